Background: an optimization exercise with open tools, aiming at small area and a short achievable clock period. Do not read the settings as production practice.
The RTL was checked by simulation tests, not by an equivalence proof against the original design.
Order is by start time. A run may have started before the one above it ended, and the first run may already hold edits.
The series may have gaps, and a smaller design here may also do less where the tests do not look.
Power figures rest on the tool's default switching activity, not on a simulated workload.

`design/flow/design.v`:
```
module leaf_stream_fifo #(
  parameter int WIDTH    = 32,
  parameter int DEPTH    = 16,
  parameter int CNT_BITS = $clog2(DEPTH) + 1
) (
  input  logic                clk,
  input  logic                ap_rst_n,
  input  logic                flush,
  input  logic                rst_done,
  input  logic [WIDTH-1:0]    wr_data,
  input  logic                wr_valid,
  output logic                wr_ready,
  output logic [WIDTH-1:0]    rd_data,
  output logic                rd_valid,
  input  logic                rd_ready,
  output logic [CNT_BITS-1:0] level
);
  localparam int AW = $clog2(DEPTH);
  logic [WIDTH-1:0]    mem [DEPTH];
  logic [AW-1:0]       wr_ptr;
  logic [AW-1:0]       rd_ptr;
  logic [CNT_BITS-1:0] count;
  logic                full;
  logic                push;
  logic                pop;
  assign full     = (count == CNT_BITS'(DEPTH));
  assign wr_ready = rst_done & ~full & ~flush;
  assign rd_valid = (count != '0);
  assign push     = wr_valid & wr_ready;
  assign pop      = rd_valid & rd_ready;
  assign rd_data  = mem[rd_ptr];
  assign level    = count;
  always_ff @(posedge clk) begin
    if (push) begin
      mem[wr_ptr] <= wr_data;
    end
  end
  always_ff @(posedge clk or negedge ap_rst_n) begin
    if (!ap_rst_n) begin
      wr_ptr <= '0;
      rd_ptr <= '0;
      count  <= '0;
    end else if (flush) begin
      wr_ptr <= '0;
      rd_ptr <= '0;
      count  <= '0;
    end else begin
      if (push) begin
        wr_ptr <= wr_ptr + 1'b1;
      end
      if (pop) begin
        rd_ptr <= rd_ptr + 1'b1;
      end
      if (push && !pop) begin
        count <= count + 1'b1;
      end else if (pop && !push) begin
        count <= count - 1'b1;
      end
    end
  end
endmodule
module leaf_stream_bridge #(
  parameter int NUM_IN_PORTS  = 2,
  parameter int NUM_OUT_PORTS = 2,
  parameter int PAYLOAD_BITS  = 32,
  parameter int FIFO_DEPTH    = 16,
  parameter int CNT_BITS      = $clog2(FIFO_DEPTH) + 1
) (
  input  logic                              clk,
  input  logic                              ap_rst_n,
  input  logic                              flush,
  input  logic [15:0]                       frame_len,
  input  logic [NUM_IN_PORTS*PAYLOAD_BITS-1:0]  dout_leaf_interface2user,
  input  logic [NUM_IN_PORTS-1:0]               vld_interface2user,
  output logic [NUM_IN_PORTS-1:0]               ack_user2interface,
  output logic [NUM_OUT_PORTS*PAYLOAD_BITS-1:0] din_leaf_user2interface,
  output logic [NUM_OUT_PORTS-1:0]              vld_user2interface,
  input  logic [NUM_OUT_PORTS-1:0]              ack_interface2user,
  output logic [NUM_IN_PORTS*PAYLOAD_BITS-1:0]  Input_TDATA,
  output logic [NUM_IN_PORTS-1:0]               Input_TVALID,
  output logic [NUM_IN_PORTS-1:0]               Input_TLAST,
  input  logic [NUM_IN_PORTS-1:0]               Input_TREADY,
  input  logic [NUM_OUT_PORTS*PAYLOAD_BITS-1:0] Output_TDATA,
  input  logic [NUM_OUT_PORTS-1:0]              Output_TVALID,
  output logic [NUM_OUT_PORTS-1:0]              Output_TREADY,
  output logic [NUM_IN_PORTS*CNT_BITS-1:0]  in_level,
  output logic [NUM_OUT_PORTS*CNT_BITS-1:0] out_level
);
  logic rst_done;
  always_ff @(posedge clk or negedge ap_rst_n) begin
    if (!ap_rst_n) begin
      rst_done <= 1'b0;
    end else begin
      rst_done <= 1'b1;
    end
  end
  for (genvar i = 0; i < NUM_IN_PORTS; i++) begin : g_in
    logic [PAYLOAD_BITS-1:0] rd_data;
    logic                    rd_valid;
    logic                    wr_ready;
    logic [CNT_BITS-1:0]     level;
    logic [15:0]             wcnt;
    logic                    tlast;
    logic                    pop;
    leaf_stream_fifo #(
      .WIDTH    (PAYLOAD_BITS),
      .DEPTH    (FIFO_DEPTH),
      .CNT_BITS (CNT_BITS)
    ) u_fifo (
      .clk      (clk),
      .ap_rst_n (ap_rst_n),
      .flush    (flush),
      .rst_done (rst_done),
      .wr_data  (dout_leaf_interface2user[i*PAYLOAD_BITS +: PAYLOAD_BITS]),
      .wr_valid (vld_interface2user[i]),
      .wr_ready (wr_ready),
      .rd_data  (rd_data),
      .rd_valid (rd_valid),
      .rd_ready (Input_TREADY[i]),
      .level    (level)
    );
    assign tlast = rd_valid & (frame_len != 16'd0) & (wcnt == frame_len - 16'd1);
    assign pop   = rd_valid & Input_TREADY[i];
    assign ack_user2interface[i]                          = wr_ready;
    assign Input_TDATA[i*PAYLOAD_BITS +: PAYLOAD_BITS]    = rd_data;
    assign Input_TVALID[i]                                = rd_valid;
    assign Input_TLAST[i]                                 = tlast;
    assign in_level[i*CNT_BITS +: CNT_BITS]                   = level;
    always_ff @(posedge clk or negedge ap_rst_n) begin
      if (!ap_rst_n) begin
        wcnt <= '0;
      end else if (flush) begin
        wcnt <= '0;
      end else if (pop) begin
        wcnt <= tlast ? 16'd0 : wcnt + 16'd1;
      end
    end
  end
  for (genvar j = 0; j < NUM_OUT_PORTS; j++) begin : g_out
    logic [PAYLOAD_BITS-1:0] rd_data;
    logic                    rd_valid;
    logic                    wr_ready;
    logic [CNT_BITS-1:0]     level;
    leaf_stream_fifo #(
      .WIDTH    (PAYLOAD_BITS),
      .DEPTH    (FIFO_DEPTH),
      .CNT_BITS (CNT_BITS)
    ) u_fifo (
      .clk      (clk),
      .ap_rst_n (ap_rst_n),
      .flush    (flush),
      .rst_done (rst_done),
      .wr_data  (Output_TDATA[j*PAYLOAD_BITS +: PAYLOAD_BITS]),
      .wr_valid (Output_TVALID[j]),
      .wr_ready (wr_ready),
      .rd_data  (rd_data),
      .rd_valid (rd_valid),
      .rd_ready (ack_interface2user[j]),
      .level    (level)
    );
    assign Output_TREADY[j]                                     = wr_ready;
    assign din_leaf_user2interface[j*PAYLOAD_BITS +: PAYLOAD_BITS] = rd_data;
    assign vld_user2interface[j]                                = rd_valid;
    assign out_level[j*CNT_BITS +: CNT_BITS]                        = level;
  end
endmodule
```
`design/flow/run.sh`:
```
#!/bin/bash
# synth_recipe.tcl (not shown) runs the flow's synth.tcl, then flattens the netlist and writes it again
# the make line also repeats each setting of config.mk as NAME=value (left out here)
make -C /OpenROAD-flow-scripts/flow DESIGN_CONFIG=/design/flow/config.mk WORK_HOME=/design/flow/orfs CLKGATE_MAP_FILE= SYNTH_SCRIPT=/design/flow/synth_recipe.tcl finish
```
`design/flow/config.mk`:
```
export PLATFORM = sky130hd
export DESIGN_NAME = leaf_stream_bridge
export DESIGN_NICKNAME = leaf_stream_bridge
export VERILOG_FILES = /design/flow/design.v
export SDC_FILE = /design/flow/constraint.sdc
export NUM_CORES = 4
export LEC_CHECK = 0
export CAP_MARGIN = 20
export CORE_MARGIN = 2
export CORE_UTILIZATION = 40
export SLEW_MARGIN = 20
```
`design/flow/constraint.sdc`:
```
create_clock -name core_clock -period 4.5 [get_ports {clk}]
set_input_delay 0.9000 -clock core_clock [delete_from_list [all_inputs] [get_ports {clk}]]
set_output_delay 0.9000 -clock core_clock [all_outputs]
set_load 0.01 [all_outputs]
```
==> results of run 1 <==
## worst max-delay path: stages
cell	delay (ps)
clkdlybuf4s50_1	420
or4_4	550
or4_4	510
a2111oi_4	370
nand3_1	100
nor2_1	150
and4b_1	240
dlygate4sd2_1	270
## metrics by stage
stage / instance area, µm² / setup WS [ps] / hold WS [ps] / TNS (ps) / instances
6_report: 99200 / 77.6 / 142 / 0 / 7621
5_1_grt: 99200 / -22.4 / 158 / -36.4 / 7619
4_1_cts: 99000 / 12.1 / 125 / 0 / 7593
3_5_place_dp: 92000 / -298 / 582 / -540 / 7198
3_3_place_gp: 92000 / -282 / 569 / -504 / 7198
2_1_floorplan: 83900 / -887 / 532 / -113460 / 4124
## where the power goes
part | switching [mW] | internal, mW | total (mW)
Clock | 7.47 | 9.93 | 17.4
Sequential | 0.358 | 22.0 | 22.4
Combinational | 4.22 | 4.66 | 8.88
Total | 12.0 | 36.6 | 48.6
## cell type report
class | count | area share (%)
diodes | 14 | 0.0353
clock buffers | 275 | 5.74
clock inverters | 117 | 1.20
inverters | 36 | 0.136
multi-input cells | 1724 | 19.7
flip-flops and latches | 2133 | 64.2
well taps | 2805 | 3.54
repair buffers | 517 | 5.48
## sequential cells by signal, indices dropped and copies added, names as in the netlist
signal               cells
g_in.u_fifo.count       10
g_out.u_fifo.rd_ptr      8
g_out.u_fifo.count      10
g_in.u_fifo.rd_ptr       8
g_out.u_fifo.wr_ptr      8
g_out.u_fifo.mem      1024
g_in.wcnt               32
rst_done                 1
g_in.u_fifo.mem       1024
g_in.u_fifo.wr_ptr       8
## repair_timing
item / in CTS / in global routing
setup buffers: 2 / 14
setup endpoints to repair: 38 / 17
resized for setup: 16 / 3
pin swaps: 1 / 0
cloned: 1 / 0
## cells in the mapped netlist (all sizes together) (3+ instances only)
library cell	count
edfxtp	2048
mux4	448
mux2i	210
nand2	177
clkbuf	155
o21ai	141
a21oi	88
dfrtp	85
buf	76
nor2	72
a22oi	65
a221oi	64
mux2	53
xnor2	44
xor2	43
and2	41
ha	36
inv	36
nor3	32
nand3	28
and3	25
nor4	18
nand4	17
a21o	13
a22o	8
o211ai	8
or3	8
or4	8
nor2b	7
xnor3	7
nand2b	6
nand3b	6
o32ai	6
a32o	5
a31oi	4
fa	4
o31ai	4
or2	4
a21boi	3
## worst paths after layout
kind	cells past startpoint	endpoint	from	slack, ps
hold / removal	1	g_in[1].u_fifo.wr_ptr[0]	ap_rst_n	140
setup reg to reg	13	g_out[1].u_fifo.count[4]	g_out[1].u_fifo.count[1]	1250
hold reg to reg	1	g_out[0].u_fifo.count[2]	g_out[0].u_fifo.count[2]	580
min in group core_clock	2	g_out[1].u_fifo.wr_ptr[2]	flush	350
max in group asynchronous	2	g_in[0].wcnt[12]	ap_rst_n	3340
setup / recovery	8	Input_TLAST[1]	frame_len[2]	80
## layout by cell type, fill, tap and decap left out, types with 65 or more instances in the layout
cell / n
clkbuf_16: 217
nand2_1: 176
a21oi_1: 88
mux2i_1: 210
o21ai_0: 139
a22oi_1: 65
edfxtp_1: 2048
mux4_2: 448
buf_4: 146
clkdlybuf4s50_1: 306
dfrtp_1: 71
## cells by family (layout without fill, tap and decap cells)
logic type | after synthesis | in the layout
xor+xnor | 94 | 94
fa+ha+maj | 40 | 40
other cells | 1 | 15
flops | 2133 | 2133
compound gates | 421 | 421
mux | 711 | 711
simple gates | 457 | 457
buf+inv | 267 | 945
## routing by layer
metal / GRT usage, % / up-vias
met5: 0 / -
met4: 5.37 / 24
li1: - / 18000
met3: 3.39 / 279
met2: 30.2 / 1133
met1: 25.5 / 22200
==> metrics.yaml, run 1 <==
syn2layout_area_growth_pct: 18.2
tritoncts: "built"
yosys.area_share.adder_pct: 0.632
critPathCaptureType: "output port"
synth_edf_count: 2048
synth_ff_type: "edfxtp_1"
wl_per_cell_um: 26.2
drc: 0
cts_made_buffers: 216
wl_met2_mm: 97.9
placementRows: 168
nets: 4823
grt_antenna_before_repair: 24
wl_met1_mm: 85.2
core_area_mm2: 0.209
arrival_ps: 3520
hold_viol: 0
start_util_pct: 40.2
die_w_um: 462
clk_pin_slew_worst_paths_ps: 60
ir_drop_mv: 0.393
ant_nets: 0
cp_max_fo: 2
port_buffers: 312
synth_compound_area_share_pct: 3.23
vias_per_cell: 5.47
totalPowerFinal_mw: 48.6
dieArea_mm2: 0.213
cts_htree_levels: 4
critPathLaunchType: "input port"
grt_start_max_net_pins: 89
routed_wl_mm: 200
synth_comb_area_leader: "multiplexers"
skew_ps: 48.5
muxShareOfSynthArea_pct: 15.2
ctsHoldBuffers: 0
grt_usage_pct: 18.5
status: "finished clean"
synthTopCellsByArea: "edfxtp_1, mux4_2, dfrtp_1"
cp.required_ps: 3600
clock_sinks: 2133
leakage_nw: 31.1
hold_class: "in -> async"
fin_util_pct: 47.5
drv_slew: 0
syn-num-nets: 4319
clkLatencyLatePin_ps: 860
max_freq_mhz: 226
grt_pass1_vias: 42500
ys_ff_latch: 2133
place_congestion: 0.877
max_cap_violations: 0
netlist_area_mm2: 0.0839
first_pass_iters: 7
yosys_warnings: 2
grt_first_pass_wirelength_mm: 289
ys_seq_area_share_pct: 75.8
synthDistinctLibCells: 65
initialDrtViolationCount: 3560
cts_buffer_depth: 3
syn_inst: 4124
vias: 41700
async_flop_share_pct: 3.98
synthSimpleGateAreaFrac_pct: 2.66
final-seq-area_mm2: 0.0637
slew_headroom_pct: 37.2
layout_min_cycle_time_ps: 4420
fillers: 17400
pin_count: 313
p_per_area_mw_per_mm2: 490
fp.dieH_um: 462
synth_top_area_share_pct: 73.3
worst-setup-path-type: "in -> out"
wl_met3_mm: 11.3
syn_avg_cell_area_um2: 20.3
highest-signal-layer: "met5"
period_share_pct: 98.3
synth_xor_area_share_pct: 1.10
hpwl_mm: 112
finalSetupViolations: 0
overflow: 0
drive_gt1_share_pct: 23.0
yosysTopAreaCell: "edfxtp_1"
clk_root_buffer_cell: "clkbuf_16"
multiInputGateArea_mm2: 0.0195
worstMarginPinSlew_ps: 937
==> run 2: changes to the inputs <==
==> design/flow/design.v (replaced) <==
module leaf_stream_fifo #(
  parameter int WIDTH = 32
) (
  input  logic             clk,
  input  logic             ap_rst_n,
  input  logic             flush,
  input  logic [WIDTH-1:0] wr_data,
  input  logic             wr_valid,
  output logic             wr_ready,
  output logic [WIDTH-1:0] rd_data,
  output logic             rd_valid,
  input  logic             rd_ready,
  output logic [4:0]       level,
  output logic             pop,
  output logic             valid_next
);
  logic [4:0]       count;
  logic             vld_q;     
  logic             two_q;     
  logic             rdy_q;     
  logic [3:0]       wp, rp;    
  logic [WIDTH-1:0] head;
  logic [WIDTH-1:0] store [1:15];
  logic             push;
  logic             ld_in;
  logic             ld_st;
  logic             st_we;
  logic [4:0]       count_d;
  logic [WIDTH-1:0] st_out;
  logic [WIDTH-1:0] head_d;
  assign wr_ready = rdy_q & ~flush;
  assign rd_valid = vld_q;
  assign rd_data  = head;
  assign level    = count;
  assign push  = wr_valid & rdy_q & ~flush;
  assign pop   = vld_q & rd_ready & ~flush;
  assign ld_in = push & (~vld_q | (~two_q & pop));
  assign ld_st = pop & two_q;
  assign st_we = push & ~ld_in;
  always_comb begin
    st_out = '0;
    for (int k = 1; k < 16; k++) begin
      st_out = st_out | ({WIDTH{rp == 4'(k)}} & store[k]);
    end
  end
  assign head_d = two_q ? st_out : wr_data;
  always_comb begin
    count_d = count;
    if (flush)            count_d = '0;
    else if (push & ~pop) count_d = count + 5'd1;
    else if (pop & ~push) count_d = count - 5'd1;
  end
  assign valid_next = (count_d != 5'd0);
  logic [3:0] wp_nx, rp_nx;
  assign wp_nx = {wp[2:0], wp[3] ^ wp[2]};
  assign rp_nx = {rp[2:0], rp[3] ^ rp[2]};
  always_ff @(posedge clk) begin
    if (ld_in | ld_st) head <= head_d;
  end
  for (genvar k = 1; k < 16; k++) begin : g_row
    always_ff @(posedge clk) begin
      if (st_we && wp == 4'(k)) store[k] <= wr_data;
    end
  end
  always_ff @(posedge clk or negedge ap_rst_n) begin
    if (!ap_rst_n) begin
      count <= '0;
      vld_q <= 1'b0;
      two_q <= 1'b0;
      rdy_q <= 1'b0;
      wp    <= 4'd1;
      rp    <= 4'd1;
    end else begin
      count <= count_d;
      vld_q <= (count_d != 5'd0);
      two_q <= (count_d > 5'd1);
      rdy_q <= (count_d != 5'd16);
      if (flush) begin
        wp <= 4'd1;
        rp <= 4'd1;
      end else begin
        if (st_we) wp <= wp_nx;
        if (ld_st) rp <= rp_nx;
      end
    end
  end
endmodule
module leaf_stream_bridge #(
  parameter int NUM_IN_PORTS  = 2,
  parameter int NUM_OUT_PORTS = 2,
  parameter int PAYLOAD_BITS  = 32,
  parameter int FIFO_DEPTH    = 16,
  parameter int CNT_BITS      = $clog2(FIFO_DEPTH) + 1
) (
  input  logic                              clk,
  input  logic                              ap_rst_n,
  input  logic                              flush,
  input  logic [15:0]                       frame_len,
  input  logic [NUM_IN_PORTS*PAYLOAD_BITS-1:0]  dout_leaf_interface2user,
  input  logic [NUM_IN_PORTS-1:0]               vld_interface2user,
  output logic [NUM_IN_PORTS-1:0]               ack_user2interface,
  output logic [NUM_OUT_PORTS*PAYLOAD_BITS-1:0] din_leaf_user2interface,
  output logic [NUM_OUT_PORTS-1:0]              vld_user2interface,
  input  logic [NUM_OUT_PORTS-1:0]              ack_interface2user,
  output logic [NUM_IN_PORTS*PAYLOAD_BITS-1:0]  Input_TDATA,
  output logic [NUM_IN_PORTS-1:0]               Input_TVALID,
  output logic [NUM_IN_PORTS-1:0]               Input_TLAST,
  input  logic [NUM_IN_PORTS-1:0]               Input_TREADY,
  input  logic [NUM_OUT_PORTS*PAYLOAD_BITS-1:0] Output_TDATA,
  input  logic [NUM_OUT_PORTS-1:0]              Output_TVALID,
  output logic [NUM_OUT_PORTS-1:0]              Output_TREADY,
  output logic [NUM_IN_PORTS*CNT_BITS-1:0]  in_level,
  output logic [NUM_OUT_PORTS*CNT_BITS-1:0] out_level
);
  for (genvar i = 0; i < NUM_IN_PORTS; i++) begin : g_in
    logic        pop;
    logic        valid_next;
    logic        tlast;
    logic [15:0] wnext;
    logic [15:0] wnext_d;
    logic        tl_en;
    leaf_stream_fifo #(
      .WIDTH (PAYLOAD_BITS)
    ) u_fifo (
      .clk        (clk),
      .ap_rst_n   (ap_rst_n),
      .flush      (flush),
      .wr_data    (dout_leaf_interface2user[i*PAYLOAD_BITS +: PAYLOAD_BITS]),
      .wr_valid   (vld_interface2user[i]),
      .wr_ready   (ack_user2interface[i]),
      .rd_data    (Input_TDATA[i*PAYLOAD_BITS +: PAYLOAD_BITS]),
      .rd_valid   (Input_TVALID[i]),
      .rd_ready   (Input_TREADY[i]),
      .level      (in_level[i*CNT_BITS +: CNT_BITS]),
      .pop        (pop),
      .valid_next (valid_next)
    );
    assign tlast = tl_en & (frame_len == wnext);
    assign Input_TLAST[i] = tlast;
    always_comb begin
      wnext_d = wnext;
      if (flush)    wnext_d = 16'd1;
      else if (pop) wnext_d = tlast ? 16'd1 : wnext + 16'd1;
    end
    always_ff @(posedge clk or negedge ap_rst_n) begin
      if (!ap_rst_n) begin
        wnext <= 16'd1;
        tl_en <= 1'b0;
      end else begin
        wnext <= wnext_d;
        tl_en <= valid_next & (wnext_d != 16'd0);
      end
    end
  end
  for (genvar j = 0; j < NUM_OUT_PORTS; j++) begin : g_out
    logic pop;
    logic valid_next;
    leaf_stream_fifo #(
      .WIDTH (PAYLOAD_BITS)
    ) u_fifo (
      .clk        (clk),
      .ap_rst_n   (ap_rst_n),
      .flush      (flush),
      .wr_data    (Output_TDATA[j*PAYLOAD_BITS +: PAYLOAD_BITS]),
      .wr_valid   (Output_TVALID[j]),
      .wr_ready   (Output_TREADY[j]),
      .rd_data    (din_leaf_user2interface[j*PAYLOAD_BITS +: PAYLOAD_BITS]),
      .rd_valid   (vld_user2interface[j]),
      .rd_ready   (ack_interface2user[j]),
      .level      (out_level[j*CNT_BITS +: CNT_BITS]),
      .pop        (pop),
      .valid_next (valid_next)
    );
  end
endmodule
==> metrics.yaml, run 2 <==
skew_ps: 33.8  # -14.7 ps
arrival_ps: 2950  # -570 ps
die_w_um: 457  # -1.1%
grt_first_pass_wirelength_mm: 349  # +20%
yosys.area_share.adder_pct: 0.652  # +0.020 points
leakage_nw: 31.1  # about the same
tritoncts: "built"
core_area_mm2: 0.204  # -2.2%
cp.required_ps: 3600  # about the same
place_congestion: 0.817  # -6.9%
vias_per_cell: 5.97  # +9.2%
cp-startpoint: "g_in[0].wnext[7]"
worst-setup-path-type: "reg -> out"
wl_met1_mm: 97.5  # +14%
crit_path_end: "Input_TLAST[0]"
ir_drop_mv: 0.412  # +4.8%
clk_root_buffer_cell: "clkbuf_16"
yosysTopAreaCell: "edfxtp_1"
drv_slew: 0  # unchanged
synthTopCellsByArea: "edfxtp_1, a22oi_1, dfrtp_1"
ys_seq_area_share_pct: 77.9  # +2.0 points
fp.dieH_um: 457  # -1.1%
synthDistinctLibCells: 83  # +28%
hold_class: "in -> async"
r2r-end: "g_in[0].u_fifo.head[10]"
initialDrtViolationCount: 6203  # +74%
worstMarginPinSlew_ps: 1120  # +187 ps
async_flop_share_pct: 4.57  # +0.58 points
cts_buffer_depth: 3  # unchanged
post_cts_resized: 0  # -16
switching_power_mw: 11.6  # -3.6%
regToRegSetupSlack_ps: 1060  # -190 ps
synthTopCellsByCount: "edfxtp_1, nand2_1, a22oi_1"
nets: 5585  # +16%
hold_viol: 0  # unchanged
critPathCaptureType: "output port"
finalSetupViolations: 0  # unchanged
fin_cells: 8266  # +8.5%
dieArea_mm2: 0.209  # -2.1%
drc: 0  # unchanged
layout_min_cycle_time_ps: 3850  # -572 ps
yosysMostFrequentCell: "edfxtp_1"
clk_pin_slew_worst_paths_ps: 60  # about the same
routed_wl_mm: 244  # +23%
r2r_cells: 8  # -5
combPwrFrac_pct: 12.0  # -6.3 points
totalPowerFinal_mw: 46.7  # -4.0%
ys_ff_latch: 2146  # +0.61%
highest-signal-layer: "met5"
critPathLaunchType: "flip-flop"
period_share_pct: 85.6  # -13 points
synth_ff_type: "edfxtp_1"
status: "finished clean"
synth_top_area_share_pct: 74.9  # +1.6 points
layout_commonest_cell: "edfxtp_1"
muxShareOfSynthArea_pct: 1.93  # -13 points
max_freq_mhz: 260  # +15%
grt_pass1_vias: 48100  # +13%
max_cap_violations: 0  # unchanged
synth_edf_count: 2048  # unchanged
wl_met3_mm: 20.1  # +77%
port_buffers: 312  # unchanged
slew_headroom_pct: 25.1  # -12 points
placed_cells: 7861  # +9.2%
grt_start_max_net_pins: 66  # -26%
cts_made_buffers: 213  # -1.4%
p_seq_share_pct: 49.7  # +3.7 points
synth_compound_area_share_pct: 11.0  # +7.8 points
placementRows: 166  # -1.2%
r2r-start: "g_in[0].u_fifo.rp[2]"
switching_share_pct: 24.9  # +0.12 points
cts_setup_buffers: 0  # -2
grt_usage_pct: 22.9  # +4.4 points
pin_count: 313  # unchanged
drive_gt1_share_pct: 13.6  # -9.5 points
syn_avg_cell_area_um2: 16.7  # -18%
synthSimpleGateAreaFrac_pct: 5.86  # +3.2 points
layout_common_cells: "edfxtp_1, nand2_1, clkdlybuf4s50_1, a22oi_1, buf_4"
hold_ws_ps: 121  # -20.6 ps
start_util_pct: 40.2  # about the same
tns_ps: 0  # unchanged
syn_inst: 4924  # +19%
top_regs: "g_in.u_fifo.store x960, g_out.u_fifo.store x960"
intPower_mw: 35.1  # -4.2%
cp_max_fo: 10  # +8
p_per_area_mw_per_mm2: 481  # -2.0%
synth_xor_area_share_pct: 0.779  # -0.32 points
clkPwrFrac_pct: 38.3  # +2.5 points
clkLatencyLatePin_ps: 870  # about the same
grt_setup_unrepaired: "false"
syn-num-nets: 5121  # +19%
netlist_area_mm2: 0.0821  # -2.1%
ctsHoldBuffers: 0  # unchanged
vias: 49400  # +18%
syn2layout_area_growth_pct: 18.2  # about the same
wl_per_cell_um: 29.6  # +13%
synth_comb_area_leader: "compound AO/OA/AOI/OAI gates"
first_pass_iters: 6  # -1
cts_htree_levels: 4  # unchanged
overflow: 0  # unchanged
clock_sinks: 2146  # +0.61%
wl_met2_mm: 119  # +22%
ant_nets: 0  # unchanged
hpwl_mm: 145  # +29%
grt_antenna_before_repair: 22  # -8.3%
yosys_warnings: 3  # +1
[run 2: worst max-delay path, stage by stage (launching register included)]
cell and delay [ps]:
dfrtp_1 520, xor2_1 240, nor4_1 310, nand2_1 110, nor4_1 320, clkdlybuf4s50_1 590
[run 2: cells by family after synthesis]
logic type / after synthesis
AO/OA/AOI/OAI: 1161
XOR/XNOR: 73
adder cells (fa/ha/maj): 43
buffers and inverters: 357
flip-flops: 2146
multiplexers: 145
AND/OR/NAND/NOR: 999
[run 2: layout make-up]
class | count | area (µm²)
sequential | 2146 | 64000
clock buffer | 263 | 5650
timing repair buffer | 566 | 5320
inverter | 40 | 150
clock inverter | 133 | 1370
fill | 17200 | 107000
antenna | 9 | 22.5
multi-input combinational | 2421 | 17200
tap | 2688 | 3360
[run 2: power by group through the flow]
stage,logic (mW),registers (mW),clock network (mW)
floorplan,2.78,23.5,0
global placement,5.60,23.6,0
detailed placement,5.63,23.6,0
CTS,5.66,23.2,18.1
global route,5.99,23.3,18.9
finish,5.61,23.2,17.9
[run 2: stage by stage]
step | util, % | worst slack (ps) | area (µm²)
6_report | 47.5 | 650 | 97100
5_1_grt | 47.5 | 442 | 97100
4_1_cts | 47.5 | 543 | 97100
3_5_place_dp | 44.1 | 522 | 90000
3_3_place_gp | 44.0 | 529 | 90000
2_1_floorplan | - | -112 | 82200
[run 2: worst min path at each step]
stage,startpoint,cells after the start,slack (ps),to
6_report,ap_rst_n,1,120,g_in[1].u_fifo.count[2]
5_1_grt,ap_rst_n,1,180,g_in[1].u_fifo.rdy_q
4_1_cts,ap_rst_n,1,150,g_in[1].u_fifo.count[1]
3_5_place_dp,g_in[0].u_fifo.wp[3],2,570,g_in[0].u_fifo.wp[3]
3_3_place_gp,g_out[1].u_fifo.rp[3],2,560,g_out[1].u_fifo.rp[3]
2_1_floorplan,g_in[0].u_fifo.wp[0],2,520,g_in[0].u_fifo.wp[0]
[run 2: per-layer routing]
| metal | GRT usage (%) | vias up |
|---|---|---|
| met3 | 3.86 | 393 |
| met1 | 30.7 | 25600 |
| met5 | 0 | - |
| li1 | - | 20900 |
| met2 | 37.9 | 2453 |
| met4 | 7.34 | 14 |
==> run 3: changes to the inputs <==
--- a/design/flow/config.mk
+++ b/design/flow/config.mk
@@ -8,4 +8,5 @@
 export CAP_MARGIN = 20
 export CORE_MARGIN = 2
 export CORE_UTILIZATION = 40
+export SETUP_SLACK_MARGIN = 2.0
 export SLEW_MARGIN = 20
==> metrics.yaml, run 3 <==
dieArea_mm2: 0.209  # unchanged
totalPowerFinal_mw: 47.3  # +1.3%
cts_htree_levels: 4  # unchanged
yosysTopAreaCell: "edfxtp_1"
overflow: 0  # unchanged
grt_setup_unrepaired: "true"
wl_per_cell_um: 29.1  # -1.8%
highest-signal-layer: "met5"
layout_min_cycle_time_ps: 3480  # -375 ps
syn-num-nets: 5121  # unchanged
placementRows: 166  # unchanged
slew_headroom_pct: 40.6  # +16 points
grt_usage_pct: 22.7  # -0.18 points
grt_pass1_vias: 49000  # +1.9%
core_area_mm2: 0.204  # unchanged
critPathLaunchType: "input port"
vias: 50100  # +1.4%
cts_buffer_depth: 3  # unchanged
cts_made_buffers: 215  # +0.94%
grt_first_pass_wirelength_mm: 348  # -0.10%
max_freq_mhz: 288  # +11%
ant_nets: 0  # unchanged
cp_slowest_cell: "clkdlybuf4s50_1"
worstMarginPinSlew_ps: 891  # -233 ps
placed_cells: 7837  # -0.31%
p_per_area_mw_per_mm2: 472  # -1.9%
synthDistinctLibCells: 83  # unchanged
syn_inst: 4924  # unchanged
layout_commonest_cell: "edfxtp_1"
clkLatencyLatePin_ps: 880  # about the same
drc: 0  # unchanged
pin_count: 313  # unchanged
hpwl_mm: 137  # -5.5%
critPathCaptureType: "output port"
cp_cell_sequence: "clkdlybuf4s50_1, xor2_1, nor4_2, nand2_2, nor4_4, buf_6, buf_6"
multiInputGateArea_mm2: 0.0184  # +7.1%
hold_viol: 0  # unchanged
clk_pin_slew_worst_paths_ps: 60  # about the same
top_regs: "g_in.u_fifo.store x960, g_out.u_fifo.store x960"
netlist_area_mm2: 0.0821  # unchanged
synthTopCellsByCount: "edfxtp_1, nand2_1, a22oi_1"
clk_root_buffer_cell: "clkbuf_16"
leakage_nw: 32.7  # +4.9%
final-seq-area_mm2: 0.0640  # about the same
skew_ps: 48.1  # +14.3 ps
first_pass_iters: 7  # +1
synth_top_area_share_pct: 74.9  # unchanged
syn2layout_area_growth_pct: 22.1
regToRegSetupSlack_ps: 1510  # +450 ps
yosys_warnings: 3  # unchanged
async_flop_share_pct: 4.57  # unchanged
tns_ps: 0  # unchanged
fin_cells: 8402  # +1.6%
arrival_ps: 2580  # -370 ps
layout_common_cells: "edfxtp_1, a22oi_1, nand2_1, buf_4, clkbuf_16"
synthTopCellsByArea: "edfxtp_1, a22oi_1, dfrtp_1"
cp_max_fo: 2  # -8
fp.dieH_um: 457  # unchanged
ys_ff_latch: 2146  # unchanged
cp.required_ps: 3600  # about the same
grt_antenna_before_repair: 19  # -14%
slowest_delay_ps: 470  # -120 ps
vias_per_cell: 5.96  # -0.22%
syn_avg_cell_area_um2: 16.7  # unchanged
initialDrtViolationCount: 6350  # +2.4%
wl_met3_mm: 19.9  # -1.1%
nets: 5720  # +2.4%
ys_seq_area_share_pct: 77.9  # unchanged
routed_wl_mm: 244  # -0.15%
synth_ff_type: "edfxtp_1"
hold_class: "in -> async"
yosysMostFrequentCell: "edfxtp_1"
status: "finished clean"
period_share_pct: 77.2  # -8.3 points
drive_gt1_share_pct: 20.1  # +6.5 points
grt_start_max_net_pins: 67  # +1.5%
fin_util_pct: 49.1  # +1.6 points
wl_met1_mm: 98.3  # +0.83%
tritoncts: "built"
ir_drop_mv: 0.393  # -4.6%
synth_edf_count: 2048  # unchanged
fillers: 17000  # -1.3%
drv_slew: 0  # unchanged
cp_common_cell: "buf_6"
finalSetupViolations: 0  # unchanged
port_buffers: 312  # unchanged
max_cap_violations: 0  # unchanged
die_w_um: 457  # unchanged
place_congestion: 0.830  # +1.6%
worst-setup-path-type: "in -> out"
wl_met2_mm: 118  # -1.1%
clock_sinks: 2146  # unchanged
start_util_pct: 40.2  # unchanged
## run 3: cell counts after synthesis
Identical to the previous run, type by type.
## run 3: routing by layer
metal | vias to the layer above | global-route usage, %
met5 | - | 0
met2 | 2457 | 37.0
li1 | 21200 | -
met1 | 26000 | 31.1
met4 | 8 | 7.86
met3 | 414 | 3.52
## run 3: power breakdown
part | switching (mW) | leakage, nW | internal, mW | total [mW]
clock network | 7.77 | 3.47 | 10.4 | 18.2
registers | 0.328 | 19.7 | 22.7 | 23.0
logic | 3.83 | 9.51 | 2.29 | 6.11
## run 3: path summary, 6_finish.rpt
kind,start,depth (start not counted),to
min,ap_rst_n,1,g_out[1].u_fifo.count[3]
min reg2reg,g_in[0].u_fifo.wp[3],2,g_in[0].u_fifo.wp[3]
max in group asynchronous,ap_rst_n,2,g_in[1].wnext[0]
min in group core_clock,flush,2,g_in[1].u_fifo.rp[2]
max reg2reg,g_in[0].wnext[5],15,g_in[0].wnext[14]
max,frame_len[1],7,Input_TLAST[1]
## run 3: area by class of cell
cell class / count / area share, %
antenna: 8 / 0.0200
inverter: 40 / 0.160
timing repair buffer: 699 / 7.07
tap: 2688 / 3.35
clock inverter: 142 / 1.61
sequential: 2146 / 63.9
multi-input combinational: 2421 / 18.4
clock buffer: 258 / 5.55
## run 3: kinds of logic (layout without fill, tap and decap cells)
logic type,count (synthesis),in the layout,synth area share [%]
other cells,0,8,0
compound gates,1161,1161,11.0
mux,145,145,1.93
buf+inv,357,1139,1.85
simple gates,999,999,5.86
flops,2146,2146,77.9
xor+xnor,73,73,0.779
fa+ha+maj,43,43,0.652
## run 3: critical path, delay by kind of cell
kind,cells,cell delay [ps]
buffers and inverters,3,780
AND/OR/NAND/NOR,3,670
XOR/XNOR,1,210
## run 3: through the flow
| step | hold slack, ps | worst slack (ps) | area (µm²) |
|---|---|---|---|
| 4_1_cts | 91.8 | 926 | 99000 |
| 6_report | 86.4 | 1020 | 100000 |
| 5_1_grt | 127 | 912 | 100000 |
| 2_1_floorplan | 531 | 1510 | 82900 |
| 3_5_place_dp | 570 | 639 | 90100 |
| 3_3_place_gp | 559 | 436 | 90100 |
## run 3: what timing repair did
action                     4_1_cts  5_1_grt
hold buffers                     0        0
resized for setup              585      174
setup buffers                   93       58
setup endpoints to repair      932      508
cloned                           2        4
pin swaps                       38       77
==> run 4: changes to the inputs <==
--- a/design/flow/design.v
+++ b/design/flow/design.v
@@ -119,6 +119,7 @@
     logic [15:0] wnext;
     logic [15:0] wnext_d;
     logic        tl_en;
+    logic        wnz_d;
     leaf_stream_fifo #(
       .WIDTH (PAYLOAD_BITS)
     ) u_fifo (
@@ -137,6 +138,7 @@
     );
     assign tlast = tl_en & (frame_len == wnext);
     assign Input_TLAST[i] = tlast;
+    assign wnz_d = flush | (pop ? (tlast | ~(&wnext)) : (|wnext));
     always_comb begin
       wnext_d = wnext;
       if (flush)    wnext_d = 16'd1;
@@ -148,7 +150,7 @@
         tl_en <= 1'b0;
       end else begin
         wnext <= wnext_d;
-        tl_en <= valid_next & (wnext_d != 16'd0);
+        tl_en <= valid_next & wnz_d;
       end
     end
   end
--- a/design/flow/config.mk
+++ b/design/flow/config.mk
@@ -7,6 +7,6 @@
 export LEC_CHECK = 0
 export CAP_MARGIN = 20
 export CORE_MARGIN = 2
-export CORE_UTILIZATION = 40
-export SETUP_SLACK_MARGIN = 2.0
+export CORE_UTILIZATION = 60
+export SETUP_SLACK_MARGIN = 2.2
 export SLEW_MARGIN = 20
==> metrics.yaml, run 4 <==
cts_htree_levels: 4  # unchanged
grt_usage_pct: 35.7  # +13 points
nets: 6144  # +7.4%
syn-num-nets: 5157  # +0.70%
ctsHoldBuffers: 0  # unchanged
wl_met2_mm: 121  # +2.0%
hold_class: "in -> async"
cts_made_buffers: 209  # -2.8%
initialDrtViolationCount: 7931  # +25%
vias: 53800  # +7.5%
synth_ff_type: "edfxtp_1"
period_share_pct: 73.8  # -3.5 points
top_regs: "g_in.u_fifo.store x960, g_out.u_fifo.store x960"
p_per_area_mw_per_mm2: 463  # -1.8%
cp_max_fo: 2  # unchanged
status: "finished clean"
fp.dieH_um: 374  # -18%
grt_pass1_vias: 51100  # +4.3%
yosysMostFrequentCell: "edfxtp_1"
ant_nets: 0  # unchanged
pin_count: 313  # unchanged
layout_commonest_cell: "edfxtp_1"
arrival_ps: 2420  # -160 ps
wl_met3_mm: 29.2  # +47%
first_pass_iters: 9  # +2
max_cap_violations: 0  # unchanged
place_area_mm2: 0.0888  # -1.4%
cp_common_cell: "nor4_2"
synthTopCellsByArea: "edfxtp_1, dfrtp_1, a22oi_1"
synth_top_area_share_pct: 74.8  # -0.14 points
cp_cell_sequence: "clkdlybuf4s50_1, xor2_1, nor4_2, nand2_1, nor4_2, buf_2"
syn_avg_cell_area_um2: 16.6  # -0.51%
muxShareOfSynthArea_pct: 2.09  # +0.16 points
hold_viol: 0  # unchanged
tns_ps: 0  # unchanged
syn_inst: 4958  # +0.69%
cp_slowest_cell: "clkdlybuf4s50_1"
hpwl_mm: 134  # -2.2%
synthDistinctLibCells: 88  # +6.0%
wl_per_cell_um: 32.4  # +12%
tritoncts: "built"
leakage_nw: 35.7  # +9.4%
vias_per_cell: 6.79  # +14%
totalPowerFinal_mw: 48.5  # +2.6%
synthSimpleGateAreaFrac_pct: 5.82  # -0.046 points
skew_ps: 22.5  # -25.7 ps
worst-setup-path-type: "in -> out"
yosys.area_share.adder_pct: 0.669  # +0.017 points
slowest_delay_ps: 460  # about the same
worst_slack_ps: 1180  # +157 ps
max_freq_mhz: 301  # +4.7%
regToRegSetupSlack_ps: 1950  # +440 ps
placementRows: 135  # -19%
fin_area_mm2: 0.105  # +4.5%
grt_setup_unrepaired: "true"
critPathCaptureType: "output port"
clock_sinks: 2146  # unchanged
hold_ws_ps: 121  # +34.4 ps
wl_met1_mm: 96.2  # -2.1%
slew_headroom_pct: 41.5  # +0.88 points
dieArea_mm2: 0.140  # -33%
synth_comb_area_leader: "compound AO/OA/AOI/OAI gates"
die_w_um: 374  # -18%
grt_start_max_net_pins: 71  # +6.0%
drc: 0  # unchanged
worstMarginPinSlew_ps: 875  # -15.9 ps
highest-signal-layer: "met5"
synth_compound_area_share_pct: 11.2  # +0.18 points
grt_antenna_before_repair: 10  # -9
place_congestion: 0.847  # +2.1%
clk_pin_slew_worst_paths_ps: 60  # about the same
clkLatencyLatePin_ps: 850  # -30 ps
ir_drop_mv: 0.432  # +10%
clk_root_buffer_cell: "clkbuf_16"
routed_wl_mm: 257  # +5.2%
async_flop_share_pct: 4.57  # unchanged
overflow: 0  # unchanged
cp.required_ps: 3600  # about the same
synth_edf_count: 2048  # unchanged
syn2layout_area_growth_pct: 27.4
synthTopCellsByCount: "edfxtp_1, nand2_1, a22oi_1"
place_ws_ps: 588  # -50.9 ps
ys_seq_area_share_pct: 77.7  # -0.14 points
grt_first_pass_wirelength_mm: 361  # +3.8%
port_buffers: 312  # unchanged
yosys_warnings: 3  # unchanged
synth_xor_area_share_pct: 0.458  # -0.32 points
start_util_pct: 60.6  # +20 points
critPathLaunchType: "input port"
drive_gt1_share_pct: 30.4  # +10 points
ys_ff_latch: 2146  # unchanged
layout_min_cycle_time_ps: 3320  # -157 ps
core_area_mm2: 0.136  # -34%
layout_common_cells: "edfxtp_1, buf_4, nand2_1, clkbuf_16, a22oi_1"
yosysTopAreaCell: "edfxtp_1"
drv_slew: 0  # unchanged
netlist_area_mm2: 0.0823  # +0.18%
cts_buffer_depth: 3  # unchanged
finalSetupViolations: 0  # unchanged
==> run 4: kinds of logic (layout without fill, tap and decap cells) <==
group / count (synthesis) / count (layout)
AOI/OAI and AO/OA: 1188 / 1188
other: 0 / 5
buffers and inverters: 377 / 1548
muxes: 161 / 161
and+or+nand+nor: 999 / 1000
DFF: 2146 / 2146
adders and majority gates: 44 / 44
xor gates and xnor gates: 43 / 43
==> run 4: stage by stage <==
stage          std cells  utilization [%]
3_5_place_dp        6940             65.4
3_3_place_gp        6940             65.4
4_1_cts             7763             75.1
6_report            7916             77.2
5_1_grt             7914             77.2
2_1_floorplan       4958                -
==> run 4: path summary, 6_finish.rpt <==
path,end,from,depth (start not counted)
worst max register to register,g_in[0].u_fifo.head[23],g_in[0].u_fifo.rp[0],9
max in group asynchronous,g_in[1].wnext[0],ap_rst_n,2
worst min register to register,g_in[0].wnext[0],g_in[0].wnext[0],2
worst min-delay path,g_in[0].wnext[13],ap_rst_n,1
worst max-delay path,Input_TLAST[1],frame_len[14],6
min in group core_clock,g_in[0].u_fifo.count[0],flush,2
==> run 4: power by group <==
part / total (mW) / leakage (nW) / internal (mW) / switching, mW
Clock: 17.1 / 3.24 / 9.61 / 7.48
Combinational: 8.25 / 12.8 / 3.49 / 4.76
Sequential: 23.2 / 19.7 / 22.8 / 0.406
==> run 4: routing by layer <==
metal / vias to the layer above / track usage (%)
li1: 22100 / -
met1: 27200 / 50.1
met2: 3838 / 55.6
met3: 600 / 7.19
met4: 10 / 14.5
met5: - / 0
==> run 4: what timing repair did <==
| item | CTS | global route |
|---|---|---|
| endpoints found under the setup margin | 2111 | 1194 |
| gates cloned | 30 | 8 |
| endpoints found under the hold margin | 0 | 0 |
| resized for setup | 1411 | 333 |
| setup buffers | 397 | 140 |
| pin swaps | 282 | 256 |
==> run 4: final cells by class <==
class	count	area, µm²
sequential	2146	64000
inverter	44	168
antenna	5	12.5
timing repair buffer	1108	11900
clock buffer	277	5680
clock inverter	119	970
tap	1781	2230
fill	7710	31000
multi-input combinational	2436	19900
==> run 4: worst max-delay path, delay by kind of cell <==
family	cells	cell delay (ps)
buf+inv	2	640
simple gates	3	690
xor+xnor	1	190
==> run 5: changes to the inputs <==
--- a/design/flow/config.mk
+++ b/design/flow/config.mk
@@ -7,6 +7,7 @@
 export LEC_CHECK = 0
 export CAP_MARGIN = 20
 export CORE_MARGIN = 2
-export CORE_UTILIZATION = 60
+export CORE_UTILIZATION = 72
+export PLACE_DENSITY = 0.82
 export SETUP_SLACK_MARGIN = 2.2
 export SLEW_MARGIN = 20
==> metrics.yaml, run 5 <==
status: "finished clean"
max_cap_violations: 0  # unchanged
grt_start_max_net_pins: 75  # +5.6%
leakage_nw: 35.9  # +0.53%
critPathLaunchType: "flip-flop"
cts_made_buffers: 198  # -5.3%
critPathCaptureType: "output port"
path_delay_family: "simple AND/OR/NAND/NOR gates"
placed_cells: 6666  # -3.9%
slew_headroom_pct: 3.72  # -38 points
p_per_area_mw_per_mm2: 475  # +2.5%
drv_slew: 0  # unchanged
tritoncts: "built"
routed_wl_mm: 333  # +30%
drive_gt1_share_pct: 32.2  # +1.8 points
synthTopCellsByArea: "edfxtp_1, dfrtp_1, a22oi_1"
syn2layout_area_growth_pct: 27.8
grt_setup_unrepaired: "true"
synth_top_area_share_pct: 74.8  # unchanged
hpwl_mm: 127  # -4.8%
worstMarginPinSlew_ps: 1440  # +569 ps
cp_cell_sequence: "xor2_1, nor4_2, nand2_1, nor4_4, buf_2"
place_congestion: 0.880  # +3.9%
max_freq_mhz: 286  # -5.1%
muxShareOfSynthArea_pct: 2.09  # unchanged
vias_per_cell: 8.32  # +22%
finalSetupViolations: 0  # unchanged
synth_edf_count: 2048  # unchanged
cp.required_ps: 3600  # about the same
synth_comb_area_leader: "compound AO/OA/AOI/OAI gates"
fp.dieH_um: 342  # -8.6%
ir_drop_mv: 0.548  # +27%
syn-num-nets: 5157  # unchanged
pin_count: 313  # unchanged
worst-setup-path-type: "reg -> out"
slowest_delay_ps: 470  # about the same
arrival_ps: 2600  # +180 ps
overflow: 0  # unchanged
clkLatencyLatePin_ps: 870  # +20 ps
yosysTopAreaCell: "edfxtp_1"
yosys_warnings: 3  # unchanged
skew_ps: 40.7  # +18.2 ps
ctsHoldBuffers: 0  # unchanged
tns_ps: 0  # unchanged
port_buffers: 312  # unchanged
layout_min_cycle_time_ps: 3500  # +178 ps
dieArea_mm2: 0.117  # -16%
async_flop_share_pct: 4.57  # unchanged
vias: 63800  # +19%
fillers: 2834  # -63%
syn_inst: 4958  # unchanged
hold_ws_ps: 192  # +70.8 ps
initialDrtViolationCount: 15100  # +91%
cts_htree_levels: 4  # unchanged
first_pass_iters: 10  # +1
clk_pin_slew_worst_paths_ps: 70  # about the same
wl_per_cell_um: 43.4  # +34%
hold_viol: 0  # unchanged
syn_avg_cell_area_um2: 16.6  # unchanged
netlist_area_mm2: 0.0823  # unchanged
yosys.area_share.adder_pct: 0.669  # unchanged
synth_xor_area_share_pct: 0.458  # unchanged
path_buf_inv: 1  # -1
grt_antenna_before_repair: 27  # +17
clock_sinks: 2146  # unchanged
cp_slowest_cell: "dfrtp_2"
synth_ff_type: "edfxtp_1"
hold_class: "in -> async"
yosysMostFrequentCell: "edfxtp_1"
cp_max_fo: 7  # +5
ant_nets: 0  # unchanged
period_share_pct: 77.7  # +4.0 points
top_regs: "g_in.u_fifo.store x960, g_out.u_fifo.store x960"
layout_commonest_cell: "edfxtp_1"
drc: 0  # unchanged
grt_pass1_vias: 58500  # +14%
fin_cells: 7670  # -3.1%
grt_usage_pct: 47.8  # +12 points
cts_buffer_depth: 3  # unchanged
nets: 6167  # +0.37%
synth_compound_area_share_pct: 11.2  # unchanged
core_area_mm2: 0.114  # -16%
synthSimpleGateAreaFrac_pct: 5.82  # unchanged
ys_seq_area_share_pct: 77.7  # unchanged
synthDistinctLibCells: 88  # unchanged
start_util_pct: 72.2  # +12 points
clk_root_buffer_cell: "clkbuf_16"
ys_ff_latch: 2146  # unchanged
die_w_um: 342  # -8.6%
layout_common_cells: "edfxtp_1, buf_4, nand2_1, clkbuf_16, a22oi_1"
placementRows: 124  # -8.1%
synthTopCellsByCount: "edfxtp_1, nand2_1, a22oi_1"
grt_first_pass_wirelength_mm: 400  # +11%
run 5: cell count changes in the layout (fill, tap and decap cells not counted), sizes merged, moves of 2 or more:
cell and delta:
and2 +2, buf +28, bufbuf -4, clkbuf -16, clkinv +4, clkinvlp -3, diode +14, dlygate4sd2 +2
inv -2
run 5: logic make-up after synthesis:
kind of cell | count (synthesis)
xor gates and xnor gates | 43
DFF | 2146
adders and majority gates | 44
muxes | 161
buffers and inverters | 377
and+or+nand+nor | 999
AOI/OAI and AO/OA | 1188
run 5: area by class of cell:
class | count | area (µm²) | share of cell area [%]
sequential | 2146 | 64000 | 60.9
multi-input combinational | 2438 | 20600 | 19.6
timing repair buffer | 1140 | 12100 | 11.5
clock buffer | 253 | 5280 | 5.02
tap | 1512 | 1890 | 1.80
clock inverter | 118 | 1020 | 0.973
inverter | 44 | 176 | 0.168
antenna | 19 | 47.5 | 0.0452
run 5: what timing repair did:
item / 4_1_cts / 5_1_grt
pin swaps: 281 / 306
setup buffers: 372 / 209
setup endpoints to repair: 2276 / 1967
endpoints found under the hold margin: 0 / 0
resized for setup: 1501 / 446
cloned: 21 / 12
run 5: metal layers:
layer	GRT usage [%]	vias up	part of all wire, %
met5	0	-	0.052
met4	30.3	28	11
met3	14.9	3160	19
met2	72.7	9242	43
met1	60.6	29200	27
li1	-	22100	-
run 5: report_power, final:
| group | switching (mW) | internal (mW) | total, mW |
|---|---|---|---|
| clock | 8.32 | 9.09 | 17.4 |
| combinational | 5.79 | 3.38 | 9.17 |
| sequential | 0.521 | 22.8 | 23.3 |
| total | 14.6 | 35.3 | 49.9 |
run 5: worst paths after layout:
kind / slack (ps) / startpoint / cells past startpoint / to
worst max-delay path: 1000 / g_in[1].wnext[5] / 5 / Input_TLAST[1]
worst min-delay path: 190 / ap_rst_n / 1 / g_in[0].wnext[5]
worst max register to register: 1140 / g_in[1].wnext[4] / 15 / g_in[1].wnext[2]
worst min register to register: 630 / g_out[1].u_fifo.store[5][22] / 2 / g_out[1].u_fifo.head[22]
max in group asynchronous: 3200 / ap_rst_n / 2 / g_out[0].u_fifo.two_q
min in group core_clock: 370 / flush / 2 / g_in[1].u_fifo.wp[1]
run 5: worst register-to-register path: stages, from the launching register on:
cell and delay, ps:
dfrtp_1 480, xnor2_1 210, nand2_1 120, buf_4 160
buf_4 130, buf_4 120, buf_4 120, buf_4 130
buf_4 130, buf_4 130, buf_4 130, buf_4 120
nand4bb_1 330, o31a_4 480, a21oi_1 320, mux2i_1 130
run 5: stage by stage:
step | util [%] | power, mW | setup slack [ps] | cell area (µm²)
floorplan | - | 26.8 | 1260 | 82700
global route | 92.3 | 50.1 | 958 | 105000
global placement | 77.6 | 29.5 | 685 | 88300
CTS | 88.7 | 46.9 | 1270 | 101000
finish | 92.3 | 49.9 | 1000 | 105000
detailed placement | 77.6 | 29.7 | 661 | 88300
==> run 6: changes to the inputs <==
==> design/flow/flow/run.sh (new file) <==
#!/bin/bash
set -euo pipefail
cd "$(dirname "$0")/.."
export IO_CONSTRAINTS="$PWD/flow/io.tcl"
export BUFFER_PORTS_ARGS="-buffer_cell sky130_fd_sc_hd__buf_2"
bash standard.sh > standard_flow.log 2>&1
==> design/flow/flow/io.tcl (new file) <==
set_io_pin_constraint -group -order -pin_names {frame_len[0] frame_len[1] frame_len[2] frame_len[3] frame_len[4] frame_len[5] frame_len[6] frame_len[7] Input_TLAST[0] Input_TLAST[1] ack_user2interface[0] flush ack_user2interface[1] Output_TREADY[0] Output_TREADY[1] frame_len[8] frame_len[9] frame_len[10] frame_len[11] frame_len[12] frame_len[13] frame_len[14] frame_len[15]}
==> design/flow/standard.sh (new file) <==
#!/bin/bash
# synth_recipe.tcl (not shown) runs the flow's synth.tcl, then flattens the netlist and writes it again
# the make line also repeats each setting of config.mk as NAME=value (left out here)
make -C /OpenROAD-flow-scripts/flow DESIGN_CONFIG=/design/flow/config.mk WORK_HOME=/design/flow/orfs CLKGATE_MAP_FILE= SYNTH_SCRIPT=/design/flow/synth_recipe.tcl "${@:-finish}"
--- a/design/flow/config.mk
+++ b/design/flow/config.mk
@@ -7,7 +7,6 @@
 export LEC_CHECK = 0
 export CAP_MARGIN = 20
 export CORE_MARGIN = 2
-export CORE_UTILIZATION = 72
-export PLACE_DENSITY = 0.82
-export SETUP_SLACK_MARGIN = 2.2
+export CORE_UTILIZATION = 60
+export SETUP_SLACK_MARGIN = 1.7
 export SLEW_MARGIN = 20
removed: design/flow/run.sh
==> metrics.yaml, run 6 <==
status: "finished clean"
fp.dieH_um: 374  # +9.4%
cts_htree_levels: 4  # unchanged
wl_per_cell_um: 31.8  # -27%
synth_edf_count: 2048  # unchanged
cp_cell_sequence: "xor2_1, nor4_2, nand2_1, nor4_1, buf_2"
max_freq_mhz: 306  # +7.1%
r2r-start: "g_in[0].wnext[15]"
hpwl_mm: 138  # +8.8%
cp_max_fo: 6  # -1
synthDistinctLibCells: 88  # unchanged
cts_buffer_depth: 3  # unchanged
path_buf_inv: 1  # unchanged
grt_use_met2_pct: 50.7  # -22 points
syn-num-nets: 5157  # unchanged
worst-setup-path-type: "reg -> out"
syn2layout_area_growth_pct: 15.4
clk_root_buffer_cell: "clkbuf_16"
initialDrtViolationCount: 7369  # -51%
layout_common_cells: "edfxtp_1, nand2_1, buf_2, a22oi_1, buf_4"
cp.required_ps: 3600  # about the same
skew_ps: 41.9  # +1.21 ps
synthTopCellsByArea: "edfxtp_1, dfrtp_1, a22oi_1"
top_usage_layer: "met2"
place_congestion: 0.858  # -2.6%
path_delay_family: "simple AND/OR/NAND/NOR gates"
netlist_area_mm2: 0.0823  # unchanged
hold_class: "in -> async"
placementRows: 135  # +8.9%
first_pass_iters: 8  # -2
port_buffers: 312  # unchanged
critPathLaunchType: "flip-flop"
synth_top_area_share_pct: 74.8  # unchanged
clock_sinks: 2146  # unchanged
ys_seq_area_share_pct: 77.7  # unchanged
r2r-end: "g_in[0].wnext[7]"
synthTopCellsByCount: "edfxtp_1, nand2_1, a22oi_1"
vias_per_cell: 6.79  # -18%
critPathCaptureType: "output port"
core_area_mm2: 0.136  # +19%
top_regs: "g_in.u_fifo.store x960, g_out.u_fifo.store x960"
syn_inst: 4958  # unchanged
met3_usage_pct: 6.80  # -8.1 points
yosysTopAreaCell: "edfxtp_1"
grt_first_pass_wirelength_mm: 337  # -16%
max_cap_violations: 0  # unchanged
cp_slowest_cell: "dfrtp_1"
slew_headroom_pct: 35.3  # +32 points
finalSetupViolations: 0  # unchanged
grt_antenna_before_repair: 17  # -37%
async_flop_share_pct: 4.57  # unchanged
ir_drop_mv: 0.410  # -25%
grt_pass1_vias: 48200  # -18%
syn_avg_cell_area_um2: 16.6  # unchanged
overflow: 0  # unchanged
tritoncts: "built"
hold_viol: 0  # unchanged
drc: 0  # unchanged
leakage_nw: 31.5  # -12%
regToRegSetupSlack_ps: 1380  # +240 ps
p_per_area_mw_per_mm2: 486  # +2.3%
tns_ps: 0  # unchanged
drv_slew: 0  # unchanged
layout_commonest_cell: "edfxtp_1"
routed_wl_mm: 235  # -29%
period_share_pct: 72.6  # -5.2 points
cts_made_buffers: 210  # +6.1%
clk_pin_slew_worst_paths_ps: 60  # about the same
die_w_um: 374  # +9.4%
ant_nets: 0  # unchanged
yosysMostFrequentCell: "edfxtp_1"
hold_ws_ps: 64.7  # -127 ps
nets: 5638  # -8.6%
layout_min_cycle_time_ps: 3270  # -232 ps
yosys_warnings: 3  # unchanged
slowest_delay_ps: 460  # about the same
ys_ff_latch: 2146  # unchanged
use_met1_pct: 48.3  # -12 points
arrival_ps: 2370  # -230 ps
fillers: 8986  # +220%
r2r_cells: 15  # unchanged
clkLatencyLatePin_ps: 850  # -20 ps
synth_ff_type: "edfxtp_1"
pin_count: 313  # unchanged
grt_setup_unrepaired: "true"
dieArea_mm2: 0.140  # +20%
grt_start_max_net_pins: 93  # +24%
start_util_pct: 60.6  # -12 points
grt_usage_pct: 33.1  # -15 points
worstMarginPinSlew_ps: 971  # -473 ps
drive_gt1_share_pct: 20.6  # -12 points
vias: 50200  # -21%
## run 6: metal layers
layer,vias up,routed length (µm)
li1,21100,-
met2,3004,109000
met3,413,25000
met4,20,6530
met1,25700,94100
met5,-,126
## run 6: layout make-up
| class | instances | area, µm² | share of cell area, % |
|---|---|---|---|
| Clock buffer | 262 | 5490 | 5.79 |
| Multi-Input combinational cell | 2436 | 17700 | 18.6 |
| Clock inverter | 118 | 1050 | 1.10 |
| Sequential cell | 2146 | 64000 | 67.4 |
| Timing Repair Buffer | 601 | 4290 | 4.52 |
| Inverter | 44 | 165 | 0.174 |
| Antenna cell | 5 | 12.5 | 0.0132 |
| Tap cell | 1781 | 2230 | 2.35 |
## run 6: metrics by stage
| step | setup slack (ps) | instances | utilization (%) | area [µm²] | power [mW] |
|---|---|---|---|---|---|
| finish | 1230 | 7393 | 69.9 | 94900 | 46.1 |
| global route | 1080 | 7390 | 69.9 | 94900 | 47.5 |
| CTS | 1240 | 7352 | 69.5 | 94400 | 46.2 |
| detailed placement | 873 | 6931 | 64.2 | 87200 | 29.3 |
| global placement | 904 | 6931 | 64.2 | 87200 | 29.3 |
| floorplan | 1260 | 4958 | - | 82700 | 26.8 |
## run 6: cell families (layout without fill, tap and decap cells)
group / after synthesis / in the layout / synth area share (%)
XOR/XNOR: 43 / 43 / 0.458
multiplexers: 161 / 161 / 2.09
buffers and inverters: 377 / 1025 / 2.00
flip-flops: 2146 / 2146 / 77.7
adder cells (fa/ha/maj): 44 / 44 / 0.669
other: 0 / 5 / 0
AO/OA/AOI/OAI: 1188 / 1188 / 11.2
AND/OR/NAND/NOR: 999 / 1000 / 5.82
## run 6: repair_timing
item,in CTS,in global routing
hold buffers,0,0
setup endpoints to repair,312,307
setup buffers,40,35
gates resized for setup,101,48
pin swaps,15,15
gates cloned,1,1
## run 6: worst reg2reg max path: cells and delay by family, from the launching register on
family                    cells  cell delay [ps]
buffers and inverters         9              920
AOI/OAI and AO/OA             2              750
and+or+nand+nor               3              690
DFF                           1              450
xor gates and xnor gates      1              180
## run 6: worst max-delay path by stage
| stage | cells after the start | startpoint | to | slack, ps |
|---|---|---|---|---|
| after floorplan | 5 | flush | g_out[1].u_fifo.store[10][0] | 1260 |
| after global placement | 6 | flush | g_in[1].u_fifo.store[8][8] | 900 |
| after detailed placement | 6 | flush | g_in[1].u_fifo.store[8][14] | 870 |
| after CTS | 5 | g_in[0].wnext[0] | Input_TLAST[0] | 1240 |
| after global routing | 5 | g_in[1].wnext[12] | Input_TLAST[1] | 1080 |
| final | 5 | g_in[1].wnext[15] | Input_TLAST[1] | 1230 |
## run 6: report_power, final
group          leakage (nW)  switching, mW  internal, mW
logic                  8.65           3.87          2.02
registers              19.7          0.591          22.8
clock network          3.19           7.27          9.58
==> run 7: changes to the inputs <==
--- a/design/flow/design.v
+++ b/design/flow/design.v
@@ -4,6 +4,7 @@
   input  logic             clk,
   input  logic             ap_rst_n,
   input  logic             flush,
+  input  logic             clr,         
   input  logic [WIDTH-1:0] wr_data,
   input  logic             wr_valid,
   output logic             wr_ready,
@@ -16,8 +17,8 @@
 );
   logic [4:0]       count;
   logic             vld_q;     
+  logic             rdy_q;     
   logic             two_q;     
-  logic             rdy_q;     
   logic [3:0]       wp, rp;    
   logic [WIDTH-1:0] head;
   logic [WIDTH-1:0] store [1:15];
@@ -28,6 +29,7 @@
   logic [4:0]       count_d;
   logic [WIDTH-1:0] st_out;
   logic [WIDTH-1:0] head_d;
+  logic [3:0]       wp_nx, rp_nx;
   assign wr_ready = rdy_q & ~flush;
   assign rd_valid = vld_q;
   assign rd_data  = head;
@@ -51,7 +53,6 @@
     else if (pop & ~push) count_d = count - 5'd1;
   end
   assign valid_next = (count_d != 5'd0);
-  logic [3:0] wp_nx, rp_nx;
   assign wp_nx = {wp[2:0], wp[3] ^ wp[2]};
   assign rp_nx = {rp[2:0], rp[3] ^ rp[2]};
   always_ff @(posedge clk) begin
@@ -66,22 +67,22 @@
     if (!ap_rst_n) begin
       count <= '0;
       vld_q <= 1'b0;
+      rdy_q <= 1'b0;
+    end else begin
+      count <= count_d;
+      vld_q <= (count_d != 5'd0);
+      rdy_q <= (count_d != 5'd16);
+    end
+  end
+  always_ff @(posedge clk) begin
+    if (clr) begin
       two_q <= 1'b0;
-      rdy_q <= 1'b0;
       wp    <= 4'd1;
       rp    <= 4'd1;
     end else begin
-      count <= count_d;
-      vld_q <= (count_d != 5'd0);
       two_q <= (count_d > 5'd1);
-      rdy_q <= (count_d != 5'd16);
-      if (flush) begin
-        wp <= 4'd1;
-        rp <= 4'd1;
-      end else begin
-        if (st_we) wp <= wp_nx;
-        if (ld_st) rp <= rp_nx;
-      end
+      if (st_we) wp <= wp_nx;
+      if (ld_st) rp <= rp_nx;
     end
   end
 endmodule
@@ -112,20 +113,35 @@
   output logic [NUM_IN_PORTS*CNT_BITS-1:0]  in_level,
   output logic [NUM_OUT_PORTS*CNT_BITS-1:0] out_level
 );
+  logic rst_done;
+  logic clr;
+  always_ff @(posedge clk or negedge ap_rst_n) begin
+    if (!ap_rst_n) begin
+      rst_done <= 1'b0;
+    end else begin
+      rst_done <= 1'b1;
+    end
+  end
+  assign clr = flush | ~rst_done;
   for (genvar i = 0; i < NUM_IN_PORTS; i++) begin : g_in
     logic        pop;
     logic        valid_next;
     logic        tlast;
     logic [15:0] wnext;
     logic [15:0] wnext_d;
-    logic        tl_en;
     logic        wnz_d;
+    logic        en_d;
+    logic [15:1] cmp_n;
+    logic        cmp0_hi;
+    logic        cmp0_lo;
+    logic        match0;
     leaf_stream_fifo #(
       .WIDTH (PAYLOAD_BITS)
     ) u_fifo (
       .clk        (clk),
       .ap_rst_n   (ap_rst_n),
       .flush      (flush),
+      .clr        (clr),
       .wr_data    (dout_leaf_interface2user[i*PAYLOAD_BITS +: PAYLOAD_BITS]),
       .wr_valid   (vld_interface2user[i]),
       .wr_ready   (ack_user2interface[i]),
@@ -136,21 +152,27 @@
       .pop        (pop),
       .valid_next (valid_next)
     );
-    assign tlast = tl_en & (frame_len == wnext);
+    assign match0 = frame_len[0] ? cmp0_hi : cmp0_lo;
+    assign tlast  = match0 & ((frame_len[15:1] ^ cmp_n) == 15'h7fff);
     assign Input_TLAST[i] = tlast;
-    assign wnz_d = flush | (pop ? (tlast | ~(&wnext)) : (|wnext));
     always_comb begin
       wnext_d = wnext;
-      if (flush)    wnext_d = 16'd1;
+      if (clr)      wnext_d = 16'd1;
       else if (pop) wnext_d = tlast ? 16'd1 : wnext + 16'd1;
+    end
+    assign wnz_d = clr | (pop ? (tlast | ~(&wnext)) : (|wnext));
+    assign en_d  = valid_next & wnz_d;
+    always_ff @(posedge clk) begin
+      wnext <= wnext_d;
+      cmp_n <= ~wnext_d[15:1];
     end
     always_ff @(posedge clk or negedge ap_rst_n) begin
       if (!ap_rst_n) begin
-        wnext <= 16'd1;
-        tl_en <= 1'b0;
+        cmp0_hi <= 1'b0;
+        cmp0_lo <= 1'b0;
       end else begin
-        wnext <= wnext_d;
-        tl_en <= valid_next & wnz_d;
+        cmp0_hi <= en_d & wnext_d[0];
+        cmp0_lo <= en_d & ~wnext_d[0];
       end
     end
   end
@@ -163,6 +185,7 @@
       .clk        (clk),
       .ap_rst_n   (ap_rst_n),
       .flush      (flush),
+      .clr        (clr),
       .wr_data    (Output_TDATA[j*PAYLOAD_BITS +: PAYLOAD_BITS]),
       .wr_valid   (Output_TVALID[j]),
       .wr_ready   (Output_TREADY[j]),
--- a/design/flow/config.mk
+++ b/design/flow/config.mk
@@ -8,5 +8,5 @@
 export CAP_MARGIN = 20
 export CORE_MARGIN = 2
 export CORE_UTILIZATION = 60
-export SETUP_SLACK_MARGIN = 1.7
+export SETUP_SLACK_MARGIN = 1.8
 export SLEW_MARGIN = 20
==> metrics.yaml, run 7 <==
max_cap_violations: 0  # unchanged
drc: 0  # unchanged
layout_min_cycle_time_ps: 2910  # -351 ps
ys_seq_area_share_pct: 78.1  # +0.32 points
skew_ps: 16.8  # -25.1 ps
vias_per_cell: 6.69  # -1.5%
core_area_mm2: 0.136  # unchanged
worstMarginPinSlew_ps: 974  # +2.91 ps
hold_ws_ps: 159  # +94.5 ps
clk_pin_slew_worst_paths_ps: 60  # about the same
first_pass_iters: 8  # unchanged
worst-setup-path-type: "reg -> out"
cts_buffer_depth: 3  # unchanged
async_flop_share_pct: 1.51  # -3.1 points
synth_edf_count: 2048  # unchanged
layout_common_cells: "edfxtp_1, buf_2, nand2_1, a22oi_1, clkbuf_16"
max_freq_mhz: 343  # +12%
clk_root_buffer_cell: "clkbuf_16"
grt_setup_unrepaired: "true"
syn2layout_area_growth_pct: 15.1
drive_gt1_share_pct: 19.9  # -0.64 points
placed_cells: 6950  # +0.27%
finalSetupViolations: 0  # unchanged
place_congestion: 0.877  # +2.2%
drv_slew: 0  # unchanged
netlist_area_mm2: 0.0823  # about the same
hpwl_mm: 134  # -3.5%
vias: 49400  # -1.6%
p_seq_share_pct: 54.2  # +3.5 points
clkPwrFrac_pct: 39.9  # +3.4 points
layout_commonest_cell: "edfxtp_1"
fin_cells: 7385  # -0.11%
place_ws_ps: 962  # +89.3 ps
syn_avg_cell_area_um2: 16.6  # about the same
slew_headroom_pct: 35.0  # -0.27 points
leakage_nw: 31.0  # -1.6%
clkLatencyLatePin_ps: 830  # -20 ps
nets: 5618  # -0.35%
fp.dieH_um: 374  # about the same
start_util_pct: 60.6  # about the same
ir_drop_mv: 0.409  # -0.28%
hold_viol: 0  # unchanged
synth_top_area_share_pct: 74.7  # about the same
cts_made_buffers: 209  # -0.48%
arrival_ps: 2010  # -360 ps
routed_wl_mm: 232  # -1.3%
ant_nets: 0  # unchanged
initialDrtViolationCount: 6443  # -13%
synthTopCellsByCount: "edfxtp_1, nand2_1, a22oi_1"
synthTopCellsByArea: "edfxtp_1, a22oi_1, dfxtp_1"
hold_class: "in -> async"
yosys_warnings: 3  # unchanged
synth_ff_type: "edfxtp_1"
status: "finished clean"
syn_inst: 4967  # +0.18%
top_regs: "g_in.u_fifo.store x960, g_out.u_fifo.store x960"
final-seq-area_mm2: 0.0643  # +0.50%
grt_pass1_vias: 47600  # -1.2%
intPower_mw: 32.9  # -4.4%
cts_htree_levels: 4  # unchanged
synthDistinctLibCells: 92  # +4.5%
multiInputGateArea_mm2: 0.0175  # -1.3%
critPathLaunchType: "flip-flop"
yosysMostFrequentCell: "edfxtp_1"
critPathCaptureType: "output port"
fin_util_pct: 69.8  # -0.12 points
die_w_um: 374  # about the same
p_per_area_mw_per_mm2: 445  # -8.4%
grt_first_pass_wirelength_mm: 331  # -1.5%
fillers: 9022  # +0.40%
ys_ff_latch: 2179  # +1.5%
switching_share_pct: 22.0  # -3.4 points
grt_usage_pct: 32.6  # -0.48 points
tns_ps: 0  # unchanged
syn-num-nets: 5166  # +0.17%
switching_power_mw: 9.29  # -21%
overflow: 0  # unchanged
dieArea_mm2: 0.140  # about the same
yosysTopAreaCell: "edfxtp_1"
clock_sinks: 2179  # +1.5%
grt_start_max_net_pins: 71  # -24%
combPwrFrac_pct: 5.9  # -6.9 points
cp_max_fo: 2  # -4
grt_antenna_before_repair: 25  # +8
placementRows: 135  # unchanged
tritoncts: "built"
cp.required_ps: 3600  # about the same
port_buffers: 312  # unchanged
worst_slack_ps: 1590  # +351 ps
ctsHoldBuffers: 0  # unchanged
period_share_pct: 64.8  # -7.8 points
pin_count: 313  # unchanged
wl_per_cell_um: 31.4  # -1.2%
run 7: cell types whose count changed after synthesis, sizes merged, moves of 13 or more:
cell	change
nand3	-16
a22o	-23
a31oi	+14
inv	+27
a22oi	+29
o21ai	-13
or2	+13
xnor2	+25
nand2	-16
a21oi	-31
mux2i	-27
dfrtp	-55
dfxtp	+98
run 7: final cells by class:
| cell class | instances | area share (%) |
|---|---|---|
| inverters | 70 | 0.277 |
| flip-flops and latches | 2179 | 67.9 |
| clock buffers | 268 | 5.85 |
| multi-input cells | 2395 | 18.4 |
| repair buffers | 564 | 4.17 |
| well taps | 1781 | 2.35 |
| diodes | 14 | 0.0370 |
| clock inverters | 114 | 1.01 |
run 7: through the flow:
stage	power (mW)	instance area, µm²
2_1_floorplan	24.5	82900
3_3_place_gp	25.7	87300
3_5_place_dp	25.7	87300
4_1_cts	42.3	94200
5_1_grt	43.3	94800
6_report	42.2	94800
run 7: power by group through the flow:
stage	Combinational, mW	Clock, mW	Sequential, mW
after floorplan	1.18	0	23.3
after global placement	2.38	0	23.3
after detailed placement	2.41	0	23.3
after CTS	2.44	17.0	22.9
after global routing	2.67	17.7	22.9
final	2.48	16.8	22.9
run 7: worst paths after layout:
check	from	endpoint	slack, ps	cells after the start
worst min register to register	g_in[1].u_fifo.rp[3]	g_in[1].u_fifo.rp[3]	500	2
max in group asynchronous	ap_rst_n	g_in[0].cmp0_lo	3770	1
worst min-delay path	ap_rst_n	g_out[0].u_fifo.count[4]	160	1
worst max-delay path	g_in[0].cmp0_hi	Input_TLAST[0]	1590	5
worst max register to register	g_in[1].u_fifo.rp[3]	g_in[1].u_fifo.head[8]	1850	8
min in group core_clock	Output_TDATA[27]	g_out[0].u_fifo.store[9][27]	450	1
run 7: worst max-delay path, stage by stage (launching register included):
cell and delay (ps):
dfrtp_2 460, mux2i_1 120, nor4_1 210, nand4_1 200, inv_2 110, buf_6 100
run 7: layer usage:
layer | track usage [%] | wire [µm] | up-vias
met4 | 9.32 | 5670 | 16
met1 | 47.4 | 93100 | 25200
met2 | 50.3 | 108000 | 2819
met5 | 0 | 97 | -
li1 | - | - | 21000
met3 | 7.10 | 24800 | 361
run 7: cell families after synthesis:
logic type / synth area share [%]
and+or+nand+nor: 5.62
adders and majority gates: 0.681
muxes: 1.81
DFF: 78.1
AOI/OAI and AO/OA: 11.1
buffers and inverters: 1.99
xor gates and xnor gates: 0.729
other: 0.00455
run 7: repair_timing:
action / CTS / global route
pin swaps: 8 / 14
setup buffers: 13 / 23
cloned: 0 / 3
resized for setup: 89 / 55
endpoints found under the setup margin: 661 / 331
==> run 8: changes to the inputs <==
--- a/design/flow/design.v
+++ b/design/flow/design.v
@@ -19,9 +19,8 @@
   logic             vld_q;     
   logic             rdy_q;     
   logic             two_q;     
-  logic [3:0]       wp, rp;    
   logic [WIDTH-1:0] head;
-  logic [WIDTH-1:0] store [1:15];
+  logic [WIDTH-1:0] store [15];
   logic             push;
   logic             ld_in;
   logic             ld_st;
@@ -29,7 +28,6 @@
   logic [4:0]       count_d;
   logic [WIDTH-1:0] st_out;
   logic [WIDTH-1:0] head_d;
-  logic [3:0]       wp_nx, rp_nx;
   assign wr_ready = rdy_q & ~flush;
   assign rd_valid = vld_q;
   assign rd_data  = head;
@@ -41,8 +39,8 @@
   assign st_we = push & ~ld_in;
   always_comb begin
     st_out = '0;
-    for (int k = 1; k < 16; k++) begin
-      st_out = st_out | ({WIDTH{rp == 4'(k)}} & store[k]);
+    for (int k = 0; k < 15; k++) begin
+      st_out = st_out | ({WIDTH{count == 5'(k + 2)}} & store[k]);
     end
   end
   assign head_d = two_q ? st_out : wr_data;
@@ -53,14 +51,15 @@
     else if (pop & ~push) count_d = count - 5'd1;
   end
   assign valid_next = (count_d != 5'd0);
-  assign wp_nx = {wp[2:0], wp[3] ^ wp[2]};
-  assign rp_nx = {rp[2:0], rp[3] ^ rp[2]};
   always_ff @(posedge clk) begin
     if (ld_in | ld_st) head <= head_d;
   end
-  for (genvar k = 1; k < 16; k++) begin : g_row
+  always_ff @(posedge clk) begin
+    if (st_we) store[0] <= wr_data;
+  end
+  for (genvar k = 1; k < 15; k++) begin : g_row
     always_ff @(posedge clk) begin
-      if (st_we && wp == 4'(k)) store[k] <= wr_data;
+      if (st_we) store[k] <= store[k-1];
     end
   end
   always_ff @(posedge clk or negedge ap_rst_n) begin
@@ -77,12 +76,8 @@
   always_ff @(posedge clk) begin
     if (clr) begin
       two_q <= 1'b0;
-      wp    <= 4'd1;
-      rp    <= 4'd1;
     end else begin
       two_q <= (count_d > 5'd1);
-      if (st_we) wp <= wp_nx;
-      if (ld_st) rp <= rp_nx;
     end
   end
 endmodule
==> metrics.yaml, run 8 <==
cp_slowest_cell: "dfxtp_2"
clk_root_buffer_cell: "clkbuf_16"
cts_htree_levels: 4  # unchanged
p_per_area_mw_per_mm2: 515  # +16%
synthTopCellsByArea: "edfxtp_1, a22oi_1, a221oi_1"
leakage_nw: 29.3  # -5.7%
clock_sinks: 2147  # -1.5%
cp_max_fo: 2  # unchanged
start_util_pct: 60.3  # -0.31 points
place_congestion: 0.894  # +1.9%
worstMarginPinSlew_ps: 1060  # +85.6 ps
status: "finished clean"
wl_per_cell_um: 28.8  # -8.1%
dieArea_mm2: 0.135  # -3.8%
layout_min_cycle_time_ps: 2930  # +18.7 ps
finalSetupViolations: 0  # unchanged
period_share_pct: 65.2  # +0.42 points
yosys_warnings: 3  # unchanged
async_flop_share_pct: 1.54  # +0.023 points
worst-setup-path-type: "reg -> out"
max_freq_mhz: 341  # -0.64%
die_w_um: 367  # -1.9%
synth_edf_count: 2048  # unchanged
critPathCaptureType: "output port"
place_area_mm2: 0.0836  # -4.2%
ir_drop_mv: 0.399  # -2.4%
grt_first_pass_wirelength_mm: 291  # -12%
layout_common_cells: "edfxtp_1, nand2_1, a22oi_1, buf_2, clkbuf_16"
worst_slack_ps: 1570  # -18.7 ps
grt_usage_pct: 29.1  # -3.5 points
slew_headroom_pct: 29.4  # -5.6 points
yosysTopAreaCell: "edfxtp_1"
clkPwrFrac_pct: 35.6  # -4.3 points
syn2layout_area_growth_pct: 14.8
grt_pass1_vias: 44700  # -6.2%
drc: 0  # unchanged
synthDistinctLibCells: 83  # -9.8%
clkLatencyLatePin_ps: 800  # -30 ps
syn_avg_cell_area_um2: 17.4  # +5.1%
path_buf_inv: 1  # -1
max_cap_violations: 0  # unchanged
initialDrtViolationCount: 6513  # +1.1%
fillers: 8639  # -4.2%
hold_viol: 0  # unchanged
routed_wl_mm: 200  # -14%
fin_util_pct: 69.2  # -0.55 points
vias: 45500  # -7.9%
skew_ps: 22.6  # +5.76 ps
grt_antenna_before_repair: 21  # -16%
drive_gt1_share_pct: 18.6  # -1.3 points
switching_share_pct: 25.2  # +3.2 points
core_area_mm2: 0.131  # -3.3%
path_delay_family: "simple AND/OR/NAND/NOR gates"
slowest_delay_ps: 340  # -120 ps
hpwl_mm: 117  # -13%
hold_class: "in -> async"
ys_seq_area_share_pct: 80.4  # +2.3 points
place_ws_ps: 1110  # +148 ps
combPwrFrac_pct: 11.0  # +5.1 points
tritoncts: "built"
fp.dieH_um: 367  # -1.9%
drv_slew: 0  # unchanged
critPathLaunchType: "flip-flop"
ys_ff_latch: 2147  # -1.5%
switching_power_mw: 11.8  # +27%
pin_count: 313  # unchanged
synth_top_area_share_pct: 77.7  # +3.0 points
port_buffers: 312  # unchanged
intPower_mw: 35.0  # +6.5%
cp.required_ps: 3600  # about the same
clk_pin_slew_worst_paths_ps: 70  # about the same
top_regs: "g_in.u_fifo.store x960, g_out.u_fifo.store x960"
nets: 5188  # -7.7%
cts_made_buffers: 207  # -0.96%
ant_nets: 0  # unchanged
first_pass_iters: 9  # +1
cp_cell_sequence: "xnor2_2, nor4_2, nand2_1, nor3_2, buf_2"
arrival_ps: 2030  # +20 ps
ctsHoldBuffers: 0  # unchanged
synthTopCellsByCount: "edfxtp_1, nand2_1, a22oi_1"
yosysMostFrequentCell: "edfxtp_1"
placementRows: 133  # -1.5%
grt_start_max_net_pins: 146  # +110%
syn-num-nets: 4730  # -8.4%
overflow: 0  # unchanged
vias_per_cell: 6.56  # -1.9%
layout_commonest_cell: "edfxtp_1"
cts_buffer_depth: 3  # unchanged
p_seq_share_pct: 53.4  # -0.8 points
synth_ff_type: "edfxtp_1"
syn_inst: 4547  # -8.5%
hold_ws_ps: 206  # +46.8 ps
netlist_area_mm2: 0.0792  # -3.8%
tns_ps: 0  # unchanged
fin_area_mm2: 0.0909  # -4.1%
grt_setup_unrepaired: "true"
run 8: cell count changes in the layout (fill, tap and decap cells not counted), moves of 41 or more:
cell / before / now
nor2_4: 50 / 9
buf_4: 209 / 134
a41oi_1: 53 / 0
mux2_2: 59 / 5
o21ai_0: 91 / 35
inv_1: 69 / 27
nor2_1: 202 / 146
nand2_1: 299 / 340
run 8: cells by family after synthesis:
group                      count (synthesis)  synth area share (%)
AOI/OAI and AO/OA                       1019                  10.2
other                                      1               0.00474
buffers and inverters                    293                  1.63
xor gates and xnor gates                  67                 0.758
DFF                                     2147                  80.4
muxes                                     81                  1.03
adders and majority gates                 29                 0.455
and+or+nand+nor                          910                  5.54
run 8: cell type report:
type / instances / area [µm²] / share of cell area (%)
clock inverters: 117 / 923 / 1.02
multi-input cells: 2109 / 14900 / 16.4
repair buffers: 503 / 3520 / 3.87
diodes: 9 / 22.5 / 0.0248
well taps: 1755 / 2200 / 2.42
inverters: 37 / 145 / 0.160
flip-flops and latches: 2147 / 63700 / 70.1
clock buffers: 260 / 5520 / 6.07
run 8: worst paths after layout:
check,start,end,slack [ps],depth (start not counted)
min reg2reg,g_in[1].u_fifo.store[12][4],g_in[1].u_fifo.store[13][4],430,0
min,ap_rst_n,g_in[0].u_fifo.count[4],210,1
max in group asynchronous,ap_rst_n,g_out[0].u_fifo.count[3],3630,1
max,g_in[0].cmp_n[11],Input_TLAST[0],1570,5
max reg2reg,g_in[0].cmp_n[11],g_in[0].wnext[1],1700,16
min in group core_clock,dout_leaf_interface2user[62],g_in[1].u_fifo.store[0][30],290,1
run 8: timing repair:
action                                  4_1_cts  5_1_grt
resized for setup                            64       96
gates cloned                                  0        4
hold endpoints to repair                      0        0
endpoints found under the setup margin      141      110
pin swaps                                     8       20
setup buffers                                21       13
run 8: per-layer routing:
metal / track usage, % / vias up / wire length [µm]
li1: - / 19500 / -
met1: 43.6 / 23100 / 83200
met2: 42.8 / 2509 / 90100
met3: 7.08 / 335 / 21200
met4: 8.91 / 16 / 5360
met5: 0 / - / 101
run 8: metrics by stage:
stage / instances / total power [mW]
3_3_place_gp: 6512 / 30.3
2_1_floorplan: 4547 / 28.6
4_1_cts: 6911 / 47.0
6_report: 6937 / 46.8
3_5_place_dp: 6513 / 30.3
5_1_grt: 6935 / 48.4
run 8: power by group through the flow:
stage	Clock (mW)	Combinational, mW	Sequential, mW
2_1_floorplan	0	2.96	25.6
3_3_place_gp	0	4.89	25.4
3_5_place_dp	0	4.93	25.4
4_1_cts	16.9	5.04	25.0
5_1_grt	17.7	5.53	25.2
6_report	16.7	5.15	25.0
==> run 9: changes to the inputs <==
--- a/design/flow/config.mk
+++ b/design/flow/config.mk
@@ -8,5 +8,7 @@
 export CAP_MARGIN = 20
 export CORE_MARGIN = 2
 export CORE_UTILIZATION = 60
+export CTS_CLUSTER_DIAMETER = 70
+export CTS_CLUSTER_SIZE = 25
 export SETUP_SLACK_MARGIN = 1.8
 export SLEW_MARGIN = 20
==> metrics.yaml, run 9 <==
status: "finished clean"
ys_seq_area_share_pct: 80.4  # unchanged
fin_util_pct: 67.7  # -1.5 points
synth_comb_area_leader: "compound AO/OA/AOI/OAI gates"
yosys.area_share.adder_pct: 0.455  # unchanged
grt_usage_pct: 28.8  # -0.26 points
dieArea_mm2: 0.135  # unchanged
layout_min_cycle_time_ps: 3010  # +78.3 ps
r2r_cells: 17  # +1
nets: 5113  # -1.4%
grt_antenna_before_repair: 21  # unchanged
grt_start_max_net_pins: 146  # unchanged
async_flop_share_pct: 1.54  # unchanged
fin_cells: 6796  # -2.0%
worst-setup-path-type: "reg -> out"
drc: 0  # unchanged
cp.required_ps: 3600  # about the same
clkPwrFrac_pct: 30.6  # -5.0 points
p_per_area_mw_per_mm2: 488  # -5.3%
synth_compound_area_share_pct: 10.2  # unchanged
tritoncts: "built"
synth_ff_type: "edfxtp_1"
core_area_mm2: 0.131  # unchanged
place_congestion: 0.894  # unchanged
hold_viol: 0  # unchanged
hold_ws_ps: 220  # +14.1 ps
first_pass_iters: 7  # -2
switching_share_pct: 26.2  # +0.98 points
layout_commonest_cell: "edfxtp_1"
hpwl_mm: 117  # unchanged
syn_avg_cell_area_um2: 17.4  # unchanged
p_seq_share_pct: 57.6  # +4.2 points
critPathLaunchType: "flip-flop"
syn2layout_area_growth_pct: 12.3
leakage_nw: 28.3  # -3.3%
ant_nets: 0  # unchanged
drv_slew: 0  # unchanged
totalPowerFinal_mw: 43.4  # -7.4%
arrival_ps: 2110  # +80 ps
period_share_pct: 66.9  # +1.7 points
hold_class: "in -> async"
cts_made_buffers: 133  # -36%
finalSetupViolations: 0  # unchanged
clk_pin_slew_worst_paths_ps: 100  # +30 ps
syn-num-nets: 4730  # unchanged
grt_first_pass_wirelength_mm: 289  # -0.76%
switching_power_mw: 11.4  # -3.8%
pin_count: 313  # unchanged
cts_htree_levels: 4  # unchanged
wl_per_cell_um: 29.1  # +1.0%
clk_root_buffer_cell: "clkbuf_16"
skew_ps: 31.4  # +8.85 ps
fp.dieH_um: 367  # unchanged
placementRows: 133  # unchanged
placed_cells: 6513  # unchanged
grt_pass1_vias: 43800  # -1.8%
r2r-end: "g_in[0].wnext[1]"
worstMarginPinSlew_ps: 1040  # -15.0 ps
drive_gt1_share_pct: 18.0  # -0.60 points
clock_sinks: 2147  # unchanged
top_regs: "g_in.u_fifo.store x960, g_out.u_fifo.store x960"
slowest_delay_ps: 350  # about the same
routed_wl_mm: 198  # -1.0%
layout_common_cells: "edfxtp_1, nand2_1, a22oi_1, buf_2, a221oi_1"
vias_per_cell: 6.65  # +1.4%
start_util_pct: 60.3  # unchanged
path_delay_family: "simple AND/OR/NAND/NOR gates"
overflow: 0  # unchanged
slew_headroom_pct: 30.4  # +1.0 points
max_cap_violations: 0  # unchanged
combPwrFrac_pct: 11.8  # +0.8 points
max_freq_mhz: 332  # -2.6%
r2r-start: "g_in[0].cmp_n[11]"
cp_cell_sequence: "xnor2_2, nor4_2, nand2_1, nor3_2, buf_2"
port_buffers: 312  # unchanged
synthTopCellsByArea: "edfxtp_1, a22oi_1, a221oi_1"
clkLatencyLatePin_ps: 790  # about the same
initialDrtViolationCount: 6543  # +0.46%
ys_ff_latch: 2147  # unchanged
tns_ps: 0  # unchanged
critPathCaptureType: "output port"
vias: 45200  # -0.68%
yosys_warnings: 3  # unchanged
muxShareOfSynthArea_pct: 1.03  # unchanged
synthDistinctLibCells: 83  # unchanged
die_w_um: 367  # unchanged
yosysMostFrequentCell: "edfxtp_1"
synthTopCellsByCount: "edfxtp_1, nand2_1, a22oi_1"
syn_inst: 4547  # unchanged
synth_xor_area_share_pct: 0.758  # unchanged
cp_slowest_cell: "dfxtp_2"
cp_max_fo: 2  # unchanged
netlist_area_mm2: 0.0792  # unchanged
synth_top_area_share_pct: 77.7  # unchanged
yosysTopAreaCell: "edfxtp_1"
intPower_mw: 32.0  # -8.6%
path_buf_inv: 1  # unchanged
regToRegSetupSlack_ps: 1530  # -170 ps
ir_drop_mv: 0.401  # +0.63%
cts_buffer_depth: 3  # unchanged
synth_edf_count: 2048  # unchanged
synthSimpleGateAreaFrac_pct: 5.54  # unchanged
grt_setup_unrepaired: "true"
==> run 9: changes by cell type in the layout (fill, tap and decap cells not counted), moves of 4 or more <==
cell	before	now
bufinv_16	12	5
clkbuf_1	45	8
clkbuf_16	212	143
clkinv_1	56	4
clkinv_2	34	12
clkinv_4	1	14
clkinvlp_4	4	11
dfxtp_2	9	14
dfxtp_4	9	5
inv_1	27	32
inv_2	8	3
inv_6	6	23
inv_8	0	10
==> run 9: area by class of cell <==
type	count	area, µm²
sequential	2147	63700
fill	8790	42400
multi-input combinational	2109	14800
clock buffer	153	3640
timing repair buffer	502	3510
tap	1755	2200
clock inverter	86	875
inverter	37	145
antenna	7	17.5
==> run 9: logic make-up (layout without fill, tap and decap cells) <==
group	count (synthesis)	after routing
AO/OA/AOI/OAI	1019	1019
adder cells (fa/ha/maj)	29	29
AND/OR/NAND/NOR	910	912
flip-flops	2147	2147
multiplexers	81	81
other	1	8
buffers and inverters	293	778
XOR/XNOR	67	67
==> run 9: power groups by stage <==
stage,logic (mW),clock network [mW],registers (mW)
floorplan,2.96,0,25.6
global placement,4.89,0,25.4
detailed placement,4.93,0,25.4
CTS,5.05,13.5,25.0
global route,5.52,14.2,25.1
finish,5.14,13.3,25.0
==> run 9: repair_timing <==
action / in CTS / in global routing
gates cloned: 0 / 4
setup buffers: 21 / 12
hold buffers: 0 / 0
endpoints found under the hold margin: 0 / 0
endpoints found under the setup margin: 139 / 115
gates resized for setup: 64 / 84
pin swaps: 9 / 11
==> run 9: metrics by stage <==
step / cell area [µm²] / setup slack, ps
6_report: 88900 / 1490
5_1_grt: 88900 / 1350
4_1_cts: 88500 / 1540
3_5_place_dp: 83600 / 1110
3_3_place_gp: 83600 / 1150
2_1_floorplan: 79300 / -12360
==> run 9: per-layer routing <==
| metal | up-vias | track usage [%] | share of wire [%] |
|---|---|---|---|
| met5 | - | 0 | 0.033 |
| met4 | 10 | 8.03 | 2.4 |
| met3 | 308 | 5.30 | 9.6 |
| met2 | 2345 | 43.0 | 46 |
| met1 | 23200 | 44.2 | 42 |
| li1 | 19300 | - | - |
==> run 9: worst max path at each step <==
| stage | slack, ps | startpoint | depth (start not counted) | to |
|---|---|---|---|---|
| global placement | 1150 | flush | 7 | g_out[1].u_fifo.rdy_q |
| global route | 1350 | g_in[0].cmp_n[11] | 5 | Input_TLAST[0] |
| floorplan | -12360 | flush | 4 | g_out[0].u_fifo.store[0][0] |
| CTS | 1540 | g_in[0].cmp_n[11] | 5 | Input_TLAST[0] |
| detailed placement | 1110 | flush | 7 | g_out[1].u_fifo.rdy_q |
| finish | 1490 | g_in[0].cmp_n[11] | 5 | Input_TLAST[0] |
==> run 10: changes to the inputs <==
--- a/design/flow/design.v
+++ b/design/flow/design.v
@@ -148,8 +148,8 @@
       .valid_next (valid_next)
     );
     assign match0 = frame_len[0] ? cmp0_hi : cmp0_lo;
-    assign tlast  = match0 & ((frame_len[15:1] ^ cmp_n) == 15'h7fff);
-    assign Input_TLAST[i] = tlast;
+    assign Input_TLAST[i] = match0 & ((frame_len[15:1] ^ cmp_n) == 15'h7fff);
+    assign tlast = (cmp0_hi | cmp0_lo) & (frame_len == wnext);
     always_comb begin
       wnext_d = wnext;
       if (clr)      wnext_d = 16'd1;
--- a/design/flow/config.mk
+++ b/design/flow/config.mk
@@ -8,7 +8,5 @@
 export CAP_MARGIN = 20
 export CORE_MARGIN = 2
 export CORE_UTILIZATION = 60
-export CTS_CLUSTER_DIAMETER = 70
-export CTS_CLUSTER_SIZE = 25
 export SETUP_SLACK_MARGIN = 1.8
 export SLEW_MARGIN = 20
==> metrics.yaml, run 10 <==
worstMarginPinSlew_ps: 1000  # -40.3 ps
dieArea_mm2: 0.136  # +0.88%
fillers: 8816  # +0.30%
grt_usage_pct: 29.2  # +0.33 points
place_congestion: 0.855  # -4.4%
r2r_cells: 7  # -10
cts_buffer_depth: 3  # unchanged
synth_ff_type: "edfxtp_1"
syn_inst: 4618  # +1.6%
cts_htree_levels: 4  # unchanged
ys_seq_area_share_pct: 79.7  # -0.70 points
port_buffers: 312  # unchanged
clkLatencyLatePin_ps: 800  # about the same
regToRegSetupSlack_ps: 1850  # +320 ps
clk_pin_slew_worst_paths_ps: 60  # -40 ps
combPwrFrac_pct: 12.1  # +0.3 points
grt_first_pass_wirelength_mm: 294  # +1.7%
intPower_mw: 35.1  # +9.7%
vias_per_cell: 6.60  # -0.68%
grt_pass1_vias: 44900  # +2.5%
nets: 5278  # +3.2%
initialDrtViolationCount: 6652  # +1.7%
r2r-start: "g_out[0].u_fifo.count[0]"
overflow: 0  # unchanged
drive_gt1_share_pct: 18.1  # +0.13 points
grt_setup_unrepaired: "true"
final-seq-area_mm2: 0.0637  # about the same
vias: 46300  # +2.5%
multiInputGateArea_mm2: 0.0155  # +4.7%
ir_drop_mv: 0.342  # -15%
synthTopCellsByCount: "edfxtp_1, nand2_1, a221oi_1"
switching_share_pct: 25.4  # -0.76 points
p_seq_share_pct: 52.8  # -4.8 points
layout_min_cycle_time_ps: 2960  # -56.3 ps
switching_power_mw: 12.0  # +5.5%
path_delay_family: "buffers and inverters"
routed_wl_mm: 202  # +2.2%
synthDistinctLibCells: 88  # +6.0%
period_share_pct: 65.7  # -1.3 points
cp_slowest_cell: "nor4_2"
slew_headroom_pct: 32.8  # +2.5 points
drv_slew: 0  # unchanged
synth_top_area_share_pct: 77.0  # -0.68 points
critPathLaunchType: "input port"
tritoncts: "built"
pin_count: 313  # unchanged
die_w_um: 369  # +0.44%
finalSetupViolations: 0  # unchanged
hpwl_mm: 118  # +1.0%
fp.dieH_um: 369  # +0.44%
leakage_nw: 29.5  # +4.3%
cp.required_ps: 3600  # about the same
clk_root_buffer_cell: "clkbuf_16"
yosys_warnings: 3  # unchanged
layout_commonest_cell: "edfxtp_1"
clock_sinks: 2147  # unchanged
max_cap_violations: 0  # unchanged
netlist_area_mm2: 0.0799  # +0.88%
path_buf_inv: 3  # +2
clkPwrFrac_pct: 35.1  # +4.5 points
syn-num-nets: 4801  # +1.5%
top_regs: "g_in.u_fifo.store x960, g_out.u_fifo.store x960"
hold_viol: 0  # unchanged
grt_start_max_net_pins: 137  # -6.2%
drc: 0  # unchanged
syn2layout_area_growth_pct: 14.5
worst-setup-path-type: "in -> out"
tns_ps: 0  # unchanged
start_util_pct: 60.6  # +0.30 points
r2r-end: "g_out[0].u_fifo.head[8]"
ctsHoldBuffers: 0  # unchanged
p_per_area_mw_per_mm2: 515  # +5.5%
cp_max_fo: 4  # +2
placementRows: 133  # unchanged
arrival_ps: 2060  # -50 ps
ys_ff_latch: 2147  # unchanged
synth_edf_count: 2048  # unchanged
max_freq_mhz: 338  # +1.9%
cp_cell_sequence: "buf_2, xor2_1, nand4_1, nor4_2, buf_4, buf_6"
critPathCaptureType: "output port"
yosysTopAreaCell: "edfxtp_1"
layout_common_cells: "edfxtp_1, nand2_1, buf_2, a221oi_1, clkbuf_16"
cts_made_buffers: 206  # +55%
status: "finished clean"
syn_avg_cell_area_um2: 17.3  # -0.67%
async_flop_share_pct: 1.54  # unchanged
totalPowerFinal_mw: 47.1  # +8.6%
first_pass_iters: 10  # +3
hold_class: "in -> async"
slowest_delay_ps: 280  # -70 ps
yosysMostFrequentCell: "edfxtp_1"
ant_nets: 0  # unchanged
synthTopCellsByArea: "edfxtp_1, a221oi_1, a22oi_1"
grt_antenna_before_repair: 17  # -19%
wl_per_cell_um: 28.8  # -0.95%
core_area_mm2: 0.132  # +0.38%
skew_ps: 22.4  # -9.02 ps
[run 10: changes by cell type in the layout (fill, tap and decap cells not counted), moves of 36 or more]
cell / previous run / this run
clkbuf_16: 143 / 213
clkinv_1: 4 / 43
clkbuf_1: 8 / 44
a221oi_1: 163 / 214
xor2_1: 42 / 78
nand3_1: 121 / 83
mux2i_1: 76 / 116
a22oi_1: 315 / 212
clkinv_2: 12 / 50
nand2_1: 340 / 376
[run 10: final cells by class]
class / count / share of cell area [%]
repair buffers: 516 / 3.91
clock inverters: 113 / 0.937
inverters: 39 / 0.160
flip-flops and latches: 2147 / 69.6
clock buffers: 258 / 6.01
diodes: 1 / 0.00273
well taps: 1755 / 2.40
multi-input cells: 2185 / 17.0
[run 10: per-layer routing]
layer	wire, µm	vias up	track usage (%)
li1	-	19800	-
met1	85600	23700	44.5
met2	91900	2488	43.2
met3	20600	343	6.58
met4	4100	18	7.02
met5	105	-	0
[run 10: worst max path at each step]
| stage | startpoint | endpoint | cells past startpoint |
|---|---|---|---|
| 2_1_floorplan | flush | g_out[1].u_fifo.store[0][0] | 4 |
| 3_3_place_gp | flush | g_out[0].u_fifo.store[8][0] | 4 |
| 3_5_place_dp | flush | g_in[0].u_fifo.store[1][12] | 4 |
| 4_1_cts | g_in[1].cmp0_lo | Input_TLAST[1] | 5 |
| 5_1_grt | g_in[1].cmp0_lo | Input_TLAST[1] | 5 |
| 6_report | frame_len[6] | Input_TLAST[1] | 6 |
[run 10: stage by stage]
step,cell area (µm²),utilization [%],setup WS (ps),std cells,hold slack (ps)
2_1_floorplan,80000,-,-12340,4618,420
3_3_place_gp,84400,64.0,1190,6589,423
3_5_place_dp,84400,64.0,1180,6589,427
4_1_cts,91100,69.2,1520,6987,216
5_1_grt,91500,69.4,1440,7014,250
6_report,91500,69.4,1540,7014,233
[run 10: cells by family after synthesis]
| kind of cell | count (synthesis) | share of synthesized area [%] |
|---|---|---|
| flip-flops | 2147 | 79.7 |
| AO/OA/AOI/OAI | 979 | 9.81 |
| AND/OR/NAND/NOR | 944 | 5.72 |
| buffers and inverters | 287 | 1.57 |
| multiplexers | 134 | 1.71 |
| XOR/XNOR | 97 | 1.08 |
| adder cells (fa/ha/maj) | 29 | 0.451 |
| other | 1 | 0.00469 |
[run 10: timing repair]
| item | CTS | global route |
|---|---|---|
| pin swaps | 10 | 8 |
| gates resized for setup | 54 | 40 |
| hold endpoints to repair | 0 | 0 |
| setup buffers | 27 | 24 |
| setup endpoints to repair | 133 | 195 |
| gates cloned | 0 | 2 |
[run 10: power groups by stage]
stage	logic [mW]	clock network (mW)	registers, mW
2_1_floorplan	3.20	0	25.6
6_report	5.69	16.5	24.9
3_5_place_dp	5.29	0	25.3
4_1_cts	5.51	16.8	24.9
3_3_place_gp	5.25	0	25.3
5_1_grt	6.08	17.5	25.0
==> run 11: changes to the inputs <==
--- a/design/flow/design.v
+++ b/design/flow/design.v
@@ -148,8 +148,8 @@
       .valid_next (valid_next)
     );
     assign match0 = frame_len[0] ? cmp0_hi : cmp0_lo;
-    assign Input_TLAST[i] = match0 & ((frame_len[15:1] ^ cmp_n) == 15'h7fff);
-    assign tlast = (cmp0_hi | cmp0_lo) & (frame_len == wnext);
+    assign tlast  = match0 & ((frame_len[15:1] ^ cmp_n) == 15'h7fff);
+    assign Input_TLAST[i] = tlast;
     always_comb begin
       wnext_d = wnext;
       if (clr)      wnext_d = 16'd1;
--- a/design/flow/config.mk
+++ b/design/flow/config.mk
@@ -8,5 +8,5 @@
 export CAP_MARGIN = 20
 export CORE_MARGIN = 2
 export CORE_UTILIZATION = 60
-export SETUP_SLACK_MARGIN = 1.8
+export SETUP_SLACK_MARGIN = 1.5
 export SLEW_MARGIN = 20
==> metrics.yaml, run 11 <==
grt_antenna_before_repair: 21  # +4
grt_start_max_net_pins: 146  # +6.6%
critPathCaptureType: "output port"
fin_area_mm2: 0.0904  # -1.3%
nets: 5168  # -2.1%
place_area_mm2: 0.0836  # -0.90%
netlist_area_mm2: 0.0792  # -0.88%
yosysMostFrequentCell: "edfxtp_1"
grt_pass1_vias: 44600  # -0.71%
start_util_pct: 60.3  # -0.30 points
grt_first_pass_wirelength_mm: 290  # -1.2%
clk_pin_slew_worst_paths_ps: 60  # about the same
top_regs: "g_in.u_fifo.store x960, g_out.u_fifo.store x960"
pin_count: 313  # unchanged
layout_common_cells: "edfxtp_1, nand2_1, a22oi_1, buf_2, clkbuf_16"
vias_per_cell: 6.54  # -0.87%
cp-startpoint: "flush"
tritoncts: "built"
synthTopCellsByArea: "edfxtp_1, a22oi_1, a221oi_1"
routed_wl_mm: 198  # -2.0%
clock_sinks: 2147  # unchanged
first_pass_iters: 6  # -4
vias: 45300  # -2.3%
drc: 0  # unchanged
clkPwrFrac_pct: 35.7  # +0.6 points
place_congestion: 0.894  # +4.6%
cts_htree_levels: 4  # unchanged
cts_made_buffers: 207  # +0.49%
ys_seq_area_share_pct: 80.4  # +0.70 points
cp.required_ps: 3600  # about the same
slowest_delay_ps: 400  # +120 ps
combPwrFrac_pct: 10.7  # -1.4 points
worstMarginPinSlew_ps: 1120  # +112 ps
hold_class: "in -> async"
syn2layout_area_growth_pct: 14.1
syn-num-nets: 4730  # -1.5%
overflow: 0  # unchanged
async_flop_share_pct: 1.54  # unchanged
regToRegSetupSlack_ps: 1590  # -260 ps
skew_ps: 21.9  # -0.530 ps
synthDistinctLibCells: 83  # -5.7%
wl_per_cell_um: 28.7  # -0.57%
intPower_mw: 35.0  # -0.50%
p_per_area_mw_per_mm2: 517  # +0.32%
ant_nets: 0  # unchanged
slew_headroom_pct: 25.6  # -7.2 points
syn_inst: 4547  # -1.5%
port_buffers: 312  # unchanged
switching_share_pct: 25.1  # -0.33 points
grt_setup_unrepaired: "true"
cp_slowest_cell: "nor2b_1"
arrival_ps: 2020  # -40 ps
layout_commonest_cell: "edfxtp_1"
drv_slew: 0  # unchanged
yosysTopAreaCell: "edfxtp_1"
core_area_mm2: 0.131  # -0.38%
period_share_pct: 64.8  # -0.88 points
die_w_um: 367  # -0.44%
max_cap_violations: 0  # unchanged
synth_top_area_share_pct: 77.7  # +0.68 points
clk_root_buffer_cell: "clkbuf_16"
syn_avg_cell_area_um2: 17.4  # +0.67%
cp_cell_sequence: "buf_4, buf_4, nor2b_1, buf_2"
hpwl_mm: 117  # -1.0%
ys_ff_latch: 2147  # unchanged
tns_ps: 0  # unchanged
synthTopCellsByCount: "edfxtp_1, nand2_1, a22oi_1"
worst-setup-path-type: "in -> out"
grt_usage_pct: 29.0  # -0.17 points
finalSetupViolations: 0  # unchanged
hold_viol: 0  # unchanged
fp.dieH_um: 367  # -0.44%
cp_common_cell: "buf_4"
synth_edf_count: 2048  # unchanged
ir_drop_mv: 0.398  # +16%
cp_max_fo: 22  # +18
p_seq_share_pct: 53.6  # +0.8 points
critPathLaunchType: "input port"
ctsHoldBuffers: 0  # unchanged
leakage_nw: 29.1  # -1.4%
r2r-start: "g_in[0].cmp_n[11]"
path_delay_family: "buffers and inverters"
status: "finished clean"
cts_buffer_depth: 3  # unchanged
switching_power_mw: 11.7  # -2.2%
clkLatencyLatePin_ps: 810  # about the same
synth_ff_type: "edfxtp_1"
layout_min_cycle_time_ps: 2920  # -39.6 ps
yosys_warnings: 3  # unchanged
placementRows: 133  # unchanged
path_buf_inv: 3  # unchanged
drive_gt1_share_pct: 17.4  # -0.74 points
dieArea_mm2: 0.135  # -0.87%
initialDrtViolationCount: 6331  # -4.8%
max_freq_mhz: 343  # +1.4%
run 11: changes by cell type in the layout (fill, tap and decap cells not counted), moves of 27 or more:
cell      before  now
a22oi_1      212  315
mux2i_1      116   76
xor2_1        78   42
nand2_1      376  343
a221oi_1     214  163
nand4_1       96   69
nand3_1       83  121
run 11: cells by family after synthesis:
| group | after synthesis | share of synthesized area, % |
|---|---|---|
| AOI/OAI and AO/OA | 1019 | 10.2 |
| xor gates and xnor gates | 67 | 0.758 |
| adders and majority gates | 29 | 0.455 |
| buffers and inverters | 293 | 1.63 |
| DFF | 2147 | 80.4 |
| muxes | 81 | 1.03 |
| other | 1 | 0.00474 |
| and+or+nand+nor | 910 | 5.54 |
run 11: worst register-to-register path, delay by kind of cell, from the launching register on:
kind / cells / cell delay (ps)
XOR/XNOR: 1 / 140
flip-flops: 1 / 330
AND/OR/NAND/NOR: 3 / 600
buffers and inverters: 11 / 1410
AO/OA/AOI/OAI: 1 / 310
run 11: routing by layer:
layer / wire (µm) / part of all wire, % / global-route usage (%)
met1: 83100 / 42 / 43.4
met2: 89200 / 45 / 42.6
met3: 20400 / 10 / 7.14
met4: 5440 / 2.7 / 8.80
met5: 101 / 0.051 / 0
run 11: layout make-up:
type,instances,area [µm²]
Sequential cell,2147,63700
Fill cell,8704,40900
Multi-Input combinational cell,2107,14600
Clock buffer,260,5520
Timing Repair Buffer,485,3270
Tap cell,1755,2200
Clock inverter,117,923
Inverter,37,141
Antenna cell,8,20.0
run 11: power groups by stage:
stage	logic, mW	registers (mW)	clock network, mW
after floorplan	2.96	25.6	0
after global placement	4.89	25.4	0
after detailed placement	4.93	25.4	0
after CTS	4.97	25.0	16.9
after global routing	5.38	25.2	17.7
final	5.01	25.0	16.7
run 11: per-stage QoR:
step,hold slack (ps),utilization (%),cells,total power [mW],setup slack [ps]
2_1_floorplan,420,-,4547,28.6,-12360
3_3_place_gp,427,63.7,6512,30.3,1150
3_5_place_dp,432,63.7,6513,30.3,1110
4_1_cts,193,68.7,6902,46.9,1500
5_1_grt,238,68.8,6915,48.3,1410
6_report,201,68.8,6916,46.7,1580
run 11: what timing repair did:
item                                    in CTS  in global routing
gates resized for setup                     13                 34
pin swaps                                    5                  4
setup buffers                               12                  4
gates cloned                                 0                  2
endpoints found under the hold margin        0                  0
endpoints found under the setup margin      49                 83
run 11: final timing paths:
check | to | cells after the start
setup / recovery | Output_TREADY[1] | 4
hold / removal | g_in[0].u_fifo.count[4] | 1
setup reg to reg | g_in[0].wnext[4] | 16
hold reg to reg | g_in[1].u_fifo.store[13][4] | 0
max in group asynchronous | g_in[1].u_fifo.count[2] | 1
min in group core_clock | g_out[0].u_fifo.store[0][31] | 1
==> run 12: changes to the inputs <==
--- a/design/flow/config.mk
+++ b/design/flow/config.mk
@@ -7,6 +7,6 @@
 export LEC_CHECK = 0
 export CAP_MARGIN = 20
 export CORE_MARGIN = 2
-export CORE_UTILIZATION = 60
-export SETUP_SLACK_MARGIN = 1.5
+export CORE_UTILIZATION = 66
+export SETUP_SLACK_MARGIN = 1.8
 export SLEW_MARGIN = 20
==> metrics.yaml, run 12 <==
status: "finished clean"
syn-num-nets: 4730  # unchanged
place_area_mm2: 0.0833  # -0.41%
grt_antenna_before_repair: 15  # -29%
drv_slew: 0  # unchanged
syn_inst: 4547  # unchanged
max_cap_violations: 0  # unchanged
ant_nets: 0  # unchanged
syn_avg_cell_area_um2: 17.4  # unchanged
worst-setup-path-type: "reg -> out"
cts_buffer_depth: 3  # unchanged
finalSetupViolations: 0  # unchanged
layout_common_cells: "edfxtp_1, nand2_1, a22oi_1, buf_2, clkbuf_16"
placementRows: 127  # -4.5%
layout_commonest_cell: "edfxtp_1"
multiInputGateArea_mm2: 0.0148  # +1.0%
ir_drop_mv: 0.423  # +6.4%
totalPowerFinal_mw: 47.0  # +0.60%
grt_pass1_vias: 44500  # -0.28%
first_pass_iters: 9  # +3
hold_viol: 0  # unchanged
skew_ps: 21.3  # -0.604 ps
synth_ff_type: "edfxtp_1"
pin_count: 313  # unchanged
synthTopCellsByCount: "edfxtp_1, nand2_1, a22oi_1"
clkLatencyLatePin_ps: 830  # +20 ps
wl_per_cell_um: 29.2  # +1.7%
syn2layout_area_growth_pct: 14.2  # about the same
p_per_area_mw_per_mm2: 519  # +0.54%
worstMarginPinSlew_ps: 1030  # -83.0 ps
fin_area_mm2: 0.0904  # about the same
r2r_cells: 6  # -10
arrival_ps: 2030  # about the same
drc: 0  # unchanged
synth_top_area_share_pct: 77.7  # unchanged
slew_headroom_pct: 31.1  # +5.5 points
tns_ps: 0  # unchanged
cts_made_buffers: 203  # -1.9%
port_buffers: 312  # unchanged
r2r-start: "g_in[1].u_fifo.count[4]"
vias: 45700  # +0.93%
die_w_um: 350  # -4.6%
cp.required_ps: 3600  # about the same
layout_min_cycle_time_ps: 2930  # +16.3 ps
critPathLaunchType: "flip-flop"
cts_htree_levels: 4  # unchanged
max_freq_mhz: 341  # -0.56%
routed_wl_mm: 197  # -0.68%
synthDistinctLibCells: 83  # unchanged
regToRegSetupSlack_ps: 1850  # +260 ps
r2r-end: "g_in[1].u_fifo.head[24]"
yosysMostFrequentCell: "edfxtp_1"
top_regs: "g_in.u_fifo.store x960, g_out.u_fifo.store x960"
place_congestion: 0.867  # -3.0%
synth_edf_count: 2048  # unchanged
grt_setup_unrepaired: "true"
period_share_pct: 65.2  # +0.36 points
fillers: 7108  # -18%
fp.dieH_um: 350  # -4.6%
tritoncts: "built"
async_flop_share_pct: 1.54  # unchanged
hpwl_mm: 114  # -2.2%
grt_start_max_net_pins: 129  # -12%
initialDrtViolationCount: 6738  # +6.4%
ys_ff_latch: 2147  # unchanged
ys_seq_area_share_pct: 80.4  # unchanged
yosysTopAreaCell: "edfxtp_1"
clk_pin_slew_worst_paths_ps: 60  # about the same
start_util_pct: 66.3  # +6.0 points
clk_root_buffer_cell: "clkbuf_16"
drive_gt1_share_pct: 17.9  # +0.51 points
cp_max_fo: 2  # -91%
fin_util_pct: 75.7  # +6.8 points
vias_per_cell: 6.76  # +3.3%
yosys_warnings: 3  # unchanged
synthTopCellsByArea: "edfxtp_1, a22oi_1, a221oi_1"
nets: 5155  # -0.25%
core_area_mm2: 0.119  # -9.0%
leakage_nw: 29.1  # about the same
overflow: 0  # unchanged
grt_first_pass_wirelength_mm: 286  # -1.4%
dieArea_mm2: 0.123  # -9.0%
clock_sinks: 2147  # unchanged
grt_usage_pct: 31.8  # +2.8 points
critPathCaptureType: "output port"
hold_class: "in -> async"
final-seq-area_mm2: 0.0637  # about the same
netlist_area_mm2: 0.0792  # unchanged
[run 12: metrics by stage]
| stage | std cells | hold WS (ps) | setup slack (ps) |
|---|---|---|---|
| final | 6756 | 180 | 1570 |
| after global placement | 6345 | 426 | 1220 |
| after global routing | 6755 | 232 | 1450 |
| after floorplan | 4547 | 420 | -12360 |
| after CTS | 6744 | 177 | 1560 |
| after detailed placement | 6345 | 432 | 1200 |
[run 12: metal layers]
layer	vias up	track usage, %	wire, µm
met5	-	0	93
met3	387	7.69	22600
met1	23100	47.2	79100
met2	2774	46.8	89000
li1	19400	-	-
met4	16	11.2	6230
[run 12: final cells by class]
cell class                      count  share of cell area (%)
Sequential cell                  2147                    70.5
Multi-Input combinational cell   2109                    16.3
Clock buffer                      262                    6.18
Timing Repair Buffer              474                    3.61
Tap cell                         1612                    2.23
Clock inverter                    111                    1.01
Inverter                           37                   0.158
Antenna cell                        4                  0.0111
[run 12: critical path, stage by stage (launching register included)]
cell	delay (ps)
dfrtp_2	450
mux2_4	170
nand4_1	130
nor4_4	280
buf_2	180
[run 12: power by group]
part	internal [mW]	total, mW	switching, mW
combinational	1.70	5.08	3.39
clock	9.58	16.8	7.24
sequential	24.0	25.1	1.07
[run 12: repair_timing]
| action | 4_1_cts | 5_1_grt |
|---|---|---|
| gates resized for setup | 83 | 36 |
| hold buffers | 0 | 0 |
| endpoints found under the setup margin | 139 | 44 |
| setup buffers | 25 | 7 |
| gates cloned | 1 | 1 |
| pin swaps | 15 | 6 |
[run 12: cells by family after synthesis]
logic type               share of synthesized area [%]
other                                          0.00474
buffers and inverters                             1.63
XOR/XNOR                                         0.758
flip-flops                                        80.4
multiplexers                                      1.03
AO/OA/AOI/OAI                                     10.2
adder cells (fa/ha/maj)                          0.455
AND/OR/NAND/NOR                                   5.54
[run 12: how the worst max path moves through the flow]
stage                     from                          end  slack [ps]  cells after the start
6_report       g_in[1].cmp0_hi               Input_TLAST[1]        1570                      4
5_1_grt        g_in[1].cmp0_hi               Input_TLAST[1]        1450                      4
4_1_cts        g_in[0].cmp0_hi               Input_TLAST[0]        1560                      5
3_5_place_dp      frame_len[0]               Input_TLAST[1]        1200                      5
3_3_place_gp     frame_len[15]               Input_TLAST[1]        1220                      5
2_1_floorplan            flush  g_out[0].u_fifo.store[0][0]      -12360                      4
==> run 13: changes to the inputs <==
--- a/design/flow/config.mk
+++ b/design/flow/config.mk
@@ -8,5 +8,7 @@
 export CAP_MARGIN = 20
 export CORE_MARGIN = 2
 export CORE_UTILIZATION = 66
-export SETUP_SLACK_MARGIN = 1.8
+export CTS_CLUSTER_DIAMETER = 70
+export CTS_CLUSTER_SIZE = 25
+export SETUP_SLACK_MARGIN = 1.6
 export SLEW_MARGIN = 20
==> metrics.yaml, run 13 <==
status: "finished clean"
synth_edf_count: 2048  # unchanged
critPathCaptureType: "output port"
netlist_area_mm2: 0.0792  # unchanged
leakage_nw: 27.7  # -4.9%
start_util_pct: 66.3  # unchanged
finalSetupViolations: 0  # unchanged
cp.required_ps: 3600  # about the same
max_cap_violations: 0  # unchanged
critPathLaunchType: "flip-flop"
arrival_ps: 2030  # about the same
grt_start_max_net_pins: 129  # unchanged
slew_headroom_pct: 28.8  # -2.3 points
muxShareOfSynthArea_pct: 1.03  # unchanged
top_regs: "g_in.u_fifo.store x960, g_out.u_fifo.store x960"
met3_usage_pct: 7.01  # -0.67 points
drive_gt1_share_pct: 15.8  # -2.1 points
cp_max_fo: 2  # unchanged
overflow: 0  # unchanged
synth_compound_area_share_pct: 10.2  # unchanged
worst-setup-path-type: "reg -> out"
drc: 0  # unchanged
pin_count: 313  # unchanged
first_pass_iters: 7  # -2
grt_pass1_vias: 43100  # -3.0%
period_share_pct: 65.2  # about the same
layout_commonest_cell: "edfxtp_1"
fin_cells: 6569  # -2.8%
syn_avg_cell_area_um2: 17.4  # unchanged
grt_use_met2_pct: 46.1  # -0.68 points
layout_common_cells: "edfxtp_1, nand2_1, a22oi_1, buf_2, a221oi_1"
cts_htree_levels: 3  # -1
multiInputGateArea_mm2: 0.0146  # -0.82%
placementRows: 127  # unchanged
drv_slew: 0  # unchanged
grt_usage_pct: 31.0  # -0.78 points
synth_ff_type: "edfxtp_1"
synthDistinctLibCells: 83  # unchanged
ys_seq_area_share_pct: 80.4  # unchanged
totalPowerFinal_mw: 42.3  # -10%
synthTopCellsByArea: "edfxtp_1, a22oi_1, a221oi_1"
skew_ps: 23.2  # +1.97 ps
syn2layout_area_growth_pct: 10.5
yosysMostFrequentCell: "edfxtp_1"
tritoncts: "built"
hold_viol: 0  # unchanged
hold_ws_ps: 215  # +35.1 ps
slowest_delay_ps: 500  # +50 ps
clock_sinks: 2147  # unchanged
die_w_um: 350  # unchanged
clk_pin_slew_worst_paths_ps: 100  # +40 ps
max_freq_mhz: 341  # about the same
syn_inst: 4547  # unchanged
fillers: 7393  # +4.0%
grt_antenna_before_repair: 19  # +4
port_buffers: 312  # unchanged
cts_made_buffers: 116  # -43%
core_area_mm2: 0.119  # unchanged
ir_drop_mv: 0.457  # +8.1%
synthTopCellsByCount: "edfxtp_1, nand2_1, a22oi_1"
top_usage_layer: "met1"
dieArea_mm2: 0.123  # unchanged
path_buf_inv: 1  # unchanged
initialDrtViolationCount: 6729  # -0.13%
p_per_area_mw_per_mm2: 483  # -7.0%
placed_cells: 6345  # unchanged
syn-num-nets: 4730  # unchanged
clk_root_buffer_cell: "clkbuf_16"
nets: 5043  # -2.2%
synth_top_area_share_pct: 77.7  # unchanged
async_flop_share_pct: 1.54  # unchanged
final-seq-area_mm2: 0.0637  # about the same
clkLatencyLatePin_ps: 770  # -60 ps
synthSimpleGateAreaFrac_pct: 5.54  # unchanged
yosys_warnings: 3  # unchanged
tns_ps: 0  # unchanged
routed_wl_mm: 192  # -2.6%
grt_first_pass_wirelength_mm: 279  # -2.2%
fin_util_pct: 73.2  # -2.4 points
cts_buffer_depth: 3  # unchanged
vias_per_cell: 6.81  # +0.69%
grt_setup_unrepaired: "true"
layout_min_cycle_time_ps: 2930  # -0.130 ps
use_met1_pct: 46.4  # -0.83 points
hpwl_mm: 114  # unchanged
path_delay_family: "flip-flops"
hold_class: "in -> async"
place_congestion: 0.867  # unchanged
cp_slowest_cell: "dfxtp_1"
synth_xor_area_share_pct: 0.758  # unchanged
vias: 44700  # -2.1%
yosysTopAreaCell: "edfxtp_1"
worstMarginPinSlew_ps: 1070  # +35.4 ps
ant_nets: 0  # unchanged
ys_ff_latch: 2147  # unchanged
wl_per_cell_um: 29.2  # +0.20%
fp.dieH_um: 350  # unchanged
cp_cell_sequence: "xor2_1, nand4_1, nor4_4, buf_2"
yosys.area_share.adder_pct: 0.455  # unchanged
synth_comb_area_leader: "compound AO/OA/AOI/OAI gates"
==> run 13: final cells by class <==
class | instances | area share (%)
Tap cell | 1612 | 2.31
Clock inverter | 74 | 1.02
Timing Repair Buffer | 451 | 3.46
Inverter | 37 | 0.166
Clock buffer | 135 | 3.52
Multi-Input combinational cell | 2107 | 16.7
Antenna cell | 6 | 0.0172
Sequential cell | 2147 | 72.8
==> run 13: where the power goes <==
part / leakage [nW] / switching (mW) / internal, mW / total, mW
clock network: 1.94 / 6.69 / 5.62 / 12.3
logic: 6.17 / 3.32 / 1.62 / 4.94
registers: 19.6 / 1.07 / 24.0 / 25.0
total: 27.7 / 11.1 / 31.2 / 42.3
==> run 13: kinds of logic after synthesis <==
kind of cell    count (synthesis)
compound gates               1019
xor+xnor                       67
fa+ha+maj                      29
buf+inv                       293
flops                        2147
mux                            81
other cells                     1
simple gates                  910
==> run 13: worst reg2reg max path: stages (launching register included) <==
cell	delay, ps
dfrtp_2	620
nor2_1	270
and3_2	930
a221oi_1	250
and3_1	260
a21oi_1	300
==> run 13: stage by stage <==
step                setup slack [ps]  instance area [µm²]
floorplan                     -12360                79300
global placement                1220                83300
detailed placement              1200                83300
CTS                             1480                87400
global route                    1470                87500
finish                          1570                87500
==> run 13: layer usage <==
metal	part of all wire (%)	wire [µm]
met5	0.060	115
met2	45	86700
met1	41	78500
met4	3.3	6360
met3	11	20200
==> run 13: path summary, 6_finish.rpt <==
check,from,to,slack [ps],cells past startpoint
max,g_in[1].cmp_n[3],Input_TLAST[1],1570,4
min,ap_rst_n,g_in[0].cmp0_hi,220,1
max reg2reg,g_in[0].u_fifo.count[2],g_in[0].u_fifo.head[19],1680,5
min reg2reg,g_in[1].u_fifo.store[2][16],g_in[1].u_fifo.store[3][16],440,0
max in group asynchronous,ap_rst_n,g_in[1].u_fifo.count[2],3640,1
min in group core_clock,Output_TDATA[41],g_out[1].u_fifo.store[0][9],310,1
==> run 13: timing repair <==
| action | 4_1_cts | 5_1_grt |
|---|---|---|
| hold buffers | 0 | 0 |
| setup buffers | 4 | 5 |
| pin swaps | 5 | 4 |
| setup endpoints to repair | 86 | 51 |
| resized for setup | 20 | 35 |
==> run 14: changes to the inputs <==
==> design/flow/flow/run.sh (replaced) <==
#!/bin/bash
set -euo pipefail
cd "$(dirname "$0")/.."
export IO_CONSTRAINTS="$PWD/flow/io.tcl"
export BUFFER_PORTS_ARGS="-buffer_cell sky130_fd_sc_hd__buf_1"
bash standard.sh > standard_flow.log 2>&1
--- a/design/flow/config.mk
+++ b/design/flow/config.mk
@@ -5,10 +5,10 @@
 export SDC_FILE = /design/flow/constraint.sdc
 export NUM_CORES = 4
 export LEC_CHECK = 0
-export CAP_MARGIN = 20
+export CAP_MARGIN = 10
 export CORE_MARGIN = 2
 export CORE_UTILIZATION = 66
 export CTS_CLUSTER_DIAMETER = 70
 export CTS_CLUSTER_SIZE = 25
 export SETUP_SLACK_MARGIN = 1.6
-export SLEW_MARGIN = 20
+export SLEW_MARGIN = 10
==> metrics.yaml, run 14 <==
core_area_mm2: 0.119  # unchanged
yosysTopAreaCell: "edfxtp_1"
slowest_delay_ps: 340  # -160 ps
vias: 44700  # -0.031%
nets: 5064  # +0.42%
syn_inst: 4547  # unchanged
cp.required_ps: 3600  # about the same
finalSetupViolations: 0  # unchanged
cp.depth: 5  # +1
period_share_pct: 64.4  # -0.79 points
synth_top_area_share_pct: 77.7  # unchanged
grt_pass1_vias: 43100  # -0.20%
skew_ps: 21.1  # -2.10 ps
synthTopCellsByArea: "edfxtp_1, a22oi_1, a221oi_1"
ys_ff_latch: 2147  # unchanged
grt_start_max_net_pins: 180  # +40%
syn_avg_cell_area_um2: 17.4  # unchanged
ys_seq_area_share_pct: 80.4  # unchanged
die_w_um: 350  # unchanged
top_regs: "g_in.u_fifo.store x960, g_out.u_fifo.store x960"
async_flop_share_pct: 1.54  # unchanged
port_buffers: 312  # unchanged
fp.dieH_um: 350  # unchanged
hold_viol: 0  # unchanged
cp-startpoint: "g_in[0].cmp_n[9]"
yosysMostFrequentCell: "edfxtp_1"
pin_count: 313  # unchanged
synthDistinctLibCells: 83  # unchanged
status: "finished clean"
ant_nets: 0  # unchanged
r2r_cells: 8  # +3
clock_sinks: 2147  # unchanged
grt_usage_pct: 30.7  # -0.30 points
clk_root_buffer_cell: "clkbuf_16"
syn2layout_area_growth_pct: 9.70
cts_buffer_depth: 3  # unchanged
regToRegSetupSlack_ps: 1680  # about the same
routed_wl_mm: 191  # -0.51%
first_pass_iters: 6  # -1
drc: 0  # unchanged
path_delay_family: "simple AND/OR/NAND/NOR gates"
overflow: 0  # unchanged
hpwl_mm: 114  # -0.52%
initialDrtViolationCount: 6823  # +1.4%
synthTopCellsByCount: "edfxtp_1, nand2_1, a22oi_1"
worst-setup-path-type: "reg -> out"
cp_slowest_cell: "dfxtp_2"
cts_made_buffers: 111  # -4.3%
placementRows: 127  # unchanged
r2r-start: "g_out[1].u_fifo.count[2]"
hold_class: "in -> async"
grt_setup_unrepaired: "true"
cp_cell_sequence: "xnor2_1, nor4_2, nand2_1, nor3_2, buf_2"
tns_ps: 0  # unchanged
ir_drop_mv: 0.383  # -16%
dieArea_mm2: 0.123  # unchanged
drive_gt1_share_pct: 9.88  # -5.9 points
netlist_area_mm2: 0.0792  # unchanged
critPathCaptureType: "output port"
max_cap_violations: 0  # unchanged
crit_path_end: "Input_TLAST[0]"
p_per_area_mw_per_mm2: 477  # -1.2%
r2r-end: "g_out[1].u_fifo.head[8]"
grt_first_pass_wirelength_mm: 278  # -0.54%
worstMarginPinSlew_ps: 1290  # +219 ps
leakage_nw: 26.8  # -3.3%
layout_common_cells: "edfxtp_1, nand2_1, a22oi_1, buf_1, a221oi_1"
path_buf_inv: 1  # unchanged
wl_per_cell_um: 29.1  # -0.56%
drv_slew: 0  # unchanged
max_freq_mhz: 345  # +1.2%
synth_ff_type: "edfxtp_1"
yosys_warnings: 3  # unchanged
syn-num-nets: 4730  # unchanged
clk_pin_slew_worst_paths_ps: 90  # about the same
synth_edf_count: 2048  # unchanged
start_util_pct: 66.3  # unchanged
vias_per_cell: 6.80  # about the same
layout_commonest_cell: "edfxtp_1"
place_congestion: 0.892  # +2.9%
critPathLaunchType: "flip-flop"
fillers: 7504  # +1.5%
arrival_ps: 2000  # -30 ps
hold_ws_ps: 313  # +97.5 ps
cts_htree_levels: 3  # unchanged
layout_min_cycle_time_ps: 2900  # -35.6 ps
slew_headroom_pct: 14.1  # -15 points
tritoncts: "built"
totalPowerFinal_mw: 41.5  # -1.9%
clkLatencyLatePin_ps: 740  # -30 ps
cp_max_fo: 2  # unchanged
grt_antenna_before_repair: 20  # +1
-- run 14: cell counts after synthesis --
Identical to the previous run, type by type.
-- run 14: layout make-up --
type	instances	area, µm²	area share, %
diodes	9	22.5	0.0259
clock buffers	120	2870	3.31
clock inverters	63	721	0.830
inverters	37	145	0.167
multi-input cells	2107	14600	16.8
flip-flops and latches	2147	63700	73.3
well taps	1612	2020	2.32
repair buffers	477	2770	3.19
-- run 14: what timing repair did --
action	CTS	global route
endpoints found under the setup margin	70	112
setup buffers	12	3
hold buffers	0	0
pin swaps	7	6
gates resized for setup	16	48
-- run 14: stage by stage --
step	instances	utilization [%]	setup slack, ps	area (µm²)
2_1_floorplan	4547	-	-12360	79300
3_3_place_gp	6365	69.5	1240	83000
3_5_place_dp	6365	69.5	1210	83000
4_1_cts	6560	72.6	1520	86700
5_1_grt	6570	72.7	1520	86900
6_report	6572	72.7	1600	86900
-- run 14: worst min path at each step --
| stage | startpoint | endpoint | depth (start not counted) |
|---|---|---|---|
| 2_1_floorplan | g_in[0].u_fifo.store[5][22] | g_in[0].u_fifo.store[6][22] | 0 |
| 3_3_place_gp | g_in[0].u_fifo.store[7][29] | g_in[0].u_fifo.store[8][29] | 0 |
| 3_5_place_dp | g_out[1].u_fifo.store[4][23] | g_out[1].u_fifo.store[5][23] | 0 |
| 4_1_cts | ap_rst_n | g_in[0].cmp0_lo | 1 |
| 5_1_grt | dout_leaf_interface2user[22] | g_in[0].u_fifo.store[0][22] | 1 |
| 6_report | ap_rst_n | g_in[0].cmp0_lo | 1 |
-- run 14: worst reg2reg max path, delay by kind of cell, from the launching register on --
| family | cells | cell delay, ps |
|---|---|---|
| buf+inv | 2 | 920 |
| flops | 1 | 700 |
| simple gates | 3 | 590 |
| compound gates | 3 | 480 |
-- run 14: metal layers --
metal | global-route usage (%) | up-vias | part of all wire, %
met4 | 8.90 | 20 | 2.6
met3 | 6.37 | 298 | 11
met5 | 0 | - | 0.12
met1 | 46.7 | 22700 | 41
met2 | 45.8 | 2517 | 45
li1 | - | 19100 | -
-- run 14: cells by family after synthesis --
kind of cell	Yosys count	synth area share (%)
DFF	2147	80.4
AOI/OAI and AO/OA	1019	10.2
xor gates and xnor gates	67	0.758
other	1	0.00474
buffers and inverters	293	1.63
and+or+nand+nor	910	5.54
adders and majority gates	29	0.455
muxes	81	1.03
-- run 14: power breakdown --
part	switching [mW]	internal (mW)	leakage (nW)
Combinational	3.31	1.56	5.43
Sequential	1.06	24.0	19.6
Clock	6.41	5.18	1.75
Total	10.8	30.7	26.8
==> run 15: changes to the inputs <==
--- a/design/flow/design.v
+++ b/design/flow/design.v
@@ -148,8 +148,8 @@
       .valid_next (valid_next)
     );
     assign match0 = frame_len[0] ? cmp0_hi : cmp0_lo;
-    assign tlast  = match0 & ((frame_len[15:1] ^ cmp_n) == 15'h7fff);
-    assign Input_TLAST[i] = tlast;
+    assign Input_TLAST[i] = match0 & ((frame_len[15:1] ^ cmp_n) == 15'h7fff);
+    assign tlast = (cmp0_hi | cmp0_lo) & (frame_len == wnext);
     always_comb begin
       wnext_d = wnext;
       if (clr)      wnext_d = 16'd1;
==> design/flow/flow/run.sh (replaced) <==
#!/bin/bash
set -euo pipefail
cd "$(dirname "$0")/.."
export IO_CONSTRAINTS="$PWD/flow/io.tcl"
export BUFFER_PORTS_ARGS="-buffer_cell sky130_fd_sc_hd__buf_2"
bash standard.sh > standard_flow.log 2>&1
--- a/design/flow/config.mk
+++ b/design/flow/config.mk
@@ -5,10 +5,10 @@
 export SDC_FILE = /design/flow/constraint.sdc
 export NUM_CORES = 4
 export LEC_CHECK = 0
-export CAP_MARGIN = 10
+export CAP_MARGIN = 20
 export CORE_MARGIN = 2
 export CORE_UTILIZATION = 66
 export CTS_CLUSTER_DIAMETER = 70
 export CTS_CLUSTER_SIZE = 25
 export SETUP_SLACK_MARGIN = 1.6
-export SLEW_MARGIN = 10
+export SLEW_MARGIN = 20
==> metrics.yaml, run 15 <==
layout_commonest_cell: "edfxtp_1"
critPathLaunchType: "input port"
start_util_pct: 66.6  # +0.32 points
grt_pass1_vias: 44300  # +2.9%
ctsHoldBuffers: 0  # unchanged
clock_sinks: 2147  # unchanged
cts_made_buffers: 114  # +2.7%
syn-num-nets: 4801  # +1.5%
netlist_area_mm2: 0.0799  # +0.88%
async_flop_share_pct: 1.54  # unchanged
max_freq_mhz: 344  # -0.30%
p_per_area_mw_per_mm2: 478  # +0.24%
cts_htree_levels: 3  # unchanged
pin_count: 313  # unchanged
layout_min_cycle_time_ps: 2910  # +8.84 ps
initialDrtViolationCount: 6451  # -5.5%
worst-setup-path-type: "in -> out"
max_cap_violations: 0  # unchanged
vias_per_cell: 6.82  # +0.31%
wl_per_cell_um: 28.9  # -0.65%
synth_ff_type: "edfxtp_1"
syn2layout_area_growth_pct: 10.8
drc: 0  # unchanged
drive_gt1_share_pct: 15.9  # +6.1 points
place_congestion: 0.872  # -2.2%
cp_cell_sequence: "buf_2, xor2_1, nand4_1, nor4_2, buf_4, buf_6"
cts_buffer_depth: 3  # unchanged
yosysMostFrequentCell: "edfxtp_1"
grt_usage_pct: 30.6  # -0.078 points
critPathCaptureType: "output port"
grt_first_pass_wirelength_mm: 285  # +2.4%
cp.required_ps: 3600  # about the same
routed_wl_mm: 193  # +1.0%
yosysTopAreaCell: "edfxtp_1"
syn_avg_cell_area_um2: 17.3  # -0.67%
synthDistinctLibCells: 88  # +6.0%
synth_top_area_share_pct: 77.0  # -0.68 points
clkLatencyLatePin_ps: 750  # about the same
hold_class: "in -> async"
leakage_nw: 28.1  # +5.0%
yosys_warnings: 3  # unchanged
status: "finished clean"
tns_ps: 0  # unchanged
ant_nets: 0  # unchanged
slew_headroom_pct: 23.9  # +9.8 points
nets: 5154  # +1.8%
fp.dieH_um: 352  # +0.44%
clk_pin_slew_worst_paths_ps: 100  # about the same
syn_inst: 4618  # +1.6%
arrival_ps: 2010  # about the same
grt_setup_unrepaired: "true"
grt_antenna_before_repair: 21  # +5.0%
layout_common_cells: "edfxtp_1, nand2_1, buf_2, a221oi_1, a22oi_1"
cp_slowest_cell: "nor4_2"
synthTopCellsByArea: "edfxtp_1, a221oi_1, a22oi_1"
ys_seq_area_share_pct: 79.7  # -0.70 points
finalSetupViolations: 0  # unchanged
top_regs: "g_in.u_fifo.store x960, g_out.u_fifo.store x960"
overflow: 0  # unchanged
clk_root_buffer_cell: "clkbuf_16"
period_share_pct: 64.6  # +0.20 points
hpwl_mm: 116  # +1.8%
ys_ff_latch: 2147  # unchanged
hold_viol: 0  # unchanged
core_area_mm2: 0.120  # +0.40%
vias: 45600  # +2.0%
first_pass_iters: 6  # unchanged
worstMarginPinSlew_ps: 1140  # -148 ps
dieArea_mm2: 0.124  # +0.87%
cp_max_fo: 4  # +2
tritoncts: "built"
synthTopCellsByCount: "edfxtp_1, nand2_1, a221oi_1"
drv_slew: 0  # unchanged
synth_edf_count: 2048  # unchanged
placementRows: 127  # unchanged
port_buffers: 312  # unchanged
ir_drop_mv: 0.420  # +9.6%
slowest_delay_ps: 270  # -70 ps
grt_start_max_net_pins: 141  # -22%
skew_ps: 34.2  # +13.1 ps
die_w_um: 352  # +0.44%
hold_ws_ps: 233  # -79.9 ps
==> run 15: changes by cell type after synthesis, sizes merged, moves of 17 or more <==
| cell | delta |
|---|---|
| a221oi | +50 |
| nand4 | +27 |
| nand3 | -36 |
| mux2i | +40 |
| nand2 | +33 |
| clkbuf | -32 |
| a22oi | -103 |
| nor2 | +17 |
| xor2 | +36 |
| buf | +24 |
| o21ai | +18 |
==> run 15: path summary, 6_finish.rpt <==
path                                               startpoint  cells after the start                             to  slack [ps]
worst max-delay path                             frame_len[4]                      6                 Input_TLAST[1]        1590
worst min-delay path                                 ap_rst_n                      1        g_in[0].u_fifo.count[0]         230
worst max register to register        g_in[0].u_fifo.count[4]                      8        g_in[0].u_fifo.head[17]        1670
worst min register to register  g_out[0].u_fifo.store[12][19]                      0  g_out[0].u_fifo.store[13][19]         440
max in group asynchronous                            ap_rst_n                      1       g_out[1].u_fifo.count[3]        3610
min in group core_clock          dout_leaf_interface2user[45]                      1    g_in[1].u_fifo.store[0][13]         340
==> run 15: metal layers <==
metal / wire [µm] / track usage (%)
met1: 78700 / 46.6
met3: 20600 / 5.82
met5: 103 / 0
met2: 88300 / 46.3
met4: 5180 / 8.09
==> run 15: what timing repair did <==
action                                  CTS  global route
resized for setup                        27            26
endpoints found under the setup margin   95            47
hold endpoints to repair                  0             0
setup buffers                            11             5
pin swaps                                 6             3
==> run 15: stage by stage <==
stage          total power, mW  area, µm²  utilization (%)  setup WS (ps)  cells
2_1_floorplan             28.8      80000                -         -12340   4618
3_3_place_gp              30.4      84200             70.2           1050   6451
3_5_place_dp              30.5      84200             70.2           1020   6451
4_1_cts                   42.4      88300             73.6           1540   6669
5_1_grt                   43.7      88500             73.8           1510   6682
6_report                  42.3      88500             73.8           1590   6682
==> run 15: cell families (layout without fill, tap and decap cells) <==
group,Yosys count,after routing,share of synthesized area [%]
muxes,134,134,1.71
adders and majority gates,29,29,0.451
and+or+nand+nor,944,944,5.72
other,1,9,0.00469
DFF,2147,2147,79.7
AOI/OAI and AO/OA,979,979,9.81
buffers and inverters,287,731,1.57
xor gates and xnor gates,97,97,1.08
==> run 15: report_power, final <==
part / switching, mW / leakage [nW] / total, mW / internal (mW)
clock network: 6.60 / 1.90 / 12.1 / 5.48
logic: 3.57 / 6.63 / 5.39 / 1.82
registers: 1.01 / 19.6 / 24.9 / 23.9
total: 11.2 / 28.1 / 42.3 / 31.2
==> run 15: cell type report <==
cell class,count,area [µm²]
well taps,1612,2020
inverters,39,146
flip-flops and latches,2147,63700
diodes,8,20.0
clock buffers,136,3090
multi-input cells,2184,15400
repair buffers,485,3320
fillers,7343,31500
clock inverters,71,795
==> run 15: critical path, delay by kind of cell <==
kind,cells,cell delay (ps)
buf+inv,3,490
simple gates,2,400
xor+xnor,1,200
==> run 16: changes to the inputs <==
--- a/design/flow/design.v
+++ b/design/flow/design.v
@@ -148,8 +148,8 @@
       .valid_next (valid_next)
     );
     assign match0 = frame_len[0] ? cmp0_hi : cmp0_lo;
-    assign Input_TLAST[i] = match0 & ((frame_len[15:1] ^ cmp_n) == 15'h7fff);
-    assign tlast = (cmp0_hi | cmp0_lo) & (frame_len == wnext);
+    assign tlast  = match0 & ((frame_len[15:1] ^ cmp_n) == 15'h7fff);
+    assign Input_TLAST[i] = tlast;
     always_comb begin
       wnext_d = wnext;
       if (clr)      wnext_d = 16'd1;
--- a/design/flow/config.mk
+++ b/design/flow/config.mk
@@ -10,5 +10,5 @@
 export CORE_UTILIZATION = 66
 export CTS_CLUSTER_DIAMETER = 70
 export CTS_CLUSTER_SIZE = 25
-export SETUP_SLACK_MARGIN = 1.6
+export SETUP_SLACK_MARGIN = 1.75
 export SLEW_MARGIN = 20
==> metrics.yaml, run 16 <==
tritoncts: "built"
worst_slack_ps: 1640  # +49.1 ps
skew_ps: 25.5  # -8.71 ps
synthSimpleGateAreaFrac_pct: 5.54  # -0.19 points
r2r-end: "g_out[1].u_fifo.head[16]"
start_util_pct: 66.3  # -0.32 points
drv_slew: 0  # unchanged
clkLatencyLatePin_ps: 770  # +20 ps
slew_headroom_pct: 29.1  # +5.2 points
r2r-start: "g_out[1].u_fifo.count[0]"
finalSetupViolations: 0  # unchanged
ctsHoldBuffers: 0  # unchanged
cp_max_fo: 2  # -2
arrival_ps: 1960  # -50 ps
slowest_delay_ps: 410  # +140 ps
path_buf_inv: 1  # -2
hold_viol: 0  # unchanged
die_w_um: 350  # -0.43%
yosys_warnings: 3  # unchanged
status: "finished clean"
synth_ff_type: "edfxtp_1"
synth_edf_count: 2048  # unchanged
yosysTopAreaCell: "edfxtp_1"
hold_class: "in -> async"
core_area_mm2: 0.119  # -0.40%
layout_min_cycle_time_ps: 2860  # -49.1 ps
syn_inst: 4547  # -1.5%
critPathCaptureType: "output port"
worst-setup-path-type: "reg -> out"
overflow: 0  # unchanged
ys_seq_area_share_pct: 80.4  # +0.70 points
yosys.area_share.adder_pct: 0.455  # +0.0040 points
cts_htree_levels: 3  # unchanged
grt_antenna_before_repair: 19  # -9.5%
vias: 44800  # -1.8%
top_regs: "g_in.u_fifo.store x960, g_out.u_fifo.store x960"
p_per_area_mw_per_mm2: 483  # +0.92%
nets: 5050  # -2.0%
ant_nets: 0  # unchanged
grt_start_max_net_pins: 129  # -8.5%
muxShareOfSynthArea_pct: 1.03  # -0.68 points
grt_usage_pct: 31.0  # +0.40 points
async_flop_share_pct: 1.54  # unchanged
synthTopCellsByCount: "edfxtp_1, nand2_1, a22oi_1"
r2r_cells: 8  # unchanged
cp.required_ps: 3600  # about the same
drive_gt1_share_pct: 16.3  # +0.35 points
hpwl_mm: 114  # -1.2%
max_freq_mhz: 350  # +1.7%
initialDrtViolationCount: 6751  # +4.7%
place_congestion: 0.867  # -0.61%
layout_common_cells: "edfxtp_1, nand2_1, a22oi_1, buf_2, a221oi_1"
period_share_pct: 63.5  # -1.1 points
pin_count: 313  # unchanged
cts_buffer_depth: 3  # unchanged
wl_per_cell_um: 29.4  # +1.7%
leakage_nw: 27.8  # -1.2%
clk_root_buffer_cell: "clkbuf_16"
vias_per_cell: 6.81  # -0.28%
syn2layout_area_growth_pct: 10.8  # about the same
regToRegSetupSlack_ps: 1850  # +180 ps
grt_pass1_vias: 43100  # -2.7%
syn_avg_cell_area_um2: 17.4  # +0.67%
ir_drop_mv: 0.469  # +12%
syn-num-nets: 4730  # -1.5%
synthDistinctLibCells: 83  # -5.7%
max_cap_violations: 0  # unchanged
clock_sinks: 2147  # unchanged
synth_compound_area_share_pct: 10.2  # +0.41 points
clk_pin_slew_worst_paths_ps: 100  # about the same
cts_made_buffers: 116  # +1.8%
tns_ps: 0  # unchanged
synth_xor_area_share_pct: 0.758  # -0.32 points
ys_ff_latch: 2147  # unchanged
placementRows: 127  # unchanged
dieArea_mm2: 0.123  # -0.87%
netlist_area_mm2: 0.0792  # -0.88%
cp_cell_sequence: "xor2_1, nand4_1, nor4_4, buf_2"
routed_wl_mm: 193  # +0.12%
place_ws_ps: 1200  # +186 ps
synth_top_area_share_pct: 77.7  # +0.68 points
first_pass_iters: 6  # unchanged
synth_comb_area_leader: "compound AO/OA/AOI/OAI gates"
grt_setup_unrepaired: "true"
layout_commonest_cell: "edfxtp_1"
critPathLaunchType: "flip-flop"
worstMarginPinSlew_ps: 1060  # -76.1 ps
cp_slowest_cell: "dfxtp_2"
port_buffers: 312  # unchanged
yosysMostFrequentCell: "edfxtp_1"
grt_first_pass_wirelength_mm: 280  # -1.7%
path_delay_family: "simple AND/OR/NAND/NOR gates"
drc: 0  # unchanged
synthTopCellsByArea: "edfxtp_1, a22oi_1, a221oi_1"
fp.dieH_um: 350  # -0.43%
run 16: what timing repair did:
item | in CTS | in global routing
resized for setup | 70 | 32
setup buffers | 9 | 7
pin swaps | 9 | 8
endpoints found under the setup margin | 135 | 47
run 16: cell families after synthesis:
family                   Yosys count
adder cells (fa/ha/maj)           29
XOR/XNOR                          67
buffers and inverters            293
AO/OA/AOI/OAI                   1019
AND/OR/NAND/NOR                  910
other                              1
flip-flops                      2147
multiplexers                      81
run 16: metrics by stage:
stage / hold slack, ps / utilization, % / std cells / instance area (µm²) / power, mW
after floorplan: 420 / - / 4547 / 79300 / 28.6
after global placement: 426 / 69.7 / 6345 / 83300 / 30.2
after detailed placement: 432 / 69.7 / 6345 / 83300 / 30.2
after CTS: 214 / 73.2 / 6563 / 87500 / 42.4
after global routing: 253 / 73.4 / 6576 / 87700 / 43.7
final: 209 / 73.4 / 6577 / 87700 / 42.4
run 16: area by class of cell:
type                       count  area, µm²
timing repair buffer         458       3140
inverter                      37        143
clock buffer                 135       3080
sequential                  2147      63700
fill                        7363      31800
tap                         1612       2020
antenna                        7       17.5
clock inverter                74        896
multi-input combinational   2107      14700
run 16: per-layer routing:
metal / routed length [µm] / track usage, % / vias up
met2: 87100 / 46.2 / 2561
li1: - / - / 19100
met3: 21300 / 6.96 / 386
met1: 78000 / 46.5 / 22700
met5: 102 / 0 / -
met4: 6610 / 9.97 / 20
run 16: report_power, final:
group | switching, mW | leakage [nW] | internal [mW] | total, mW
Clock | 6.71 | 1.94 | 5.62 | 12.3
Sequential | 1.07 | 19.6 | 24.0 | 25.0
Combinational | 3.35 | 6.25 | 1.66 | 5.01
Total | 11.1 | 27.8 | 31.2 | 42.4
run 16: worst max-delay path by stage:
stage	to	slack, ps	from	cells after the start
finish	Input_TLAST[1]	1640	g_in[1].cmp_n[11]	4
global route	Input_TLAST[0]	1520	g_in[0].cmp0_hi	5
global placement	Input_TLAST[1]	1220	frame_len[15]	5
detailed placement	Input_TLAST[1]	1200	frame_len[0]	5
CTS	Input_TLAST[0]	1590	g_in[0].cmp0_hi	5
floorplan	g_out[0].u_fifo.store[0][0]	-12360	flush	4
run 16: worst reg2reg max path, cell delays in order, from the launching register on:
cell      delay [ps]
dfrtp_2          480
inv_1            110
ha_1             280
and4bb_4         390
buf_4            290
a22o_1           210
a221oi_1         220
nand3_1          130
o32a_1           310
==> run 17: changes to the inputs <==
==> design/flow/flow/run.sh (replaced) <==
#!/bin/bash
set -euo pipefail
cd "$(dirname "$0")/.."
export IO_CONSTRAINTS="$PWD/flow/io.tcl"
export BUFFER_PORTS_ARGS="-buffer_cell sky130_fd_sc_hd__buf_1"
bash standard.sh > standard_flow.log 2>&1
==> design/flow/config.mk (replaced) <==
export PLATFORM = sky130hd
export DESIGN_NAME = leaf_stream_bridge
export DESIGN_NICKNAME = leaf_stream_bridge
export VERILOG_FILES = /design/flow/design.v
export SDC_FILE = /design/flow/constraint.sdc
export NUM_CORES = 4
export LEC_CHECK = 0
export CAP_MARGIN = 5
export CORE_MARGIN = 2
export CORE_UTILIZATION = 66
export CTS_CLUSTER_DIAMETER = 60
export CTS_CLUSTER_SIZE = 28
export SETUP_SLACK_MARGIN = 1.6
export SLEW_MARGIN = 5
==> metrics.yaml, run 17 <==
status: "finished clean"
fillers: 7323  # -0.54%
dieArea_mm2: 0.123  # unchanged
r2r_cells: 14  # +6
tritoncts: "built"
place_ws_ps: 1210  # +5.54 ps
netlist_area_mm2: 0.0792  # unchanged
fin_cells: 6635  # +0.88%
hold_class: "in -> async"
use_met1_pct: 46.8  # +0.31 points
drive_gt1_share_pct: 10.7  # -5.6 points
grt_setup_unrepaired: "true"
yosysTopAreaCell: "edfxtp_1"
clk_root_buffer_cell: "clkbuf_16"
fin_util_pct: 73.7  # +0.26 points
r2r-end: "g_in[0].wnext[4]"
grt_start_max_net_pins: 180  # +40%
overflow: 0  # unchanged
worst_slack_ps: 1540  # -105 ps
die_w_um: 350  # unchanged
fp.dieH_um: 350  # unchanged
synth_top_area_share_pct: 77.7  # unchanged
synth_xor_area_share_pct: 0.758  # unchanged
vias_per_cell: 6.81  # about the same
placed_cells: 6365  # +0.32%
r2r-start: "g_in[0].cmp_n[9]"
syn2layout_area_growth_pct: 11.2
synthDistinctLibCells: 83  # unchanged
first_pass_iters: 7  # +1
max_cap_violations: 0  # unchanged
ant_nets: 0  # unchanged
critPathLaunchType: "flip-flop"
met3_usage_pct: 6.94  # -0.021 points
cts_made_buffers: 143  # +23%
syn_avg_cell_area_um2: 17.4  # unchanged
finalSetupViolations: 0  # unchanged
start_util_pct: 66.3  # unchanged
ys_seq_area_share_pct: 80.4  # unchanged
ir_drop_mv: 0.490  # +4.3%
max_freq_mhz: 338  # -3.5%
synth_comb_area_leader: "compound AO/OA/AOI/OAI gates"
synthTopCellsByArea: "edfxtp_1, a22oi_1, a221oi_1"
tns_ps: 0  # unchanged
regToRegSetupSlack_ps: 1640  # -210 ps
fin_area_mm2: 0.0880  # +0.36%
multiInputGateArea_mm2: 0.0146  # -0.63%
vias: 45200  # +0.93%
grt_use_met2_pct: 45.9  # -0.24 points
clkLatencyLatePin_ps: 800  # +30 ps
wl_per_cell_um: 29.0  # -1.3%
synth_compound_area_share_pct: 10.2  # unchanged
grt_pass1_vias: 43500  # +0.80%
arrival_ps: 2060  # +100 ps
core_area_mm2: 0.119  # unchanged
port_buffers: 312  # unchanged
drv_slew: 0  # unchanged
routed_wl_mm: 192  # -0.47%
grt_first_pass_wirelength_mm: 280  # about the same
cp.required_ps: 3600  # about the same
hpwl_mm: 114  # -0.52%
synth_edf_count: 2048  # unchanged
syn_inst: 4547  # unchanged
pin_count: 313  # unchanged
clock_sinks: 2147  # unchanged
async_flop_share_pct: 1.54  # unchanged
cts_htree_levels: 4  # +1
top_regs: "g_in.u_fifo.store x960, g_out.u_fifo.store x960"
place_congestion: 0.892  # +2.9%
layout_commonest_cell: "edfxtp_1"
top_usage_layer: "met1"
leakage_nw: 27.3  # -1.5%
layout_common_cells: "edfxtp_1, nand2_1, a22oi_1, buf_1, a221oi_1"
syn-num-nets: 4730  # unchanged
critPathCaptureType: "output port"
grt_antenna_before_repair: 14  # -5
yosysMostFrequentCell: "edfxtp_1"
grt_usage_pct: 31.1  # +0.046 points
initialDrtViolationCount: 6394  # -5.3%
yosys_warnings: 3  # unchanged
yosys.area_share.adder_pct: 0.455  # unchanged
cts_buffer_depth: 3  # unchanged
final-seq-area_mm2: 0.0637  # about the same
cp_max_fo: 2  # unchanged
synth_ff_type: "edfxtp_1"
placementRows: 127  # unchanged
muxShareOfSynthArea_pct: 1.03  # unchanged
hold_viol: 0  # unchanged
layout_min_cycle_time_ps: 2960  # +105 ps
worst-setup-path-type: "reg -> out"
clk_pin_slew_worst_paths_ps: 80  # -20 ps
synthTopCellsByCount: "edfxtp_1, nand2_1, a22oi_1"
drc: 0  # unchanged
nets: 5098  # +0.95%
place_area_mm2: 0.0830  # -0.34%
slew_headroom_pct: 7.36  # -22 points
p_per_area_mw_per_mm2: 496  # +2.7%
period_share_pct: 65.8  # +2.3 points
synthSimpleGateAreaFrac_pct: 5.54  # unchanged
skew_ps: 41.0  # +15.5 ps
ys_ff_latch: 2147  # unchanged
worstMarginPinSlew_ps: 1390  # +325 ps
ctsHoldBuffers: 0  # unchanged
run 17: changes by cell type in the layout (fill, tap and decap cells not counted), sizes merged:
cell and delta:
clkinv +26, clkbuf +22, buf +19, inv -17, bufinv +6, clkinvlp +4
diode -2
run 17: worst max-delay path, stage by stage (launching register included):
cell and delay [ps]:
dfxtp_1 320, xnor2_1 140, nor4_2 360, nand2_1 150, nor3_2 150, buf_2 160
run 17: what timing repair did:
item                       CTS  global route
setup buffers               14             3
setup endpoints to repair   62           106
cloned                       0             0
gates resized for setup     16            41
pin swaps                    6             6
run 17: cell families (layout without fill, tap and decap cells):
logic type | count (synthesis) | count (layout)
compound gates | 1019 | 1019
xor+xnor | 67 | 67
fa+ha+maj | 29 | 29
buf+inv | 293 | 764
flops | 2147 | 2147
mux | 81 | 81
other cells | 1 | 6
simple gates | 910 | 910
run 17: metal layers:
metal / vias to the layer above / wire length [µm]
met4: 14 / 5780
met5: - / 87
li1: 19200 / -
met2: 2746 / 86600
met3: 353 / 21300
met1: 22800 / 78500
run 17: worst max path at each step:
stage | from | endpoint | depth (start not counted)
after detailed placement | Output_TVALID[0] | g_out[0].u_fifo.store[0][7] | 5
after floorplan | flush | g_out[0].u_fifo.store[0][0] | 4
final | g_in[0].cmp_n[9] | Input_TLAST[0] | 5
after CTS | g_in[1].cmp_n[8] | Input_TLAST[1] | 4
after global routing | g_in[0].cmp_n[9] | Input_TLAST[0] | 5
after global placement | Output_TVALID[0] | g_out[0].u_fifo.store[0][7] | 5
run 17: layout make-up:
cell class / instances / share of cell area [%]
Clock inverter: 93 / 1.27
Timing Repair Buffer: 479 / 3.17
Antenna cell: 5 / 0.0142
Multi-Input combinational cell: 2107 / 16.6
Sequential cell: 2147 / 72.3
Clock buffer: 155 / 4.13
Tap cell: 1612 / 2.29
Inverter: 37 / 0.165
run 17: report_power, final:
part	switching [mW]	internal [mW]	total (mW)	leakage (nW)
sequential	1.06	24.0	25.0	19.6
clock	6.88	6.87	13.8	2.30
combinational	3.32	1.55	4.87	5.45
total	11.3	32.4	43.6	27.3
run 17: metrics by stage:
step	hold slack, ps	total power, mW
6_report	283	43.6
3_3_place_gp	427	30.1
2_1_floorplan	420	28.6
3_5_place_dp	431	30.2
4_1_cts	249	43.7
5_1_grt	293	45.0
==> run 18: changes to the inputs <==
==> design/flow/config.mk (replaced) <==
export PLATFORM = sky130hd
export DESIGN_NAME = leaf_stream_bridge
export DESIGN_NICKNAME = leaf_stream_bridge
export VERILOG_FILES = /design/flow/design.v
export SDC_FILE = /design/flow/constraint.sdc
export NUM_CORES = 4
export LEC_CHECK = 0
export CAP_MARGIN = 10
export CORE_MARGIN = 2
export CORE_UTILIZATION = 66
export CTS_CLUSTER_DIAMETER = 70
export CTS_CLUSTER_SIZE = 25
export SETUP_SLACK_MARGIN = 1.9
export SLEW_MARGIN = 10
==> metrics.yaml, run 18 <==
syn_inst: 4547  # unchanged
async_flop_share_pct: 1.54  # unchanged
start_util_pct: 66.3  # unchanged
syn_avg_cell_area_um2: 17.4  # unchanged
leakage_nw: 27.1  # -0.95%
netlist_area_mm2: 0.0792  # unchanged
grt_usage_pct: 31.0  # -0.069 points
worst-setup-path-type: "reg -> out"
placed_cells: 6365  # unchanged
grt_first_pass_wirelength_mm: 280  # +0.13%
synthTopCellsByCount: "edfxtp_1, nand2_1, a22oi_1"
tns_ps: 0  # unchanged
clkLatencyLatePin_ps: 740  # -60 ps
initialDrtViolationCount: 6431  # +0.58%
grt_pass1_vias: 43300  # -0.40%
period_share_pct: 64.1  # -1.7 points
die_w_um: 350  # unchanged
grt_antenna_before_repair: 19  # +5
nets: 5106  # +0.16%
clk_pin_slew_worst_paths_ps: 100  # +20 ps
synth_top_area_share_pct: 77.7  # unchanged
drive_gt1_share_pct: 11.5  # +0.79 points
syn2layout_area_growth_pct: 10.6
ant_nets: 0  # unchanged
max_freq_mhz: 347  # +2.6%
yosysTopAreaCell: "edfxtp_1"
vias: 45000  # -0.37%
cts_made_buffers: 111  # -22%
cp.required_ps: 3600  # about the same
fin_cells: 6614  # -0.32%
hold_viol: 0  # unchanged
layout_common_cells: "edfxtp_1, nand2_1, a22oi_1, buf_1, a221oi_1"
top_regs: "g_in.u_fifo.store x960, g_out.u_fifo.store x960"
ir_drop_mv: 0.382  # -22%
routed_wl_mm: 194  # +0.97%
synth_ff_type: "edfxtp_1"
place_congestion: 0.892  # unchanged
slew_headroom_pct: 31.8  # +24 points
max_cap_violations: 0  # unchanged
ctsHoldBuffers: 0  # unchanged
cts_buffer_depth: 3  # unchanged
clock_sinks: 2147  # unchanged
yosys_warnings: 3  # unchanged
overflow: 0  # unchanged
cts_htree_levels: 3  # -1
synthTopCellsByArea: "edfxtp_1, a22oi_1, a221oi_1"
finalSetupViolations: 0  # unchanged
syn-num-nets: 4730  # unchanged
critPathCaptureType: "output port"
first_pass_iters: 7  # unchanged
drc: 0  # unchanged
placementRows: 127  # unchanged
p_per_area_mw_per_mm2: 476  # -3.9%
grt_start_max_net_pins: 180  # unchanged
vias_per_cell: 6.80  # about the same
core_area_mm2: 0.119  # unchanged
pin_count: 313  # unchanged
ys_ff_latch: 2147  # unchanged
clk_root_buffer_cell: "clkbuf_16"
synthDistinctLibCells: 83  # unchanged
cp_max_fo: 2  # unchanged
wl_per_cell_um: 29.3  # +1.3%
worstMarginPinSlew_ps: 1020  # -366 ps
arrival_ps: 1990  # -70 ps
layout_commonest_cell: "edfxtp_1"
drv_slew: 0  # unchanged
tritoncts: "built"
status: "finished clean"
hpwl_mm: 114  # unchanged
dieArea_mm2: 0.123  # unchanged
yosysMostFrequentCell: "edfxtp_1"
grt_setup_unrepaired: "true"
skew_ps: 24.3  # -16.7 ps
fp.dieH_um: 350  # unchanged
critPathLaunchType: "flip-flop"
layout_min_cycle_time_ps: 2890  # -75.6 ps
synth_edf_count: 2048  # unchanged
ys_seq_area_share_pct: 80.4  # unchanged
hold_class: "in -> async"
port_buffers: 312  # unchanged
==> run 18: cell count changes in the layout (fill, tap and decap cells not counted), moves of 8 or more <==
cell,change
and3_4,+8
buf_6,+24
clkbuf_16,-29
clkinv_1,-9
clkinv_2,-10
dfrtp_1,-12
dfrtp_2,+10
inv_6,+8
==> run 18: final cells by class <==
| type | count | area, µm² |
|---|---|---|
| multi-input cells | 2112 | 14900 |
| clock buffers | 120 | 2870 |
| well taps | 1612 | 2020 |
| diodes | 9 | 22.5 |
| flip-flops and latches | 2147 | 63700 |
| inverters | 37 | 143 |
| clock inverters | 63 | 721 |
| fillers | 7437 | 31900 |
| repair buffers | 514 | 3250 |
==> run 18: per-stage QoR <==
step                      hold slack (ps)  total power [mW]  utilization (%)  instance area [µm²]  setup slack (ps)
after floorplan                       420              28.6                -                79300            -12360
after global placement                427              30.1             69.5                83000              1240
after detailed placement              431              30.2             69.5                83000              1210
after CTS                             311              41.7             72.9                87100              1520
after global routing                  345              43.0             73.3                87600              1520
final                                 315              41.7             73.3                87600              1610
==> run 18: kinds of logic (layout without fill, tap and decap cells) <==
family	count (synthesis)	count (layout)	share of synthesized area (%)
xor gates and xnor gates	67	67	0.758
adders and majority gates	29	29	0.455
other	1	10	0.00474
muxes	81	81	1.03
DFF	2147	2147	80.4
AOI/OAI and AO/OA	1019	1019	10.2
buffers and inverters	293	734	1.63
and+or+nand+nor	910	915	5.54
==> run 18: final timing paths <==
check	slack [ps]	end	startpoint	depth (start not counted)
setup / recovery	1610	Input_TLAST[0]	g_in[0].cmp_n[9]	5
hold / removal	320	g_in[0].cmp0_hi	ap_rst_n	1
setup reg to reg	1870	g_out[0].u_fifo.head[14]	g_out[0].u_fifo.count[0]	8
hold reg to reg	440	g_in[0].u_fifo.store[10][19]	g_in[0].u_fifo.store[9][19]	0
max in group asynchronous	3410	g_out[0].u_fifo.count[2]	ap_rst_n	1
min in group core_clock	360	g_in[1].u_fifo.store[0][30]	dout_leaf_interface2user[62]	1
==> run 18: repair_timing <==
item,in CTS,in global routing
pin swaps,11,12
setup buffers,26,25
setup endpoints to repair,176,299
cloned,3,3
resized for setup,87,80
==> run 18: metal layers <==
metal	GRT usage [%]	routed length, µm	share of wire [%]	vias up
met4	9.07	5400	2.8	18
met5	0	108	0.056	-
met1	47.2	78800	41	22800
met2	46.2	87800	45	2650
met3	6.34	22000	11	314
li1	-	-	-	19200
==> run 18: where the power goes <==
part	switching, mW	internal, mW	total (mW)
Combinational	3.45	1.67	5.11
Sequential	1.04	24.0	25.0
Clock	6.42	5.18	11.6
Total	10.9	30.8	41.7
==> run 18: critical path, stage by stage, from the launching register on <==
cell and delay, ps:
dfxtp_2 340, xnor2_1 130, nor4_2 340, nand2_1 130
nor3_2 150, buf_2 160
==> run 19: changes to the inputs <==
--- a/design/flow/design.v
+++ b/design/flow/design.v
@@ -18,6 +18,9 @@
   logic [4:0]       count;
   logic             vld_q;     
   logic             rdy_q;     
+  logic [4:0]       count_n;
+  logic             vld_n;
+  logic             rdy_n;
   logic             two_q;     
   logic [WIDTH-1:0] head;
   logic [WIDTH-1:0] store [15];
@@ -32,23 +35,25 @@
   assign rd_valid = vld_q;
   assign rd_data  = head;
   assign level    = count;
-  assign push  = wr_valid & rdy_q & ~flush;
-  assign pop   = vld_q & rd_ready & ~flush;
-  assign ld_in = push & (~vld_q | (~two_q & pop));
+  assign push  = wr_valid & ~rdy_n & ~flush;
+  assign pop   = ~vld_n & rd_ready & ~flush;
+  assign ld_in = push & (vld_n | (~two_q & pop));
   assign ld_st = pop & two_q;
   assign st_we = push & ~ld_in;
+  logic [4:0] count_i;
+  assign count_i = ~count_n;
   always_comb begin
     st_out = '0;
     for (int k = 0; k < 15; k++) begin
-      st_out = st_out | ({WIDTH{count == 5'(k + 2)}} & store[k]);
+      st_out = st_out | ({WIDTH{count_i == 5'(k + 2)}} & store[k]);
     end
   end
   assign head_d = two_q ? st_out : wr_data;
   always_comb begin
-    count_d = count;
+    count_d = count_i;
     if (flush)            count_d = '0;
-    else if (push & ~pop) count_d = count + 5'd1;
-    else if (pop & ~push) count_d = count - 5'd1;
+    else if (push & ~pop) count_d = count_i + 5'd1;
+    else if (pop & ~push) count_d = count_i - 5'd1;
   end
   assign valid_next = (count_d != 5'd0);
   always_ff @(posedge clk) begin
@@ -64,13 +69,19 @@
   end
   always_ff @(posedge clk or negedge ap_rst_n) begin
     if (!ap_rst_n) begin
-      count <= '0;
-      vld_q <= 1'b0;
-      rdy_q <= 1'b0;
+      count   <= '0;
+      vld_q   <= 1'b0;
+      rdy_q   <= 1'b0;
+      count_n <= '1;
+      vld_n   <= 1'b1;
+      rdy_n   <= 1'b1;
     end else begin
-      count <= count_d;
-      vld_q <= (count_d != 5'd0);
-      rdy_q <= (count_d != 5'd16);
+      count   <= count_d;
+      vld_q   <= (count_d != 5'd0);
+      rdy_q   <= (count_d != 5'd16);
+      count_n <= ~count_d;
+      vld_n   <= (count_d == 5'd0);
+      rdy_n   <= (count_d == 5'd16);
     end
   end
   always_ff @(posedge clk) begin
--- a/design/flow/config.mk
+++ b/design/flow/config.mk
@@ -10,5 +10,5 @@
 export CORE_UTILIZATION = 66
 export CTS_CLUSTER_DIAMETER = 70
 export CTS_CLUSTER_SIZE = 25
-export SETUP_SLACK_MARGIN = 1.9
+export SETUP_SLACK_MARGIN = 1.8
 export SLEW_MARGIN = 10
==> metrics.yaml, run 19 <==
yosys.area_share.adder_pct: 0.450  # -0.0048 points
layout_min_cycle_time_ps: 2870  # -12.2 ps
worstMarginPinSlew_ps: 1090  # +72.6 ps
slew_headroom_pct: 27.0  # -4.8 points
syn2layout_area_growth_pct: 10.9
cp_slowest_cell: "dfxtp_4"
drv_slew: 0  # unchanged
p_per_area_mw_per_mm2: 493  # +3.5%
synth_edf_count: 2048  # unchanged
critPathLaunchType: "flip-flop"
synth_ff_type: "edfxtp_1"
grt_antenna_before_repair: 23  # +4
cp_cell_sequence: "xnor2_2, nor4_2, nand4_1, inv_1, buf_6"
overflow: 0  # unchanged
vias: 45700  # +1.6%
max_freq_mhz: 348  # +0.43%
placementRows: 127  # unchanged
syn-num-nets: 4740  # +0.21%
hold_class: "in -> async"
async_flop_share_pct: 2.80  # +1.3 points
intPower_mw: 31.8  # +3.3%
tritoncts: "built"
tns_ps: 0  # unchanged
slowest_delay_ps: 390  # +50 ps
multiInputGateArea_mm2: 0.0151  # +1.3%
yosys_warnings: 3  # unchanged
wl_per_cell_um: 29.8  # +1.6%
synthDistinctLibCells: 88  # +6.0%
pin_count: 313  # unchanged
layout_commonest_cell: "edfxtp_1"
cts_buffer_depth: 3  # unchanged
syn_inst: 4557  # +0.22%
drive_gt1_share_pct: 12.4  # +0.98 points
synthSimpleGateAreaFrac_pct: 5.17  # -0.37 points
leakage_nw: 28.1  # +3.9%
hold_viol: 0  # unchanged
finalSetupViolations: 0  # unchanged
clock_sinks: 2175  # +1.3%
grt_pass1_vias: 44200  # +2.1%
cp.required_ps: 3600  # about the same
hpwl_mm: 116  # +1.9%
worst-setup-path-type: "reg -> out"
synth_top_area_share_pct: 76.8  # -0.82 points
grt_usage_pct: 31.1  # +0.13 points
path_delay_family: "simple AND/OR/NAND/NOR gates"
fin_util_pct: 73.9  # +0.54 points
grt_first_pass_wirelength_mm: 288  # +2.7%
switching_power_mw: 11.9  # +9.2%
cp_max_fo: 2  # unchanged
grt_start_max_net_pins: 198  # +10%
combPwrFrac_pct: 14.0  # +1.7 points
synth_xor_area_share_pct: 0.728  # -0.030 points
first_pass_iters: 9  # +2
die_w_um: 352  # +0.53%
clk_pin_slew_worst_paths_ps: 90  # about the same
cts_htree_levels: 3  # unchanged
routed_wl_mm: 198  # +2.2%
syn_avg_cell_area_um2: 17.6  # +0.84%
arrival_ps: 1970  # -20 ps
ys_seq_area_share_pct: 80.4  # about the same
synthTopCellsByCount: "edfxtp_1, a22oi_1, nand2_1"
dieArea_mm2: 0.124  # +1.1%
yosysMostFrequentCell: "edfxtp_1"
p_seq_share_pct: 58.0  # -1.9 points
yosysTopAreaCell: "edfxtp_1"
fp.dieH_um: 352  # +0.53%
final-seq-area_mm2: 0.0644  # +1.1%
clk_root_buffer_cell: "clkbuf_16"
clkLatencyLatePin_ps: 760  # +20 ps
synth_compound_area_share_pct: 10.4  # +0.21 points
critPathCaptureType: "output port"
synth_comb_area_leader: "compound AO/OA/AOI/OAI gates"
vias_per_cell: 6.88  # +1.0%
cts_made_buffers: 116  # +4.5%
ys_ff_latch: 2175  # +1.3%
path_buf_inv: 2  # +1
start_util_pct: 66.6  # +0.35 points
skew_ps: 28.6  # +4.27 ps
top_regs: "g_in.u_fifo.store x960, g_out.u_fifo.store x960"
synthTopCellsByArea: "edfxtp_1, a22oi_1, a221oi_1"
ctsHoldBuffers: 0  # unchanged
netlist_area_mm2: 0.0800  # +1.1%
max_cap_violations: 0  # unchanged
clkPwrFrac_pct: 27.9  # about the same
drc: 0  # unchanged
grt_setup_unrepaired: "true"
status: "finished clean"
fillers: 7406  # -0.42%
muxShareOfSynthArea_pct: 1.15  # +0.12 points
port_buffers: 312  # unchanged
initialDrtViolationCount: 6849  # +6.5%
switching_share_pct: 27.2  # +1.1 points
ant_nets: 0  # unchanged
period_share_pct: 63.8  # -0.27 points
nets: 5117  # +0.22%
place_congestion: 0.926  # +3.9%
core_area_mm2: 0.120  # +0.53%
ir_drop_mv: 0.434  # +14%
layout_common_cells: "edfxtp_1, a22oi_1, buf_1, nand2_1, a221oi_1"
-- run 19: cell count changes after synthesis, moves of 14 or more --
cell	previous run	this run
a21oi_1	90	63
a22o_1	120	75
a22oi_1	316	379
and3_1	58	26
dfstp_2	0	28
inv_1	33	54
nand2_1	344	277
nand2b_1	9	23
nand3_1	121	145
xnor2_1	24	44
xor2_1	42	20
-- run 19: metrics by stage --
stage	instance area (µm²)	hold slack, ps	worst slack [ps]	cells	total power, mW
after global placement	83700	424	1270	6368	31.4
after floorplan	80200	420	-13130	4557	29.8
after CTS	88200	290	1640	6621	43.7
final	88700	288	1630	6653	43.7
after detailed placement	83700	431	1260	6368	31.5
after global routing	88700	316	1540	6651	45.1
-- run 19: cell families (layout without fill, tap and decap cells) --
group                    Yosys count  count (layout)
multiplexers                      90              90
other                              1              10
flip-flops                      2175            2175
AO/OA/AOI/OAI                   1045            1045
AND/OR/NAND/NOR                  845             849
adder cells (fa/ha/maj)           29              29
buffers and inverters            307             778
XOR/XNOR                          65              65
-- run 19: path summary, 6_finish.rpt --
path                       cells past startpoint                   startpoint                           to  slack (ps)
setup / recovery                               5             g_in[0].cmp_n[7]               Input_TLAST[0]        1630
hold / removal                                 1                     ap_rst_n      g_in[0].u_fifo.count[3]         290
setup reg to reg                               8    g_in[0].u_fifo.count_n[3]       g_in[0].u_fifo.head[6]        1820
hold reg to reg                                0  g_out[0].u_fifo.store[2][8]  g_out[0].u_fifo.store[3][8]         440
max in group asynchronous                      1                     ap_rst_n              g_in[0].cmp0_lo        3540
min in group core_clock                        1  dout_leaf_interface2user[1]   g_in[0].u_fifo.store[0][1]         340
-- run 19: layer usage --
| layer | up-vias | share of wire [%] | track usage, % |
|---|---|---|---|
| li1 | 19300 | - | - |
| met1 | 23300 | 41 | 47.5 |
| met2 | 2719 | 46 | 46.6 |
| met3 | 378 | 11 | 6.48 |
| met4 | 20 | 2.7 | 8.41 |
| met5 | - | 0.061 | 0 |
-- run 19: worst reg2reg max path, stage by stage (launching register included) --
cell      delay (ps)
dfstp_4          780
buf_4            330
nand2_1          160
nor3_4           190
buf_4            190
buf_8            270
a22o_1           200
a221oi_1          50
a31oi_1          310
-- run 19: timing repair --
item,in CTS,in global routing
gates cloned,2,3
setup buffers,35,20
pin swaps,14,15
resized for setup,99,71
endpoints found under the setup margin,136,104
-- run 19: final cells by class --
| type | instances | share of cell area (%) |
|---|---|---|
| inverters | 57 | 0.241 |
| repair buffers | 505 | 3.42 |
| diodes | 9 | 0.0254 |
| well taps | 1612 | 2.27 |
| clock inverters | 72 | 0.890 |
| multi-input cells | 2079 | 17.0 |
| flip-flops and latches | 2175 | 72.6 |
| clock buffers | 144 | 3.54 |
-- run 19: power by group through the flow --
stage | sequential [mW] | combinational, mW | clock, mW
global route | 25.5 | 6.55 | 13.0
CTS | 25.4 | 5.92 | 12.4
global placement | 25.7 | 5.63 | 0
detailed placement | 25.8 | 5.70 | 0
finish | 25.4 | 6.14 | 12.2
floorplan | 26.3 | 3.51 | 0
==> run 20: changes to the inputs <==
--- a/design/flow/design.v
+++ b/design/flow/design.v
@@ -18,9 +18,6 @@
   logic [4:0]       count;
   logic             vld_q;     
   logic             rdy_q;     
-  logic [4:0]       count_n;
-  logic             vld_n;
-  logic             rdy_n;
   logic             two_q;     
   logic [WIDTH-1:0] head;
   logic [WIDTH-1:0] store [15];
@@ -35,25 +32,23 @@
   assign rd_valid = vld_q;
   assign rd_data  = head;
   assign level    = count;
-  assign push  = wr_valid & ~rdy_n & ~flush;
-  assign pop   = ~vld_n & rd_ready & ~flush;
-  assign ld_in = push & (vld_n | (~two_q & pop));
+  assign push  = wr_valid & rdy_q & ~flush;
+  assign pop   = vld_q & rd_ready & ~flush;
+  assign ld_in = push & (~vld_q | (~two_q & pop));
   assign ld_st = pop & two_q;
   assign st_we = push & ~ld_in;
-  logic [4:0] count_i;
-  assign count_i = ~count_n;
   always_comb begin
     st_out = '0;
     for (int k = 0; k < 15; k++) begin
-      st_out = st_out | ({WIDTH{count_i == 5'(k + 2)}} & store[k]);
+      st_out = st_out | ({WIDTH{count == 5'(k + 2)}} & store[k]);
     end
   end
   assign head_d = two_q ? st_out : wr_data;
   always_comb begin
-    count_d = count_i;
+    count_d = count;
     if (flush)            count_d = '0;
-    else if (push & ~pop) count_d = count_i + 5'd1;
-    else if (pop & ~push) count_d = count_i - 5'd1;
+    else if (push & ~pop) count_d = count + 5'd1;
+    else if (pop & ~push) count_d = count - 5'd1;
   end
   assign valid_next = (count_d != 5'd0);
   always_ff @(posedge clk) begin
@@ -69,19 +64,13 @@
   end
   always_ff @(posedge clk or negedge ap_rst_n) begin
     if (!ap_rst_n) begin
-      count   <= '0;
-      vld_q   <= 1'b0;
-      rdy_q   <= 1'b0;
-      count_n <= '1;
-      vld_n   <= 1'b1;
-      rdy_n   <= 1'b1;
+      count <= '0;
+      vld_q <= 1'b0;
+      rdy_q <= 1'b0;
     end else begin
-      count   <= count_d;
-      vld_q   <= (count_d != 5'd0);
-      rdy_q   <= (count_d != 5'd16);
-      count_n <= ~count_d;
-      vld_n   <= (count_d == 5'd0);
-      rdy_n   <= (count_d == 5'd16);
+      count <= count_d;
+      vld_q <= (count_d != 5'd0);
+      rdy_q <= (count_d != 5'd16);
     end
   end
   always_ff @(posedge clk) begin
==> metrics.yaml, run 20 <==
cp_max_fo: 2  # unchanged
status: "finished clean"
cts_made_buffers: 111  # -4.3%
vias_per_cell: 6.79  # -1.2%
syn_avg_cell_area_um2: 17.4  # -0.84%
hold_class: "in -> async"
slew_headroom_pct: 31.6  # +4.6 points
wl_per_cell_um: 29.1  # -2.2%
synthTopCellsByCount: "edfxtp_1, nand2_1, a22oi_1"
syn-num-nets: 4730  # -0.21%
grt_pass1_vias: 43100  # -2.5%
synth_ff_type: "edfxtp_1"
worstMarginPinSlew_ps: 1030  # -68.5 ps
grt_start_max_net_pins: 180  # -9.1%
place_congestion: 0.892  # -3.7%
layout_common_cells: "edfxtp_1, nand2_1, a22oi_1, buf_1, a221oi_1"
grt_first_pass_wirelength_mm: 278  # -3.4%
grt_setup_unrepaired: "true"
fillers: 7484  # +1.1%
port_buffers: 312  # unchanged
cp.required_ps: 3600  # about the same
syn2layout_area_growth_pct: 10.1
yosysMostFrequentCell: "edfxtp_1"
first_pass_iters: 6  # -3
syn_inst: 4547  # -0.22%
max_freq_mhz: 347  # -0.18%
ant_nets: 0  # unchanged
grt_usage_pct: 30.7  # -0.42 points
drv_slew: 0  # unchanged
synth_edf_count: 2048  # unchanged
initialDrtViolationCount: 6653  # -2.9%
clk_root_buffer_cell: "clkbuf_16"
placed_cells: 6365  # -0.047%
hold_viol: 0  # unchanged
leakage_nw: 26.9  # -4.4%
synthDistinctLibCells: 83  # -5.7%
pin_count: 313  # unchanged
drive_gt1_share_pct: 10.4  # -2.0 points
async_flop_share_pct: 1.54  # -1.3 points
period_share_pct: 64.0  # +0.12 points
skew_ps: 24.6  # -4.00 ps
yosysTopAreaCell: "edfxtp_1"
layout_min_cycle_time_ps: 2880  # +5.32 ps
cts_buffer_depth: 3  # unchanged
overflow: 0  # unchanged
clock_sinks: 2147  # -1.3%
clk_pin_slew_worst_paths_ps: 90  # about the same
top_regs: "g_in.u_fifo.store x960, g_out.u_fifo.store x960"
start_util_pct: 66.3  # -0.35 points
hpwl_mm: 114  # -1.8%
netlist_area_mm2: 0.0792  # -1.1%
routed_wl_mm: 192  # -3.2%
grt_antenna_before_repair: 20  # -13%
die_w_um: 350  # -0.52%
core_area_mm2: 0.119  # -0.53%
fin_cells: 6586  # -1.0%
layout_commonest_cell: "edfxtp_1"
tritoncts: "built"
finalSetupViolations: 0  # unchanged
clkLatencyLatePin_ps: 740  # -20 ps
critPathLaunchType: "flip-flop"
p_per_area_mw_per_mm2: 477  # -3.2%
ctsHoldBuffers: 0  # unchanged
dieArea_mm2: 0.123  # -1.0%
cts_htree_levels: 3  # unchanged
tns_ps: 0  # unchanged
synth_top_area_share_pct: 77.7  # +0.82 points
fp.dieH_um: 350  # -0.52%
placementRows: 127  # unchanged
yosys_warnings: 3  # unchanged
max_cap_violations: 0  # unchanged
vias: 44700  # -2.2%
ys_ff_latch: 2147  # -1.3%
worst-setup-path-type: "reg -> out"
ir_drop_mv: 0.381  # -12%
arrival_ps: 1980  # about the same
nets: 5078  # -0.76%
ys_seq_area_share_pct: 80.4  # about the same
synthTopCellsByArea: "edfxtp_1, a22oi_1, a221oi_1"
critPathCaptureType: "output port"
drc: 0  # unchanged
[run 20: changes by cell type in the layout (fill, tap and decap cells not counted), sizes merged, moves of 15 or more]
cell / previous run / this run
a22oi: 379 / 316
inv: 93 / 70
nand2: 277 / 344
xor2: 20 / 42
nand3: 146 / 121
buf: 502 / 487
and3: 27 / 58
a22o: 75 / 120
a21oi: 65 / 91
clkbuf: 147 / 123
xnor2: 44 / 24
dfstp: 28 / 0
[run 20: repair_timing]
action | in CTS | in global routing
endpoints found under the hold margin | 0 | 0
pin swaps | 9 | 5
endpoints found under the setup margin | 152 | 97
setup buffers | 19 | 9
resized for setup | 60 | 48
gates cloned | 0 | 1
[run 20: final cells by class]
cell class	instances	area [µm²]	area share, %
multi-input cells	2108	14700	16.9
inverters	37	143	0.164
clock inverters	63	721	0.827
well taps	1612	2020	2.31
diodes	9	22.5	0.0258
repair buffers	490	2970	3.41
flip-flops and latches	2147	63700	73.1
clock buffers	120	2870	3.29
[run 20: metal layers]
layer,GRT usage (%),part of all wire [%]
met2,45.8,45
met1,46.7,41
met3,6.35,11
met4,8.95,2.7
met5,0,0.066
[run 20: worst paths after layout]
kind | startpoint | end | slack [ps] | cells past startpoint
worst max-delay path | g_in[1].cmp_n[6] | Input_TLAST[1] | 1620 | 4
worst min-delay path | ap_rst_n | g_in[0].cmp0_lo | 310 | 1
worst max register to register | g_out[1].u_fifo.count[1] | g_out[1].u_fifo.head[5] | 1860 | 7
worst min register to register | g_in[0].u_fifo.store[9][19] | g_in[0].u_fifo.store[10][19] | 440 | 0
max in group asynchronous | ap_rst_n | g_out[1].u_fifo.count[3] | 3410 | 1
min in group core_clock | dout_leaf_interface2user[53] | g_in[1].u_fifo.store[0][21] | 360 | 1
[run 20: kinds of logic (layout without fill, tap and decap cells)]
group / Yosys count / count (layout) / share of synthesized area, %
AOI/OAI and AO/OA: 1019 / 1019 / 10.2
xor gates and xnor gates: 67 / 67 / 0.758
adders and majority gates: 29 / 29 / 0.455
buffers and inverters: 293 / 710 / 1.63
DFF: 2147 / 2147 / 80.4
muxes: 81 / 81 / 1.03
other: 1 / 10 / 0.00474
and+or+nand+nor: 910 / 911 / 5.54
[run 20: worst max-delay path: stages (launching register included)]
cell	delay (ps)
dfxtp_1	440
xor2_1	170
nand4_1	170
nor4_4	300
buf_2	180
[run 20: per-stage QoR]
step / area [µm²] / utilization, % / total power, mW / hold slack, ps / setup slack, ps
6_report: 87200 / 73.0 / 41.6 / 310 / 1620
4_1_cts: 86900 / 72.7 / 41.6 / 311 / 1520
5_1_grt: 87200 / 73.0 / 42.9 / 345 / 1520
3_5_place_dp: 83000 / 69.5 / 30.2 / 431 / 1210
3_3_place_gp: 83000 / 69.5 / 30.1 / 427 / 1240
2_1_floorplan: 79300 / - / 28.6 / 420 / -12360
[run 20: report_power, final]
group | switching (mW) | internal, mW
clock | 6.42 | 5.18
sequential | 1.04 | 24.0
combinational | 3.38 | 1.61
total | 10.8 | 30.7
==> run 21: changes to the inputs <==
--- a/design/flow/config.mk
+++ b/design/flow/config.mk
@@ -10,5 +10,6 @@
 export CORE_UTILIZATION = 66
 export CTS_CLUSTER_DIAMETER = 70
 export CTS_CLUSTER_SIZE = 25
-export SETUP_SLACK_MARGIN = 1.8
+export PLACE_DENSITY = 0.76
+export SETUP_SLACK_MARGIN = 1.75
 export SLEW_MARGIN = 10
==> metrics.yaml, run 21 <==
status: "finished clean"
synth_edf_count: 2048  # unchanged
skew_ps: 30.2  # +5.59 ps
place_ws_ps: 1130  # -75.1 ps
p_per_area_mw_per_mm2: 478  # +0.25%
ant_nets: 0  # unchanged
finalSetupViolations: 0  # unchanged
synthSimpleGateAreaFrac_pct: 5.54  # unchanged
nets: 5055  # -0.45%
switching_power_mw: 10.7  # -1.2%
ir_drop_mv: 0.515  # +35%
grt_setup_unrepaired: "true"
critPathCaptureType: "output port"
hpwl_mm: 111  # -2.6%
placed_cells: 6353  # -0.19%
yosysTopAreaCell: "edfxtp_1"
yosysMostFrequentCell: "edfxtp_1"
async_flop_share_pct: 1.54  # unchanged
yosys.area_share.adder_pct: 0.455  # unchanged
fin_util_pct: 72.7  # -0.24 points
placementRows: 127  # unchanged
synth_ff_type: "edfxtp_1"
syn_avg_cell_area_um2: 17.4  # unchanged
first_pass_iters: 8  # +2
synthTopCellsByCount: "edfxtp_1, nand2_1, a22oi_1"
tns_ps: 0  # unchanged
port_buffers: 312  # unchanged
leakage_nw: 26.8  # -0.44%
clkLatencyLatePin_ps: 740  # about the same
hold_class: "in -> async"
layout_common_cells: "edfxtp_1, nand2_1, a22oi_1, buf_1, a221oi_1"
synthTopCellsByArea: "edfxtp_1, a22oi_1, a221oi_1"
period_share_pct: 63.6  # -0.33 points
layout_min_cycle_time_ps: 2860  # -14.7 ps
synth_top_area_share_pct: 77.7  # unchanged
worst_slack_ps: 1640  # +14.7 ps
intPower_mw: 30.8  # +0.32%
synth_comb_area_leader: "compound AO/OA/AOI/OAI gates"
max_cap_violations: 0  # unchanged
worst-setup-path-type: "reg -> out"
max_freq_mhz: 349  # +0.51%
top_regs: "g_in.u_fifo.store x960, g_out.u_fifo.store x960"
clk_root_buffer_cell: "clkbuf_16"
cts_htree_levels: 3  # unchanged
syn-num-nets: 4730  # unchanged
clock_sinks: 2147  # unchanged
clkPwrFrac_pct: 28.1  # +0.2 points
syn2layout_area_growth_pct: 9.74
place_congestion: 0.886  # -0.63%
ys_ff_latch: 2147  # unchanged
cts_buffer_depth: 3  # unchanged
cp_max_fo: 2  # unchanged
grt_usage_pct: 29.9  # -0.85 points
critPathLaunchType: "flip-flop"
fillers: 7112  # -5.0%
clk_pin_slew_worst_paths_ps: 100  # about the same
vias_per_cell: 6.86  # +1.1%
combPwrFrac_pct: 11.8  # -0.2 points
tritoncts: "built"
worstMarginPinSlew_ps: 1050  # +19.6 ps
start_util_pct: 66.3  # unchanged
drv_slew: 0  # unchanged
slew_headroom_pct: 30.3  # -1.3 points
fp.dieH_um: 350  # unchanged
fin_cells: 6554  # -0.49%
grt_first_pass_wirelength_mm: 273  # -2.0%
grt_start_max_net_pins: 187  # +3.9%
arrival_ps: 1960  # -20 ps
pin_count: 313  # unchanged
yosys_warnings: 3  # unchanged
overflow: 0  # unchanged
drive_gt1_share_pct: 9.72  # -0.67 points
cts_made_buffers: 110  # -0.90%
ys_seq_area_share_pct: 80.4  # unchanged
switching_share_pct: 25.8  # -0.29 points
cp.required_ps: 3600  # about the same
p_seq_share_pct: 60.2  # about the same
vias: 45000  # +0.58%
die_w_um: 350  # unchanged
synthDistinctLibCells: 83  # unchanged
synth_xor_area_share_pct: 0.758  # unchanged
grt_pass1_vias: 43400  # +0.64%
routed_wl_mm: 187  # -2.7%
core_area_mm2: 0.119  # unchanged
syn_inst: 4547  # unchanged
netlist_area_mm2: 0.0792  # unchanged
layout_commonest_cell: "edfxtp_1"
wl_per_cell_um: 28.5  # -2.3%
dieArea_mm2: 0.123  # unchanged
grt_antenna_before_repair: 13  # -35%
synth_compound_area_share_pct: 10.2  # unchanged
hold_viol: 0  # unchanged
drc: 0  # unchanged
muxShareOfSynthArea_pct: 1.03  # unchanged
initialDrtViolationCount: 6926  # +4.1%
[run 21: per-layer routing]
metal	GRT usage, %	vias to the layer above	routed length, µm
met3	5.70	392	20700
met2	46.1	2952	86500
met4	9.28	16	6060
met5	0	-	109
met1	44.0	22500	73400
li1	-	19100	-
[run 21: logic make-up (layout without fill, tap and decap cells)]
family                   count (synthesis)  after routing
flip-flops                            2147           2147
AO/OA/AOI/OAI                         1019           1019
AND/OR/NAND/NOR                        910            910
buffers and inverters                  293            683
multiplexers                            81             81
XOR/XNOR                                67             67
adder cells (fa/ha/maj)                 29             29
other                                    1              6
[run 21: through the flow]
| stage | cell area (µm²) | total power [mW] | hold WS [ps] |
|---|---|---|---|
| 4_1_cts | 86700 | 41.6 | 293 |
| 5_1_grt | 86900 | 42.8 | 330 |
| 2_1_floorplan | 79300 | 28.6 | 420 |
| 3_3_place_gp | 82800 | 29.9 | 427 |
| 3_5_place_dp | 82800 | 30.1 | 433 |
| 6_report | 86900 | 41.5 | 312 |
[run 21: layout make-up]
class	instances	area, µm²	area share, %
multi-input combinational	2107	14700	16.9
clock inverter	53	687	0.790
timing repair buffer	469	2720	3.13
sequential	2147	63700	73.3
antenna	5	12.5	0.0144
inverter	37	141	0.163
clock buffer	124	2940	3.39
tap	1612	2020	2.32
[run 21: power by group through the flow]
stage               logic, mW  registers (mW)  clock network, mW
detailed placement       4.69            25.4                  0
finish                   4.89            25.0               11.7
global route             5.22            25.2               12.4
CTS                      4.78            25.0               11.8
floorplan                2.96            25.6                  0
global placement         4.59            25.4                  0
[run 21: path summary, 6_finish.rpt]
path | startpoint | end | slack [ps] | depth (start not counted)
min | ap_rst_n | g_out[1].u_fifo.count[4] | 310 | 1
max in group asynchronous | ap_rst_n | g_in[1].u_fifo.count[2] | 3380 | 1
min in group core_clock | dout_leaf_interface2user[7] | g_in[0].u_fifo.store[0][7] | 350 | 1
min reg2reg | g_out[1].u_fifo.store[6][15] | g_out[1].u_fifo.store[7][15] | 440 | 0
max reg2reg | g_in[1].u_fifo.count[3] | g_in[1].u_fifo.head[24] | 1790 | 8
max | g_in[1].cmp_n[3] | Input_TLAST[1] | 1640 | 4
[run 21: critical path: stages, from the launching register on]
cell and delay (ps):
dfxtp_1 470, xor2_1 170, nand4_1 160, nor4_4 250, buf_2 170
[run 21: what timing repair did]
| action | 4_1_cts | 5_1_grt |
|---|---|---|
| endpoints found under the setup margin | 121 | 75 |
| hold buffers | 0 | 0 |
| hold endpoints to repair | 0 | 0 |
| gates resized for setup | 47 | 48 |
| pin swaps | 6 | 4 |
| setup buffers | 16 | 3 |
==> run 22: changes to the inputs <==
--- a/design/flow/config.mk
+++ b/design/flow/config.mk
@@ -7,9 +7,8 @@
 export LEC_CHECK = 0
 export CAP_MARGIN = 10
 export CORE_MARGIN = 2
-export CORE_UTILIZATION = 66
+export CORE_UTILIZATION = 69
 export CTS_CLUSTER_DIAMETER = 70
 export CTS_CLUSTER_SIZE = 25
-export PLACE_DENSITY = 0.76
 export SETUP_SLACK_MARGIN = 1.75
 export SLEW_MARGIN = 10
==> metrics.yaml, run 22 <==
overflow: 0  # unchanged
synth_xor_area_share_pct: 0.758  # unchanged
cp.required_ps: 3600  # about the same
finalSetupViolations: 0  # unchanged
p_seq_share_pct: 60.1  # about the same
grt_first_pass_wirelength_mm: 281  # +3.1%
nets: 5070  # +0.30%
initialDrtViolationCount: 6766  # -2.3%
skew_ps: 22.8  # -7.32 ps
ys_seq_area_share_pct: 80.4  # unchanged
ctsHoldBuffers: 0  # unchanged
worstMarginPinSlew_ps: 1110  # +68.4 ps
slew_headroom_pct: 25.7  # -4.6 points
hold_viol: 0  # unchanged
top_usage_layer: "met1"
wl_per_cell_um: 29.7  # +4.4%
yosysTopAreaCell: "edfxtp_1"
clkPwrFrac_pct: 27.8  # -0.3 points
layout_commonest_cell: "edfxtp_1"
dieArea_mm2: 0.118  # -4.3%
place_congestion: 0.894  # +0.84%
synth_comb_area_leader: "compound AO/OA/AOI/OAI gates"
layout_common_cells: "edfxtp_1, nand2_1, a22oi_1, buf_1, a221oi_1"
use_met1_pct: 48.8  # +4.8 points
first_pass_iters: 7  # -1
grt_use_met2_pct: 48.7  # +2.6 points
synthDistinctLibCells: 83  # unchanged
placementRows: 124  # -2.4%
switching_share_pct: 26.2  # +0.43 points
worst-setup-path-type: "reg -> out"
synth_ff_type: "edfxtp_1"
p_per_area_mw_per_mm2: 478  # about the same
yosysMostFrequentCell: "edfxtp_1"
port_buffers: 312  # unchanged
drc: 0  # unchanged
cp_max_fo: 2  # unchanged
muxShareOfSynthArea_pct: 1.03  # unchanged
tritoncts: "built"
yosys.area_share.adder_pct: 0.455  # unchanged
intPower_mw: 30.7  # -0.53%
syn2layout_area_growth_pct: 9.83  # about the same
cts_made_buffers: 111  # +0.91%
grt_pass1_vias: 43900  # +1.2%
netlist_area_mm2: 0.0792  # unchanged
top_regs: "g_in.u_fifo.store x960, g_out.u_fifo.store x960"
totalPowerFinal_mw: 41.6  # about the same
period_share_pct: 64.4  # +0.80 points
synthSimpleGateAreaFrac_pct: 5.54  # unchanged
status: "finished clean"
ant_nets: 0  # unchanged
grt_antenna_before_repair: 17  # +4
die_w_um: 343  # -2.2%
met3_usage_pct: 7.00  # +1.3 points
syn_inst: 4547  # unchanged
vias_per_cell: 7.02  # +2.3%
grt_start_max_net_pins: 142  # -24%
pin_count: 313  # unchanged
synth_top_area_share_pct: 77.7  # unchanged
r2r_cells: 15  # +7
max_freq_mhz: 345  # -1.2%
ir_drop_mv: 0.527  # +2.3%
synthTopCellsByCount: "edfxtp_1, nand2_1, a22oi_1"
leakage_nw: 26.8  # +0.33%
core_area_mm2: 0.114  # -4.6%
critPathCaptureType: "output port"
grt_setup_unrepaired: "true"
routed_wl_mm: 193  # +3.4%
grt_usage_pct: 32.4  # +2.6 points
start_util_pct: 69.5  # +3.2 points
syn-num-nets: 4730  # unchanged
clock_sinks: 2147  # unchanged
vias: 45500  # +1.3%
yosys_warnings: 3  # unchanged
combPwrFrac_pct: 12.1  # +0.3 points
tns_ps: 0  # unchanged
switching_power_mw: 10.9  # +1.7%
fin_util_pct: 76.3  # +3.6 points
drv_slew: 0  # unchanged
max_cap_violations: 0  # unchanged
synthTopCellsByArea: "edfxtp_1, a22oi_1, a221oi_1"
cts_htree_levels: 3  # unchanged
hold_class: "in -> async"
arrival_ps: 2000  # +40 ps
synth_compound_area_share_pct: 10.2  # unchanged
hpwl_mm: 114  # +3.3%
critPathLaunchType: "flip-flop"
clkLatencyLatePin_ps: 740  # about the same
synth_edf_count: 2048  # unchanged
syn_avg_cell_area_um2: 17.4  # unchanged
clk_root_buffer_cell: "clkbuf_16"
fp.dieH_um: 343  # -2.2%
ys_ff_latch: 2147  # unchanged
drive_gt1_share_pct: 10.1  # +0.42 points
clk_pin_slew_worst_paths_ps: 100  # about the same
cts_buffer_depth: 3  # unchanged
layout_min_cycle_time_ps: 2900  # +36.0 ps
async_flop_share_pct: 1.54  # unchanged
-- run 22: cell count changes in the layout (fill, tap and decap cells not counted), sizes merged, moves of 2 or more --
cell,delta
buf,+16
clkbuf,+5
clkinv,+4
clkinvlp,+4
inv,+4
bufinv,-3
diode,+2
-- run 22: power groups by stage --
stage	Clock (mW)	Sequential, mW	Combinational (mW)
detailed placement	0	25.4	4.77
finish	11.6	25.0	5.03
floorplan	0	25.6	2.96
CTS	11.7	25.0	4.91
global placement	0	25.4	4.69
global route	12.3	25.1	5.36
-- run 22: final timing paths --
path	start	endpoint	slack (ps)
max in group asynchronous	ap_rst_n	g_in[1].u_fifo.count[3]	3440
min in group core_clock	dout_leaf_interface2user[35]	g_in[1].u_fifo.store[0][3]	360
worst min register to register	g_in[0].u_fifo.store[3][20]	g_in[0].u_fifo.store[4][20]	440
worst min-delay path	ap_rst_n	g_out[1].u_fifo.count[4]	320
worst max-delay path	g_in[1].cmp_n[2]	Input_TLAST[1]	1600
worst max register to register	g_in[0].cmp_n[11]	g_in[0].wnext[1]	1760
-- run 22: routing by layer --
layer / part of all wire [%] / vias up
met4: 3.0 / 12
met3: 12 / 375
li1: - / 19200
met2: 46 / 3094
met5: 0.036 / -
met1: 39 / 22900
-- run 22: layout make-up --
| cell class | count | area (µm²) |
|---|---|---|
| diodes | 7 | 17.5 |
| clock buffers | 132 | 2930 |
| clock inverters | 62 | 676 |
| fillers | 6596 | 27000 |
| inverters | 37 | 145 |
| multi-input cells | 2108 | 14700 |
| flip-flops and latches | 2147 | 63700 |
| well taps | 1512 | 1890 |
| repair buffers | 482 | 2890 |
-- run 22: timing repair --
| item | in CTS | in global routing |
|---|---|---|
| endpoints found under the hold margin | 0 | 0 |
| gates cloned | 1 | 2 |
| pin swaps | 8 | 5 |
| gates resized for setup | 47 | 60 |
| setup buffers | 27 | 3 |
| endpoints found under the setup margin | 136 | 458 |
-- run 22: per-stage QoR --
| step | area (µm²) | worst slack (ps) | hold WS [ps] | std cells |
|---|---|---|---|---|
| 2_1_floorplan | 79300 | -12360 | 420 | 4547 |
| 3_3_place_gp | 82800 | 1130 | 423 | 6253 |
| 3_5_place_dp | 82800 | 1060 | 432 | 6253 |
| 4_1_cts | 86700 | 1540 | 306 | 6475 |
| 5_1_grt | 87000 | 1530 | 317 | 6484 |
| 6_report | 87000 | 1600 | 318 | 6487 |
-- run 22: cell families after synthesis --
family	count (synthesis)
DFF	2147
adders and majority gates	29
xor gates and xnor gates	67
muxes	81
AOI/OAI and AO/OA	1019
and+or+nand+nor	910
buffers and inverters	293
other	1
-- run 22: worst max-delay path, stage by stage (launching register included) --
cell,delay [ps]
dfxtp_4,400
xor2_1,200
nand4_1,170
nor4_4,320
buf_2,170
==> run 23: changes to the inputs <==
--- a/design/flow/design.v
+++ b/design/flow/design.v
@@ -38,12 +38,12 @@
   assign ld_st = pop & two_q;
   assign st_we = push & ~ld_in;
   always_comb begin
-    st_out = '0;
+    st_out = {WIDTH{~two_q}} & wr_data;
     for (int k = 0; k < 15; k++) begin
       st_out = st_out | ({WIDTH{count == 5'(k + 2)}} & store[k]);
     end
   end
-  assign head_d = two_q ? st_out : wr_data;
+  assign head_d = st_out;
   always_comb begin
     count_d = count;
     if (flush)            count_d = '0;
--- a/design/flow/config.mk
+++ b/design/flow/config.mk
@@ -7,7 +7,7 @@
 export LEC_CHECK = 0
 export CAP_MARGIN = 10
 export CORE_MARGIN = 2
-export CORE_UTILIZATION = 69
+export CORE_UTILIZATION = 66
 export CTS_CLUSTER_DIAMETER = 70
 export CTS_CLUSTER_SIZE = 25
 export SETUP_SLACK_MARGIN = 1.75
==> metrics.yaml, run 23 <==
status: "finished clean"
switching_share_pct: 26.1  # -0.12 points
clk_pin_slew_worst_paths_ps: 90  # about the same
cp_slowest_cell: "dfxtp_1"
cp_cell_sequence: "xnor2_1, nor4_1, nand4_1, buf_4, buf_4, buf_4, buf_4, buf_4, buf_4, buf_4, buf_4, buf_4, o21ai_4, buf_6, nor3_1, nor3_1"
yosysTopAreaCell: "edfxtp_1"
layout_common_cells: "edfxtp_1, a22oi_1, buf_1, nand2_1, a222oi_1"
period_share_pct: 63.5  # -0.97 points
layout_min_cycle_time_ps: 2860  # -43.8 ps
path_delay_family: "buffers and inverters"
max_cap_violations: 0  # unchanged
cp.required_ps: 5150  # +1550 ps
placementRows: 126  # +1.6%
slew_headroom_pct: 22.8  # -3.0 points
combPwrFrac_pct: 12.0  # about the same
yosys_warnings: 3  # unchanged
syn2layout_area_growth_pct: 10.4
grt_antenna_before_repair: 22  # +5
core_area_mm2: 0.118  # +3.4%
critPathLaunchType: "flip-flop"
initialDrtViolationCount: 7229  # +6.8%
leakage_nw: 26.6  # -0.97%
skew_ps: 22.4  # -0.441 ps
drc: 0  # unchanged
place_ws_ps: 1260  # +198 ps
vias: 43600  # -4.3%
port_buffers: 312  # unchanged
synthTopCellsByCount: "edfxtp_1, a22oi_1, nand2_1"
worst-setup-path-type: "reg -> reg"
cts_made_buffers: 114  # +2.7%
async_flop_share_pct: 1.54  # unchanged
cp_common_cell: "buf_4"
slowest_delay_ps: 340  # -60 ps
clock_sinks: 2147  # unchanged
fin_cells: 6278  # -3.2%
path_buf_inv: 10  # +9
synthDistinctLibCells: 79  # -4.8%
syn-num-nets: 4481  # -5.3%
p_per_area_mw_per_mm2: 479  # +0.23%
synth_top_area_share_pct: 78.4  # +0.80 points
nets: 4830  # -4.7%
cts_htree_levels: 3  # unchanged
routed_wl_mm: 190  # -1.5%
ant_nets: 0  # unchanged
worstMarginPinSlew_ps: 1160  # +44.3 ps
netlist_area_mm2: 0.0784  # -1.0%
synth_ff_type: "edfxtp_1"
yosysMostFrequentCell: "edfxtp_1"
drive_gt1_share_pct: 11.2  # +1.1 points
syn_inst: 4298  # -5.5%
clkPwrFrac_pct: 28.6  # +0.8 points
ir_drop_mv: 0.531  # +0.79%
vias_per_cell: 6.94  # -1.1%
placed_cells: 6027  # -3.6%
grt_start_max_net_pins: 219  # +54%
ctsHoldBuffers: 0  # unchanged
die_w_um: 349  # +1.7%
arrival_ps: 3500  # +1500 ps
grt_first_pass_wirelength_mm: 275  # -2.2%
clkLatencyLatePin_ps: 740  # about the same
critPathCaptureType: "flip-flop"
switching_power_mw: 10.8  # -0.73%
synth_edf_count: 2048  # unchanged
synthTopCellsByArea: "edfxtp_1, a22oi_1, a222oi_1"
worst_slack_ps: 1640  # +43.8 ps
fp.dieH_um: 349  # +1.7%
tritoncts: "built"
grt_setup_unrepaired: "true"
dieArea_mm2: 0.122  # +3.4%
start_util_pct: 66.5  # -3.0 points
grt_pass1_vias: 42200  # -3.9%
p_seq_share_pct: 59.4  # -0.7 points
wl_per_cell_um: 30.3  # +1.7%
hold_viol: 0  # unchanged
first_pass_iters: 10  # +3
overflow: 0  # unchanged
intPower_mw: 30.6  # -0.11%
hold_class: "in -> async"
pin_count: 313  # unchanged
layout_commonest_cell: "edfxtp_1"
finalSetupViolations: 0  # unchanged
hpwl_mm: 109  # -4.9%
ys_seq_area_share_pct: 81.2  # +0.82 points
place_congestion: 0.842  # -5.8%
cts_buffer_depth: 3  # unchanged
drv_slew: 0  # unchanged
syn_avg_cell_area_um2: 18.2  # +4.7%
cp_max_fo: 5  # +3
max_freq_mhz: 350  # +1.5%
grt_usage_pct: 30.8  # -1.7 points
ys_ff_latch: 2147  # unchanged
tns_ps: 0  # unchanged
top_regs: "g_in.u_fifo.store x960, g_out.u_fifo.store x960"
clk_root_buffer_cell: "clkbuf_16"
-- run 23: changes by cell type after synthesis, moves of 32 or more --
cell      change
o22a_1       -53
nor2_1       -92
a31oi_1      -37
a221oi_1     -38
mux2i_1      -35
and4_1       +32
a21oi_1      -51
a222oi_1    +113
nand2_1     -125
-- run 23: stage by stage --
stage               hold WS [ps]  total power, mW  cell area, µm²  utilization, %
floorplan                    420             28.3           78500               -
global placement             424             29.6           82000            69.5
detailed placement           432             29.7           82000            69.5
CTS                          316             41.5           86200            73.1
global route                 346             42.7           86500            73.4
finish                       335             41.5           86600            73.4
-- run 23: power by group through the flow --
stage          registers (mW)  clock network (mW)  logic (mW)
3_3_place_gp             25.0                   0        4.62
3_5_place_dp             25.0                   0        4.68
6_report                 24.6                11.9        4.96
5_1_grt                  24.8                12.7        5.29
2_1_floorplan            25.4                   0        2.88
4_1_cts                  24.6                12.1        4.85
-- run 23: final timing paths --
kind                                              from  slack [ps]                      endpoint  cells past startpoint
max in group asynchronous                     ap_rst_n        3390       g_in[0].u_fifo.count[2]                      1
min in group core_clock               Output_TDATA[62]         360  g_out[1].u_fifo.store[0][30]                      1
hold / removal                                ap_rst_n         330         g_out[0].u_fifo.rdy_q                      1
setup / recovery                     g_in[1].cmp_n[10]        1640               g_in[1].cmp0_lo                     16
hold reg to reg            g_out[1].u_fifo.store[3][8]         440   g_out[1].u_fifo.store[4][8]                      0
setup reg to reg                     g_in[1].cmp_n[10]        1640               g_in[1].cmp0_lo                     16
-- run 23: area by class of cell --
cell class,instances,area (µm²)
Clock inverter,67,777
Multi-Input combinational cell,1851,14100
Timing Repair Buffer,472,2840
Clock buffer,134,2970
Inverter,61,235
Tap cell,1536,1920
Sequential cell,2147,63700
Fill cell,7162,31400
Antenna cell,10,25.0
-- run 23: repair_timing --
item | 4_1_cts | 5_1_grt
gates cloned | 2 | 3
pin swaps | 8 | 9
setup buffers | 24 | 11
gates resized for setup | 48 | 61
setup endpoints to repair | 133 | 420
-- run 23: routing by layer --
metal | wire length [µm] | global-route usage, % | part of all wire, % | vias to the layer above
met5 | 62 | 0 | 0.033 | -
li1 | - | - | - | 18600
met2 | 87500 | 46.0 | 46 | 2619
met3 | 22200 | 6.78 | 12 | 317
met1 | 74700 | 46.4 | 39 | 22100
met4 | 5540 | 8.81 | 2.9 | 12
-- run 23: logic make-up after synthesis --
logic type | after synthesis | share of synthesized area [%]
flip-flops | 2147 | 81.2
other | 1 | 0.00478
AO/OA/AOI/OAI | 942 | 9.94
XOR/XNOR | 67 | 0.749
adder cells (fa/ha/maj) | 28 | 0.447
AND/OR/NAND/NOR | 743 | 5.13
buffers and inverters | 301 | 1.62
multiplexers | 69 | 0.926
-- run 23: worst reg2reg max path: cells and delay by family (launching register included) --
kind	cells	cell delay (ps)
AOI/OAI and AO/OA	1	220
xor gates and xnor gates	1	130
buffers and inverters	10	1350
DFF	1	340
and+or+nand+nor	4	740
==> run 24: changes to the inputs <==
--- a/design/flow/config.mk
+++ b/design/flow/config.mk
@@ -10,5 +10,6 @@
 export CORE_UTILIZATION = 66
 export CTS_CLUSTER_DIAMETER = 70
 export CTS_CLUSTER_SIZE = 25
+export PLACE_DENSITY = 0.76
 export SETUP_SLACK_MARGIN = 1.75
 export SLEW_MARGIN = 10
==> metrics.yaml, run 24 <==
finalSetupViolations: 0  # unchanged
first_pass_iters: 7  # -3
clk_root_buffer_cell: "clkbuf_16"
cts_made_buffers: 112  # -1.8%
routed_wl_mm: 187  # -1.4%
switching_power_mw: 10.7  # -0.80%
slowest_delay_ps: 350  # about the same
synth_edf_count: 2048  # unchanged
hpwl_mm: 110  # +0.92%
synth_top_area_share_pct: 78.4  # unchanged
hold_viol: 0  # unchanged
top_regs: "g_in.u_fifo.store x960, g_out.u_fifo.store x960"
tritoncts: "built"
syn2layout_area_growth_pct: 10.2
cp_cell_sequence: "xnor2_1, nor4_2, nand4_1, inv_1, buf_2"
fillers: 6913  # -3.5%
combPwrFrac_pct: 12.0  # about the same
cts_htree_levels: 3  # unchanged
netlist_area_mm2: 0.0784  # unchanged
period_share_pct: 62.9  # -0.54 points
grt_setup_unrepaired: "true"
place_ws_ps: 1170  # -93.1 ps
syn_avg_cell_area_um2: 18.2  # unchanged
syn_inst: 4298  # unchanged
cp_slowest_cell: "dfxtp_2"
hold_class: "in -> async"
placementRows: 126  # unchanged
synth_ff_type: "edfxtp_1"
worstMarginPinSlew_ps: 1020  # -144 ps
status: "finished clean"
critPathLaunchType: "flip-flop"
grt_start_max_net_pins: 145  # -34%
tns_ps: 0  # unchanged
switching_share_pct: 25.9  # -0.14 points
wl_per_cell_um: 29.8  # -1.4%
intPower_mw: 30.6  # about the same
yosys_warnings: 3  # unchanged
die_w_um: 349  # unchanged
ant_nets: 0  # unchanged
final-seq-area_mm2: 0.0637  # about the same
place_congestion: 0.854  # +1.4%
ys_ff_latch: 2147  # unchanged
yosysMostFrequentCell: "edfxtp_1"
slew_headroom_pct: 32.3  # +9.5 points
synthTopCellsByArea: "edfxtp_1, a22oi_1, a222oi_1"
max_freq_mhz: 353  # +0.86%
vias: 44200  # +1.4%
worst_slack_ps: 1670  # +24.4 ps
pin_count: 313  # unchanged
ctsHoldBuffers: 0  # unchanged
start_util_pct: 66.5  # unchanged
initialDrtViolationCount: 7260  # +0.43%
grt_first_pass_wirelength_mm: 273  # -0.61%
syn-num-nets: 4481  # unchanged
r2r-end: "g_in[0].u_fifo.head[29]"
async_flop_share_pct: 1.54  # unchanged
cp-startpoint: "g_in[0].cmp_n[8]"
regToRegSetupSlack_ps: 1780  # +140 ps
drv_slew: 0  # unchanged
path_delay_family: "simple AND/OR/NAND/NOR gates"
wl_met2_mm: 86.8  # -0.86%
fp.dieH_um: 349  # unchanged
r2r_cells: 8  # -8
totalPowerFinal_mw: 41.3  # -0.27%
core_area_mm2: 0.118  # unchanged
worst-setup-path-type: "reg -> out"
drive_gt1_share_pct: 11.1  # -0.063 points
layout_min_cycle_time_ps: 2830  # -24.4 ps
max_cap_violations: 0  # unchanged
wl_met1_mm: 71.8  # -3.8%
ir_drop_mv: 0.400  # -25%
layout_common_cells: "edfxtp_1, a22oi_1, buf_1, nand2_1, a222oi_1"
dieArea_mm2: 0.122  # unchanged
multiInputGateArea_mm2: 0.0140  # -0.28%
crit_path_end: "Input_TLAST[0]"
p_seq_share_pct: 59.5  # about the same
nets: 4841  # +0.23%
overflow: 0  # unchanged
critPathCaptureType: "output port"
cp.depth: 5  # -11
arrival_ps: 1930  # -1570 ps
clkPwrFrac_pct: 28.5  # about the same
grt_antenna_before_repair: 19  # -14%
clk_pin_slew_worst_paths_ps: 90  # about the same
p_per_area_mw_per_mm2: 478  # -0.10%
wl_met3_mm: 22.4  # +1.1%
vias_per_cell: 7.04  # +1.4%
ys_seq_area_share_pct: 81.2  # unchanged
fin_util_pct: 73.3  # -0.12 points
clock_sinks: 2147  # unchanged
fin_area_mm2: 0.0864  # -0.16%
clkLatencyLatePin_ps: 760  # +20 ps
drc: 0  # unchanged
r2r-start: "g_in[0].u_fifo.count[3]"
synthDistinctLibCells: 79  # unchanged
layout_commonest_cell: "edfxtp_1"
synthTopCellsByCount: "edfxtp_1, a22oi_1, nand2_1"
port_buffers: 312  # unchanged
cp.required_ps: 3600  # -1550 ps
cts_buffer_depth: 3  # unchanged
skew_ps: 38.5  # +16.1 ps
place_area_mm2: 0.0821  # +0.15%
leakage_nw: 26.6  # +0.12%
cp_max_fo: 2  # -3
yosysTopAreaCell: "edfxtp_1"
grt_usage_pct: 30.3  # -0.45 points
path_buf_inv: 2  # -8
highest-signal-layer: "met5"
grt_pass1_vias: 43300  # +2.7%
-- run 24: area by class of cell --
cell class	count	area share [%]
Sequential cell	2147	73.7
Clock inverter	61	0.908
Multi-Input combinational cell	1853	16.2
Antenna cell	9	0.0261
Timing Repair Buffer	483	3.23
Inverter	61	0.266
Clock buffer	127	3.40
Tap cell	1536	2.22
-- run 24: routing by layer --
metal | vias to the layer above | global-route usage (%)
met5 | - | 0
met2 | 3015 | 46.5
met4 | 14 | 9.72
li1 | 18600 | -
met1 | 22200 | 44.2
met3 | 392 | 6.68
-- run 24: power by group through the flow --
stage	Clock (mW)	Sequential, mW	Combinational (mW)
final	11.8	24.6	4.95
after global routing	12.6	24.7	5.28
after CTS	11.9	24.6	4.81
after detailed placement	0	25.0	4.74
after global placement	0	25.0	4.64
after floorplan	0	25.4	2.88
-- run 24: worst reg2reg max path: cells and delay by family (launching register included) --
family / cells / cell delay [ps]
flip-flops: 1 / 410
AND/OR/NAND/NOR: 3 / 740
AO/OA/AOI/OAI: 2 / 520
buffers and inverters: 3 / 720
-- run 24: timing repair --
item / CTS / global route
setup endpoints to repair: 141 / 92
endpoints found under the hold margin: 0 / 0
setup buffers: 12 / 16
cloned: 2 / 1
pin swaps: 7 / 9
gates resized for setup: 47 / 46
-- run 24: worst min path at each step --
stage / to
3_3_place_gp: g_in[1].u_fifo.store[13][0]
6_report: g_in[0].u_fifo.count[3]
5_1_grt: g_in[1].u_fifo.store[0][27]
2_1_floorplan: g_in[0].u_fifo.store[5][0]
3_5_place_dp: g_in[0].u_fifo.store[1][15]
4_1_cts: g_in[1].u_fifo.count[2]
-- run 24: through the flow --
step | std cells | hold slack (ps)
5_1_grt | 6277 | 303
6_report | 6277 | 304
3_3_place_gp | 6049 | 423
4_1_cts | 6251 | 277
2_1_floorplan | 4298 | 420
3_5_place_dp | 6049 | 430
-- run 24: cells by family (layout without fill, tap and decap cells) --
logic type                 Yosys count  count (layout)  share of synthesized area (%)
AOI/OAI and AO/OA                  942             942                           9.94
xor gates and xnor gates            67              67                          0.749
adders and majority gates           28              28                          0.447
buffers and inverters              301             732                           1.62
DFF                               2147            2147                           81.2
muxes                               69              69                          0.926
other                                1              10                        0.00478
and+or+nand+nor                    743             746                           5.13
==> run 25: changes to the inputs <==
--- a/design/flow/design.v
+++ b/design/flow/design.v
@@ -38,12 +38,12 @@
   assign ld_st = pop & two_q;
   assign st_we = push & ~ld_in;
   always_comb begin
-    st_out = {WIDTH{~two_q}} & wr_data;
+    st_out = '0;
     for (int k = 0; k < 15; k++) begin
       st_out = st_out | ({WIDTH{count == 5'(k + 2)}} & store[k]);
     end
   end
-  assign head_d = st_out;
+  assign head_d = two_q ? st_out : wr_data;
   always_comb begin
     count_d = count;
     if (flush)            count_d = '0;
--- a/design/flow/config.mk
+++ b/design/flow/config.mk
@@ -10,6 +10,6 @@
 export CORE_UTILIZATION = 66
 export CTS_CLUSTER_DIAMETER = 70
 export CTS_CLUSTER_SIZE = 25
-export PLACE_DENSITY = 0.76
+export PLACE_DENSITY = 0.84
 export SETUP_SLACK_MARGIN = 1.75
 export SLEW_MARGIN = 10
==> metrics.yaml, run 25 <==
status: "finished clean"
yosys_warnings: 3  # unchanged
fp.dieH_um: 350  # +0.51%
dieArea_mm2: 0.123  # +1.0%
fillers: 6769  # -2.1%
worst-setup-path-type: "reg -> out"
grt_first_pass_wirelength_mm: 277  # +1.3%
drive_gt1_share_pct: 10.1  # -1.0 points
max_freq_mhz: 350  # -0.84%
top_regs: "g_in.u_fifo.store x960, g_out.u_fifo.store x960"
yosysMostFrequentCell: "edfxtp_1"
hold_class: "in -> async"
leakage_nw: 26.9  # +1.1%
drv_slew: 0  # unchanged
hpwl_mm: 112  # +2.1%
synth_ff_type: "edfxtp_1"
yosysTopAreaCell: "edfxtp_1"
vias_per_cell: 6.95  # -1.3%
ctsHoldBuffers: 0  # unchanged
core_area_mm2: 0.119  # +1.3%
r2r-end: "g_out[0].u_fifo.head[15]"
critPathLaunchType: "flip-flop"
syn_avg_cell_area_um2: 17.4  # -4.5%
grt_pass1_vias: 44900  # +3.5%
ys_seq_area_share_pct: 80.4  # -0.82 points
synthTopCellsByArea: "edfxtp_1, a22oi_1, a221oi_1"
cp.required_ps: 3600  # about the same
fin_cells: 6589  # +5.0%
clkLatencyLatePin_ps: 770  # about the same
cts_htree_levels: 3  # unchanged
synth_top_area_share_pct: 77.7  # -0.80 points
ir_drop_mv: 0.494  # +24%
period_share_pct: 63.4  # +0.53 points
skew_ps: 41.8  # +3.36 ps
tns_ps: 0  # unchanged
hold_viol: 0  # unchanged
placementRows: 127  # +0.79%
async_flop_share_pct: 1.54  # unchanged
initialDrtViolationCount: 7476  # +3.0%
worstMarginPinSlew_ps: 1030  # +13.6 ps
start_util_pct: 66.3  # -0.20 points
clk_root_buffer_cell: "clkbuf_16"
layout_min_cycle_time_ps: 2860  # +23.9 ps
cp_cell_sequence: "mux2i_1, nor4_2, nand2_1, nor3_2, buf_2"
synthDistinctLibCells: 83  # +5.1%
clk_pin_slew_worst_paths_ps: 100  # about the same
cp_max_fo: 2  # unchanged
cts_made_buffers: 113  # +0.89%
grt_setup_unrepaired: "true"
grt_usage_pct: 30.2  # -0.071 points
drc: 0  # unchanged
synthTopCellsByCount: "edfxtp_1, nand2_1, a22oi_1"
wl_per_cell_um: 28.9  # -3.2%
hold_ws_ps: 289  # -15.4 ps
layout_common_cells: "edfxtp_1, nand2_1, a22oi_1, buf_1, a221oi_1"
critPathCaptureType: "output port"
r2r_cells: 7  # -1
layout_commonest_cell: "edfxtp_1"
synth_edf_count: 2048  # unchanged
syn_inst: 4547  # +5.8%
pin_count: 313  # unchanged
tritoncts: "built"
clock_sinks: 2147  # unchanged
netlist_area_mm2: 0.0792  # +1.0%
place_congestion: 0.877  # +2.7%
finalSetupViolations: 0  # unchanged
vias: 45800  # +3.6%
ys_ff_latch: 2147  # unchanged
max_cap_violations: 0  # unchanged
overflow: 0  # unchanged
port_buffers: 312  # unchanged
arrival_ps: 1960  # +30 ps
syn2layout_area_growth_pct: 10.2  # about the same
syn-num-nets: 4730  # +5.6%
cts_buffer_depth: 3  # unchanged
grt_antenna_before_repair: 19  # unchanged
die_w_um: 350  # +0.51%
r2r-start: "g_out[0].u_fifo.count[0]"
regToRegSetupSlack_ps: 1750  # -30 ps
placed_cells: 6354  # +5.0%
slowest_delay_ps: 390  # +40 ps
cp_slowest_cell: "dfrtp_1"
first_pass_iters: 9  # +2
p_per_area_mw_per_mm2: 480  # +0.34%
nets: 5077  # +4.9%
grt_start_max_net_pins: 115  # -21%
routed_wl_mm: 190  # +1.6%
slew_headroom_pct: 31.3  # -0.91 points
ant_nets: 0  # unchanged
[run 25: cell count changes after synthesis, moves of 25 or more]
cell	delta
inv_1	-27
nand2_1	+125
a221oi_1	+38
mux2i_1	+35
a222oi_1	-113
xor2_1	+25
nor2_1	+92
a31oi_1	+37
xnor2_1	-26
a21oi_1	+51
o22a_1	+53
and4_1	-32
[run 25: kinds of logic (layout without fill, tap and decap cells)]
| kind of cell | after synthesis | in the layout | synth area share, % |
|---|---|---|---|
| buf+inv | 293 | 710 | 1.63 |
| compound gates | 1019 | 1020 | 10.2 |
| mux | 81 | 81 | 1.03 |
| flops | 2147 | 2147 | 80.4 |
| simple gates | 910 | 911 | 5.54 |
| other cells | 1 | 12 | 0.00474 |
| xor+xnor | 67 | 67 | 0.758 |
| fa+ha+maj | 29 | 29 | 0.455 |
[run 25: critical path: cells and delay by family (launching register included)]
kind          cells  cell delay, ps
simple gates      3             550
flops             1             390
buf+inv           1             160
mux               1             100
[run 25: metal layers]
layer	vias to the layer above	wire length (µm)	global-route usage [%]
met2	3564	87900	46.1
met5	-	105	0
met4	16	7860	12.1
li1	19200	-	-
met3	519	25800	7.19
met1	22500	68700	42.8
[run 25: worst max path at each step]
| stage | start | endpoint | slack (ps) | cells after the start |
|---|---|---|---|---|
| floorplan | flush | g_out[0].u_fifo.store[0][0] | -12360 | 4 |
| global placement | flush | g_in[1].cmp0_lo | 1040 | 8 |
| detailed placement | flush | g_in[1].cmp0_lo | 950 | 8 |
| CTS | g_in[1].cmp_n[6] | Input_TLAST[1] | 1550 | 4 |
| global route | g_in[0].cmp_n[9] | Input_TLAST[0] | 1570 | 5 |
| finish | g_in[0].cmp0_hi | Input_TLAST[0] | 1640 | 5 |
[run 25: cell type report]
type / count / area (µm²) / share of cell area [%]
flip-flops and latches: 2147 / 63700 / 73.0
multi-input cells: 2109 / 14700 / 16.9
clock buffers: 127 / 2970 / 3.40
repair buffers: 486 / 2900 / 3.32
well taps: 1612 / 2020 / 2.31
clock inverters: 60 / 822 / 0.942
inverters: 37 / 145 / 0.166
diodes: 11 / 27.5 / 0.0315
[run 25: repair_timing]
action                                  4_1_cts  5_1_grt
endpoints found under the setup margin      139      108
hold endpoints to repair                      0        0
resized for setup                            45       56
setup buffers                                16       18
gates cloned                                  0        3
pin swaps                                     9        5
[run 25: report_power, final]
part / switching, mW / total (mW) / internal, mW
registers: 1.04 / 25.0 / 24.0
logic: 3.42 / 5.02 / 1.60
clock network: 6.47 / 11.9 / 5.42
[run 25: metrics by stage]
step	utilization [%]	power [mW]	setup slack [ps]	cell area, µm²
after global placement	69.4	29.9	1040	82900
after global routing	73.1	43.1	1570	87300
after CTS	72.8	41.8	1550	86900
after floorplan	-	28.6	-12360	79300
after detailed placement	69.4	30.1	952	82900
final	73.1	41.9	1640	87300
==> run 26: changes to the inputs <==
--- a/design/flow/design.v
+++ b/design/flow/design.v
@@ -38,12 +38,12 @@
   assign ld_st = pop & two_q;
   assign st_we = push & ~ld_in;
   always_comb begin
-    st_out = '0;
+    st_out = {WIDTH{~two_q}} & wr_data;
     for (int k = 0; k < 15; k++) begin
       st_out = st_out | ({WIDTH{count == 5'(k + 2)}} & store[k]);
     end
   end
-  assign head_d = two_q ? st_out : wr_data;
+  assign head_d = st_out;
   always_comb begin
     count_d = count;
     if (flush)            count_d = '0;
==> metrics.yaml, run 26 <==
status: "finished clean"
placed_cells: 6039  # -5.0%
slew_headroom_pct: 25.4  # -5.9 points
grt_usage_pct: 30.6  # +0.34 points
tns_ps: 0  # unchanged
syn_inst: 4298  # -5.5%
worst-setup-path-type: "reg -> out"
skew_ps: 40.5  # -1.36 ps
synthTopCellsByCount: "edfxtp_1, a22oi_1, nand2_1"
yosysTopAreaCell: "edfxtp_1"
vias: 45000  # -1.6%
first_pass_iters: 10  # +1
synthTopCellsByArea: "edfxtp_1, a22oi_1, a222oi_1"
fillers: 6420  # -5.2%
p_per_area_mw_per_mm2: 473  # -1.4%
synth_comb_area_leader: "compound AO/OA/AOI/OAI gates"
period_share_pct: 62.1  # -1.4 points
tritoncts: "built"
synth_top_area_share_pct: 78.4  # +0.80 points
cp_max_fo: 2  # unchanged
final-seq-area_mm2: 0.0637  # about the same
clk_root_buffer_cell: "clkbuf_16"
grt_pass1_vias: 44300  # -1.3%
grt_setup_unrepaired: "true"
yosys.area_share.adder_pct: 0.447  # -0.0081 points
placementRows: 126  # -0.79%
die_w_um: 349  # -0.50%
wl_per_cell_um: 30.4  # +5.2%
fin_cells: 6261  # -5.0%
finalSetupViolations: 0  # unchanged
synth_edf_count: 2048  # unchanged
vias_per_cell: 7.19  # +3.5%
clock_sinks: 2147  # unchanged
leakage_nw: 26.5  # -1.7%
synth_ff_type: "edfxtp_1"
yosys_warnings: 3  # unchanged
routed_wl_mm: 190  # about the same
drc: 0  # unchanged
cts_made_buffers: 107  # -5.3%
worstMarginPinSlew_ps: 1120  # +89.6 ps
yosysMostFrequentCell: "edfxtp_1"
drv_slew: 0  # unchanged
synth_compound_area_share_pct: 9.94  # -0.28 points
ir_drop_mv: 0.396  # -20%
top_regs: "g_in.u_fifo.store x960, g_out.u_fifo.store x960"
cp.required_ps: 3600  # about the same
ys_ff_latch: 2147  # unchanged
max_cap_violations: 0  # unchanged
clkLatencyLatePin_ps: 750  # -20 ps
hold_class: "in -> async"
grt_start_max_net_pins: 212  # +84%
hpwl_mm: 112  # -0.16%
syn-num-nets: 4481  # -5.3%
fp.dieH_um: 349  # -0.50%
start_util_pct: 66.5  # +0.20 points
muxShareOfSynthArea_pct: 0.926  # -0.11 points
drive_gt1_share_pct: 10.4  # +0.32 points
cp-startpoint: "g_in[0].cmp_n[1]"
nets: 4836  # -4.7%
ant_nets: 0  # unchanged
syn_avg_cell_area_um2: 18.2  # +4.7%
max_freq_mhz: 358  # +2.2%
hold_viol: 0  # unchanged
core_area_mm2: 0.118  # -1.3%
place_congestion: 0.886  # +1.1%
r2r-start: "g_out[0].u_fifo.count[3]"
hold_ws_ps: 316  # +27.0 ps
overflow: 0  # unchanged
cts_buffer_depth: 3  # unchanged
critPathCaptureType: "output port"
layout_commonest_cell: "edfxtp_1"
synthDistinctLibCells: 79  # -4.8%
layout_common_cells: "edfxtp_1, a22oi_1, buf_1, nand2_1, a222oi_1"
synth_xor_area_share_pct: 0.749  # -0.0098 points
grt_first_pass_wirelength_mm: 277  # about the same
layout_min_cycle_time_ps: 2790  # -62.5 ps
ys_seq_area_share_pct: 81.2  # +0.82 points
pin_count: 313  # unchanged
syn2layout_area_growth_pct: 9.85
netlist_area_mm2: 0.0784  # -1.0%
grt_antenna_before_repair: 22  # +3
async_flop_share_pct: 1.54  # unchanged
port_buffers: 312  # unchanged
critPathLaunchType: "flip-flop"
arrival_ps: 1890  # -70 ps
initialDrtViolationCount: 7959  # +6.5%
multiInputGateArea_mm2: 0.0140  # -5.1%
clk_pin_slew_worst_paths_ps: 100  # about the same
dieArea_mm2: 0.122  # -1.0%
cts_htree_levels: 3  # unchanged
synthSimpleGateAreaFrac_pct: 5.13  # -0.41 points
## run 26: area by class of cell
type                       instances  share of cell area, %
tap                             1536                   2.23
multi-input combinational       1851                   16.2
timing repair buffer             485                   3.32
clock buffer                     131                   3.38
antenna                            7                 0.0203
sequential                      2147                   74.0
inverter                          61                  0.267
clock inverter                    43                  0.593
## run 26: cells by family after synthesis
family          after synthesis
other cells                   1
xor+xnor                     67
flops                      2147
mux                          69
compound gates              942
buf+inv                     301
fa+ha+maj                    28
simple gates                743
## run 26: final timing paths
path	endpoint	slack, ps	cells after the start
min in group core_clock	g_in[1].u_fifo.store[0][14]	360	1
max in group asynchronous	g_out[0].u_fifo.count[2]	3380	1
hold reg to reg	g_out[1].u_fifo.store[5][5]	440	0
hold / removal	g_in[0].u_fifo.count[2]	320	1
setup / recovery	Input_TLAST[0]	1710	5
setup reg to reg	g_out[0].u_fifo.head[12]	1770	6
## run 26: worst max-delay path, cell delays in order, from the launching register on
cell	delay, ps
dfxtp_2	350
xnor2_1	130
nor4_2	320
nand4_1	160
inv_1	80
buf_2	120
## run 26: metrics by stage
stage	power [mW]	instance area (µm²)	worst slack, ps	utilization [%]
floorplan	28.3	78500	-13090	-
global placement	29.5	82000	1410	69.5
detailed placement	29.7	82000	1340	69.5
CTS	40.7	86000	1630	72.9
global route	41.8	86100	1580	73.0
finish	40.8	86100	1710	73.0
## run 26: report_power, final
| part | switching, mW | internal [mW] | leakage, nW |
|---|---|---|---|
| combinational | 3.36 | 1.58 | 5.27 |
| clock | 6.28 | 4.93 | 1.67 |
| sequential | 0.915 | 23.7 | 19.5 |
| total | 10.6 | 30.2 | 26.5 |
## run 26: what timing repair did
item | 4_1_cts | 5_1_grt
hold buffers | 0 | 0
setup endpoints to repair | 137 | 71
cloned | 1 | 0
setup buffers | 35 | 5
pin swaps | 17 | 5
resized for setup | 51 | 30
## run 26: routing by layer
layer | up-vias | part of all wire [%] | track usage, %
met4 | 20 | 4.0 | 11.7
met5 | - | 0.063 | 0
li1 | 18500 | - | -
met1 | 22200 | 36 | 43.0
met3 | 544 | 13 | 6.25
met2 | 3746 | 47 | 48.1
==> run 27: changes to the inputs <==
--- a/design/flow/config.mk
+++ b/design/flow/config.mk
@@ -11,5 +11,5 @@
 export CTS_CLUSTER_DIAMETER = 70
 export CTS_CLUSTER_SIZE = 25
 export PLACE_DENSITY = 0.84
-export SETUP_SLACK_MARGIN = 1.75
+export SETUP_SLACK_MARGIN = 1.85
 export SLEW_MARGIN = 10
==> metrics.yaml, run 27 <==
status: "finished clean"
cts_made_buffers: 107  # unchanged
drv_slew: 0  # unchanged
port_buffers: 312  # unchanged
wl_per_cell_um: 30.5  # +0.48%
drc: 0  # unchanged
ys_seq_area_share_pct: 81.2  # unchanged
max_cap_violations: 0  # unchanged
worstMarginPinSlew_ps: 1100  # -17.7 ps
critPathLaunchType: "flip-flop"
hold_viol: 0  # unchanged
skew_ps: 45.7  # +5.20 ps
muxShareOfSynthArea_pct: 0.926  # unchanged
cp_max_fo: 2  # unchanged
layout_commonest_cell: "edfxtp_1"
ir_drop_mv: 0.394  # -0.50%
synth_xor_area_share_pct: 0.749  # unchanged
yosysMostFrequentCell: "edfxtp_1"
p_per_area_mw_per_mm2: 473  # about the same
ys_ff_latch: 2147  # unchanged
fp.dieH_um: 349  # unchanged
die_w_um: 349  # unchanged
cts_htree_levels: 3  # unchanged
cts_buffer_depth: 3  # unchanged
syn_inst: 4298  # unchanged
pin_count: 313  # unchanged
hold_class: "in -> async"
synth_compound_area_share_pct: 9.94  # unchanged
vias_per_cell: 7.18  # -0.18%
critPathCaptureType: "output port"
yosys_warnings: 3  # unchanged
synthTopCellsByCount: "edfxtp_1, a22oi_1, nand2_1"
hpwl_mm: 112  # unchanged
yosys.area_share.adder_pct: 0.447  # unchanged
tritoncts: "built"
slew_headroom_pct: 26.6  # +1.2 points
first_pass_iters: 10  # unchanged
synth_comb_area_leader: "compound AO/OA/AOI/OAI gates"
synth_ff_type: "edfxtp_1"
grt_antenna_before_repair: 25  # +14%
overflow: 0  # unchanged
r2r_cells: 7  # +1
tns_ps: 0  # unchanged
r2r-start: "g_out[1].u_fifo.count[2]"
synth_edf_count: 2048  # unchanged
start_util_pct: 66.5  # unchanged
grt_first_pass_wirelength_mm: 277  # +0.16%
grt_setup_unrepaired: "true"
regToRegSetupSlack_ps: 1850  # +80 ps
clk_pin_slew_worst_paths_ps: 100  # about the same
initialDrtViolationCount: 7958  # -0.013%
leakage_nw: 26.6  # +0.40%
syn-num-nets: 4481  # unchanged
grt_start_max_net_pins: 212  # unchanged
r2r-end: "g_out[1].u_fifo.head[14]"
clkLatencyLatePin_ps: 750  # about the same
placementRows: 126  # unchanged
ant_nets: 0  # unchanged
max_freq_mhz: 359  # +0.21%
grt_pass1_vias: 44300  # +0.072%
ctsHoldBuffers: 0  # unchanged
cp.required_ps: 3600  # about the same
netlist_area_mm2: 0.0784  # unchanged
synthDistinctLibCells: 79  # unchanged
finalSetupViolations: 0  # unchanged
synthSimpleGateAreaFrac_pct: 5.13  # unchanged
vias: 45000  # unchanged
routed_wl_mm: 191  # +0.66%
top_regs: "g_in.u_fifo.store x960, g_out.u_fifo.store x960"
synth_top_area_share_pct: 78.4  # unchanged
async_flop_share_pct: 1.54  # unchanged
arrival_ps: 1890  # about the same
drive_gt1_share_pct: 10.9  # +0.46 points
synthTopCellsByArea: "edfxtp_1, a22oi_1, a222oi_1"
clk_root_buffer_cell: "clkbuf_16"
layout_min_cycle_time_ps: 2790  # -5.88 ps
worst-setup-path-type: "reg -> out"
syn2layout_area_growth_pct: 10.2
dieArea_mm2: 0.122  # unchanged
clock_sinks: 2147  # unchanged
core_area_mm2: 0.118  # unchanged
hold_ws_ps: 316  # -0.207 ps
place_congestion: 0.886  # unchanged
grt_usage_pct: 30.6  # +0.058 points
layout_common_cells: "edfxtp_1, a22oi_1, buf_1, nand2_1, a222oi_1"
syn_avg_cell_area_um2: 18.2  # unchanged
yosysTopAreaCell: "edfxtp_1"
totalPowerFinal_mw: 40.8  # +0.18%
period_share_pct: 61.9  # -0.13 points
nets: 4847  # +0.23%
[run 27: changes by cell type in the layout (fill, tap and decap cells not counted), sizes merged]
cell,change
buf,+8
clkbuf,+3
clkinvlp,+1
inv,-1
[run 27: cells by family after synthesis]
family | Yosys count
fa+ha+maj | 28
buf+inv | 301
xor+xnor | 67
mux | 69
other cells | 1
compound gates | 942
flops | 2147
simple gates | 743
[run 27: routing by layer]
layer	vias to the layer above	track usage [%]	wire length [µm]
met5	-	0	151
met4	24	11.6	7210
met3	523	6.37	25000
met2	3687	48.2	90400
met1	22300	43.0	68600
li1	18500	-	-
[run 27: critical path, cell delays in order (launching register included)]
cell     delay (ps)
dfxtp_4         380
xnor2_2         130
nor4_2          290
nand4_1         150
inv_1           100
buf_6           100
[run 27: worst max path at each step]
stage / start / endpoint / slack, ps / cells past startpoint
2_1_floorplan: flush / g_in[0].u_fifo.store[0][0] / -13090 / 4
3_3_place_gp: frame_len[12] / g_in[1].cmp0_lo / 1410 / 7
3_5_place_dp: frame_len[12] / g_in[1].cmp_n[14] / 1340 / 7
4_1_cts: g_in[0].cmp_n[1] / Input_TLAST[0] / 1630 / 5
5_1_grt: g_in[0].cmp_n[2] / Input_TLAST[0] / 1580 / 5
6_report: g_in[1].cmp_n[11] / Input_TLAST[1] / 1710 / 5
[run 27: what timing repair did]
action | in CTS | in global routing
setup buffers | 40 | 11
resized for setup | 66 | 47
cloned | 1 | 0
pin swaps | 18 | 12
setup endpoints to repair | 145 | 372
[run 27: power by group]
part | total, mW | switching, mW | internal (mW)
Sequential | 24.6 | 0.903 | 23.7
Combinational | 5.02 | 3.40 | 1.62
Clock | 11.2 | 6.28 | 4.93
Total | 40.8 | 10.6 | 30.3
[run 27: cell type report]
| class | instances | area, µm² |
|---|---|---|
| clock inverter | 43 | 510 |
| tap | 1536 | 1920 |
| timing repair buffer | 496 | 3040 |
| sequential | 2147 | 63700 |
| inverter | 61 | 234 |
| fill | 6403 | 31600 |
| multi-input combinational | 1851 | 14000 |
| antenna | 7 | 17.5 |
| clock buffer | 131 | 2910 |
[run 27: metrics by stage]
| step | cell area, µm² | util, % | setup slack [ps] | instances |
|---|---|---|---|---|
| floorplan | 78500 | - | -13090 | 4298 |
| global placement | 82000 | 69.5 | 1410 | 6039 |
| detailed placement | 82000 | 69.5 | 1340 | 6039 |
| CTS | 86000 | 73.0 | 1630 | 6254 |
| global route | 86300 | 73.2 | 1580 | 6269 |
| finish | 86400 | 73.2 | 1710 | 6272 |

## port drivers added, routing unchanged
The flow's constraints put no driver on any port. The routed layouts listed below were extracted and timed again, unchanged, in two steps. Step 1: set_driving_cell puts a clkbuf_16 on clk and a buf_2 on each other input, an assumption about the parent block. Step 2 moves the port delays by t, midway between the first and last clock arrival at a register: inputs arrive t later, outputs are due t later. That takes back most of the time a late clock gives input paths. a / b / c = ideal ports / drivers / drivers and shift; a / b = the first two.
run	shift t [ns]	setup WS [ns]	worst hold slack (ns)
run 1	0.919	0.078 / -0.073 / -0.073	0.142 / 0.083 / 0.584
run 2	0.930	0.650 / 0.467 / 0.467	0.121 / 0.243 / 0.575
run 3	0.934	1.024 / 0.804 / 0.710	0.086 / 0.040 / 0.582
run 4	0.921	1.181 / 1.115 / 1.151	0.121 / 0.068 / 0.566
run 5	0.940	1.003 / 0.917 / 0.431	0.192 / 0.156 / 0.634
run 6	0.905	1.235 / 1.156 / 0.783	0.065 / 0.014 / 0.553
run 7	0.905	1.585 / 1.498 / 1.196	0.159 / 0.204 / 0.499
run 8	0.865	1.567 / 1.494 / 0.987	0.206 / 0.214 / 0.431
run 9	0.849	1.488 / 1.408 / 0.841	0.220 / 0.228 / 0.441
run 10	0.869	1.545 / 1.482 / 1.158	0.233 / 0.229 / 0.436
run 11	0.865	1.584 / 1.513 / 0.880	0.201 / 0.213 / 0.432
run 12	0.891	1.568 / 1.494 / 1.250	0.180 / 0.195 / 0.440
run 13	0.835	1.568 / 1.494 / 1.197	0.215 / 0.238 / 0.444
run 14	0.801	1.604 / 1.530 / 1.030	0.313 / 0.264 / 0.436
run 15	0.814	1.595 / 1.548 / 1.129	0.233 / 0.247 / 0.436
run 16	0.838	1.644 / 1.569 / 1.264	0.209 / 0.229 / 0.444
run 17	0.851	1.539 / 1.471 / 0.914	0.283 / 0.243 / 0.414
run 18	0.802	1.615 / 1.542 / 1.229	0.315 / 0.267 / 0.438
run 19	0.822	1.627 / 1.548 / 1.202	0.288 / 0.288 / 0.440
run 20	0.803	1.622 / 1.548 / 1.090	0.310 / 0.262 / 0.437
run 21	0.811	1.636 / 1.554 / 1.208	0.312 / 0.296 / 0.441
run 22	0.805	1.600 / 1.525 / 0.972	0.318 / 0.279 / 0.443
run 23	0.804	1.644 / 1.572 / 0.951	0.335 / 0.278 / 0.441
run 24	0.819	1.669 / 1.593 / 1.184	0.304 / 0.309 / 0.420
run 25	0.822	1.645 / 1.564 / 1.150	0.289 / 0.274 / 0.436
run 26	0.795	1.707 / 1.639 / 1.239	0.316 / 0.273 / 0.440
run 27	0.791	1.713 / 1.645 / 1.304	0.316 / 0.273 / 0.434
With both steps, setup timing fails in run 1, where it was met with ideal ports. For run 11, which loses most, drivers alone change the setup slack by -0.071 ns; drivers and shift together by -0.704 ns.
